Source: an optimization exercise on an open RTL-to-GDS flow (aim: small area, a short achievable clock period and few clock cycles per item). Production flows keep margins and buffers that such runs may drop. Where RTL was checked, it was by simulation tests only, not by an equivalence proof against the original. Runs are listed by start time; runs that overlapped did not see each other's results, and the first one shown may already differ from the original design. Some runs may be left out. An edit can pass the tests and still lose a function that they never use. The RTL of runs 1 to 3, 10 and 14 to 17 was laid out without a check of its function. Power figures rest on the tool's default switching activity, not on a simulated workload.

[flow/config.mk]
export PLATFORM = sky130hd
export DESIGN_NAME = axil_fetch
export DESIGN_NICKNAME = axil_fetch
export VERILOG_FILES = /design/flow/design.v
export SDC_FILE = /design/flow/constraint.sdc
export NUM_CORES = 4
export LEC_CHECK = 0
export CAP_MARGIN = 20
export CORE_MARGIN = 2
export CORE_UTILIZATION = 40
export SETUP_SLACK_MARGIN = 1.5
export SLEW_MARGIN = 20
[flow/constraint.sdc]
create_clock -name core_clock -period 4.0 [get_ports {S_AXI_ACLK}]
set_input_delay 0.8000 -clock core_clock [delete_from_list [all_inputs] [get_ports {S_AXI_ACLK}]]
set_output_delay 0.8000 -clock core_clock [all_outputs]
set_load 0.01 [all_outputs]
[flow/design.v]
`default_nettype none
package fetch_pkg;
	localparam int ADDR_WIDTH = 32;
	localparam int BUS_WIDTH = 64;
	localparam int INSN_WIDTH = 32;
	localparam int INSNS_PER_WORD = BUS_WIDTH / INSN_WIDTH;
	localparam int WORD_LSB = 3;
	localparam int FETCH_LIMIT = 8;
	localparam int LGFIFO = 3;
	localparam int LGDEPTH = LGFIFO + 4;
	typedef logic [ADDR_WIDTH-1:0] addr_t;
	typedef logic [BUS_WIDTH-1:0] bus_word_t;
	typedef logic [INSN_WIDTH-1:0] insn_t;
	typedef logic [LGDEPTH:0] depth_t;
	typedef logic [LGDEPTH-1:0] fill_t;
	typedef enum logic [1:0] {
		RESP_OKAY   = 2'b00,
		RESP_EXOKAY = 2'b01,
		RESP_SLVERR = 2'b10,
		RESP_DECERR = 2'b11
	} axi_resp_e;
endpackage
`default_nettype wire
`default_nettype none
module axil_fetch #(
	parameter int K = 4
) (
	input  logic S_AXI_ACLK,
	input  logic fifo_reset,
	input  logic i_new_pc,
	input  fetch_pkg::addr_t i_pc,
	input  logic i_ready,
	output fetch_pkg::insn_t o_insn,
	output fetch_pkg::addr_t o_pc,
	output logic o_valid,
	output logic o_illegal,
	output logic M_AXI_ARVALID,
	input  logic M_AXI_ARREADY,
	output fetch_pkg::addr_t M_AXI_ARADDR,
	input  logic M_AXI_RVALID,
	output logic M_AXI_RREADY,
	input  fetch_pkg::bus_word_t M_AXI_RDATA,
	input  logic [1:0] M_AXI_RRESP
);
	localparam int PW = (K > 1) ? $clog2(K) : 1;
	localparam int CW = $clog2(K + 1);
	logic active;
	logic [31:3] rq_addr;
	logic stale_hold;
	logic [3:0] drop, drop_n;
	logic [CW-1:0] live, live_n;
	logic [CW-1:0] used, used_n;
	logic [63:0] buf_data [K];
	logic buf_err [K];
	logic [PW-1:0] wr_ptr, rd_ptr;
	logic [CW-1:0] fcount;
	logic acc, acc_live, ar_held;
	logic keep, fempty;
	logic nl, take, load, avail, free, pop, push;
	logic [63:0] src;
	logic src_err;
	logic [31:0] lane;
	assign M_AXI_RREADY = 1'b1;
	assign M_AXI_ARADDR = { rq_addr, 3'b000 };
	assign acc = M_AXI_ARVALID && M_AXI_ARREADY;
	assign acc_live = acc && !stale_hold && !i_new_pc;
	assign ar_held = M_AXI_ARVALID && !M_AXI_ARREADY;
	always_ff @(posedge S_AXI_ACLK)
	begin
		if (i_new_pc && !ar_held)
			rq_addr <= i_pc[31:3];
		else if (acc)
			rq_addr <= stale_hold ? o_pc[31:3] : rq_addr + 1'b1;
	end
	assign keep = M_AXI_RVALID && (drop == 0);
	always_comb
	begin
		if (i_new_pc)
		begin
			drop_n = drop + 4'(live) + 4'(acc) - 4'(M_AXI_RVALID);
			live_n = '0;
			used_n = '0;
		end
		else
		begin
			drop_n = drop + 4'(acc && stale_hold) - 4'(M_AXI_RVALID && !keep);
			live_n = live + CW'(acc_live) - CW'(keep);
			used_n = used + CW'(acc_live) - CW'(free);
		end
	end
	always_ff @(posedge S_AXI_ACLK)
	begin
		if (fifo_reset)
		begin
			drop <= '0;
			live <= '0;
			used <= '0;
			active <= 1'b0;
			stale_hold <= 1'b0;
			M_AXI_ARVALID <= 1'b0;
		end
		else
		begin
			drop <= drop_n;
			live <= live_n;
			used <= used_n;
			if (i_new_pc)
				active <= 1'b1;
			if (i_new_pc)
				stale_hold <= ar_held;
			else if (acc)
				stale_hold <= 1'b0;
			if (ar_held)
				M_AXI_ARVALID <= 1'b1;
			else
				M_AXI_ARVALID <= (active || i_new_pc) && !drop_n[3]
					&& (used_n < CW'(K));
		end
	end
	assign fempty = (fcount == 0);
	assign nl = o_pc[2] ^ o_valid;
	assign take = o_valid && i_ready && !o_illegal;
	assign load = !o_valid || take;
	assign avail = !fempty || keep;
	assign free = load && avail && nl;
	assign pop = free && !fempty;
	assign push = keep && !(fempty && load && nl);
	always_comb
	begin
		if (fempty)
		begin
			src = M_AXI_RDATA;
			src_err = M_AXI_RRESP[1];
		end
		else
		begin
			src = buf_data[rd_ptr];
			src_err = buf_err[rd_ptr];
		end
	end
	assign lane = nl ? src[63:32] : src[31:0];
	always_ff @(posedge S_AXI_ACLK)
	begin
		if (push)
		begin
			buf_data[wr_ptr] <= M_AXI_RDATA;
			buf_err[wr_ptr] <= M_AXI_RRESP[1];
		end
	end
	always_ff @(posedge S_AXI_ACLK)
	begin
		if (fifo_reset || i_new_pc)
		begin
			wr_ptr <= '0;
			rd_ptr <= '0;
			fcount <= '0;
		end
		else
		begin
			if (push)
				wr_ptr <= (wr_ptr == PW'(K - 1)) ? '0 : wr_ptr + 1'b1;
			if (pop)
				rd_ptr <= (rd_ptr == PW'(K - 1)) ? '0 : rd_ptr + 1'b1;
			fcount <= fcount + CW'(push) - CW'(pop);
		end
	end
	always_ff @(posedge S_AXI_ACLK)
	begin
		if (fifo_reset || i_new_pc)
		begin
			o_valid <= 1'b0;
			o_illegal <= 1'b0;
		end
		else if (load)
		begin
			o_valid <= avail;
			o_illegal <= avail && src_err;
		end
	end
	always_ff @(posedge S_AXI_ACLK)
	begin
		if (load)
			o_insn <= { lane[7:0], lane[15:8], lane[23:16], lane[31:24] };
	end
	always_ff @(posedge S_AXI_ACLK)
	begin
		if (i_new_pc)
			o_pc <= i_pc;
		else if (take)
			o_pc <= { o_pc[31:2] + 1'b1, 2'b00 };
	end
endmodule
`default_nettype wire
[flow/run.sh]
#!/bin/bash
# synth_recipe.tcl (not shown) runs the flow's synth.tcl, then flattens the netlist and writes it again
# the make line also repeats each setting of config.mk as NAME=value (left out here)
make -C /OpenROAD-flow-scripts/flow DESIGN_CONFIG=/design/flow/config.mk WORK_HOME=/design/flow/orfs CLKGATE_MAP_FILE= SYNTH_SCRIPT=/design/flow/synth_recipe.tcl finish
==> out/metrics.csv, run 1 <==
metric,value,unit
outcome,no timing/DRC/antenna violations,
initial core utilization,0.406,
Post-Route Setup TNS,0,ns
ys flop type,edfxtp_1,
slowest library cell on the worst path,clkdlybuf4s50_1,
"Distinct cells, synth",49,
# Max-Cap Violations,0,
RSZ-0062 raised after global routing,true,
internal power,8.05,mW
most frequent cell after synthesis,edfxtp_1,
CTS tree,done,
post-synthesis sequential area ratio,0.668,
post-synthesis register bit count,377,
final worst path period need,2.46,ns
Max stage delay on crit path,0.60,ns
Synth area leaders,"edfxtp_1, mux4_2, nand2_1",
Power Dens Cells,529,nW/um^2
Yosys top cell area share,0.639,
pre-CTS setup slack,0.567,ns
chip width,208,um
final setup fails,0,
biggest area consumer among synthesized cells,edfxtp_1,
"CP delay by family, top",buffers and inverters,
final slew viol count,0,
initial antenna violation count,6,
post-route ant nets,0,
H-tree levels,2,
largest net degree at the start of global routing,66,
CTS Buf Count,41,
Mean Syn Cell Area,14.2,sq um
Rows,74,
final worst slack,1.54,ns
DR vias,10300,
Syn Std Cell Area,16600,sq um
DR DRC count,0,
vias in the first global route,10200,
Sink Count,377,
I/O pin cnt,204,
share of post-route cells with drive strength above 1,0.146,
drt first pass iters,6,
Area growth syn-to-layout,25.4,%
sw frac,0.269,
Setup Skew,0.0223,ns
Worst-path clk slew,0.06,ns
Logic pwr share,0.206,
grt ovf,0,
CTS max path bufs,3,
gr usage total,0.177,
Worst-Margin Slew,0.849,ns
hold crit path type,reg2reg,
worst path bufs/invs,1,
vias per cell,5.29,
Sequential Power Share,0.461,
FMAX,0.407,GHz
R2R Setup Slk,1.59,ns
first-pass GRT wire length,59.8,mm
end-of-flow core utilization,0.508,
peak supply drop,0.313,mV
asr flop ratio synth,0,
crit path max fanout,6,
crit share post-route,0.615,
Final Power,11.0,mW
Post-Route WL,39.4,mm
static leakage,7.05,nW
drt wl/cell,20.2,um
kind of critical path,reg2out,
Final Hold Fails,0,
clock share of power,0.333,
Core Area,40900,sq um
die area,43100,sq um
CP required,3.20,ns
Skew-Pair Late Insertion Delay,0.55,ns
Slew Limit Headroom,0.434,
CP cell instances,clkdlybuf4s50_1,
routability cong.,0.818,
DP HPWL,24.2,mm
Ys Warns,1,
number of synthesized flops with an enable pin,353,
Synth Instances,1167,
Final #Nets,1518,
Critical Path End Type,output pin,
CP arrival,1.66,ns
Critical Path Start Type,flip-flop,
1st-iter DRT viols,854,
Fillers,3501,
P_sw,2.96,mW
Root Buffer,clkbuf_16,
Die Y,208,um
Synth top cells by count,"edfxtp_1, nand2_1, mux4_2",
Port-buffer cells,198,
-- through the flow --
step	cells	hold WS [ns]	instance area [sq um]
final	1948	0.488	20800
after global routing	1947	0.517	20800
after CTS	1943	0.493	20800
after detailed placement	1861	0.480	19400
after global placement	1861	0.454	19400
after floorplan	1169	0.441	16700
-- cells by family after synthesis --
group / synth area share
compound gates: 0.0504
simple gates: 0.109
flops: 0.668
other cells: 0.000452
xor+xnor: 0.0322
buf+inv: 0.0253
mux: 0.0907
fa+ha+maj: 0.0246
-- power groups by stage --
stage	combinational (mW)	clock, mW	sequential, mW
6_report	2.26	3.67	5.07
5_1_grt	2.47	3.91	5.12
4_1_cts	2.29	3.75	5.08
3_5_place_dp	2.23	0	5.16
3_3_place_gp	2.21	0	5.15
2_1_floorplan	1.10	0	5.20
-- flip-flops by register name (all words and copies together) (netlist names), named ones only --
| register | cells |
|---|---|
| buf_data | 256 |
| drop | 4 |
| active | 1 |
| M_AXI_ARVALID | 1 |
| live | 3 |
| used | 3 |
| stale_hold | 1 |
| rd_ptr | 2 |
| o_valid | 1 |
| rq_addr | 29 |
| o_pc | 32 |
| fcount | 3 |
| o_insn | 32 |
| wr_ptr | 2 |
| o_illegal | 1 |
| buf_err | 4 |
-- repair_timing --
item	in CTS	in global routing
setup buffers	9	4
pin swaps	7	2
endpoints found under the setup margin	66	5
hold buffers	0	0
gates resized for setup	13	3
-- cell type report --
type,instances,area (sq um),share of cell area
diodes,1,2.50,0.000120
clock inverters,24,225,0.0108
repair buffers,237,2380,0.114
well taps,532,666,0.0320
multi-input cells,691,5230,0.251
clock buffers,49,1080,0.0518
inverters,37,139,0.00667
flip-flops and latches,377,11100,0.533
-- path summary, 6_finish.rpt --
| kind | to | start | cells past startpoint |
|---|---|---|---|
| max | o_pc[26] | o_pc[26] | 1 |
| min | active | active | 2 |
| max reg2reg | M_AXI_ARVALID | fcount[1] | 10 |
| min reg2reg | active | active | 2 |
-- layout by cell type, fill, tap and decap left out, types with 4 or more instances in the layout --
master and count:
clkdlybuf4s50_1 195, and2_1 7, nor2_1 39, edfxtp_1 353, nand4_1 4, conb_1 4
o21ai_1 11, clkinv_2 5, mux4_2 65, clkbuf_16 42, nand3_1 20, nor3_1 21
inv_1 36, buf_4 28, clkbuf_1 7, dfxtp_1 19, ha_1 22, clkinv_1 9
o21ai_0 47, nand2_1 200, o22ai_1 9, a21oi_1 27, or3_1 14, xnor2_1 44
xor2_1 13, buf_12 8, a31oi_1 38, and3_1 40, nor3_2 7
-- per-layer routing --
metal	up-vias	wire, um	GRT usage
met4	8	663	0.0416
met1	5127	17500	0.241
li1	4820	-	-
met5	-	59	0
met2	296	18600	0.290
met3	55	2530	0.0422
==> run 2: changes to the inputs <==
==> flow/design.v (replaced) <==
`default_nettype none
package fetch_pkg;
	localparam int ADDR_WIDTH = 32;
	localparam int BUS_WIDTH = 64;
	localparam int INSN_WIDTH = 32;
	localparam int INSNS_PER_WORD = BUS_WIDTH / INSN_WIDTH;
	localparam int WORD_LSB = 3;
	localparam int FETCH_LIMIT = 8;
	localparam int LGFIFO = 3;
	localparam int LGDEPTH = LGFIFO + 4;
	typedef logic [ADDR_WIDTH-1:0] addr_t;
	typedef logic [BUS_WIDTH-1:0] bus_word_t;
	typedef logic [INSN_WIDTH-1:0] insn_t;
	typedef logic [LGDEPTH:0] depth_t;
	typedef logic [LGDEPTH-1:0] fill_t;
	typedef enum logic [1:0] {
		RESP_OKAY   = 2'b00,
		RESP_EXOKAY = 2'b01,
		RESP_SLVERR = 2'b10,
		RESP_DECERR = 2'b11
	} axi_resp_e;
endpackage
`default_nettype wire
`default_nettype none
module axil_fetch #(
	parameter int K = 3
) (
	input  logic S_AXI_ACLK,
	input  logic fifo_reset,
	input  logic i_new_pc,
	input  fetch_pkg::addr_t i_pc,
	input  logic i_ready,
	output fetch_pkg::insn_t o_insn,
	output fetch_pkg::addr_t o_pc,
	output logic o_valid,
	output logic o_illegal,
	output logic M_AXI_ARVALID,
	input  logic M_AXI_ARREADY,
	output fetch_pkg::addr_t M_AXI_ARADDR,
	input  logic M_AXI_RVALID,
	output logic M_AXI_RREADY,
	input  fetch_pkg::bus_word_t M_AXI_RDATA,
	input  logic [1:0] M_AXI_RRESP
);
	localparam int PW = (K > 1) ? $clog2(K) : 1;
	localparam int CW = $clog2(K + 1);
	logic active;
	logic [31:3] rq_addr;
	logic stale_hold;
	logic arv_ok, arv_spec;
	logic [3:0] inflight, inflight_n;
	logic [3:0] drop, drop_n;
	logic drop_zero;
	logic [CW-1:0] used, used_n;
	logic [63:0] buf_data [K];
	logic buf_err [K];
	logic [PW-1:0] wr_ptr, rd_ptr, wr_ptr_n, rd_ptr_n;
	logic [CW-1:0] fcount, fcount_n;
	logic [K-1:0] wsel;
	logic acc, acc_live, ar_held;
	logic keep, fempty, nl;
	logic take, load, avail, free, pop, push;
	logic o_valid_n, o_illegal_n, pc2_n, spec_n;
	logic [63:0] src;
	logic src_err;
	logic [31:0] lane;
	assign M_AXI_RREADY = 1'b1;
	assign M_AXI_ARADDR = { rq_addr, 3'b000 };
	assign fempty = (fcount == 0);
	assign nl = o_pc[2] ^ o_valid;
	assign take = o_valid && i_ready && !o_illegal;
	assign load = !o_valid || take;
	assign keep = M_AXI_RVALID && drop_zero;
	assign avail = !fempty || keep;
	assign free = load && avail && nl;
	assign pop = free && !fempty;
	assign push = keep && !(fempty && load && nl);
	always_comb
	begin
		if (fempty)
		begin
			src = M_AXI_RDATA;
			src_err = M_AXI_RRESP[1];
		end
		else
		begin
			src = buf_data[rd_ptr];
			src_err = buf_err[rd_ptr];
		end
	end
	assign lane = nl ? src[63:32] : src[31:0];
	assign M_AXI_ARVALID = arv_ok || (arv_spec && i_ready);
	assign acc = M_AXI_ARVALID && M_AXI_ARREADY;
	assign acc_live = acc && !stale_hold && !i_new_pc;
	assign ar_held = M_AXI_ARVALID && !M_AXI_ARREADY;
	always_ff @(posedge S_AXI_ACLK)
	begin
		if (i_new_pc && !ar_held)
			rq_addr <= i_pc[31:3];
		else if (acc)
			rq_addr <= stale_hold ? o_pc[31:3] : rq_addr + 1'b1;
	end
	always_comb
	begin
		inflight_n = inflight + 4'(acc) - 4'(M_AXI_RVALID);
		if (i_new_pc)
		begin
			drop_n = inflight_n;
			used_n = '0;
		end
		else
		begin
			drop_n = drop + 4'(acc && stale_hold) - 4'(M_AXI_RVALID && !drop_zero);
			used_n = used + CW'(acc_live) - CW'(free);
		end
		wr_ptr_n = wr_ptr;
		rd_ptr_n = rd_ptr;
		fcount_n = fcount + CW'(push) - CW'(pop);
		if (push)
			wr_ptr_n = (wr_ptr == PW'(K - 1)) ? '0 : wr_ptr + 1'b1;
		if (pop)
			rd_ptr_n = (rd_ptr == PW'(K - 1)) ? '0 : rd_ptr + 1'b1;
		if (i_new_pc)
		begin
			wr_ptr_n = '0;
			rd_ptr_n = '0;
			fcount_n = '0;
		end
		if (i_new_pc)
		begin
			o_valid_n = 1'b0;
			o_illegal_n = 1'b0;
			pc2_n = i_pc[2];
		end
		else
		begin
			o_valid_n = load ? avail : o_valid;
			o_illegal_n = load ? (avail && src_err) : o_illegal;
			pc2_n = o_pc[2] ^ take;
		end
		spec_n = o_valid_n && !o_illegal_n && !pc2_n && (fcount_n != 0);
	end
	always_ff @(posedge S_AXI_ACLK)
	begin
		if (fifo_reset)
		begin
			inflight <= '0;
			drop <= '0;
			drop_zero <= 1'b1;
			used <= '0;
			active <= 1'b0;
			stale_hold <= 1'b0;
			arv_ok <= 1'b0;
			arv_spec <= 1'b0;
			wr_ptr <= '0;
			rd_ptr <= '0;
			fcount <= '0;
			wsel <= K'(1);
			o_valid <= 1'b0;
			o_illegal <= 1'b0;
		end
		else
		begin
			inflight <= inflight_n;
			drop <= drop_n;
			drop_zero <= (drop_n == 0);
			used <= used_n;
			if (i_new_pc)
				active <= 1'b1;
			if (i_new_pc)
				stale_hold <= ar_held;
			else if (acc)
				stale_hold <= 1'b0;
			arv_ok <= ar_held || ((active || i_new_pc) && !drop_n[3]
				&& (used_n < CW'(K)));
			arv_spec <= !ar_held && (active || i_new_pc) && !drop_n[3]
				&& (used_n == CW'(K)) && spec_n;
			wr_ptr <= wr_ptr_n;
			rd_ptr <= rd_ptr_n;
			fcount <= fcount_n;
			for (int i = 0; i < K; i++)
				wsel[i] <= (wr_ptr_n == PW'(i)) && (drop_n == 0);
			o_valid <= o_valid_n;
			o_illegal <= o_illegal_n;
		end
	end
	always_ff @(posedge S_AXI_ACLK)
	begin
		for (int i = 0; i < K; i++)
		begin
			if (M_AXI_RVALID && wsel[i])
			begin
				buf_data[i] <= M_AXI_RDATA;
				buf_err[i] <= M_AXI_RRESP[1];
			end
		end
	end
	always_ff @(posedge S_AXI_ACLK)
	begin
		if (load)
			o_insn <= { lane[7:0], lane[15:8], lane[23:16], lane[31:24] };
	end
	always_ff @(posedge S_AXI_ACLK)
	begin
		if (i_new_pc)
			o_pc <= i_pc;
		else if (take)
			o_pc <= { o_pc[31:2] + 1'b1, 2'b00 };
	end
endmodule
`default_nettype wire
--- a/flow/config.mk
+++ b/flow/config.mk
@@ -9,4 +9,4 @@
 export CORE_MARGIN = 2
 export CORE_UTILIZATION = 40
-export SETUP_SLACK_MARGIN = 1.5
+export SETUP_SLACK_MARGIN = 1.8
 export SLEW_MARGIN = 20
==> out/metrics.csv, run 2 <==
metric,value,unit,change
Port-buffer cells,198,,unchanged
largest net degree at the start of global routing,66,,unchanged
Worst-path clk slew,0.06,ns,about the same
final setup fails,0,,unchanged
R2R Setup Slk,1.60,ns,was 1.59 ns
post-synthesis sequential area ratio,0.647,,was 0.668
Core Area,34700,sq um,was 40900 sq um
CTS Hold Buffers Added,0,,unchanged
Final Hold Fails,0,,unchanged
gr usage total,0.201,,was 0.177
crit path from,o_pc[2],,was o_pc[26]
crit share post-route,0.601,,was 0.615
Critical Path Start Type,flip-flop,,unchanged
Largest register FFs,192,,was 256
"most common cell after layout, fill and taps aside",edfxtp_1,,unchanged
largest family of logic cells by synthesized area,simple AND/OR/NAND/NOR gates,,unchanged
DR DRC count,0,,unchanged
routability cong.,0.797,,was 0.818
Sink Count,314,,was 377
Final Power,9.27,mW,was 11.0 mW
first-pass GRT wire length,56.2,mm,was 59.8 mm
asr flop ratio synth,0,,unchanged
DP HPWL,21.9,mm,was 24.2 mm
biggest regs,"buf_data: 192 flops, o_insn: 32 flops, o_pc: 32 flops",,"was buf_data: 256 flops, o_insn: 32 flops, o_pc: 32 flops"
Post-Route WL,37.6,mm,was 39.4 mm
I/O pin cnt,204,,unchanged
share of post-route cells with drive strength above 1,0.183,,was 0.146
RSZ-0062 raised after global routing,true,,unchanged
DR vias,9804,,was 10300
FMAX,0.416,GHz,was 0.407 GHz
Skew-Pair Late Insertion Delay,0.53,ns,was 0.55 ns
Final #Nets,1455,,was 1518
drt wl/cell,20.7,um,was 20.2 um
final worst slack,1.60,ns,was 1.54 ns
simple-gate share of the synthesized area,0.109,,about the same
XOR/XNOR Fraction of Synth Area,0.0377,,was 0.0322
Setup Skew,0.0211,ns,was 0.0223 ns
final slew viol count,0,,unchanged
peak supply drop,0.348,mV,was 0.313 mV
Slew Limit Headroom,0.428,,was 0.434
hold crit path type,reg2reg,,unchanged
static leakage,6.69,nW,was 7.05 nW
area fraction in compound gates after synthesis,0.0997,,was 0.0504
Yosys top cell area share,0.611,,was 0.639
Synth area leaders,"edfxtp_1, mux4_2, dfxtp_1",,"was edfxtp_1, mux4_2, nand2_1"
R2R cell count,12,,was 10
1st-iter DRT viols,713,,was 854
grt ovf,0,,unchanged
Reg-to-Reg Start,o_pc[2],,was fcount[1]
Post-Route Setup TNS,0,ns,unchanged
CTS tree,done,,unchanged
Adder-Cell Fraction of Synth Area,0.0178,,was 0.0246
number of synthesized flops with an enable pin,288,,was 353
Non-Filler Instances,1815,,was 1948
crit path max fanout,4,,was 6
Post-Place Cell Area,16800,sq um,was 19400 sq um
Power Dens Cells,499,nW/um^2,was 529 nW/um^2
vias in the first global route,9569,,was 10200
Die Y,192,um,was 208 um
Syn Std Cell Area,14200,sq um,was 16600 sq um
"Distinct cells, synth",64,,was 49
Area growth syn-to-layout,31.2,%,was 25.4%
post-synthesis register bit count,314,,was 377
Top reg by flops,buf_data,,unchanged
Synth top cells by count,"edfxtp_1, nor2_1, a21oi_1",,"was edfxtp_1, nand2_1, mux4_2"
Mean Syn Cell Area,13.2,sq um,was 14.2 sq um
CTS max path bufs,3,,unchanged
Ys Warns,3,,was 1
pre-CTS setup slack,0.273,ns,was 0.567 ns
Worst-Margin Slew,0.859,ns,was 0.849 ns
worst r2r dst,arv_ok,,was M_AXI_ARVALID
CP required,4.38,ns,was 3.20 ns
post-route ant nets,0,,unchanged
drt first pass iters,5,,was 6
CP arrival,2.79,ns,was 1.66 ns
"commonest cells after routing, fill and taps aside","edfxtp_1, nor2_1, clkdlybuf4s50_1, a21oi_1, dlygate4sd2_1",,"was edfxtp_1, nand2_1, clkdlybuf4s50_1, mux4_2, o21ai_0"
initial core utilization,0.408,,was 0.406
Critical Path End Type,flip-flop,,was output pin
vias per cell,5.40,,was 5.29
Synth Instances,1071,,was 1167
biggest area consumer among synthesized cells,edfxtp_1,,unchanged
H-tree levels,2,,unchanged
mux share of post-synthesis cell area,0.0595,,was 0.0907
kind of critical path,reg2reg,,was reg2out
Placed Instances,1681,,was 1861
Rows,68,,was 74
CTS Buf Count,36,,was 41
die area,36900,sq um,was 43100 sq um
Final Cell Area,18600,sq um,was 20800 sq um
most frequent cell after synthesis,edfxtp_1,,unchanged
ys flop type,edfxtp_1,,unchanged
Critical Path Sink,arv_ok,,was o_pc[26]
outcome,no timing/DRC/antenna violations,,unchanged
chip width,192,um,was 208 um
Root Buffer,clkbuf_16,,unchanged
final worst path period need,2.40,ns,was 2.46 ns
initial antenna violation count,3,,was 6
# Max-Cap Violations,0,,unchanged
## run 2: cell types whose count changed in the layout (fill, tap and decap cells not counted), sizes merged, moves of 33 or more
cell / change
a21oi: +68
a22oi: +65
a31oi: -35
buf: +54
clkdlybuf4s50: -94
dlygate4sd2: +81
edfxtp: -65
mux4: -33
nand2: -135
nor2: +68
## run 2: how the worst min path moves through the flow
| stage | start | to | cells after the start |
|---|---|---|---|
| detailed placement | active | active | 2 |
| global placement | active | active | 2 |
| global route | active | active | 2 |
| CTS | active | active | 2 |
| finish | active | active | 2 |
| floorplan | rd_ptr[1] | rd_ptr[1] | 2 |
## run 2: layout make-up
class	count	area (sq um)
clock buffer	48	980
multi-input combinational	671	4920
sequential	314	9180
clock inverter	15	130
tap	455	569
antenna	3	7.51
inverter	22	88.8
fill	2975	16100
timing repair buffer	287	2710
## run 2: through the flow
stage / util / hold slack [ns]
6_report: 0.535 / 0.512
3_3_place_gp: 0.483 / 0.501
3_5_place_dp: 0.483 / 0.500
2_1_floorplan: - / 0.470
4_1_cts: 0.526 / 0.513
5_1_grt: 0.535 / 0.559
## run 2: power by group
| part | switching (mW) | leakage, nW | internal [mW] |
|---|---|---|---|
| clock network | 1.29 | 0.542 | 1.79 |
| registers | 0.199 | 2.93 | 4.01 |
| logic | 1.06 | 3.21 | 0.918 |
## run 2: logic make-up (layout without fill, tap and decap cells)
group,count (synthesis),in the layout
DFF,314,314
and+or+nand+nor,305,306
AOI/OAI and AO/OA,237,237
buffers and inverters,89,372
xor gates and xnor gates,61,61
muxes,44,44
adders and majority gates,19,19
other,2,7
## run 2: worst max-delay path, cell delays in order, from the launching register on
cell	delay, ns
edfxtp_1	0.44
nand4bb_4	0.27
and2_4	0.17
a21oi_2	0.11
ha_1	0.24
inv_1	0.05
ha_1	0.14
xor2_1	0.17
xnor2_1	0.12
nor4_2	0.20
buf_4	0.16
nand2b_1	0.11
o32ai_1	0.07
## run 2: repair_timing
item                       4_1_cts  5_1_grt
gates resized for setup        125       38
setup endpoints to repair      207       57
setup buffers                   49       17
pin swaps                        9        8
cloned                           0        2
## run 2: layer usage
| metal | track usage | routed length (um) |
|---|---|---|
| met1 | 0.293 | 16800 |
| met2 | 0.310 | 17300 |
| met3 | 0.0305 | 2670 |
| met4 | 0.0599 | 773 |
| met5 | 0 | 0 |
==> run 3: changes to the inputs <==
--- a/flow/config.mk
+++ b/flow/config.mk
@@ -9,4 +9,4 @@
 export CORE_MARGIN = 2
 export CORE_UTILIZATION = 40
-export SETUP_SLACK_MARGIN = 1.8
+export SETUP_SLACK_MARGIN = 2.0
 export SLEW_MARGIN = 20
==> out/metrics.csv, run 3 <==
metric,value,unit,change
Largest register FFs,192,,unchanged
"most common cell after layout, fill and taps aside",edfxtp_1,,unchanged
drt wl/cell,20.9,um,was 20.7 um
Final Power,9.56,mW,was 9.27 mW
Setup Skew,0.0208,ns,was 0.0211 ns
crit share post-route,0.581,,was 0.601
Yosys top cell area share,0.611,,unchanged
Synth top cells by count,"edfxtp_1, nor2_1, a21oi_1",,unchanged
RSZ-0062 raised after global routing,true,,unchanged
drt first pass iters,5,,unchanged
WL met3,2.83,mm,was 2.67 mm
CTS tree,done,,unchanged
Placed Instances,1674,,was 1681
ys flop type,edfxtp_1,,unchanged
DR vias,10100,,was 9804
CP required,4.45,ns,was 4.38 ns
Power Dens Cells,501,nW/um^2,was 499 nW/um^2
post-route ant nets,0,,unchanged
gr usage total,0.207,,was 0.201
hold crit path type,reg2reg,,unchanged
first-pass GRT wire length,58.2,mm,was 56.2 mm
chip width,192,um,unchanged
Final Hold Fails,0,,unchanged
grt ovf,0,,unchanged
Port-buffer cells,198,,unchanged
DP HPWL,21.3,mm,was 21.9 mm
Final #Nets,1501,,was 1455
kind of critical path,in2reg,,was reg2reg
Sequential cell area,9190,sq um,was 9180 sq um
crit path max fanout,2,,was 4
Skew-Pair Late Insertion Delay,0.52,ns,was 0.53 ns
Synth area leaders,"edfxtp_1, mux4_2, dfxtp_1",,unchanged
Hold WS,0.518,ns,was 0.512 ns
Slew Limit Headroom,0.401,,was 0.428
final worst path period need,2.32,ns,was 2.40 ns
# Max-Cap Violations,0,,unchanged
asr flop ratio synth,0,,unchanged
Post-Route WL,39.0,mm,was 37.6 mm
CTS max path bufs,3,,unchanged
final setup fails,0,,unchanged
Critical Path Start Type,input port,,was flip-flop
die area,36900,sq um,unchanged
biggest area consumer among synthesized cells,edfxtp_1,,unchanged
vias per cell,5.43,,was 5.40
1st-iter DRT viols,724,,was 713
Multi-input gate area,5000,sq um,was 4920 sq um
CP arrival,2.77,ns,was 2.79 ns
Sink Count,314,,unchanged
static leakage,6.85,nW,was 6.69 nW
Worst-path clk slew,0.06,ns,about the same
initial core utilization,0.408,,unchanged
outcome,no timing/DRC/antenna violations,,unchanged
Post-Route Setup TNS,0,ns,unchanged
routability cong.,0.821,,was 0.797
Core Area,34700,sq um,unchanged
Rows,68,,unchanged
vias in the first global route,9984,,was 9569
most frequent cell after synthesis,edfxtp_1,,unchanged
Top reg by flops,buf_data,,unchanged
initial antenna violation count,4,,was 3
FMAX,0.431,GHz,was 0.416 GHz
H-tree levels,2,,unchanged
Synth Instances,1071,,unchanged
Met2 Wirelength,17.9,mm,was 17.3 mm
biggest regs,"buf_data: 192 flops, o_insn: 32 flops, o_pc: 32 flops",,unchanged
"commonest cells after routing, fill and taps aside","edfxtp_1, nor2_1, buf_4, clkdlybuf4s50_1, a21oi_1",,"was edfxtp_1, nor2_1, clkdlybuf4s50_1, a21oi_1, dlygate4sd2_1"
share of post-route cells with drive strength above 1,0.263,,was 0.183
Worst-Margin Slew,0.898,ns,was 0.859 ns
Area growth syn-to-layout,34.6,%,was 31.2%
largest net degree at the start of global routing,66,,unchanged
Die Y,192,um,unchanged
Ys Warns,3,,unchanged
"Distinct cells, synth",64,,unchanged
Mean Syn Cell Area,13.2,sq um,unchanged
number of synthesized flops with an enable pin,288,,unchanged
Syn Std Cell Area,14200,sq um,unchanged
DR DRC count,0,,unchanged
Critical Path End Type,flip-flop,,unchanged
post-synthesis register bit count,314,,unchanged
final slew viol count,0,,unchanged
Root Buffer,clkbuf_16,,unchanged
peak supply drop,0.323,mV,was 0.348 mV
max layer used,met4,,unchanged
CTS Buf Count,36,,unchanged
post-synthesis sequential area ratio,0.647,,unchanged
met1 WL,17.3,mm,was 16.8 mm
I/O pin cnt,204,,unchanged
Fillers,2913,,was 2975
Non-Filler Instances,1863,,was 1815
==> run 3: repair_timing <==
action / in CTS / in global routing
gates cloned: 3 / 2
pin swaps: 22 / 24
endpoints found under the setup margin: 385 / 132
setup buffers: 100 / 16
hold buffers: 0 / 0
gates resized for setup: 319 / 91
==> run 3: where the power goes <==
group	switching, mW	internal (mW)
registers	0.169	4.01
clock network	1.29	1.82
logic	1.17	1.10
total	2.63	6.93
==> run 3: through the flow <==
step / area [sq um] / worst slack, ns / util
5_1_grt: 19100 / 1.56 / 0.549
3_3_place_gp: 16800 / 0.354 / 0.483
6_report: 19100 / 1.68 / 0.549
3_5_place_dp: 16800 / 0.315 / 0.483
4_1_cts: 18800 / 1.55 / 0.543
2_1_floorplan: 14300 / 1.09 / -
==> run 3: critical path, cell delays in order <==
cell and delay, ns:
buf_6 0.09, nor2b_4 0.12, ha_4 0.20, inv_2 0.05, ha_4 0.12, inv_2 0.03
fa_1 0.47, nor2b_4 0.14, or3b_4 0.41, nor4_4 0.14, nor3b_2 0.18
==> run 3: layout make-up <==
| type | instances | share of cell area |
|---|---|---|
| sequential | 314 | 0.482 |
| multi-input combinational | 670 | 0.263 |
| timing repair buffer | 334 | 0.162 |
| clock buffer | 53 | 0.0527 |
| tap | 455 | 0.0299 |
| clock inverter | 12 | 0.00610 |
| inverter | 22 | 0.00453 |
| antenna | 3 | 0.000394 |
==> run 3: kinds of logic after synthesis <==
kind of cell | after synthesis | synth area share
buffers and inverters | 89 | 0.0280
xor gates and xnor gates | 61 | 0.0377
muxes | 44 | 0.0595
DFF | 314 | 0.647
AOI/OAI and AO/OA | 237 | 0.0997
other | 2 | 0.000530
adders and majority gates | 19 | 0.0178
and+or+nand+nor | 305 | 0.109
==> run 3: final timing paths <==
check          startpoint      end  slack, ns  depth (start not counted)
min                active   active       0.52                          2
min reg2reg        active   active       0.52                          2
max          M_AXI_RVALID  wsel[1]       1.68                         11
max reg2reg     drop_zero  wsel[1]       1.70                         10
==> run 3: layer usage <==
layer | GRT usage | vias up
met2 | 0.321 | 374
met1 | 0.296 | 4998
met3 | 0.0365 | 62
met4 | 0.0672 | 0
met5 | 0 | -
li1 | - | 4688
==> run 4: changes to the inputs <==
--- a/flow/design.v
+++ b/flow/design.v
@@ -43,5 +43,4 @@
 	input  logic [1:0] M_AXI_RRESP
 );
-	localparam int PW = (K > 1) ? $clog2(K) : 1;
 	localparam int CW = $clog2(K + 1);
 	logic active;
@@ -51,13 +50,13 @@
 	logic [3:0] inflight, inflight_n;
 	logic [3:0] drop, drop_n;
-	logic drop_zero;
+	logic drop_zero, drop_zero_n;
 	logic [CW-1:0] used, used_n;
 	logic [63:0] buf_data [K];
 	logic buf_err [K];
-	logic [PW-1:0] wr_ptr, rd_ptr, wr_ptr_n, rd_ptr_n;
+	logic [K-1:0] wr_oh, rd_oh, wr_oh_n, rd_oh_n;
 	logic [CW-1:0] fcount, fcount_n;
 	logic [K-1:0] wsel;
-	logic acc, acc_live, ar_held;
-	logic keep, fempty, nl;
+	logic acc, acc_live, acc_stale, ar_held;
+	logic keep, fempty, nl, can_take;
 	logic take, load, avail, free, pop, push;
 	logic o_valid_n, o_illegal_n, pc2_n, spec_n;
@@ -69,22 +68,23 @@
 	assign fempty = (fcount == 0);
 	assign nl = o_pc[2] ^ o_valid;
-	assign take = o_valid && i_ready && !o_illegal;
+	assign can_take = o_valid && !o_illegal;
+	assign take = can_take && i_ready;
 	assign load = !o_valid || take;
 	assign keep = M_AXI_RVALID && drop_zero;
 	assign avail = !fempty || keep;
 	assign free = load && avail && nl;
-	assign pop = free && !fempty;
+	assign pop = load && nl && !fempty;
 	assign push = keep && !(fempty && load && nl);
 	always_comb
 	begin
-		if (fempty)
-		begin
-			src = M_AXI_RDATA;
-			src_err = M_AXI_RRESP[1];
-		end
-		else
-		begin
-			src = buf_data[rd_ptr];
-			src_err = buf_err[rd_ptr];
+		src = fempty ? M_AXI_RDATA : '0;
+		src_err = fempty && M_AXI_RRESP[1];
+		for (int i = 0; i < K; i++)
+		begin
+			if (!fempty && rd_oh[i])
+			begin
+				src = src | buf_data[i];
+				src_err = src_err | buf_err[i];
+			end
 		end
 	end
@@ -92,5 +92,6 @@
 	assign M_AXI_ARVALID = arv_ok || (arv_spec && i_ready);
 	assign acc = M_AXI_ARVALID && M_AXI_ARREADY;
-	assign acc_live = acc && !stale_hold && !i_new_pc;
+	assign acc_stale = acc && (stale_hold || i_new_pc);
+	assign acc_live = acc && !acc_stale;
 	assign ar_held = M_AXI_ARVALID && !M_AXI_ARREADY;
 	always_ff @(posedge S_AXI_ACLK)
@@ -101,29 +102,60 @@
 			rq_addr <= stale_hold ? o_pc[31:3] : rq_addr + 1'b1;
 	end
+	logic [3:0] inflight_up, inflight_dn, drop_up, drop_dn;
+	logic [CW-1:0] used_up, used_dn, fcount_up, fcount_dn;
+	logic [K-1:0] wr_rot, rd_rot;
+	logic rv_stale;
+	assign inflight_up = inflight + 1'b1;
+	assign inflight_dn = inflight - 1'b1;
+	assign drop_up = drop + 1'b1;
+	assign drop_dn = drop - 1'b1;
+	assign used_up = used + 1'b1;
+	assign used_dn = used - 1'b1;
+	assign fcount_up = fcount + 1'b1;
+	assign fcount_dn = fcount - 1'b1;
+	assign wr_rot = { wr_oh[K-2:0], wr_oh[K-1] };
+	assign rd_rot = { rd_oh[K-2:0], rd_oh[K-1] };
+	assign rv_stale = M_AXI_RVALID && !drop_zero;
 	always_comb
 	begin
-		inflight_n = inflight + 4'(acc) - 4'(M_AXI_RVALID);
+		case ({ acc, M_AXI_RVALID })
+		2'b10: inflight_n = inflight_up;
+		2'b01: inflight_n = inflight_dn;
+		default: inflight_n = inflight;
+		endcase
 		if (i_new_pc)
 		begin
 			drop_n = inflight_n;
+			drop_zero_n = (inflight == 0 && acc == M_AXI_RVALID)
+				|| (inflight == 1 && !acc && M_AXI_RVALID);
+		end
+		else
+		begin
+			case ({ acc_stale, rv_stale })
+			2'b10: drop_n = drop_up;
+			2'b01: drop_n = drop_dn;
+			default: drop_n = drop;
+			endcase
+			drop_zero_n = !acc_stale && (drop_zero || (drop == 1 && M_AXI_RVALID));
+		end
+		case ({ acc_live, free })
+		2'b10: used_n = used_up;
+		2'b01: used_n = used_dn;
+		default: used_n = used;
+		endcase
+		if (i_new_pc)
 			used_n = '0;
-		end
-		else
-		begin
-			drop_n = drop + 4'(acc && stale_hold) - 4'(M_AXI_RVALID && !drop_zero);
-			used_n = used + CW'(acc_live) - CW'(free);
-		end
-		wr_ptr_n = wr_ptr;
-		rd_ptr_n = rd_ptr;
-		fcount_n = fcount + CW'(push) - CW'(pop);
-		if (push)
-			wr_ptr_n = (wr_ptr == PW'(K - 1)) ? '0 : wr_ptr + 1'b1;
-		if (pop)
-			rd_ptr_n = (rd_ptr == PW'(K - 1)) ? '0 : rd_ptr + 1'b1;
-		if (i_new_pc)
-		begin
-			wr_ptr_n = '0;
-			rd_ptr_n = '0;
+		case ({ push, pop })
+		2'b10: fcount_n = fcount_up;
+		2'b01: fcount_n = fcount_dn;
+		default: fcount_n = fcount;
+		endcase
+		wr_oh_n = push ? wr_rot : wr_oh;
+		rd_oh_n = pop ? rd_rot : rd_oh;
+		if (i_new_pc)
+		begin
 			fcount_n = '0;
+			wr_oh_n = K'(1);
+			rd_oh_n = K'(1);
 		end
 		if (i_new_pc)
@@ -153,6 +185,6 @@
 			arv_ok <= 1'b0;
 			arv_spec <= 1'b0;
-			wr_ptr <= '0;
-			rd_ptr <= '0;
+			wr_oh <= K'(1);
+			rd_oh <= K'(1);
 			fcount <= '0;
 			wsel <= K'(1);
@@ -164,5 +196,5 @@
 			inflight <= inflight_n;
 			drop <= drop_n;
-			drop_zero <= (drop_n == 0);
+			drop_zero <= drop_zero_n;
 			used <= used_n;
 			if (i_new_pc)
@@ -176,9 +208,8 @@
 			arv_spec <= !ar_held && (active || i_new_pc) && !drop_n[3]
 				&& (used_n == CW'(K)) && spec_n;
-			wr_ptr <= wr_ptr_n;
-			rd_ptr <= rd_ptr_n;
+			wr_oh <= wr_oh_n;
+			rd_oh <= rd_oh_n;
 			fcount <= fcount_n;
-			for (int i = 0; i < K; i++)
-				wsel[i] <= (wr_ptr_n == PW'(i)) && (drop_n == 0);
+			wsel <= drop_zero_n ? wr_oh_n : '0;
 			o_valid <= o_valid_n;
 			o_illegal <= o_illegal_n;
==> out/metrics.csv, run 4 <==
metric,value,unit,change
RSZ-0062 raised after global routing,true,,unchanged
drt wl/cell,21.1,um,was 20.9 um
Largest register FFs,192,,unchanged
R2R cell count,10,,unchanged
Post-Route WL,39.8,mm,was 39.0 mm
Rows,68,,unchanged
die area,36300,sq um,was 36900 sq um
1st-iter DRT viols,961,,was 724
peak supply drop,0.283,mV,was 0.323 mV
"commonest cells after routing, fill and taps aside","edfxtp_1, nand2_1, buf_4, clkdlybuf4s50_1, o21ai_0",,"was edfxtp_1, nor2_1, buf_4, clkdlybuf4s50_1, a21oi_1"
"most common cell after layout, fill and taps aside",edfxtp_1,,unchanged
final slew viol count,0,,unchanged
drt first pass iters,7,,was 5
I/O pin cnt,204,,unchanged
biggest regs,"buf_data: 192 flops, o_insn: 32 flops, o_pc: 32 flops",,unchanged
clock share of power,0.362,,was 0.326
Post-Route Setup TNS,0,ns,unchanged
crit path max fanout,3,,was 2
biggest area consumer among synthesized cells,edfxtp_1,,unchanged
Fillers,2892,,was 2913
CTS Buf Count,37,,was 36
gr usage total,0.206,,was 0.207
post-synthesis sequential area ratio,0.663,,was 0.647
Worst-path clk slew,0.06,ns,about the same
CP arrival,2.63,ns,was 2.77 ns
GRT Max-Usage Layer,met2,,unchanged
vias in the first global route,10200,,was 9984
Port-buffer cells,198,,unchanged
Reg-to-Reg Start,o_pc[2],,was drop_zero
first-pass GRT wire length,57.9,mm,was 58.2 mm
routability cong.,0.788,,was 0.821
Top reg by flops,buf_data,,unchanged
DR DRC count,0,,unchanged
outcome,no timing/DRC/antenna violations,,unchanged
CP required,4.43,ns,was 4.45 ns
grt ovf,0,,unchanged
worst r2r dst,arv_spec,,was wsel[1]
crit share post-route,0.550,,was 0.581
largest net degree at the start of global routing,68,,was 66
Area growth syn-to-layout,36.5,%,was 34.6%
CTS max path bufs,3,,unchanged
post-route ant nets,0,,unchanged
Skew-Pair Late Insertion Delay,0.52,ns,about the same
Placed Instances,1686,,was 1674
sw frac,0.253,,was 0.275
R2R Setup Slk,1.83,ns,was 1.70 ns
DR vias,10500,,was 10100
Non-Filler Instances,1883,,was 1863
final setup fails,0,,unchanged
Core Area,34400,sq um,was 34700 sq um
# Max-Cap Violations,0,,unchanged
Hold WS,0.470,ns,was 0.518 ns
internal power,6.37,mW,was 6.93 mW
Synth Instances,1082,,was 1071
Critical Path End Type,flip-flop,,unchanged
Final Hold Fails,0,,unchanged
Die Y,190,um,was 192 um
Synth top cells by count,"edfxtp_1, nand2_1, o21ai_0",,"was edfxtp_1, nor2_1, a21oi_1"
P_sw,2.16,mW,was 2.63 mW
Critical Path Start Type,input port,,unchanged
DP HPWL,21.6,mm,was 21.3 mm
static leakage,6.85,nW,about the same
ys flop type,edfxtp_1,,unchanged
Final #Nets,1521,,was 1501
post-synthesis register bit count,316,,was 314
CTS tree,done,,unchanged
H-tree levels,2,,unchanged
Sequential Power Share,0.467,,was 0.437
"Distinct cells, synth",55,,was 64
Power Dens Cells,450,nW/um^2,was 501 nW/um^2
Syn Std Cell Area,13900,sq um,was 14200 sq um
Synth area leaders,"edfxtp_1, a222oi_1, dfxtp_1",,"was edfxtp_1, mux4_2, dfxtp_1"
asr flop ratio synth,0,,unchanged
FMAX,0.455,GHz,was 0.431 GHz
grt met2 use,0.345,,was 0.321
Worst-Margin Slew,0.913,ns,was 0.898 ns
share of post-route cells with drive strength above 1,0.231,,was 0.263
Ys Warns,3,,unchanged
vias per cell,5.56,,was 5.43
Sink Count,316,,was 314
initial core utilization,0.404,,was 0.408
Final Power,8.53,mW,was 9.56 mW
Hold Path Depth,2,,unchanged
kind of critical path,in2reg,,unchanged
Root Buffer,clkbuf_16,,unchanged
hold crit path type,reg2reg,,unchanged
Worst Hold Path EP,active,,unchanged
final worst path period need,2.20,ns,was 2.32 ns
Setup Skew,0.0178,ns,was 0.0208 ns
Slew Limit Headroom,0.391,,was 0.401
met3 Usage GRT,0.0420,,was 0.0365
Logic pwr share,0.171,,was 0.238
Mean Syn Cell Area,12.8,sq um,was 13.2 sq um
GR Layer Usage met1,0.273,,was 0.296
number of synthesized flops with an enable pin,288,,unchanged
Yosys top cell area share,0.622,,was 0.611
initial antenna violation count,3,,was 4
chip width,190,um,was 192 um
hold path start,active,,unchanged
most frequent cell after synthesis,edfxtp_1,,unchanged
[run 4: cell types whose count changed in the layout (fill, tap and decap cells not counted), moves of 33 or more]
| cell | before | now |
|---|---|---|
| nand2_1 | 64 | 126 |
| nor2_1 | 99 | 38 |
| mux2i_1 | 10 | 43 |
| a222oi_1 | 0 | 66 |
| a22oi_1 | 65 | 2 |
| a21oi_1 | 91 | 35 |
[run 4: worst max-delay path by stage]
stage	to	slack (ns)	start	cells past startpoint
global route	arv_spec	1.71	o_pc[2]	10
floorplan	arv_ok	1.45	i_ready	10
CTS	arv_ok	1.81	i_ready	13
detailed placement	arv_spec	0.57	i_ready	9
finish	arv_ok	1.80	i_ready	11
global placement	arv_spec	0.62	i_ready	9
[run 4: through the flow]
stage / util / setup WS [ns] / cell area (sq um)
after detailed placement: 0.481 / 0.569 / 16500
after global placement: 0.481 / 0.617 / 16500
after floorplan: - / 1.45 / 14000
after global routing: 0.552 / 1.71 / 19000
after CTS: 0.536 / 1.81 / 18400
final: 0.552 / 1.80 / 19000
[run 4: layout make-up]
class                   instances  area, sq um  area share
clock inverters                12         51.3     0.00270
well taps                     455          569      0.0300
clock buffers                  52         1040      0.0551
multi-input cells             672         4820       0.254
repair buffers                348         3150       0.166
flip-flops and latches        316         9230       0.486
inverters                      27          104     0.00548
diodes                          1         2.50    0.000132
[run 4: layer usage]
metal	part of all wire	wire length, um
met1	0.42	16700
met2	0.48	19100
met3	0.079	3160
met4	0.019	752
met5	0.00068	27
[run 4: cells by family after synthesis]
kind of cell	count (synthesis)	synth area share
muxes	49	0.0357
buffers and inverters	97	0.0282
DFF	316	0.663
and+or+nand+nor	317	0.109
adders and majority gates	15	0.0135
other	2	0.000540
AOI/OAI and AO/OA	224	0.111
xor gates and xnor gates	62	0.0396
[run 4: repair_timing]
| action | in CTS | in global routing |
|---|---|---|
| setup buffers | 95 | 30 |
| pin swaps | 18 | 27 |
| hold buffers | 0 | 0 |
| cloned | 1 | 6 |
| setup endpoints to repair | 387 | 114 |
| gates resized for setup | 265 | 124 |
[run 4: power by group through the flow]
stage	Combinational, mW	Clock [mW]	Sequential, mW
after global placement	1.18	0	4.11
final	1.46	3.09	3.99
after floorplan	0.560	0	4.13
after detailed placement	1.20	0	4.11
after CTS	1.35	3.14	3.98
after global routing	1.57	3.29	4.01
[run 4: worst max-delay path: stages]
cell and delay [ns]:
buf_8 0.11, a21oi_4 0.14, inv_2 0.07, nand2_4 0.07
inv_4 0.05, ha_4 0.26, nor2_2 0.03, mux2_4 0.26
a222oi_1 0.39, a22oi_1 0.19, o31ai_1 0.24
Testbench counts for the RTL of run 4, summed over its fixed seeds: cycles 70,312, insns 52,201.
==> run 5: changes to the inputs <==
--- a/flow/config.mk
+++ b/flow/config.mk
@@ -9,4 +9,4 @@
 export CORE_MARGIN = 2
 export CORE_UTILIZATION = 40
-export SETUP_SLACK_MARGIN = 2.0
+export SETUP_SLACK_MARGIN = 2.3
 export SLEW_MARGIN = 20
==> out/metrics.csv, run 5 <==
metric,value,unit,change
Hold Path Depth,2,,unchanged
initial antenna violation count,2,,was 3
CTS Buf Count,34,,was 37
Worst Hold Path EP,active,,unchanged
final worst path period need,2.13,ns,was 2.20 ns
I/O pin cnt,204,,unchanged
CP required,4.46,ns,was 4.43 ns
internal power,6.70,mW,was 6.37 mW
DR vias,10900,,was 10500
drt wl/cell,22.3,um,was 21.1 um
first-pass GRT wire length,61.3,mm,was 57.9 mm
vias in the first global route,10400,,was 10200
"CP delay by family, top",simple AND/OR/NAND/NOR gates,,was compound AO/OA/AOI/OAI gates
Area growth syn-to-layout,49.0,%,was 36.5%
Critical Path End Type,flip-flop,,unchanged
gr usage total,0.222,,was 0.206
Sink Count,316,,unchanged
"commonest cells after routing, fill and taps aside","edfxtp_1, buf_4, clkdlybuf4s50_1, nand2_1, buf_2",,"was edfxtp_1, nand2_1, buf_4, clkdlybuf4s50_1, o21ai_0"
biggest regs,"buf_data: 192 flops, o_insn: 32 flops, o_pc: 32 flops",,unchanged
outcome,no timing/DRC/antenna violations,,unchanged
routability cong.,0.829,,was 0.788
Sequential Power Share,0.439,,was 0.467
R2R cell count,8,,was 10
FMAX,0.469,GHz,was 0.455 GHz
initial core utilization,0.404,,unchanged
pre-CTS setup slack,0.505,ns,was 0.569 ns
Mean Syn Cell Area,12.8,sq um,unchanged
"most common cell after layout, fill and taps aside",edfxtp_1,,unchanged
hold path start,active,,unchanged
Hold WS,0.479,ns,was 0.470 ns
asr flop ratio synth,0,,unchanged
Logic pwr share,0.202,,was 0.171
1st-iter DRT viols,970,,was 961
grt ovf,0,,unchanged
Slew Limit Headroom,0.391,,about the same
Post-Route Setup TNS,0,ns,unchanged
post-synthesis sequential area ratio,0.663,,unchanged
vias per cell,5.64,,was 5.56
Synth top cells by count,"edfxtp_1, nand2_1, o21ai_0",,unchanged
Synth area leaders,"edfxtp_1, a222oi_1, dfxtp_1",,unchanged
Max stage delay on crit path,0.40,ns,was 0.39 ns
hold crit path type,reg2reg,,unchanged
"Distinct cells, synth",55,,unchanged
Power Dens Cells,439,nW/um^2,was 450 nW/um^2
Worst-path clk slew,0.06,ns,about the same
largest net degree at the start of global routing,68,,unchanged
Root Buffer,clkbuf_16,,unchanged
CTS Hold Buffers Added,0,,unchanged
Die Y,190,um,unchanged
P_sw,2.40,mW,was 2.16 mW
Critical Path Start Type,input port,,unchanged
Yosys top cell area share,0.622,,unchanged
slowest library cell on the worst path,or3_4,,was a222oi_1
Ys Warns,3,,unchanged
share of post-route cells with drive strength above 1,0.388,,was 0.231
Final Hold Fails,0,,unchanged
Synth Instances,1082,,unchanged
peak supply drop,0.306,mV,was 0.283 mV
Sequential cell area,9230,sq um,about the same
sw frac,0.264,,was 0.253
CP cell instances,buf_12 -> buf_6 -> nand3b_1 -> mux2i_4 -> a21boi_4 -> ha_4 -> or3_4 -> a21oi_4 -> nand4_1 -> nor3_2,,was buf_8 -> a21oi_4 -> inv_2 -> nand2_4 -> inv_4 -> ha_4 -> nor2_2 -> mux2_4 -> a222oi_1 -> a22oi_1 -> o31ai_1
biggest area consumer among synthesized cells,edfxtp_1,,unchanged
Skew-Pair Late Insertion Delay,0.54,ns,was 0.52 ns
worst r2r dst,arv_spec,,unchanged
most frequent cell after synthesis,edfxtp_1,,unchanged
kind of critical path,in2reg,,unchanged
Fillers,2646,,was 2892
DR DRC count,0,,unchanged
R2R Setup Slk,1.88,ns,was 1.83 ns
CTS tree,done,,unchanged
Final #Nets,1571,,was 1521
Worst-Margin Slew,0.914,ns,was 0.913 ns
clock share of power,0.360,,was 0.362
chip width,190,um,unchanged
drt first pass iters,7,,unchanged
Largest register FFs,192,,unchanged
Syn Std Cell Area,13900,sq um,unchanged
H-tree levels,2,,unchanged
CP arrival,2.59,ns,was 2.63 ns
Reg-to-Reg Start,o_pc[2],,unchanged
Core Area,34400,sq um,unchanged
CTS max path bufs,3,,unchanged
static leakage,7.70,nW,was 6.85 nW
post-route ant nets,0,,unchanged
number of synthesized flops with an enable pin,288,,unchanged
end-of-flow core utilization,0.602,,was 0.552
worst path bufs/invs,2,,was 3
Top reg by flops,buf_data,,unchanged
Setup Skew,0.0225,ns,was 0.0178 ns
Post-Route WL,43.2,mm,was 39.8 mm
crit path max fanout,3,,unchanged
final slew viol count,0,,unchanged
crit share post-route,0.533,,was 0.550
final worst slack,1.87,ns,was 1.80 ns
die area,36300,sq um,unchanged
final setup fails,0,,unchanged
ys flop type,edfxtp_1,,unchanged
Multi-input gate area,5680,sq um,was 4820 sq um
post-synthesis register bit count,316,,unchanged
Rows,68,,unchanged
Port-buffer cells,198,,unchanged
DP HPWL,21.0,mm,was 21.6 mm
# Max-Cap Violations,0,,unchanged
RSZ-0062 raised after global routing,true,,unchanged
==> run 5: final cells by class <==
type                            count  share of cell area
Clock buffer                       43              0.0432
Sequential cell                   316               0.446
Clock inverter                     19              0.0129
Timing Repair Buffer              400               0.191
Tap cell                          455              0.0275
Antenna cell                        2            0.000242
Inverter                           27             0.00550
Multi-Input combinational cell    673               0.274
==> run 5: routing by layer <==
metal | share of wire | global-route usage
met4 | 0.035 | 0.0838
met3 | 0.079 | 0.0444
met1 | 0.42 | 0.303
met2 | 0.47 | 0.352
met5 | 0.00037 | 0
==> run 5: what timing repair did <==
item	in CTS	in global routing
pin swaps	77	105
endpoints found under the setup margin	497	323
endpoints found under the hold margin	0	0
cloned	13	4
resized for setup	581	213
setup buffers	128	42
==> run 5: cell families after synthesis <==
kind of cell / after synthesis / share of synthesized area
mux: 49 / 0.0357
simple gates: 317 / 0.109
buf+inv: 97 / 0.0282
fa+ha+maj: 15 / 0.0135
compound gates: 224 / 0.111
xor+xnor: 62 / 0.0396
flops: 316 / 0.663
other cells: 2 / 0.000540
==> run 5: worst max-delay path by stage <==
stage / startpoint / endpoint / slack [ns] / cells after the start
2_1_floorplan: i_ready / arv_ok / 1.45 / 10
3_3_place_gp: i_ready / arv_ok / 0.56 / 11
3_5_place_dp: i_ready / arv_ok / 0.50 / 11
4_1_cts: i_ready / arv_ok / 1.82 / 11
5_1_grt: o_pc[2] / arv_spec / 1.78 / 10
6_report: i_ready / arv_spec / 1.87 / 10
==> run 5: power by group through the flow <==
stage	Sequential, mW	Combinational, mW	Clock (mW)
2_1_floorplan	4.13	0.586	0
6_report	3.99	1.83	3.27
5_1_grt	4.01	1.95	3.45
3_5_place_dp	4.12	1.20	0
3_3_place_gp	4.11	1.19	0
4_1_cts	3.98	1.58	3.32
==> run 5: worst reg2reg max path: cells and delay by family, from the launching register on <==
kind / cells / cell delay (ns)
AOI/OAI and AO/OA: 2 / 0.36
buffers and inverters: 1 / 0.15
and+or+nand+nor: 3 / 0.68
muxes: 1 / 0.24
DFF: 1 / 0.38
adders and majority gates: 1 / 0.24
==> run 5: stage by stage <==
step           cell area [sq um]  std cells  total power [mW]
5_1_grt                    20700       1933              9.41
6_report                   20700       1935              9.09
3_5_place_dp               16800       1684              5.32
2_1_floorplan              14400       1084              4.72
4_1_cts                    19500       1887              8.88
3_3_place_gp               16800       1684              5.31
==> run 6: changes to the inputs <==
--- a/flow/config.mk
+++ b/flow/config.mk
@@ -9,4 +9,6 @@
 export CORE_MARGIN = 2
 export CORE_UTILIZATION = 40
-export SETUP_SLACK_MARGIN = 2.3
+export CTS_CLUSTER_DIAMETER = 60
+export CTS_CLUSTER_SIZE = 30
+export SETUP_SLACK_MARGIN = 2.0
 export SLEW_MARGIN = 20
==> out/metrics.csv, run 6 <==
metric,value,unit,change
crit share post-route,0.546,,was 0.533
drt first pass iters,6,,was 7
post-synthesis sequential area ratio,0.663,,unchanged
Slew Limit Headroom,0.382,,was 0.391
initial antenna violation count,2,,unchanged
initial core utilization,0.404,,unchanged
RSZ-0062 raised after global routing,true,,unchanged
vias in the first global route,10200,,was 10400
CTS Buf Count,27,,was 34
Synth Instances,1082,,unchanged
final slew viol count,0,,unchanged
share of post-route cells with drive strength above 1,0.264,,was 0.388
largest family of logic cells by synthesized area,compound AO/OA/AOI/OAI gates,,unchanged
pre-CTS setup slack,0.569,ns,was 0.505 ns
"commonest cells after routing, fill and taps aside","edfxtp_1, nand2_1, buf_4, clkdlybuf4s50_1",,"was edfxtp_1, buf_4, clkdlybuf4s50_1, nand2_1, buf_2"
Synth top cells by count,"edfxtp_1, nand2_1, o21ai_0",,unchanged
biggest area consumer among synthesized cells,edfxtp_1,,unchanged
Critical Path End Type,output pin,,was flip-flop
I/O pin cnt,204,,unchanged
Fillers,2938,,was 2646
"Distinct cells, synth",55,,unchanged
# Max-Cap Violations,0,,unchanged
number of synthesized flops with an enable pin,288,,unchanged
kind of critical path,in2out,,was in2reg
DP HPWL,21.6,mm,was 21.0 mm
XOR/XNOR Fraction of Synth Area,0.0396,,unchanged
largest net degree at the start of global routing,68,,unchanged
post-route ant nets,0,,unchanged
Sequential cell area,9230,sq um,about the same
Area growth syn-to-layout,34.2,%,was 49.0%
DR DRC count,0,,unchanged
Yosys top cell area share,0.622,,unchanged
Multi-input gate area,4820,sq um,was 5680 sq um
final worst slack,1.82,ns,was 1.87 ns
chip width,190,um,unchanged
simple-gate share of the synthesized area,0.109,,unchanged
peak supply drop,0.367,mV,was 0.306 mV
biggest regs,"buf_data: 192 flops, o_insn: 32 flops, o_pc: 32 flops",,unchanged
Skew-Pair Late Insertion Delay,0.56,ns,was 0.54 ns
post-synthesis register bit count,316,,unchanged
CTS tree,done,,unchanged
Final #Nets,1506,,was 1571
CP required,3.20,ns,was 4.46 ns
routability cong.,0.788,,was 0.829
die area,36300,sq um,unchanged
Worst-path clk slew,0.08,ns,was 0.06 ns
"most common cell after layout, fill and taps aside",edfxtp_1,,unchanged
most frequent cell after synthesis,edfxtp_1,,unchanged
gr usage total,0.210,,was 0.222
Ant. Diodes,0,,was 2
Top reg by flops,buf_data,,unchanged
Final Hold Fails,0,,unchanged
final setup fails,0,,unchanged
hold crit path type,reg2reg,,unchanged
H-tree levels,1,,was 2
DR vias,10400,,was 10900
asr flop ratio synth,0,,unchanged
Ys Warns,3,,unchanged
Worst-Margin Slew,0.927,ns,was 0.914 ns
drt wl/cell,21.5,um,was 22.3 um
first-pass GRT wire length,58.9,mm,was 61.3 mm
Non-Filler Instances,1862,,was 1935
Rows,68,,unchanged
outcome,no timing/DRC/antenna violations,,unchanged
CP arrival,1.38,ns,was 2.59 ns
Power Dens Cells,446,nW/um^2,was 439 nW/um^2
grt ovf,0,,unchanged
mux share of post-synthesis cell area,0.0357,,unchanged
Largest register FFs,192,,unchanged
area fraction in compound gates after synthesis,0.111,,unchanged
static leakage,6.71,nW,was 7.70 nW
Post-Route Setup TNS,0,ns,unchanged
ys flop type,edfxtp_1,,unchanged
Critical Path Start Type,input port,,unchanged
Sink Count,316,,unchanged
FMAX,0.458,GHz,was 0.469 GHz
Synth area leaders,"edfxtp_1, a222oi_1, dfxtp_1",,unchanged
Post-Route WL,40.1,mm,was 43.2 mm
Root Buffer,clkbuf_16,,unchanged
Mean Syn Cell Area,12.8,sq um,unchanged
final worst path period need,2.18,ns,was 2.13 ns
CTS max path bufs,3,,unchanged
Die Y,190,um,unchanged
Port-buffer cells,198,,unchanged
crit path max fanout,3,,unchanged
Core Area,34400,sq um,unchanged
Placed Instances,1686,,was 1684
Syn Std Cell Area,13900,sq um,unchanged
Adder-Cell Fraction of Synth Area,0.0135,,unchanged
vias per cell,5.59,,was 5.64
1st-iter DRT viols,1101,,was 970
Setup Skew,0.0186,ns,was 0.0225 ns
-- run 6: critical path: stages --
cell and delay (ns):
buf_6 0.11, a21oi_4 0.16, inv_2 0.07, buf_4 0.13, buf_6 0.11
-- run 6: metal layers --
layer	global-route usage	wire length [um]
met5	0	26
met4	0.0394	670
met3	0.0399	3320
met2	0.366	19500
met1	0.276	16600
-- run 6: cell type report --
class,count,share of cell area
clock buffers,28,0.0364
clock inverters,21,0.0156
inverters,27,0.00557
multi-input cells,672,0.258
flip-flops and latches,316,0.495
well taps,455,0.0305
repair buffers,343,0.159
-- run 6: logic make-up after synthesis --
logic type	after synthesis
AND/OR/NAND/NOR	317
flip-flops	316
AO/OA/AOI/OAI	224
buffers and inverters	97
XOR/XNOR	62
multiplexers	49
adder cells (fa/ha/maj)	15
other	2
-- run 6: repair_timing --
action / CTS / global route
cloned: 6 / 6
pin swaps: 23 / 23
gates resized for setup: 379 / 120
hold buffers: 0 / 0
setup endpoints to repair: 350 / 112
setup buffers: 94 / 21
-- run 6: report_power, final --
part / switching (mW) / leakage, nW / internal [mW]
registers: 0.113 / 2.95 / 3.87
logic: 0.783 / 3.28 / 0.688
clock network: 1.35 / 0.470 / 1.51
total: 2.25 / 6.71 / 6.07
-- run 6: worst paths after layout --
| check | from | endpoint | slack [ns] | depth (start not counted) |
|---|---|---|---|---|
| worst max-delay path | i_ready | M_AXI_ARVALID | 1.82 | 5 |
| worst min-delay path | active | active | 0.48 | 2 |
| worst max register to register | o_pc[2] | arv_spec | 1.83 | 8 |
| worst min register to register | active | active | 0.48 | 2 |
-- run 6: metrics by stage --
stage	power [mW]	util	cell area, sq um	hold slack [ns]
2_1_floorplan	4.69	-	14000	0.435
3_3_place_gp	5.29	0.481	16500	0.450
3_5_place_dp	5.31	0.481	16500	0.459
4_1_cts	8.31	0.532	18300	0.479
5_1_grt	8.64	0.543	18700	0.502
6_report	8.32	0.543	18700	0.475
==> run 7: changes to the inputs <==
==> flow/flow/run.sh (new file) <==
#!/bin/bash
set -euo pipefail
bash standard.sh "BUFFER_PORTS_ARGS=-buffer_cell sky130_fd_sc_hd__buf_1" finish > standard_flow.log 2>&1
==> flow/standard.sh (new file) <==
#!/bin/bash
# synth_recipe.tcl (not shown) runs the flow's synth.tcl, then flattens the netlist and writes it again
# the make line also repeats each setting of config.mk as NAME=value (left out here)
make -C /OpenROAD-flow-scripts/flow DESIGN_CONFIG=/design/flow/config.mk WORK_HOME=/design/flow/orfs CLKGATE_MAP_FILE= SYNTH_SCRIPT=/design/flow/synth_recipe.tcl "${@:-finish}"
--- a/flow/config.mk
+++ b/flow/config.mk
@@ -9,6 +9,4 @@
 export CORE_MARGIN = 2
 export CORE_UTILIZATION = 40
-export CTS_CLUSTER_DIAMETER = 60
-export CTS_CLUSTER_SIZE = 30
 export SETUP_SLACK_MARGIN = 2.0
 export SLEW_MARGIN = 20
removed: flow/run.sh
==> out/metrics.csv, run 7 <==
metric,value,unit,change
# Max-Cap Violations,0,,unchanged
Power Dens Cells,475,nW/um^2,was 446 nW/um^2
ys flop type,edfxtp_1,,unchanged
XOR/XNOR Fraction of Synth Area,0.0396,,unchanged
Port-buffer cells,198,,unchanged
Synth area leaders,"edfxtp_1, a222oi_1, dfxtp_1",,unchanged
final worst slack,1.90,ns,was 1.82 ns
Root Buffer,clkbuf_16,,unchanged
Ys Warns,3,,unchanged
worst r2r dst,arv_ok,,was arv_spec
post-route ant nets,0,,unchanged
post-synthesis register bit count,316,,unchanged
kind of critical path,in2reg,,was in2out
Yosys top cell area share,0.622,,unchanged
simple-gate share of the synthesized area,0.109,,unchanged
biggest regs,"buf_data: 192 flops, o_insn: 32 flops, o_pc: 32 flops",,unchanged
final slew viol count,0,,unchanged
largest family of logic cells by synthesized area,compound AO/OA/AOI/OAI gates,,unchanged
1st-iter DRT viols,996,,was 1101
initial antenna violation count,4,,was 2
Skew-Pair Late Insertion Delay,0.54,ns,was 0.56 ns
Post-Route WL,37.6,mm,was 40.1 mm
crit share post-route,0.525,,was 0.546
vias in the first global route,9868,,was 10200
outcome,no timing/DRC/antenna violations,,unchanged
Hold Path Depth,2,,unchanged
Final #Nets,1477,,was 1506
biggest area consumer among synthesized cells,edfxtp_1,,unchanged
Mean Syn Cell Area,12.8,sq um,unchanged
Slew Limit Headroom,0.385,,was 0.382
Largest register FFs,192,,unchanged
H-tree levels,2,,was 1
"Distinct cells, synth",55,,unchanged
drt first pass iters,6,,unchanged
DP HPWL,20.9,mm,was 21.6 mm
most frequent cell after synthesis,edfxtp_1,,unchanged
static leakage,6.04,nW,was 6.71 nW
gr usage total,0.196,,was 0.210
CP required,4.43,ns,was 3.20 ns
Die Y,190,um,unchanged
Core Area,34400,sq um,unchanged
Area growth syn-to-layout,26.1,%,was 34.2%
Final Hold Fails,0,,unchanged
final setup fails,0,,unchanged
Rows,68,,unchanged
Worst-Margin Slew,0.922,ns,was 0.927 ns
final worst path period need,2.10,ns,was 2.18 ns
end-of-flow core utilization,0.510,,was 0.543
Critical Path End Type,flip-flop,,was output pin
Worst Hold Path EP,active,,unchanged
drt wl/cell,20.4,um,was 21.5 um
"commonest cells after routing, fill and taps aside","edfxtp_1, buf_1, nand2_1, buf_4, o21ai_0",,"was edfxtp_1, nand2_1, buf_4, clkdlybuf4s50_1"
Fillers,3017,,was 2938
Worst-path clk slew,0.06,ns,was 0.08 ns
Reg-to-Reg Start,arv_spec,,was o_pc[2]
CP arrival,2.53,ns,was 1.38 ns
FMAX,0.477,GHz,was 0.458 GHz
post-synthesis sequential area ratio,0.663,,unchanged
die area,36300,sq um,unchanged
number of synthesized flops with an enable pin,288,,unchanged
peak supply drop,0.362,mV,was 0.367 mV
Critical Path Start Type,input port,,unchanged
CTS Hold Buffers Added,0,,unchanged
R2R Setup Slk,1.92,ns,was 1.83 ns
I/O pin cnt,204,,unchanged
Syn Std Cell Area,13900,sq um,unchanged
crit path max fanout,3,,unchanged
"most common cell after layout, fill and taps aside",edfxtp_1,,unchanged
largest net degree at the start of global routing,68,,unchanged
hold crit path type,reg2reg,,unchanged
area fraction in compound gates after synthesis,0.111,,unchanged
Setup Skew,0.0269,ns,was 0.0186 ns
Synth top cells by count,"edfxtp_1, nand2_1, o21ai_0",,unchanged
chip width,190,um,unchanged
pre-CTS setup slack,0.943,ns,was 0.569 ns
CTS tree,done,,unchanged
Synth Instances,1082,,unchanged
DR vias,10200,,was 10400
first-pass GRT wire length,55.8,mm,was 58.9 mm
DR DRC count,0,,unchanged
Top reg by flops,buf_data,,unchanged
vias per cell,5.56,,was 5.59
mux share of post-synthesis cell area,0.0357,,unchanged
Hold WS,0.489,ns,was 0.475 ns
CTS max path bufs,3,,unchanged
asr flop ratio synth,0,,unchanged
R2R cell count,11,,was 8
initial core utilization,0.404,,unchanged
Sink Count,316,,unchanged
hold path start,active,,unchanged
share of post-route cells with drive strength above 1,0.175,,was 0.264
Adder-Cell Fraction of Synth Area,0.0135,,unchanged
grt ovf,0,,unchanged
Post-Route Setup TNS,0,ns,unchanged
CTS Buf Count,36,,was 27
RSZ-0062 raised after global routing,true,,unchanged
routability cong.,0.863,,was 0.788
## run 7: cell counts after synthesis
No cell type changed its count.
## run 7: what timing repair did
item,CTS,global route
setup buffers,52,34
pin swaps,23,26
gates resized for setup,58,55
gates cloned,1,3
endpoints found under the setup margin,166,92
## run 7: kinds of logic (layout without fill, tap and decap cells)
| logic type | Yosys count | in the layout |
|---|---|---|
| compound gates | 224 | 224 |
| xor+xnor | 62 | 62 |
| fa+ha+maj | 15 | 15 |
| buf+inv | 97 | 398 |
| flops | 316 | 316 |
| mux | 49 | 49 |
| other cells | 2 | 6 |
| simple gates | 317 | 317 |
## run 7: layout make-up
type | instances | area, sq um | share of cell area
Clock buffer | 42 | 923 | 0.0527
Multi-Input combinational cell | 671 | 4730 | 0.270
Tap cell | 455 | 569 | 0.0325
Clock inverter | 23 | 200 | 0.0114
Timing Repair Buffer | 306 | 1760 | 0.101
Antenna cell | 2 | 5.00 | 0.000286
Inverter | 27 | 104 | 0.00593
Sequential cell | 316 | 9230 | 0.527
## run 7: stage by stage
stage | instances | instance area [sq um] | power, mW
after global routing | 1840 | 17500 | 8.66
after global placement | 1685 | 15300 | 5.06
after CTS | 1803 | 17100 | 8.30
final | 1842 | 17500 | 8.32
after floorplan | 1084 | 14000 | 4.69
after detailed placement | 1685 | 15300 | 5.07
## run 7: worst max path at each step
stage / depth (start not counted) / endpoint / start
after CTS: 13 / arv_ok / i_ready
after global placement: 9 / arv_spec / i_ready
after floorplan: 10 / arv_ok / i_ready
final: 12 / arv_ok / i_ready
after global routing: 12 / arv_ok / i_ready
after detailed placement: 9 / arv_spec / i_ready
## run 7: worst max-delay path, stage by stage
cell and delay [ns]:
buf_8 0.10, a21oi_4 0.12, inv_2 0.06, nand2_4 0.07
inv_4 0.05, ha_4 0.26, nor2_2 0.03, mux2_2 0.25
a222oi_1 0.32, buf_4 0.19, a22oi_2 0.07, o31ai_1 0.20
## run 7: report_power, final
part / leakage (nW) / switching, mW / internal (mW)
logic: 2.54 / 0.689 / 0.478
clock network: 0.539 / 1.33 / 1.80
registers: 2.96 / 0.148 / 3.87
total: 6.04 / 2.17 / 6.15
## run 7: layer usage
layer	vias up	global-route usage	share of wire	wire, um
li1	4736	-	-	-
met1	5010	0.262	0.42	15800
met2	425	0.324	0.47	17700
met3	64	0.0455	0.088	3310
met4	6	0.0468	0.018	688
met5	-	0	0.00093	35
==> run 8: changes to the inputs <==
--- a/flow/design.v
+++ b/flow/design.v
@@ -60,6 +60,6 @@
 	logic keep, fempty, nl, can_take;
 	logic take, load, avail, free, pop, push;
-	logic o_valid_n, o_illegal_n, pc2_n, spec_n;
-	logic [63:0] src;
+	logic o_valid_n, o_illegal_n, spec_n;
+	logic room_n, full_n, choke_n;
 	logic src_err;
 	logic [31:0] lane;
@@ -78,16 +78,20 @@
 	always_comb
 	begin
-		src = fempty ? M_AXI_RDATA : '0;
+		lane = '0;
 		src_err = fempty && M_AXI_RRESP[1];
+		if (fempty && !nl)
+			lane = lane | M_AXI_RDATA[31:0];
+		if (fempty && nl)
+			lane = lane | M_AXI_RDATA[63:32];
 		for (int i = 0; i < K; i++)
 		begin
+			if (!fempty && rd_oh[i] && !nl)
+				lane = lane | buf_data[i][31:0];
+			if (!fempty && rd_oh[i] && nl)
+				lane = lane | buf_data[i][63:32];
 			if (!fempty && rd_oh[i])
-			begin
-				src = src | buf_data[i];
 				src_err = src_err | buf_err[i];
-			end
-		end
-	end
-	assign lane = nl ? src[63:32] : src[31:0];
+		end
+	end
 	assign M_AXI_ARVALID = arv_ok || (arv_spec && i_ready);
 	assign acc = M_AXI_ARVALID && M_AXI_ARREADY;
@@ -163,5 +167,4 @@
 			o_valid_n = 1'b0;
 			o_illegal_n = 1'b0;
-			pc2_n = i_pc[2];
 		end
 		else
@@ -169,7 +172,45 @@
 			o_valid_n = load ? avail : o_valid;
 			o_illegal_n = load ? (avail && src_err) : o_illegal;
-			pc2_n = o_pc[2] ^ take;
-		end
-		spec_n = o_valid_n && !o_illegal_n && !pc2_n && (fcount_n != 0);
+		end
+		spec_n = !i_new_pc && (!fempty || keep)
+			&& (load ? (!nl && !src_err) : (!o_illegal && nl));
+		if (i_new_pc)
+		begin
+			room_n = 1'b1;
+			full_n = 1'b0;
+		end
+		else if (acc_live && !free)
+		begin
+			room_n = (used < CW'(K - 1));
+			full_n = (used == CW'(K - 1));
+		end
+		else if (free && !acc_live)
+		begin
+			room_n = 1'b1;
+			full_n = 1'b0;
+		end
+		else
+		begin
+			room_n = (used < CW'(K));
+			full_n = (used == CW'(K));
+		end
+		if (i_new_pc)
+		begin
+			if (acc && !M_AXI_RVALID)
+				choke_n = inflight_up[3];
+			else if (!acc && M_AXI_RVALID)
+				choke_n = inflight_dn[3];
+			else
+				choke_n = inflight[3];
+		end
+		else
+		begin
+			if (acc_stale && !rv_stale)
+				choke_n = drop_up[3];
+			else if (!acc_stale && rv_stale)
+				choke_n = drop_dn[3];
+			else
+				choke_n = drop[3];
+		end
 	end
 	always_ff @(posedge S_AXI_ACLK)
@@ -204,8 +245,7 @@
 			else if (acc)
 				stale_hold <= 1'b0;
-			arv_ok <= ar_held || ((active || i_new_pc) && !drop_n[3]
-				&& (used_n < CW'(K)));
-			arv_spec <= !ar_held && (active || i_new_pc) && !drop_n[3]
-				&& (used_n == CW'(K)) && spec_n;
+			arv_ok <= ar_held || ((active || i_new_pc) && !choke_n && room_n);
+			arv_spec <= !ar_held && (active || i_new_pc) && !choke_n && full_n
+				&& spec_n;
 			wr_oh <= wr_oh_n;
 			rd_oh <= rd_oh_n;
--- a/flow/config.mk
+++ b/flow/config.mk
@@ -9,4 +9,6 @@
 export CORE_MARGIN = 2
 export CORE_UTILIZATION = 40
+export CTS_CLUSTER_DIAMETER = 60
+export CTS_CLUSTER_SIZE = 30
 export SETUP_SLACK_MARGIN = 2.0
 export SLEW_MARGIN = 20
==> out/metrics.csv, run 8 <==
metric,value,unit,change
outcome,no timing/DRC/antenna violations,,unchanged
crit share post-route,0.527,,was 0.525
Largest register FFs,192,,unchanged
Core Area,35300,sq um,was 34400 sq um
vias in the first global route,9708,,was 9868
FMAX,0.475,GHz,was 0.477 GHz
Rows,69,,was 68
Adder-Cell Fraction of Synth Area,0.0123,,was 0.0135
Logic pwr share,0.160,,was 0.140
initial core utilization,0.404,,about the same
grt ovf,0,,unchanged
gr usage total,0.190,,was 0.196
Port-buffer cells,198,,unchanged
crit path max fanout,5,,was 3
"most common cell after layout, fill and taps aside",edfxtp_1,,unchanged
"commonest cells after routing, fill and taps aside","edfxtp_1, buf_1, nand2_1, buf_4, a21oi_1",,"was edfxtp_1, buf_1, nand2_1, buf_4, o21ai_0"
Final Power,8.11,mW,was 8.32 mW
Mean Syn Cell Area,12.6,sq um,was 12.8 sq um
Final Cell Area,17600,sq um,was 17500 sq um
Post-Route WL,37.4,mm,was 37.6 mm
drt wl/cell,20.1,um,was 20.4 um
Yosys top cell area share,0.606,,was 0.622
Die Y,193,um,was 190 um
Fillers,3096,,was 3017
Critical Path End Type,output pin,,was flip-flop
hold crit path type,in2reg,,was reg2reg
final slew viol count,0,,unchanged
share of post-route cells with drive strength above 1,0.184,,was 0.175
CTS Hold Buffers Added,0,,unchanged
XOR/XNOR Fraction of Synth Area,0.0386,,was 0.0396
Sequential Power Share,0.497,,was 0.483
CP arrival,1.31,ns,was 2.53 ns
Syn Std Cell Area,14300,sq um,was 13900 sq um
post-synthesis sequential area ratio,0.646,,was 0.663
final setup fails,0,,unchanged
RSZ-0062 raised after global routing,true,,unchanged
Ys Warns,3,,unchanged
drt first pass iters,5,,was 6
post-synthesis register bit count,316,,unchanged
biggest regs,"buf_data: 192 flops, o_insn: 32 flops, o_pc: 32 flops",,unchanged
initial antenna violation count,4,,unchanged
P_sw,2.33,mW,was 2.17 mW
biggest area consumer among synthesized cells,edfxtp_1,,unchanged
Synth top cells by count,"edfxtp_1, nand2_1, a21oi_1",,"was edfxtp_1, nand2_1, o21ai_0"
"Distinct cells, synth",67,,was 55
Critical Path Start Type,flip-flop,,was input port
vias per cell,5.46,,was 5.56
Worst-path clk slew,0.08,ns,was 0.06 ns
Power Dens Cells,460,nW/um^2,was 475 nW/um^2
Post-Place Cell Area,15600,sq um,was 15300 sq um
largest family of logic cells by synthesized area,compound AO/OA/AOI/OAI gates,,unchanged
Slew Limit Headroom,0.333,,was 0.385
DR vias,10100,,was 10200
end-of-flow core utilization,0.499,,was 0.510
chip width,193,um,was 190 um
Final #Nets,1493,,was 1477
simple-gate share of the synthesized area,0.119,,was 0.109
Post-Route Setup TNS,0,ns,unchanged
CTS Buf Count,27,,was 36
CP required,3.20,ns,was 4.43 ns
Root Buffer,clkbuf_16,,unchanged
DR DRC count,0,,unchanged
I/O pin cnt,204,,unchanged
Synth Instances,1129,,was 1082
die area,37200,sq um,was 36300 sq um
Sink Count,316,,unchanged
static leakage,6.14,nW,was 6.04 nW
internal power,5.78,mW,was 6.15 mW
asr flop ratio synth,0,,unchanged
Synth area leaders,"edfxtp_1, dfxtp_1, nand2_1",,"was edfxtp_1, a222oi_1, dfxtp_1"
post-route ant nets,0,,unchanged
CTS tree,done,,unchanged
CTS max path bufs,3,,unchanged
mux share of post-synthesis cell area,0.0243,,was 0.0357
# Max-Cap Violations,0,,unchanged
ys flop type,edfxtp_1,,unchanged
H-tree levels,1,,was 2
Hold WS,0.487,ns,was 0.489 ns
Final Hold Fails,0,,unchanged
number of synthesized flops with an enable pin,288,,unchanged
largest net degree at the start of global routing,66,,was 68
Worst-Margin Slew,1.00,ns,was 0.922 ns
clock share of power,0.343,,was 0.376
Top reg by flops,buf_data,,unchanged
routability cong.,0.835,,was 0.863
1st-iter DRT viols,724,,was 996
Setup Skew,0.0280,ns,was 0.0269 ns
area fraction in compound gates after synthesis,0.127,,was 0.111
DP HPWL,22.0,mm,was 20.9 mm
first-pass GRT wire length,55.1,mm,was 55.8 mm
kind of critical path,reg2out,,was in2reg
Hold Path Depth,1,,was 2
sw frac,0.288,,was 0.261
peak supply drop,0.339,mV,was 0.362 mV
Skew-Pair Late Insertion Delay,0.57,ns,was 0.54 ns
most frequent cell after synthesis,edfxtp_1,,unchanged
Area growth syn-to-layout,23.6,%,was 26.1%
R2R cell count,9,,was 11
final worst path period need,2.11,ns,was 2.10 ns
## run 8: final timing paths
| kind | startpoint | to | slack (ns) |
|---|---|---|---|
| setup reg to reg | o_pc[2] | fcount[1] | 1.98 |
| setup / recovery | o_pc[2] | o_pc[2] | 1.89 |
| hold reg to reg | active | active | 0.51 |
| hold / removal | M_AXI_RDATA[29] | buf_data[0][29] | 0.49 |
## run 8: metal layers
metal	routed length, um	vias up	part of all wire	GRT usage
met1	15900	4925	0.43	0.251
li1	-	4841	-	-
met4	681	4	0.018	0.0402
met5	30	-	0.00080	0
met3	3000	45	0.080	0.0409
met2	17700	327	0.47	0.322
## run 8: cell families after synthesis
logic type	count (synthesis)
adders and majority gates	14
other	2
DFF	316
and+or+nand+nor	332
muxes	34
buffers and inverters	102
AOI/OAI and AO/OA	267
xor gates and xnor gates	62
## run 8: critical path: stages (launching register included)
cell and delay [ns]:
edfxtp_1 0.38, buf_6 0.14, buf_8 0.13, buf_6 0.12
## run 8: final cells by class
type	instances	area (sq um)	share of cell area
multi-input combinational	716	5110	0.290
tap	461	577	0.0327
sequential	316	9220	0.523
antenna	2	5.00	0.000284
inverter	22	87.6	0.00497
clock inverter	22	279	0.0158
clock buffer	28	679	0.0385
timing repair buffer	292	1670	0.0945
## run 8: what timing repair did
item                                    in CTS  in global routing
endpoints found under the setup margin     123                103
setup buffers                               50                 23
pin swaps                                    5                 22
gates resized for setup                     52                 57
cloned                                       1                  5
## run 8: metrics by stage
| step | instances | setup WS (ns) |
|---|---|---|
| after global routing | 1857 | 1.86 |
| after global placement | 1728 | 1.00 |
| after floorplan | 1131 | 1.81 |
| final | 1859 | 1.89 |
| after detailed placement | 1728 | 0.967 |
| after CTS | 1829 | 1.87 |
## run 8: power by group through the flow
stage          combinational [mW]  sequential (mW)  clock [mW]
2_1_floorplan               0.661             4.16           0
3_3_place_gp                 1.05             4.14           0
3_5_place_dp                 1.07             4.14           0
6_report                     1.30             4.03        2.78
5_1_grt                      1.43             4.06        2.95
4_1_cts                      1.21             4.04        2.84
Testbench counts for the RTL of run 8, summed over its fixed seeds: cycles 70,312, insns 52,201.
==> run 9: changes to the inputs <==
--- a/flow/config.mk
+++ b/flow/config.mk
@@ -8,6 +8,6 @@
 export CAP_MARGIN = 20
 export CORE_MARGIN = 2
-export CORE_UTILIZATION = 40
-export CTS_CLUSTER_DIAMETER = 60
+export CORE_UTILIZATION = 60
+export CTS_CLUSTER_DIAMETER = 50
 export CTS_CLUSTER_SIZE = 30
 export SETUP_SLACK_MARGIN = 2.0
==> out/metrics.csv, run 9 <==
metric,value,unit,change
ys flop type,edfxtp_1,,unchanged
"commonest cells after routing, fill and taps aside","edfxtp_1, buf_1, nand2_1, buf_4, a21oi_1",,unchanged
worst r2r dst,o_insn[29],,was fcount[1]
Mean Syn Cell Area,12.6,sq um,unchanged
outcome,no timing/DRC/antenna violations,,unchanged
Root Buffer,clkbuf_16,,unchanged
end-of-flow core utilization,0.760,,was 0.499
Setup Skew,0.0278,ns,was 0.0280 ns
die area,25000,sq um,was 37200 sq um
FMAX,0.487,GHz,was 0.475 GHz
Final Power,8.39,mW,was 8.11 mW
CTS max path bufs,3,,unchanged
"most common cell after layout, fill and taps aside",edfxtp_1,,unchanged
Final Hold Fails,0,,unchanged
Port-buffer cells,198,,unchanged
Yosys top cell area share,0.606,,unchanged
biggest area consumer among synthesized cells,edfxtp_1,,unchanged
Reg-to-Reg Start,o_pc[2],,unchanged
crit share post-route,0.514,,was 0.527
Synth area leaders,"edfxtp_1, dfxtp_1, nand2_1",,unchanged
1st-iter DRT viols,946,,was 724
Post-Place Cell Area,15300,sq um,was 15600 sq um
Worst-Margin Slew,0.988,ns,was 1.00 ns
Slew Limit Headroom,0.341,,was 0.333
Syn Std Cell Area,14300,sq um,unchanged
Die Y,158,um,was 193 um
Power Dens Cells,472,nW/um^2,was 460 nW/um^2
"CP delay by family, top",flip-flops,,was buffers and inverters
Core Area,23400,sq um,was 35300 sq um
Critical Path Sink,o_pc[2],,unchanged
chip width,158,um,was 193 um
share of post-route cells with drive strength above 1,0.202,,was 0.184
post-synthesis sequential area ratio,0.646,,unchanged
biggest regs,"buf_data: 192 flops, o_insn: 32 flops, o_pc: 32 flops",,unchanged
final setup fails,0,,unchanged
routability cong.,0.838,,was 0.835
post-route ant nets,0,,unchanged
first-pass GRT wire length,52.7,mm,was 55.1 mm
Critical Path Stages,2,,was 3
Area growth syn-to-layout,24.7,%,was 23.6%
Synth Instances,1129,,unchanged
CTS tree,done,,unchanged
initial antenna violation count,5,,was 4
CP required,3.20,ns,about the same
DR vias,10600,,was 10100
Hold WS,0.468,ns,was 0.487 ns
Top reg by flops,buf_data,,unchanged
Hold Path Depth,1,,unchanged
# Max-Cap Violations,0,,unchanged
final slew viol count,0,,unchanged
post-synthesis register bit count,316,,unchanged
asr flop ratio synth,0,,unchanged
CP arrival,1.26,ns,was 1.31 ns
hold crit path type,in2reg,,unchanged
Critical Path Start Type,flip-flop,,unchanged
peak supply drop,0.378,mV,was 0.339 mV
Final Cell Area,17800,sq um,was 17600 sq um
vias per cell,6.09,,was 5.46
largest net degree at the start of global routing,66,,unchanged
drt first pass iters,6,,was 5
number of synthesized flops with an enable pin,288,,unchanged
R2R Setup Slk,1.96,ns,was 1.98 ns
CP cell instances,buf_12 -> buf_6,,was buf_6 -> buf_8 -> buf_6
H-tree levels,1,,unchanged
most frequent cell after synthesis,edfxtp_1,,unchanged
Largest register FFs,192,,unchanged
Synth top cells by count,"edfxtp_1, nand2_1, a21oi_1",,unchanged
Rows,56,,was 69
slowest library cell on the worst path,edfxtp_1,,unchanged
grt ovf,0,,unchanged
vias in the first global route,9792,,was 9708
final worst path period need,2.06,ns,was 2.11 ns
static leakage,6.29,nW,was 6.14 nW
Critical Path End Type,output pin,,unchanged
drt wl/cell,20.8,um,was 20.1 um
Skew-Pair Late Insertion Delay,0.59,ns,was 0.57 ns
Sink Count,316,,unchanged
initial core utilization,0.610,,was 0.404
Ys Warns,3,,unchanged
crit path from,o_pc[2],,unchanged
DP HPWL,20.4,mm,was 22.0 mm
DR DRC count,0,,unchanged
RSZ-0062 raised after global routing,true,,unchanged
crit path max fanout,7,,was 5
CTS Buf Count,30,,was 27
Post-Route Setup TNS,0,ns,unchanged
worst path bufs/invs,2,,was 3
kind of critical path,reg2out,,unchanged
Final #Nets,1512,,was 1493
Worst-path clk slew,0.07,ns,was 0.08 ns
gr usage total,0.274,,was 0.190
Post-Route WL,36.2,mm,was 37.4 mm
R2R cell count,9,,unchanged
Max stage delay on crit path,0.42,ns,was 0.38 ns
"Distinct cells, synth",67,,unchanged
I/O pin cnt,204,,unchanged
## run 9: what timing repair did
item | CTS | global route
gates resized for setup | 42 | 86
pin swaps | 8 | 22
endpoints found under the setup margin | 111 | 77
setup buffers | 53 | 38
hold buffers | 0 | 0
gates cloned | 3 | 3
endpoints found under the hold margin | 0 | 0
## run 9: how the worst min path moves through the flow
| stage | start | to |
|---|---|---|
| 4_1_cts | M_AXI_RDATA[13] | buf_data[2][13] |
| 3_5_place_dp | active | active |
| 6_report | M_AXI_RDATA[13] | buf_data[1][13] |
| 2_1_floorplan | active | active |
| 5_1_grt | M_AXI_RDATA[9] | buf_data[1][9] |
| 3_3_place_gp | active | active |
## run 9: worst reg2reg max path, cell delays in order, from the launching register on
cell,delay [ns]
edfxtp_1,0.42
buf_12,0.17
buf_12,0.12
xnor2_4,0.17
buf_12,0.17
buf_8,0.13
and3_4,0.16
a31oi_1,0.13
o22ai_1,0.09
a221o_1,0.26
## run 9: final cells by class
class                   count  area [sq um]
fillers                  1558          5620
clock inverters            23           293
clock buffers              32           758
repair buffers            308          1800
well taps                 319           399
multi-input cells         716          5220
inverters                  22          87.6
flip-flops and latches    316          9220
diodes                      3          7.51
## run 9: kinds of logic after synthesis
family | Yosys count | synth area share
AO/OA/AOI/OAI | 267 | 0.127
XOR/XNOR | 62 | 0.0386
adder cells (fa/ha/maj) | 14 | 0.0123
buffers and inverters | 102 | 0.0327
flip-flops | 316 | 0.646
multiplexers | 34 | 0.0243
other | 2 | 0.000526
AND/OR/NAND/NOR | 332 | 0.119
## run 9: metrics by stage
step                      setup slack [ns]  instances
after floorplan                       1.81       1131
after global placement                1.20       1584
after detailed placement              1.15       1584
after CTS                             1.94       1695
after global routing                  1.88       1738
final                                 1.94       1739
## run 9: report_power, final
part           total [mW]  switching, mW  internal (mW)
Sequential           4.03          0.141           3.89
Clock                2.99           1.32           1.67
Combinational        1.36          0.798          0.567
## run 9: per-layer routing
metal	vias up	wire length [um]	GRT usage
met1	5117	14700	0.377
met3	92	3350	0.0523
li1	4878	-	-
met4	4	1130	0.0858
met2	502	17000	0.447
met5	-	26	0
==> run 10: changes to the inputs <==
--- a/flow/design.v
+++ b/flow/design.v
@@ -58,4 +58,7 @@
 	logic [K-1:0] wsel;
 	logic acc, acc_live, acc_stale, ar_held;
+	logic hold_q;
+	logic ar_np;
+	logic [31:3] ar_w;
 	logic keep, fempty, nl, can_take;
 	logic take, load, avail, free, pop, push;
@@ -65,5 +68,5 @@
 	logic [31:0] lane;
 	assign M_AXI_RREADY = 1'b1;
-	assign M_AXI_ARADDR = { rq_addr, 3'b000 };
+	assign M_AXI_ARADDR = { ar_w, 3'b000 };
 	assign fempty = (fcount == 0);
 	assign nl = o_pc[2] ^ o_valid;
@@ -94,15 +97,19 @@
 		end
 	end
-	assign M_AXI_ARVALID = arv_ok || (arv_spec && i_ready);
+	assign ar_np = i_new_pc && !hold_q;
+	assign M_AXI_ARVALID = arv_ok || (arv_spec && i_ready) || (ar_np && !inflight[3]);
+	assign ar_w = ar_np ? i_pc[31:3] : rq_addr;
 	assign acc = M_AXI_ARVALID && M_AXI_ARREADY;
-	assign acc_stale = acc && (stale_hold || i_new_pc);
+	assign acc_stale = acc && (stale_hold || (i_new_pc && hold_q));
 	assign acc_live = acc && !acc_stale;
 	assign ar_held = M_AXI_ARVALID && !M_AXI_ARREADY;
 	always_ff @(posedge S_AXI_ACLK)
 	begin
-		if (i_new_pc && !ar_held)
+		if (acc_live)
+			rq_addr <= ar_w + 1'b1;
+		else if (i_new_pc && !(hold_q && !M_AXI_ARREADY))
 			rq_addr <= i_pc[31:3];
-		else if (acc)
-			rq_addr <= stale_hold ? o_pc[31:3] : rq_addr + 1'b1;
+		else if (acc_stale)
+			rq_addr <= o_pc[31:3];
 	end
 	logic [3:0] inflight_up, inflight_dn, drop_up, drop_dn;
@@ -130,7 +137,7 @@
 		if (i_new_pc)
 		begin
-			drop_n = inflight_n;
-			drop_zero_n = (inflight == 0 && acc == M_AXI_RVALID)
-				|| (inflight == 1 && !acc && M_AXI_RVALID);
+			drop_n = inflight_n - 4'(acc_live);
+			drop_zero_n = (inflight == 0 && acc_stale == M_AXI_RVALID)
+				|| (inflight == 1 && !acc_stale && M_AXI_RVALID);
 		end
 		else
@@ -149,5 +156,5 @@
 		endcase
 		if (i_new_pc)
-			used_n = '0;
+			used_n = CW'(acc_live);
 		case ({ push, pop })
 		2'b10: fcount_n = fcount_up;
@@ -179,4 +186,9 @@
 			room_n = 1'b1;
 			full_n = 1'b0;
+			if (K == 1 && acc_live)
+			begin
+				room_n = 1'b0;
+				full_n = 1'b1;
+			end
 		end
 		else if (acc_live && !free)
@@ -197,7 +209,7 @@
 		if (i_new_pc)
 		begin
-			if (acc && !M_AXI_RVALID)
+			if (acc_stale && !M_AXI_RVALID)
 				choke_n = inflight_up[3];
-			else if (!acc && M_AXI_RVALID)
+			else if (!acc_stale && M_AXI_RVALID)
 				choke_n = inflight_dn[3];
 			else
@@ -224,4 +236,5 @@
 			active <= 1'b0;
 			stale_hold <= 1'b0;
+			hold_q <= 1'b0;
 			arv_ok <= 1'b0;
 			arv_spec <= 1'b0;
@@ -241,6 +254,7 @@
 			if (i_new_pc)
 				active <= 1'b1;
+			hold_q <= ar_held;
 			if (i_new_pc)
-				stale_hold <= ar_held;
+				stale_hold <= hold_q && !M_AXI_ARREADY;
 			else if (acc)
 				stale_hold <= 1'b0;
--- a/flow/config.mk
+++ b/flow/config.mk
@@ -8,6 +8,6 @@
 export CAP_MARGIN = 20
 export CORE_MARGIN = 2
-export CORE_UTILIZATION = 60
-export CTS_CLUSTER_DIAMETER = 50
+export CORE_UTILIZATION = 40
+export CTS_CLUSTER_DIAMETER = 60
 export CTS_CLUSTER_SIZE = 30
 export SETUP_SLACK_MARGIN = 2.0
==> out/metrics.csv, run 10 <==
metric,value,unit,change
outcome,no timing/DRC/antenna violations,,unchanged
grt met2 use,0.386,,was 0.447
DR vias,11200,,was 10600
GR Layer Usage met1,0.275,,was 0.377
Synth top cells by count,"edfxtp_1, nand2_1, nand3_1",,"was edfxtp_1, nand2_1, a21oi_1"
"most common cell after layout, fill and taps aside",edfxtp_1,,unchanged
CP arrival,1.85,ns,was 1.26 ns
Die Y,195,um,was 158 um
Critical Path End Type,output pin,,unchanged
I/O pin cnt,204,,unchanged
met3 Usage GRT,0.0554,,was 0.0523
Power Dens Cells,435,nW/um^2,was 472 nW/um^2
routability cong.,0.805,,was 0.838
initial core utilization,0.408,,was 0.610
FMAX,0.377,GHz,was 0.487 GHz
first-pass GRT wire length,65.8,mm,was 52.7 mm
Max stage delay on crit path,0.36,ns,was 0.42 ns
peak supply drop,0.391,mV,was 0.378 mV
vias in the first global route,11200,,was 9792
die area,38000,sq um,was 25000 sq um
Post-Place Cell Area,16100,sq um,was 15300 sq um
drt wl/cell,22.3,um,was 20.8 um
Root Buffer,clkbuf_16,,unchanged
Critical Path Stages,5,,was 2
Reg-to-Reg Start,hold_q,,was o_pc[2]
Sequential Power Share,0.453,,was 0.480
Critical Path Start Type,flip-flop,,unchanged
worst path bufs/invs,3,,was 2
Yosys top cell area share,0.593,,was 0.606
crit path max fanout,8,,was 7
grt ovf,0,,unchanged
DR DRC count,0,,unchanged
Post-Route Setup TNS,0,ns,unchanged
# Max-Cap Violations,0,,unchanged
CTS Buf Count,29,,was 30
RSZ-0062 raised after global routing,true,,unchanged
crit path from,hold_q,,was o_pc[2]
Syn Std Cell Area,14600,sq um,was 14300 sq um
"CP delay by family, top",buffers and inverters,,was flip-flops
drt first pass iters,5,,was 6
Setup Skew,0.0148,ns,was 0.0278 ns
"commonest cells after routing, fill and taps aside","edfxtp_1, buf_1, nand2_1, buf_4, buf_6",,"was edfxtp_1, buf_1, nand2_1, buf_4, a21oi_1"
final setup fails,0,,unchanged
gr usage total,0.222,,was 0.274
Ys Warns,3,,unchanged
biggest area consumer among synthesized cells,edfxtp_1,,unchanged
GRT Max-Usage Layer,met2,,unchanged
CP required,3.20,ns,about the same
Area growth syn-to-layout,39.8,%,was 24.7%
post-synthesis sequential area ratio,0.633,,was 0.646
Sink Count,317,,was 316
Worst-path clk slew,0.07,ns,about the same
Post-Route WL,44.4,mm,was 36.2 mm
hold path start,active,,was M_AXI_RDATA[13]
Final Hold Fails,0,,unchanged
P_sw,2.60,mW,was 2.26 mW
Synth Instances,1143,,was 1129
Port-buffer cells,198,,unchanged
DP HPWL,24.3,mm,was 20.4 mm
chip width,195,um,was 158 um
internal power,6.26,mW,was 6.13 mW
kind of critical path,reg2out,,unchanged
static leakage,7.39,nW,was 6.29 nW
final worst path period need,2.65,ns,was 2.06 ns
Skew-Pair Late Insertion Delay,0.58,ns,was 0.59 ns
largest net degree at the start of global routing,66,,unchanged
biggest regs,"buf_data: 192 flops, o_insn: 32 flops, o_pc: 32 flops",,unchanged
CP cell instances,nand2b_4 -> buf_12 -> buf_12 -> mux2_4 -> buf_6,,was buf_12 -> buf_6
hold crit path type,reg2reg,,was in2reg
Mean Syn Cell Area,12.8,sq um,was 12.6 sq um
Hold Path Depth,2,,was 1
crit share post-route,0.663,,was 0.514
Top reg by flops,buf_data,,unchanged
R2R cell count,11,,was 9
Core Area,35700,sq um,was 23400 sq um
CTS tree,done,,unchanged
post-route ant nets,0,,unchanged
CTS max path bufs,3,,unchanged
Final Cell Area,20400,sq um,was 17800 sq um
Synth area leaders,"edfxtp_1, mux2_2, dfxtp_1",,"was edfxtp_1, dfxtp_1, nand2_1"
Worst-Margin Slew,1.04,ns,was 0.988 ns
final slew viol count,0,,unchanged
share of post-route cells with drive strength above 1,0.341,,was 0.202
clock share of power,0.344,,was 0.357
1st-iter DRT viols,759,,was 946
Logic pwr share,0.204,,was 0.163
Slew Limit Headroom,0.306,,was 0.341
most frequent CP cell,buf_12,,
number of synthesized flops with an enable pin,288,,unchanged
ys flop type,edfxtp_1,,unchanged
CTS Hold Buffers Added,0,,unchanged
"Distinct cells, synth",62,,was 67
sw frac,0.294,,was 0.270
most frequent cell after synthesis,edfxtp_1,,unchanged
Largest register FFs,192,,unchanged
Rows,69,,was 56
H-tree levels,1,,unchanged
slowest library cell on the worst path,dfxtp_4,,was edfxtp_1
initial antenna violation count,3,,was 5
post-synthesis register bit count,317,,was 316
Final #Nets,1624,,was 1512
asr flop ratio synth,0,,unchanged
vias per cell,5.63,,was 6.09
-- run 10: timing repair --
item	4_1_cts	5_1_grt
setup buffers	115	38
endpoints found under the setup margin	203	168
pin swaps	52	77
gates cloned	15	3
resized for setup	224	157
-- run 10: worst min-delay path, delay by kind of cell, from the launching register on --
| kind | cells | cell delay (ns) |
|---|---|---|
| DFF | 1 | 0.33 |
| and+or+nand+nor | 2 | 0.11 |
-- run 10: cell type report --
class	instances	area [sq um]
Fill cell	2872	15400
Clock inverter	24	324
Antenna cell	2	5.00
Sequential cell	317	9240
Timing Repair Buffer	389	3060
Clock buffer	30	729
Tap cell	461	577
Inverter	24	118
Multi-Input combinational cell	742	6330
-- run 10: cell families (layout without fill, tap and decap cells) --
| kind of cell | Yosys count | after routing | synth area share |
|---|---|---|---|
| muxes | 93 | 93 | 0.0688 |
| AOI/OAI and AO/OA | 230 | 231 | 0.107 |
| xor gates and xnor gates | 58 | 58 | 0.0348 |
| and+or+nand+nor | 335 | 339 | 0.115 |
| adders and majority gates | 17 | 17 | 0.0146 |
| DFF | 317 | 317 | 0.633 |
| buffers and inverters | 91 | 467 | 0.0263 |
| other | 2 | 6 | 0.000515 |
-- run 10: worst paths after layout --
path | to | slack [ns]
max | M_AXI_ARADDR[18] | 1.35
min | active | 0.47
max reg2reg | rq_addr[31] | 1.40
min reg2reg | active | 0.47
-- run 10: power by group through the flow --
stage / Combinational (mW) / Sequential (mW) / Clock (mW)
2_1_floorplan: 0.778 / 4.10 / 0
3_3_place_gp: 1.18 / 4.09 / 0
3_5_place_dp: 1.20 / 4.09 / 0
4_1_cts: 1.59 / 4.00 / 3.10
5_1_grt: 1.93 / 4.03 / 3.22
6_report: 1.80 / 4.01 / 3.05
-- run 10: metrics by stage --
stage               power, mW  hold WS [ns]  setup WS [ns]   util  cells
detailed placement       5.29         0.457          0.605  0.451   1762
global placement         5.27         0.450          0.629  0.451   1762
CTS                      8.70         0.463           1.35  0.540   1946
finish                   8.86         0.474           1.35  0.570   1989
floorplan                4.88         0.435           1.17      -   1145
global route             9.19         0.482           1.30  0.570   1987
-- run 10: layer usage --
metal | vias up | part of all wire
met2 | 414 | 0.50
li1 | 5141 | -
met4 | 4 | 0.030
met1 | 5548 | 0.39
met3 | 94 | 0.079
met5 | - | 0.00038
==> run 11: changes to the inputs <==
==> flow/design.v: back to that of run 8 <==
==> flow/flow/run.sh (replaced) <==
#!/bin/bash
set -euo pipefail
bash standard.sh "BUFFER_PORTS_ARGS=-buffer_cell sky130_fd_sc_hd__buf_1" \
	"CTS_ARGS=-sink_clustering_enable -repair_clock_nets -dont_use_dummy_load -sink_clustering_size 30 -sink_clustering_max_diameter 60" \
	finish > standard_flow.log 2>&1
--- a/flow/config.mk
+++ b/flow/config.mk
@@ -9,6 +9,4 @@
 export CORE_MARGIN = 2
 export CORE_UTILIZATION = 40
-export CTS_CLUSTER_DIAMETER = 60
-export CTS_CLUSTER_SIZE = 30
 export SETUP_SLACK_MARGIN = 2.0
 export SLEW_MARGIN = 20
==> out/metrics.csv, run 11 <==
metric,value,unit,change
biggest area consumer among synthesized cells,edfxtp_1,,unchanged
ys flop type,edfxtp_1,,unchanged
Rows,69,,unchanged
routability cong.,0.835,,was 0.805
Synth top cells by count,"edfxtp_1, nand2_1, a21oi_1",,"was edfxtp_1, nand2_1, nand3_1"
asr flop ratio synth,0,,unchanged
initial antenna violation count,4,,was 3
vias per cell,5.55,,was 5.63
Critical Path End Type,output pin,,unchanged
Setup Skew,0.0468,ns,was 0.0148 ns
final slew viol count,0,,unchanged
die area,37200,sq um,was 38000 sq um
Top reg by flops,buf_data,,unchanged
Core Area,35300,sq um,was 35700 sq um
Ys Warns,3,,unchanged
DR DRC count,0,,unchanged
R2R Setup Slk,1.97,ns,was 1.40 ns
DP HPWL,22.0,mm,was 24.3 mm
post-synthesis sequential area ratio,0.646,,was 0.633
Worst-path clk slew,0.06,ns,was 0.07 ns
first-pass GRT wire length,54.7,mm,was 65.8 mm
Post-Route Setup TNS,0,ns,unchanged
Root Buffer,clkbuf_16,,unchanged
drt first pass iters,5,,unchanged
outcome,no timing/DRC/antenna violations,,unchanged
Final #Nets,1473,,was 1624
Hold Path Depth,2,,unchanged
Post-Route WL,36.9,mm,was 44.4 mm
peak supply drop,0.324,mV,was 0.391 mV
Hold WS,0.502,ns,was 0.474 ns
biggest regs,"buf_data: 192 flops, o_insn: 32 flops, o_pc: 32 flops",,unchanged
post-route ant nets,0,,unchanged
grt ovf,0,,unchanged
crit path max fanout,4,,was 8
Non-Filler Instances,1816,,was 1989
initial core utilization,0.404,,was 0.408
CTS tree,done,,unchanged
share of post-route cells with drive strength above 1,0.152,,was 0.341
"Distinct cells, synth",67,,was 62
Skew-Pair Late Insertion Delay,0.56,ns,was 0.58 ns
worst r2r dst,fcount[1],,was rq_addr[31]
Mean Syn Cell Area,12.6,sq um,was 12.8 sq um
Final Cell Area,17200,sq um,was 20400 sq um
hold path start,active,,unchanged
FMAX,0.482,GHz,was 0.377 GHz
hold crit path type,reg2reg,,unchanged
kind of critical path,reg2out,,unchanged
chip width,193,um,was 195 um
Post-Place Cell Area,15600,sq um,was 16100 sq um
Placed Instances,1728,,was 1762
final worst path period need,2.07,ns,was 2.65 ns
Final Hold Fails,0,,unchanged
most frequent cell after synthesis,edfxtp_1,,unchanged
# Max-Cap Violations,0,,unchanged
Critical Path Start Type,flip-flop,,unchanged
DR vias,10100,,was 11200
Multi-input gate area,5120,sq um,was 6330 sq um
Largest register FFs,192,,unchanged
H-tree levels,1,,unchanged
CP required,3.20,ns,about the same
number of synthesized flops with an enable pin,288,,unchanged
final setup fails,0,,unchanged
Syn Std Cell Area,14300,sq um,was 14600 sq um
final worst slack,1.93,ns,was 1.35 ns
post-synthesis register bit count,316,,was 317
Reg-to-Reg Start,o_pc[2],,was hold_q
RSZ-0062 raised after global routing,true,,unchanged
Sink Count,316,,was 317
I/O pin cnt,204,,unchanged
CTS max path bufs,3,,unchanged
pre-CTS setup slack,0.967,ns,was 0.605 ns
CTS Hold Buffers Added,0,,unchanged
CTS Buf Count,27,,was 29
drt wl/cell,20.3,um,was 22.3 um
Power Dens Cells,439,nW/um^2,was 435 nW/um^2
R2R cell count,10,,was 11
Fillers,3138,,was 2872
largest net degree at the start of global routing,66,,unchanged
Final Power,7.55,mW,was 8.86 mW
crit share post-route,0.518,,was 0.663
Yosys top cell area share,0.606,,was 0.593
vias in the first global route,9583,,was 11200
"commonest cells after routing, fill and taps aside","edfxtp_1, buf_1, nand2_1, a21oi_1, nand3_1",,"was edfxtp_1, buf_1, nand2_1, buf_4, buf_6"
Synth area leaders,"edfxtp_1, dfxtp_1, nand2_1",,"was edfxtp_1, mux2_2, dfxtp_1"
Worst Hold Path EP,active,,unchanged
static leakage,5.89,nW,was 7.39 nW
gr usage total,0.189,,was 0.222
"most common cell after layout, fill and taps aside",edfxtp_1,,unchanged
Area growth syn-to-layout,20.5,%,was 39.8%
Sequential cell area,9220,sq um,was 9240 sq um
Die Y,193,um,was 195 um
end-of-flow core utilization,0.487,,was 0.570
Slew Limit Headroom,0.337,,was 0.306
Synth Instances,1129,,was 1143
Worst-Margin Slew,0.995,ns,was 1.04 ns
1st-iter DRT viols,608,,was 759
CP arrival,1.27,ns,was 1.85 ns
Port-buffer cells,198,,unchanged
run 11: worst max-delay path, cell delays in order, from the launching register on:
cell and delay, ns:
edfxtp_1 0.37, buf_6 0.14, buf_8 0.13, buf_6 0.12
run 11: metal layers:
metal / global-route usage / share of wire / vias up
li1: - / - / 4762
met5: 0 / 0.00081 / -
met3: 0.0411 / 0.085 / 53
met4: 0.0429 / 0.020 / 4
met1: 0.248 / 0.42 / 4900
met2: 0.321 / 0.48 / 353
run 11: worst max path at each step:
| stage | cells after the start | to | start | slack, ns |
|---|---|---|---|---|
| 3_3_place_gp | 5 | o_insn[27] | o_pc[2] | 1.00 |
| 5_1_grt | 3 | o_pc[2] | o_pc[2] | 1.90 |
| 4_1_cts | 3 | o_pc[2] | o_pc[2] | 1.90 |
| 6_report | 3 | o_pc[2] | o_pc[2] | 1.93 |
| 2_1_floorplan | 9 | drop_zero | i_ready | 1.81 |
| 3_5_place_dp | 5 | o_insn[19] | o_pc[2] | 0.97 |
run 11: timing repair:
action / in CTS / in global routing
endpoints found under the setup margin: 105 / 79
pin swaps: 5 / 18
cloned: 2 / 5
setup buffers: 28 / 24
endpoints found under the hold margin: 0 / 0
resized for setup: 48 / 50
run 11: kinds of logic after synthesis:
logic type      Yosys count  synth area share
simple gates            332             0.119
flops                   316             0.646
compound gates          267             0.127
buf+inv                 102            0.0327
xor+xnor                 62            0.0386
mux                      34            0.0243
fa+ha+maj                14            0.0123
other cells               2          0.000526
run 11: final cells by class:
cell class                      count  share of cell area
Timing Repair Buffer              271              0.0874
Inverter                           22             0.00509
Multi-Input combinational cell    717               0.298
Antenna cell                        2            0.000291
Clock buffer                       27              0.0393
Sequential cell                   316               0.536
Tap cell                          461              0.0335
run 11: report_power, final:
group / switching (mW) / internal, mW
clock network: 1.08 / 1.18
registers: 0.163 / 3.89
logic: 0.740 / 0.500
total: 1.98 / 5.57
Testbench counts for the RTL of run 11, summed over its fixed seeds: cycles 70,312, insns 52,201.
==> run 12: changes to the inputs <==
--- a/flow/config.mk
+++ b/flow/config.mk
@@ -9,4 +9,4 @@
 export CORE_MARGIN = 2
 export CORE_UTILIZATION = 40
-export SETUP_SLACK_MARGIN = 2.0
+export SETUP_SLACK_MARGIN = 1.8
 export SLEW_MARGIN = 20
==> out/metrics.csv, run 12 <==
metric,value,unit,change
hold crit path type,in2reg,,was reg2reg
"Distinct cells, synth",67,,unchanged
Rows,69,,unchanged
hold path start,M_AXI_RDATA[9],,was active
biggest area consumer among synthesized cells,edfxtp_1,,unchanged
final slew viol count,0,,unchanged
Worst-Margin Slew,0.858,ns,was 0.995 ns
vias per cell,5.54,,was 5.55
share of post-route cells with drive strength above 1,0.0872,,was 0.152
CP arrival,1.36,ns,was 1.27 ns
final setup fails,0,,unchanged
Area growth syn-to-layout,15.0,%,was 20.5%
peak supply drop,0.333,mV,was 0.324 mV
Multi-input gate area,4810,sq um,was 5120 sq um
Fillers,3200,,was 3138
Synth top cells by count,"edfxtp_1, nand2_1, a21oi_1",,unchanged
Non-Filler Instances,1771,,was 1816
I/O pin cnt,204,,unchanged
Syn Std Cell Area,14300,sq um,unchanged
number of synthesized flops with an enable pin,288,,unchanged
post-synthesis register bit count,316,,unchanged
ys flop type,edfxtp_1,,unchanged
Skew-Pair Late Insertion Delay,0.57,ns,was 0.56 ns
CTS Buf Count,27,,unchanged
DR DRC count,0,,unchanged
Final Power,7.42,mW,was 7.55 mW
# Max-Cap Violations,0,,unchanged
Post-Route WL,35.6,mm,was 36.9 mm
static leakage,5.51,nW,was 5.89 nW
Mean Syn Cell Area,12.6,sq um,unchanged
crit share post-route,0.540,,was 0.518
Sequential cell area,9220,sq um,about the same
Final Cell Area,16400,sq um,was 17200 sq um
crit path from,i_ready,,was o_pc[2]
1st-iter DRT viols,764,,was 608
FMAX,0.463,GHz,was 0.482 GHz
initial antenna violation count,7,,was 4
"most common cell after layout, fill and taps aside",edfxtp_1,,unchanged
Hold Path Depth,1,,was 2
Synth area leaders,"edfxtp_1, dfxtp_1, nand2_1",,unchanged
kind of critical path,in2out,,was reg2out
Hold WS,0.489,ns,was 0.502 ns
drt wl/cell,20.1,um,was 20.3 um
Ys Warns,3,,unchanged
final worst path period need,2.16,ns,was 2.07 ns
Placed Instances,1729,,was 1728
Root Buffer,clkbuf_16,,unchanged
Top reg by flops,buf_data,,unchanged
R2R cell count,7,,was 10
gr usage total,0.187,,was 0.189
RSZ-0062 raised after global routing,true,,unchanged
CTS Hold Buffers Added,0,,unchanged
Reg-to-Reg Start,o_valid,,was o_pc[2]
outcome,no timing/DRC/antenna violations,,unchanged
biggest regs,"buf_data: 192 flops, o_insn: 32 flops, o_pc: 32 flops",,unchanged
"commonest cells after routing, fill and taps aside","edfxtp_1, buf_1, nand2_1, a21oi_1, nand3_1",,unchanged
Die Y,193,um,unchanged
vias in the first global route,9554,,was 9583
largest net degree at the start of global routing,66,,unchanged
chip width,193,um,unchanged
Slew Limit Headroom,0.428,,was 0.337
most frequent cell after synthesis,edfxtp_1,,unchanged
Power Dens Cells,452,nW/um^2,was 439 nW/um^2
Final Hold Fails,0,,unchanged
Critical Path End Type,output pin,,unchanged
CTS tree,done,,unchanged
post-route ant nets,0,,unchanged
Core Area,35300,sq um,unchanged
post-synthesis sequential area ratio,0.646,,unchanged
grt ovf,0,,unchanged
asr flop ratio synth,0,,unchanged
CP required,3.20,ns,about the same
crit path max fanout,6,,was 4
Post-Place Cell Area,15600,sq um,about the same
Synth Instances,1129,,unchanged
Setup Skew,0.0775,ns,was 0.0468 ns
Yosys top cell area share,0.606,,unchanged
Largest register FFs,192,,unchanged
Port-buffer cells,198,,unchanged
Sink Count,316,,unchanged
Critical Path Start Type,input port,,was flip-flop
routability cong.,0.810,,was 0.835
H-tree levels,1,,unchanged
initial core utilization,0.404,,unchanged
DP HPWL,22.5,mm,was 22.0 mm
die area,37200,sq um,unchanged
Post-Route Setup TNS,0,ns,unchanged
first-pass GRT wire length,54.0,mm,was 54.7 mm
DR vias,9817,,was 10100
drt first pass iters,5,,unchanged
Final #Nets,1428,,was 1473
CTS max path bufs,3,,unchanged
R2R Setup Slk,1.87,ns,was 1.97 ns
Worst-path clk slew,0.08,ns,was 0.06 ns
run 12: per-stage QoR:
| stage | utilization | setup WS (ns) |
|---|---|---|
| after floorplan | - | 1.76 |
| after global placement | 0.440 | 1.25 |
| after detailed placement | 0.441 | 1.20 |
| after CTS | 0.462 | 1.77 |
| after global routing | 0.465 | 1.75 |
| final | 0.465 | 1.84 |
run 12: worst paths after layout:
check,endpoint
setup / recovery,M_AXI_ARVALID
hold / removal,buf_data[2][9]
hold reg to reg,o_insn[24]
setup reg to reg,fcount[1]
run 12: layer usage:
layer	up-vias	GRT usage	share of wire
li1	4664	-	-
met1	4778	0.245	0.43
met2	314	0.315	0.47
met3	51	0.0431	0.079
met4	10	0.0443	0.018
met5	-	0	0.0019
run 12: worst max-delay path, stage by stage:
cell and delay, ns:
buf_1 0.20, a21oi_4 0.10, inv_4 0.10, buf_1 0.16
run 12: cells by family (layout without fill, tap and decap cells):
logic type / after synthesis / after routing / share of synthesized area
AO/OA/AOI/OAI: 267 / 267 / 0.127
XOR/XNOR: 62 / 64 / 0.0386
adder cells (fa/ha/maj): 14 / 14 / 0.0123
buffers and inverters: 102 / 275 / 0.0327
flip-flops: 316 / 316 / 0.646
multiplexers: 34 / 34 / 0.0243
other: 2 / 6 / 0.000526
AND/OR/NAND/NOR: 332 / 334 / 0.119
run 12: final cells by class:
cell class,instances,area share
Antenna cell,2,0.000305
Clock buffer,27,0.0412
Inverter,22,0.00519
Multi-Input combinational cell,717,0.293
Sequential cell,316,0.562
Tap cell,461,0.0352
Timing Repair Buffer,226,0.0633
run 12: where the power goes:
group	internal [mW]	switching (mW)
combinational	0.416	0.688
sequential	3.89	0.172
clock	1.18	1.07
total	5.49	1.93
run 12: repair_timing:
item	CTS	global route
endpoints found under the setup margin	49	35
gates cloned	2	2
setup buffers	4	5
gates resized for setup	7	8
endpoints found under the hold margin	0	0
pin swaps	3	4
==> run 13: changes to the inputs <==
--- a/flow/config.mk
+++ b/flow/config.mk
@@ -9,4 +9,4 @@
 export CORE_MARGIN = 2
 export CORE_UTILIZATION = 40
-export SETUP_SLACK_MARGIN = 1.8
+export SETUP_SLACK_MARGIN = 2.2
 export SLEW_MARGIN = 20
==> out/metrics.csv, run 13 <==
metric,value,unit,change
DP HPWL,22.3,mm,was 22.5 mm
Core Area,35300,sq um,unchanged
final worst slack,1.96,ns,was 1.84 ns
end-of-flow core utilization,0.548,,was 0.465
Mean Syn Cell Area,12.6,sq um,unchanged
peak supply drop,0.405,mV,was 0.333 mV
Largest register FFs,192,,unchanged
Die Y,193,um,unchanged
crit path max fanout,6,,unchanged
FMAX,0.490,GHz,was 0.463 GHz
Slew Limit Headroom,0.368,,was 0.428
drt wl/cell,21.8,um,was 20.1 um
asr flop ratio synth,0,,unchanged
Worst-path clk slew,0.08,ns,about the same
# Max-Cap Violations,0,,unchanged
"Distinct cells, synth",67,,unchanged
Synth Instances,1129,,unchanged
pre-CTS setup slack,1.18,ns,was 1.20 ns
Port-buffer cells,198,,unchanged
I/O pin cnt,204,,unchanged
crit share post-route,0.511,,was 0.540
CP arrival,1.24,ns,was 1.36 ns
Worst-Margin Slew,0.948,ns,was 0.858 ns
largest net degree at the start of global routing,66,,unchanged
initial core utilization,0.404,,unchanged
DR DRC count,0,,unchanged
first-pass GRT wire length,59.5,mm,was 54.0 mm
hold crit path type,in2reg,,unchanged
number of synthesized flops with an enable pin,288,,unchanged
CTS tree,done,,unchanged
Root Buffer,clkbuf_16,,unchanged
vias in the first global route,10400,,was 9554
gr usage total,0.208,,was 0.187
most frequent cell after synthesis,edfxtp_1,,unchanged
Ys Warns,3,,unchanged
post-route ant nets,0,,unchanged
Rows,69,,unchanged
Setup Skew,0.0452,ns,was 0.0775 ns
Power Dens Cells,419,nW/um^2,was 452 nW/um^2
initial antenna violation count,3,,was 7
chip width,193,um,unchanged
Critical Path Start Type,flip-flop,,was input port
CTS Hold Buffers Added,0,,unchanged
final setup fails,0,,unchanged
H-tree levels,1,,unchanged
"commonest cells after routing, fill and taps aside","edfxtp_1, buf_4, buf_1, nand2_1, clkbuf_2",,"was edfxtp_1, buf_1, nand2_1, a21oi_1, nand3_1"
post-synthesis sequential area ratio,0.646,,unchanged
CP required,3.20,ns,about the same
final worst path period need,2.04,ns,was 2.16 ns
routability cong.,0.852,,was 0.810
post-synthesis register bit count,316,,unchanged
CTS Buf Count,28,,was 27
biggest regs,"buf_data: 192 flops, o_insn: 32 flops, o_pc: 32 flops",,unchanged
drt first pass iters,5,,unchanged
die area,37200,sq um,unchanged
Area growth syn-to-layout,35.7,%,was 15.0%
DR vias,10800,,was 9817
Final #Nets,1586,,was 1428
share of post-route cells with drive strength above 1,0.351,,was 0.0872
Non-Filler Instances,1929,,was 1771
Final Hold Fails,0,,unchanged
outcome,no timing/DRC/antenna violations,,unchanged
Yosys top cell area share,0.606,,unchanged
final slew viol count,0,,unchanged
Top reg by flops,buf_data,,unchanged
biggest area consumer among synthesized cells,edfxtp_1,,unchanged
Synth top cells by count,"edfxtp_1, nand2_1, a21oi_1",,unchanged
ys flop type,edfxtp_1,,unchanged
RSZ-0062 raised after global routing,true,,unchanged
Syn Std Cell Area,14300,sq um,unchanged
Sink Count,316,,unchanged
Hold WS,0.494,ns,was 0.489 ns
"most common cell after layout, fill and taps aside",edfxtp_1,,unchanged
Synth area leaders,"edfxtp_1, dfxtp_1, nand2_1",,unchanged
Critical Path End Type,output pin,,unchanged
1st-iter DRT viols,763,,was 764
Post-Route Setup TNS,0,ns,unchanged
static leakage,7.03,nW,was 5.51 nW
Placed Instances,1731,,was 1729
CTS max path bufs,3,,unchanged
kind of critical path,reg2out,,was in2out
grt ovf,0,,unchanged
vias per cell,5.59,,was 5.54
Skew-Pair Late Insertion Delay,0.57,ns,about the same
Post-Route WL,42.0,mm,was 35.6 mm
-- run 13: cell counts after synthesis --
No cell type changed its count.
-- run 13: cells by family (layout without fill, tap and decap cells) --
logic type               Yosys count  in the layout  share of synthesized area
AO/OA/AOI/OAI                    267            267                      0.127
multiplexers                      34             34                     0.0243
AND/OR/NAND/NOR                  332            340                      0.119
flip-flops                       316            316                      0.646
other                              2              6                   0.000526
XOR/XNOR                          62             62                     0.0386
adder cells (fa/ha/maj)           14             14                     0.0123
buffers and inverters            102            429                     0.0327
-- run 13: final cells by class --
| cell class | count | area (sq um) |
|---|---|---|
| timing repair inverter | 1 | 7.51 |
| inverter | 22 | 109 |
| antenna | 2 | 5.00 |
| multi-input combinational | 721 | 5880 |
| fill | 2965 | 15900 |
| clock buffer | 28 | 701 |
| tap | 461 | 577 |
| sequential | 316 | 9230 |
| timing repair buffer | 378 | 2860 |
-- run 13: critical path: stages, from the launching register on --
cell,delay [ns]
edfxtp_1,0.43
buf_6,0.17
buf_6,0.12
-- run 13: timing repair --
action,CTS,global route
pin swaps,62,97
gates resized for setup,180,224
setup endpoints to repair,483,242
cloned,13,5
setup buffers,106,44
-- run 13: final timing paths --
path | startpoint | end | slack [ns] | cells past startpoint
worst min register to register | active | active | 0.52 | 2
worst min-delay path | M_AXI_RDATA[29] | buf_data[1][29] | 0.49 | 1
worst max-delay path | o_pc[2] | o_pc[2] | 1.96 | 2
worst max register to register | o_pc[2] | o_insn[13] | 1.96 | 9
-- run 13: where the power goes --
part | total [mW] | leakage (nW) | internal (mW) | switching (mW)
registers | 4.03 | 2.95 | 3.89 | 0.138
clock network | 2.34 | 0.345 | 1.22 | 1.12
logic | 1.74 | 3.73 | 0.808 | 0.936
total | 8.12 | 7.03 | 5.92 | 2.19
-- run 13: routing by layer --
metal,global-route usage,wire length (um),vias to the layer above
met5,0,23,-
met4,0.0493,1100,4
met3,0.0382,3300,72
met2,0.356,20400,383
met1,0.275,17200,5323
li1,-,-,4998
-- run 13: metrics by stage --
step / area, sq um / power, mW
2_1_floorplan: 14600 / 4.84
3_3_place_gp: 15600 / 5.19
3_5_place_dp: 15600 / 5.22
4_1_cts: 18200 / 7.93
5_1_grt: 19400 / 8.42
6_report: 19400 / 8.12
==> run 14: changes to the inputs <==
--- a/flow/design.v
+++ b/flow/design.v
@@ -56,5 +56,4 @@
 	logic [K-1:0] wr_oh, rd_oh, wr_oh_n, rd_oh_n;
 	logic [CW-1:0] fcount, fcount_n;
-	logic [K-1:0] wsel;
 	logic acc, acc_live, acc_stale, ar_held;
 	logic keep, fempty, nl, can_take;
@@ -229,5 +228,4 @@
 			rd_oh <= K'(1);
 			fcount <= '0;
-			wsel <= K'(1);
 			o_valid <= 1'b0;
 			o_illegal <= 1'b0;
@@ -251,5 +249,4 @@
 			rd_oh <= rd_oh_n;
 			fcount <= fcount_n;
-			wsel <= drop_zero_n ? wr_oh_n : '0;
 			o_valid <= o_valid_n;
 			o_illegal <= o_illegal_n;
@@ -260,5 +257,5 @@
 		for (int i = 0; i < K; i++)
 		begin
-			if (M_AXI_RVALID && wsel[i])
+			if (keep && wr_oh[i])
 			begin
 				buf_data[i] <= M_AXI_RDATA;
==> flow/flow/run.sh (replaced) <==
#!/bin/bash
set -euo pipefail
bash standard.sh "BUFFER_PORTS_ARGS=-buffer_cell sky130_fd_sc_hd__buf_1" \
	"CTS_ARGS=-sink_clustering_enable -repair_clock_nets -dont_use_dummy_load -sink_clustering_size 30 -sink_clustering_max_diameter 60 -sink_clustering_buffer sky130_fd_sc_hd__clkbuf_8" \
	finish > standard_flow.log 2>&1
--- a/flow/config.mk
+++ b/flow/config.mk
@@ -9,4 +9,4 @@
 export CORE_MARGIN = 2
 export CORE_UTILIZATION = 40
-export SETUP_SLACK_MARGIN = 2.2
+export SETUP_SLACK_MARGIN = 2.0
 export SLEW_MARGIN = 20
==> out/metrics.csv, run 14 <==
metric,value,unit,change
Final #Nets,1609,,was 1586
die area,36900,sq um,was 37200 sq um
Sequential Power Share,0.544,,was 0.496
routability cong.,0.833,,was 0.852
WL met3,3.54,mm,was 3.30 mm
final worst path period need,2.09,ns,was 2.04 ns
Worst-path clk slew,0.08,ns,about the same
largest net degree at the start of global routing,72,,was 66
"Distinct cells, synth",60,,was 67
Die Y,192,um,was 193 um
Logic pwr share,0.194,,was 0.215
hold crit path type,reg2reg,,was in2reg
vias in the first global route,10100,,was 10400
first-pass GRT wire length,57.9,mm,was 59.5 mm
# Max-Cap Violations,0,,unchanged
Port-buffer cells,198,,unchanged
share of post-route cells with drive strength above 1,0.161,,was 0.351
Final Power,7.44,mW,was 8.12 mW
biggest regs,"buf_data: 192 flops, o_insn: 32 flops, o_pc: 32 flops",,unchanged
pre-CTS setup slack,1.20,ns,was 1.18 ns
end-of-flow core utilization,0.499,,was 0.548
gr usage total,0.202,,was 0.208
Rows,68,,was 69
Met2 Wirelength,18.7,mm,was 20.4 mm
DR DRC count,0,,unchanged
vias per cell,5.49,,was 5.59
slowest library cell on the worst path,edfxtp_1,,unchanged
Worst-Margin Slew,1.05,ns,was 0.948 ns
CTS max path bufs,3,,unchanged
max layer used,met5,,unchanged
CTS Buf Count,34,,was 28
Sink Count,313,,was 316
Synth area leaders,"edfxtp_1, nand2_1, dfxtp_1",,"was edfxtp_1, dfxtp_1, nand2_1"
Mean Syn Cell Area,11.5,sq um,was 12.6 sq um
number of synthesized flops with an enable pin,288,,unchanged
Max stage delay on crit path,0.45,ns,was 0.43 ns
Ys Warns,3,,unchanged
"commonest cells after routing, fill and taps aside","edfxtp_1, nand2_1, buf_1, a21oi_1, buf_4",,"was edfxtp_1, buf_4, buf_1, nand2_1, clkbuf_2"
grt ovf,0,,unchanged
asr flop ratio synth,0,,unchanged
Top reg by flops,buf_data,,unchanged
most frequent cell after synthesis,edfxtp_1,,unchanged
CTS tree,done,,unchanged
clock share of power,0.262,,was 0.289
Hold WS,0.490,ns,was 0.494 ns
RSZ-0062 raised after global routing,true,,unchanged
P_sw,2.11,mW,was 2.19 mW
CP arrival,2.50,ns,was 1.24 ns
Final Hold Fails,0,,unchanged
R2R cell count,9,,unchanged
drt first pass iters,7,,was 5
chip width,192,um,was 193 um
crit path max fanout,3,,was 6
Post-Place Cell Area,15500,sq um,was 15600 sq um
DR vias,10700,,was 10800
CTS Hold Buffers Added,0,,unchanged
FMAX,0.480,GHz,was 0.490 GHz
Core Area,34700,sq um,was 35300 sq um
post-synthesis sequential area ratio,0.647,,was 0.646
ys flop type,edfxtp_1,,unchanged
Root Buffer,clkbuf_16,,unchanged
Sequential cell area,9150,sq um,was 9230 sq um
Critical Path Start Type,flip-flop,,unchanged
static leakage,6.09,nW,was 7.03 nW
Synth top cells by count,"edfxtp_1, nand2_1, a21oi_1",,unchanged
Slew Limit Headroom,0.300,,was 0.368
1st-iter DRT viols,1009,,was 763
Syn Std Cell Area,14100,sq um,was 14300 sq um
final setup fails,0,,unchanged
"CP delay by family, top",flip-flops,,unchanged
biggest area consumer among synthesized cells,edfxtp_1,,unchanged
post-synthesis register bit count,313,,was 316
post-route ant nets,0,,unchanged
kind of critical path,reg2reg,,was reg2out
crit share post-route,0.521,,was 0.511
worst path bufs/invs,3,,was 2
final slew viol count,0,,unchanged
initial antenna violation count,5,,was 3
Final Cell Area,17300,sq um,was 19400 sq um
CP cell instances,buf_6 -> mux2_4 -> a21o_1 -> inv_1 -> ha_2 -> buf_4 -> xnor2_1 -> or3_1 -> a21oi_2,,was buf_6 -> buf_6
Setup Skew,0.0618,ns,was 0.0452 ns
H-tree levels,2,,was 1
Hold Path Depth,2,,was 1
internal power,5.33,mW,was 5.92 mW
Critical Path Stages,9,,was 2
Post-Route WL,39.5,mm,was 42.0 mm
met1 WL,16.4,mm,was 17.2 mm
Synth Instances,1229,,was 1129
final worst slack,1.91,ns,was 1.96 ns
CP required,4.42,ns,was 3.20 ns
Critical Path End Type,flip-flop,,was output pin
I/O pin cnt,204,,unchanged
peak supply drop,0.248,mV,was 0.405 mV
Multi-input gate area,5200,sq um,was 5880 sq um
Power Dens Cells,430,nW/um^2,was 419 nW/um^2
Fillers,3161,,was 2965
Placed Instances,1830,,was 1731
initial core utilization,0.408,,was 0.404
Area growth syn-to-layout,22.4,%,was 35.7%
sw frac,0.284,,was 0.270
Skew-Pair Late Insertion Delay,0.51,ns,was 0.57 ns
Yosys top cell area share,0.611,,was 0.606
Post-Route Setup TNS,0,ns,unchanged
outcome,no timing/DRC/antenna violations,,unchanged
DP HPWL,22.6,mm,was 22.3 mm
Non-Filler Instances,1946,,was 1929
Largest register FFs,192,,unchanged
drt wl/cell,20.3,um,was 21.8 um
"most common cell after layout, fill and taps aside",edfxtp_1,,unchanged
==> run 14: layout make-up <==
type | count | share of cell area
multi-input cells | 830 | 0.300
flip-flops and latches | 313 | 0.528
clock buffers | 34 | 0.0303
repair buffers | 295 | 0.104
well taps | 455 | 0.0329
diodes | 2 | 0.000289
inverters | 17 | 0.00383
==> run 14: worst paths after layout <==
path | from | end | slack [ns]
worst max-delay path | o_pc[2] | used[1] | 1.91
worst min register to register | active | active | 0.49
worst max register to register | o_pc[2] | used[1] | 1.91
worst min-delay path | active | active | 0.49
==> run 14: logic make-up after synthesis <==
logic type,Yosys count,synth area share
fa+ha+maj,14,0.0124
xor+xnor,64,0.0401
flops,313,0.647
buf+inv,90,0.0260
compound gates,249,0.107
mux,26,0.0195
simple gates,471,0.148
other cells,2,0.000531
==> run 14: layer usage <==
metal  vias to the layer above  track usage
met1                      5214        0.270
met5                         -            0
li1                       5001            -
met3                        68       0.0544
met2                       404        0.330
met4                         6       0.0487
==> run 14: worst reg2reg max path: stages, from the launching register on <==
cell,delay (ns)
edfxtp_1,0.45
buf_6,0.19
mux2_4,0.33
a21o_1,0.18
inv_1,0.07
ha_2,0.19
buf_4,0.11
xnor2_1,0.08
or3_1,0.34
a21oi_2,0.12
==> run 14: repair_timing <==
action / in CTS / in global routing
hold endpoints to repair: 0 / 0
gates cloned: 3 / 10
setup buffers: 29 / 38
gates resized for setup: 53 / 90
setup endpoints to repair: 166 / 77
pin swaps: 13 / 30
==> run 14: power by group through the flow <==
stage               sequential [mW]  clock [mW]  combinational (mW)
floorplan                      4.15           0               0.679
global placement               4.11           0                1.14
detailed placement             4.12           0                1.15
CTS                            4.04        1.99                1.27
global route                   4.08        2.11                1.59
finish                         4.05        1.95                1.45
==> run 15: changes to the inputs <==
==> flow/flow/run.sh (replaced) <==
#!/bin/bash
set -euo pipefail
bash standard.sh "BUFFER_PORTS_ARGS=-buffer_cell sky130_fd_sc_hd__buf_1" \
	"CTS_ARGS=-sink_clustering_enable -repair_clock_nets -dont_use_dummy_load -sink_clustering_size 40 -sink_clustering_max_diameter 50" \
	finish > standard_flow.log 2>&1
==> out/metrics.csv, run 15 <==
metric,value,unit,change
chip width,192,um,unchanged
Die Y,192,um,unchanged
# Max-Cap Violations,0,,unchanged
Top reg by flops,buf_data,,unchanged
Setup Skew,0.0643,ns,was 0.0618 ns
Synth top cells by count,"edfxtp_1, nand2_1, a21oi_1",,unchanged
drt wl/cell,19.7,um,was 20.3 um
final slew viol count,0,,unchanged
Synth area leaders,"edfxtp_1, nand2_1, dfxtp_1",,unchanged
Ys Warns,3,,unchanged
initial core utilization,0.408,,unchanged
I/O pin cnt,204,,unchanged
Hold WS,0.484,ns,was 0.490 ns
routability cong.,0.833,,unchanged
CTS tree,done,,unchanged
drt first pass iters,6,,was 7
"most common cell after layout, fill and taps aside",edfxtp_1,,unchanged
hold crit path type,reg2reg,,unchanged
post-route ant nets,0,,unchanged
CP arrival,1.29,ns,was 2.50 ns
final worst path period need,2.09,ns,about the same
Core Area,34700,sq um,unchanged
Power Dens Cells,471,nW/um^2,was 430 nW/um^2
final worst slack,1.91,ns,about the same
Sink Count,313,,unchanged
"commonest cells after routing, fill and taps aside","edfxtp_1, nand2_1, buf_1, a21oi_1, buf_4",,unchanged
gr usage total,0.204,,was 0.202
DR vias,10600,,was 10700
post-synthesis sequential area ratio,0.647,,unchanged
CP required,3.20,ns,was 4.42 ns
crit path max fanout,3,,unchanged
1st-iter DRT viols,813,,was 1009
CTS Buf Count,36,,was 34
Slew Limit Headroom,0.305,,was 0.300
Worst-path clk slew,0.05,ns,was 0.08 ns
DR DRC count,0,,unchanged
asr flop ratio synth,0,,unchanged
Port-buffer cells,198,,unchanged
"Distinct cells, synth",60,,unchanged
Largest register FFs,192,,unchanged
outcome,no timing/DRC/antenna violations,,unchanged
Mean Syn Cell Area,11.5,sq um,unchanged
vias in the first global route,10200,,was 10100
Final #Nets,1597,,was 1609
DP HPWL,22.6,mm,unchanged
Final Hold Fails,0,,unchanged
Critical Path Start Type,flip-flop,,unchanged
Critical Path End Type,output pin,,was flip-flop
first-pass GRT wire length,58.4,mm,was 57.9 mm
CTS max path bufs,3,,unchanged
static leakage,6.08,nW,was 6.09 nW
Yosys top cell area share,0.611,,unchanged
Skew-Pair Late Insertion Delay,0.53,ns,was 0.51 ns
most frequent cell after synthesis,edfxtp_1,,unchanged
final setup fails,0,,unchanged
largest net degree at the start of global routing,72,,unchanged
Root Buffer,clkbuf_16,,unchanged
initial antenna violation count,3,,was 5
ys flop type,edfxtp_1,,unchanged
hold path start,active,,unchanged
crit path from,o_pc[2],,unchanged
peak supply drop,0.275,mV,was 0.248 mV
Post-Route WL,38.1,mm,was 39.5 mm
grt ovf,0,,unchanged
biggest area consumer among synthesized cells,edfxtp_1,,unchanged
Syn Std Cell Area,14100,sq um,unchanged
CTS Hold Buffers Added,0,,unchanged
crit share post-route,0.523,,was 0.521
biggest regs,"buf_data: 192 flops, o_insn: 32 flops, o_pc: 32 flops",,unchanged
H-tree levels,2,,unchanged
share of post-route cells with drive strength above 1,0.139,,was 0.161
number of synthesized flops with an enable pin,288,,unchanged
RSZ-0062 raised after global routing,true,,unchanged
kind of critical path,reg2out,,was reg2reg
post-synthesis register bit count,313,,unchanged
Rows,68,,unchanged
pre-CTS setup slack,1.20,ns,unchanged
Area growth syn-to-layout,21.8,%,was 22.4%
Fillers,3187,,was 3161
Synth Instances,1229,,unchanged
FMAX,0.478,GHz,was 0.480 GHz
Reg-to-Reg Start,o_pc[2],,unchanged
vias per cell,5.46,,was 5.49
Worst-Margin Slew,1.04,ns,was 1.05 ns
die area,36900,sq um,unchanged
Post-Route Setup TNS,0,ns,unchanged
[run 15: cell counts after synthesis]
No cell type changed its count.
[run 15: final timing paths]
check	cells past startpoint	endpoint	slack [ns]
setup / recovery	3	o_pc[2]	1.91
hold / removal	2	active	0.48
setup reg to reg	10	arv_ok	1.93
hold reg to reg	2	active	0.48
[run 15: worst max-delay path: stages, from the launching register on]
cell and delay, ns:
edfxtp_1 0.45, buf_6 0.16, buf_6 0.10, buf_6 0.11
[run 15: metrics by stage]
stage               instance area [sq um]  cells  utilization  total power, mW
CTS                                 16800   1900        0.485             8.11
global route                        17200   1932        0.496             8.47
detailed placement                  15500   1830        0.446             5.28
global placement                    15500   1830        0.446             5.25
floorplan                           14300   1231            -             4.83
finish                              17200   1934        0.496             8.11
[run 15: cell type report]
class | count | area, sq um | area share
Inverter | 17 | 66.3 | 0.00385
Sequential cell | 313 | 9150 | 0.531
Antenna cell | 2 | 5.00 | 0.000290
Clock buffer | 36 | 901 | 0.0523
Timing Repair Buffer | 281 | 1510 | 0.0876
Multi-Input combinational cell | 830 | 5020 | 0.292
Tap cell | 455 | 569 | 0.0330
[run 15: repair_timing]
action                     CTS  global route
cloned                       2             0
gates resized for setup     50            29
pin swaps                   13            15
setup endpoints to repair  149            75
setup buffers               32            32
[run 15: power breakdown]
part	internal, mW	switching [mW]	leakage, nW
Clock	1.57	1.17	0.444
Combinational	0.497	0.819	2.70
Sequential	3.88	0.166	2.94
[run 15: cell families (layout without fill, tap and decap cells)]
logic type      after synthesis  after routing  synth area share
xor+xnor                     64             64            0.0401
compound gates              249            249             0.107
mux                          26             26            0.0195
simple gates                471            473             0.148
fa+ha+maj                    14             14            0.0124
other cells                   2              6          0.000531
flops                       313            313             0.647
buf+inv                      90            334            0.0260
[run 15: routing by layer]
metal	vias to the layer above	track usage	wire length, um
met5	-	0	27
li1	4981	-	-
met3	60	0.0581	3680
met4	4	0.0511	710
met1	5095	0.271	16000
met2	424	0.330	17700
==> run 16: changes to the inputs <==
==> flow/flow/run.sh (replaced) <==
#!/bin/bash
set -euo pipefail
bash standard.sh "BUFFER_PORTS_ARGS=-buffer_cell sky130_fd_sc_hd__buf_1" \
	"CTS_ARGS=-sink_clustering_enable -repair_clock_nets -dont_use_dummy_load -sink_clustering_size 30 -sink_clustering_max_diameter 60" \
	finish > standard_flow.log 2>&1
==> out/metrics.csv, run 16 <==
metric,value,unit,change
outcome,no timing/DRC/antenna violations,,unchanged
ys flop type,edfxtp_1,,unchanged
R2R Setup Slk,1.92,ns,was 1.93 ns
first-pass GRT wire length,57.4,mm,was 58.4 mm
"most common cell after layout, fill and taps aside",edfxtp_1,,unchanged
FMAX,0.481,GHz,was 0.478 GHz
routability cong.,0.833,,unchanged
hold path start,active,,unchanged
Final #Nets,1613,,was 1597
Post-Route WL,40.4,mm,was 38.1 mm
Synth top cells by count,"edfxtp_1, nand2_1, a21oi_1",,unchanged
final worst slack,1.92,ns,was 1.91 ns
Hold WS,0.488,ns,was 0.484 ns
biggest regs,"buf_data: 192 flops, o_insn: 32 flops, o_pc: 32 flops",,unchanged
GR Layer Usage met1,0.265,,was 0.271
Largest register FFs,192,,unchanged
post-synthesis sequential area ratio,0.647,,unchanged
crit path max fanout,5,,was 3
final slew viol count,0,,unchanged
"commonest cells after routing, fill and taps aside","edfxtp_1, nand2_1, buf_1, a21oi_1, buf_4",,unchanged
post-synthesis register bit count,313,,unchanged
Sequential Power Share,0.496,,was 0.499
Final Hold Fails,0,,unchanged
Worst-Margin Slew,1.08,ns,was 1.04 ns
Rows,68,,unchanged
Worst-path clk slew,0.07,ns,was 0.05 ns
Power Dens Cells,463,nW/um^2,was 471 nW/um^2
asr flop ratio synth,0,,unchanged
post-route ant nets,0,,unchanged
Top reg by flops,buf_data,,unchanged
Yosys top cell area share,0.611,,unchanged
H-tree levels,2,,unchanged
Worst Hold Path EP,active,,unchanged
die area,36900,sq um,unchanged
grt met2 use,0.324,,was 0.330
Setup Skew,0.0497,ns,was 0.0643 ns
Logic pwr share,0.181,,was 0.162
Sink Count,313,,unchanged
CTS Buf Count,34,,was 36
Critical Path End Type,flip-flop,,was output pin
peak supply drop,0.290,mV,was 0.275 mV
Syn Std Cell Area,14100,sq um,unchanged
I/O pin cnt,204,,unchanged
Final Cell Area,17600,sq um,was 17200 sq um
Synth area leaders,"edfxtp_1, nand2_1, dfxtp_1",,unchanged
static leakage,6.24,nW,was 6.08 nW
final worst path period need,2.08,ns,was 2.09 ns
Mean Syn Cell Area,11.5,sq um,unchanged
worst r2r dst,o_insn[23],,was arv_ok
CP required,4.21,ns,was 3.20 ns
initial antenna violation count,5,,was 3
Reg-to-Reg Start,o_pc[2],,unchanged
# Max-Cap Violations,0,,unchanged
DP HPWL,22.6,mm,unchanged
share of post-route cells with drive strength above 1,0.155,,was 0.139
sw frac,0.270,,was 0.266
most frequent cell after synthesis,edfxtp_1,,unchanged
Slew Limit Headroom,0.280,,was 0.305
largest net degree at the start of global routing,72,,unchanged
Die Y,192,um,unchanged
Core Area,34700,sq um,unchanged
kind of critical path,reg2reg,,was reg2out
number of synthesized flops with an enable pin,288,,unchanged
clock share of power,0.324,,was 0.339
chip width,192,um,unchanged
biggest area consumer among synthesized cells,edfxtp_1,,unchanged
RSZ-0062 raised after global routing,true,,unchanged
Root Buffer,clkbuf_16,,unchanged
crit share post-route,0.520,,was 0.523
DR vias,10700,,was 10600
Skew-Pair Late Insertion Delay,0.52,ns,was 0.53 ns
DR DRC count,0,,unchanged
drt wl/cell,20.7,um,was 19.7 um
Hold Path Depth,2,,unchanged
1st-iter DRT viols,979,,was 813
Post-Route Setup TNS,0,ns,unchanged
internal power,5.96,mW,was 5.95 mW
met3 Usage GRT,0.0587,,was 0.0581
CTS tree,done,,unchanged
CP arrival,2.29,ns,was 1.29 ns
Ys Warns,3,,unchanged
GRT Max-Usage Layer,met2,,unchanged
Synth Instances,1229,,unchanged
"Distinct cells, synth",60,,unchanged
grt ovf,0,,unchanged
gr usage total,0.200,,was 0.204
R2R cell count,10,,unchanged
CTS max path bufs,3,,unchanged
P_sw,2.21,mW,was 2.16 mW
Post-Place Cell Area,15500,sq um,unchanged
Area growth syn-to-layout,24.6,%,was 21.8%
initial core utilization,0.408,,unchanged
Port-buffer cells,198,,unchanged
vias in the first global route,10100,,was 10200
hold crit path type,reg2reg,,unchanged
pre-CTS setup slack,1.20,ns,unchanged
vias per cell,5.48,,was 5.46
final setup fails,0,,unchanged
Critical Path Start Type,flip-flop,,unchanged
drt first pass iters,5,,was 6
[run 16: cell counts after synthesis]
Identical to the previous run, type by type.
[run 16: worst max-delay path by stage]
stage,to,from,cells past startpoint
after floorplan,drop[3],i_ready,11
after global placement,drop[3],i_ready,11
after detailed placement,drop[3],i_ready,11
after CTS,o_pc[2],o_pc[2],3
after global routing,arv_spec,o_pc[2],7
final,o_insn[23],o_pc[2],10
[run 16: what timing repair did]
action,CTS,global route
endpoints found under the hold margin,0,0
hold buffers,0,0
pin swaps,12,29
setup endpoints to repair,171,71
gates cloned,1,11
resized for setup,50,72
setup buffers,26,46
[run 16: power groups by stage]
| stage | combinational, mW | sequential, mW | clock, mW |
|---|---|---|---|
| global route | 1.62 | 4.08 | 2.84 |
| finish | 1.48 | 4.05 | 2.64 |
| CTS | 1.23 | 4.05 | 2.70 |
| detailed placement | 1.15 | 4.12 | 0 |
| global placement | 1.14 | 4.11 | 0 |
| floorplan | 0.679 | 4.15 | 0 |
[run 16: critical path, stage by stage (launching register included)]
cell and delay, ns:
edfxtp_1 0.44, buf_6 0.18, xnor2_4 0.14, buf_12 0.15, buf_12 0.13, buf_12 0.12
buf_6 0.11, nand2_1 0.05, a21boi_1 0.08, a2111oi_4 0.32, a31oi_1 0.07
[run 16: cells by family after synthesis]
family          synth area share
compound gates             0.107
xor+xnor                  0.0401
fa+ha+maj                 0.0124
buf+inv                   0.0260
flops                      0.647
mux                       0.0195
other cells             0.000531
simple gates               0.148
[run 16: metal layers]
layer  share of wire  vias up  wire length (um)
met1            0.40     5151             16300
met5          0.0010        -                41
li1                -     5013                 -
met4           0.018        6               745
met3            0.10       60              4170
met2            0.47      453             19200
[run 16: final cells by class]
| cell class | instances | area, sq um |
|---|---|---|
| inverters | 17 | 66.3 |
| multi-input cells | 830 | 5130 |
| clock buffers | 34 | 851 |
| diodes | 2 | 5.00 |
| fillers | 3135 | 17100 |
| repair buffers | 299 | 1850 |
| well taps | 455 | 569 |
| flip-flops and latches | 313 | 9150 |
[run 16: stage by stage]
stage                      util  total power, mW  cells
after floorplan               -             4.83   1231
after global placement    0.446             5.25   1830
after detailed placement  0.446             5.28   1830
after CTS                 0.482             7.98   1891
after global routing      0.508             8.53   1948
final                     0.508             8.17   1950
==> run 17: changes to the inputs <==
--- a/flow/config.mk
+++ b/flow/config.mk
@@ -6,7 +6,7 @@
 export NUM_CORES = 4
 export LEC_CHECK = 0
-export CAP_MARGIN = 20
+export CAP_MARGIN = 5
 export CORE_MARGIN = 2
 export CORE_UTILIZATION = 40
 export SETUP_SLACK_MARGIN = 2.0
-export SLEW_MARGIN = 20
+export SLEW_MARGIN = 5
==> out/metrics.csv, run 17 <==
metric,value,unit,change
Synth area leaders,"edfxtp_1, nand2_1, dfxtp_1",,unchanged
Post-Route Setup TNS,0,ns,unchanged
initial antenna violation count,5,,unchanged
Die Y,192,um,unchanged
Hold WS,0.488,ns,unchanged
Worst-path clk slew,0.07,ns,about the same
drt wl/cell,20.7,um,unchanged
Final #Nets,1613,,unchanged
final worst path period need,2.08,ns,unchanged
Worst-Margin Slew,1.08,ns,unchanged
crit path from,o_pc[2],,unchanged
static leakage,6.24,nW,unchanged
Synth top cells by count,"edfxtp_1, nand2_1, a21oi_1",,unchanged
initial core utilization,0.408,,unchanged
final slew viol count,0,,unchanged
first-pass GRT wire length,57.4,mm,unchanged
Ys Warns,3,,unchanged
CTS Hold Buffers Added,0,,unchanged
asr flop ratio synth,0,,unchanged
Core Area,34700,sq um,unchanged
Top reg by flops,buf_data,,unchanged
"commonest cells after routing, fill and taps aside","edfxtp_1, nand2_1, buf_1, a21oi_1, buf_4",,unchanged
Synth Instances,1229,,unchanged
peak supply drop,0.290,mV,unchanged
post-synthesis sequential area ratio,0.647,,unchanged
hold path start,active,,unchanged
ys flop type,edfxtp_1,,unchanged
Skew-Pair Late Insertion Delay,0.52,ns,about the same
I/O pin cnt,204,,unchanged
crit path max fanout,5,,unchanged
1st-iter DRT viols,979,,unchanged
Syn Std Cell Area,14100,sq um,unchanged
biggest area consumer among synthesized cells,edfxtp_1,,unchanged
share of post-route cells with drive strength above 1,0.155,,unchanged
Rows,68,,unchanged
"Distinct cells, synth",60,,unchanged
Sink Count,313,,unchanged
biggest regs,"buf_data: 192 flops, o_insn: 32 flops, o_pc: 32 flops",,unchanged
CP required,4.21,ns,about the same
number of synthesized flops with an enable pin,288,,unchanged
# Max-Cap Violations,0,,unchanged
Setup Skew,0.0497,ns,unchanged
RSZ-0062 raised after global routing,true,,unchanged
post-synthesis register bit count,313,,unchanged
final setup fails,0,,unchanged
gr usage total,0.200,,unchanged
DP HPWL,22.6,mm,unchanged
DR vias,10700,,unchanged
FMAX,0.481,GHz,unchanged
vias in the first global route,10100,,unchanged
die area,36900,sq um,unchanged
CTS max path bufs,3,,unchanged
CP arrival,2.29,ns,about the same
chip width,192,um,unchanged
outcome,no timing/DRC/antenna violations,,unchanged
CTS Buf Count,34,,unchanged
Reg-to-Reg Start,o_pc[2],,unchanged
post-route ant nets,0,,unchanged
Critical Path End Type,flip-flop,,unchanged
crit share post-route,0.520,,unchanged
Power Dens Cells,463,nW/um^2,unchanged
DR DRC count,0,,unchanged
Area growth syn-to-layout,24.6,%,unchanged
Root Buffer,clkbuf_16,,unchanged
Slew Limit Headroom,0.280,,unchanged
Yosys top cell area share,0.611,,unchanged
routability cong.,0.833,,unchanged
hold crit path type,reg2reg,,unchanged
Mean Syn Cell Area,11.5,sq um,unchanged
Post-Route WL,40.4,mm,unchanged
Largest register FFs,192,,unchanged
"most common cell after layout, fill and taps aside",edfxtp_1,,unchanged
Fillers,3135,,unchanged
vias per cell,5.48,,unchanged
largest net degree at the start of global routing,72,,unchanged
H-tree levels,2,,unchanged
grt ovf,0,,unchanged
drt first pass iters,5,,unchanged
Port-buffer cells,198,,unchanged
Final Hold Fails,0,,unchanged
most frequent cell after synthesis,edfxtp_1,,unchanged
kind of critical path,reg2reg,,unchanged
CTS tree,done,,unchanged
Final Power,8.17,mW,unchanged
Critical Path Start Type,flip-flop,,unchanged
-- run 17: cell counts after synthesis --
No cell type changed its count.
-- run 17: cell families (layout without fill, tap and decap cells) --
kind of cell / Yosys count / after routing / synth area share
other: 2 / 6 / 0.000531
and+or+nand+nor: 471 / 473 / 0.148
adders and majority gates: 14 / 14 / 0.0124
DFF: 313 / 313 / 0.647
AOI/OAI and AO/OA: 249 / 249 / 0.107
muxes: 26 / 26 / 0.0195
xor gates and xnor gates: 64 / 64 / 0.0401
buffers and inverters: 90 / 350 / 0.0260
-- run 17: layout make-up --
type | count | area (sq um) | area share
diodes | 2 | 5.00 | 0.000284
clock buffers | 34 | 851 | 0.0483
inverters | 17 | 66.3 | 0.00376
multi-input cells | 830 | 5130 | 0.291
flip-flops and latches | 313 | 9150 | 0.519
well taps | 455 | 569 | 0.0323
repair buffers | 299 | 1850 | 0.105
-- run 17: final timing paths --
| kind | endpoint | slack [ns] | depth (start not counted) |
|---|---|---|---|
| hold / removal | active | 0.49 | 2 |
| setup reg to reg | o_insn[23] | 1.92 | 10 |
| setup / recovery | o_insn[23] | 1.92 | 10 |
| hold reg to reg | active | 0.49 | 2 |
-- run 17: what timing repair did --
action	4_1_cts	5_1_grt
gates cloned	1	11
setup buffers	26	46
gates resized for setup	50	72
setup endpoints to repair	171	71
pin swaps	12	29
-- run 17: critical path, cell delays in order (launching register included) --
cell and delay [ns]:
edfxtp_1 0.44, buf_6 0.18, xnor2_4 0.14, buf_12 0.15
buf_12 0.13, buf_12 0.12, buf_6 0.11, nand2_1 0.05
a21boi_1 0.08, a2111oi_4 0.32, a31oi_1 0.07
-- run 17: metal layers --
layer,part of all wire,vias up,global-route usage
met5,0.0010,-,0
met4,0.018,6,0.0440
met3,0.10,60,0.0587
met2,0.47,453,0.324
met1,0.40,5151,0.265
li1,-,5013,-
-- run 17: power by group --
group          leakage (nW)  total (mW)  internal, mW  switching, mW
logic                  2.88        1.48         0.594          0.882
registers              2.94        4.05          3.88          0.172
clock network         0.419        2.64          1.49           1.15
total                  6.24        8.17          5.96           2.21
-- run 17: metrics by stage --
stage / setup WS, ns / instances / util / cell area (sq um)
2_1_floorplan: 1.43 / 1231 / - / 14300
4_1_cts: 1.90 / 1891 / 0.482 / 16700
6_report: 1.92 / 1950 / 0.508 / 17600
5_1_grt: 1.84 / 1948 / 0.508 / 17600
3_5_place_dp: 1.20 / 1830 / 0.446 / 15500
3_3_place_gp: 1.21 / 1830 / 0.446 / 15500
==> run 18: changes to the inputs <==
--- a/flow/design.v
+++ b/flow/design.v
@@ -56,4 +56,5 @@
 	logic [K-1:0] wr_oh, rd_oh, wr_oh_n, rd_oh_n;
 	logic [CW-1:0] fcount, fcount_n;
+	logic [K-1:0] wsel;
 	logic acc, acc_live, acc_stale, ar_held;
 	logic keep, fempty, nl, can_take;
@@ -228,4 +229,5 @@
 			rd_oh <= K'(1);
 			fcount <= '0;
+			wsel <= K'(1);
 			o_valid <= 1'b0;
 			o_illegal <= 1'b0;
@@ -249,4 +251,5 @@
 			rd_oh <= rd_oh_n;
 			fcount <= fcount_n;
+			wsel <= drop_zero_n ? wr_oh_n : '0;
 			o_valid <= o_valid_n;
 			o_illegal <= o_illegal_n;
@@ -257,5 +260,5 @@
 		for (int i = 0; i < K; i++)
 		begin
-			if (keep && wr_oh[i])
+			if (M_AXI_RVALID && wsel[i])
 			begin
 				buf_data[i] <= M_AXI_RDATA;
--- a/flow/config.mk
+++ b/flow/config.mk
@@ -6,7 +6,8 @@
 export NUM_CORES = 4
 export LEC_CHECK = 0
-export CAP_MARGIN = 5
+export CAP_MARGIN = 20
 export CORE_MARGIN = 2
 export CORE_UTILIZATION = 40
+export GPL_TIMING_DRIVEN = 1
 export SETUP_SLACK_MARGIN = 2.0
-export SLEW_MARGIN = 5
+export SLEW_MARGIN = 20
==> out/metrics.csv, run 18 <==
metric,value,unit,change
crit share post-route,0.518,,was 0.520
Syn Std Cell Area,14300,sq um,was 14100 sq um
Post-Route Setup TNS,0,ns,unchanged
largest family of logic cells by synthesized area,compound AO/OA/AOI/OAI gates,,was simple AND/OR/NAND/NOR gates
most frequent CP cell,buf_6,,was buf_12
initial core utilization,0.404,,was 0.408
H-tree levels,1,,was 2
Synth Instances,1129,,was 1229
Area growth syn-to-layout,20.5,%,was 24.6%
FMAX,0.482,GHz,was 0.481 GHz
max layer used,met5,,unchanged
worst path bufs/invs,3,,was 5
1st-iter DRT viols,608,,was 979
drt wl/cell,20.3,um,was 20.7 um
WL met3,3.12,mm,was 4.17 mm
most frequent cell after synthesis,edfxtp_1,,unchanged
R2R cell count,10,,unchanged
Met2 Wirelength,17.7,mm,was 19.2 mm
area fraction in compound gates after synthesis,0.127,,was 0.107
DP HPWL,22.0,mm,was 22.6 mm
Placed Instances,1728,,was 1830
final worst path period need,2.07,ns,was 2.08 ns
chip width,193,um,was 192 um
RSZ-0062 raised after global routing,true,,unchanged
Sequential cell area,9220,sq um,was 9150 sq um
drt first pass iters,5,,unchanged
Post-Place Cell Area,15600,sq um,was 15500 sq um
Final Cell Area,17200,sq um,was 17600 sq um
Largest register FFs,192,,unchanged
CTS tree,done,,unchanged
kind of critical path,reg2out,,was reg2reg
Rows,69,,was 68
first-pass GRT wire length,54.7,mm,was 57.4 mm
final worst slack,1.93,ns,was 1.92 ns
I/O pin cnt,204,,unchanged
CTS max path bufs,3,,unchanged
XOR/XNOR Fraction of Synth Area,0.0386,,was 0.0401
CTS Buf Count,27,,was 34
Port-buffer cells,198,,unchanged
simple-gate share of the synthesized area,0.119,,was 0.148
asr flop ratio synth,0,,unchanged
Non-Filler Instances,1816,,was 1950
DR DRC count,0,,unchanged
Yosys top cell area share,0.606,,was 0.611
Critical Path Stages,3,,was 10
biggest area consumer among synthesized cells,edfxtp_1,,unchanged
Max stage delay on crit path,0.37,ns,was 0.44 ns
Mean Syn Cell Area,12.6,sq um,was 11.5 sq um
initial antenna violation count,4,,was 5
mux share of post-synthesis cell area,0.0243,,was 0.0195
pre-CTS setup slack,0.967,ns,was 1.20 ns
Final Hold Fails,0,,unchanged
Power Dens Cells,439,nW/um^2,was 463 nW/um^2
Critical Path Start Type,flip-flop,,unchanged
Ys Warns,3,,unchanged
Die Y,193,um,was 192 um
Adder-Cell Fraction of Synth Area,0.0123,,was 0.0124
crit path from,o_pc[2],,unchanged
CP cell instances,buf_6 -> buf_8 -> buf_6,,was buf_6 -> xnor2_4 -> buf_12 -> buf_12 -> buf_12 -> buf_6 -> nand2_1 -> a21boi_1 -> a2111oi_4 -> a31oi_1
Top reg by flops,buf_data,,unchanged
vias in the first global route,9583,,was 10100
# Max-Cap Violations,0,,unchanged
die area,37200,sq um,was 36900 sq um
Slew Limit Headroom,0.337,,was 0.280
Root Buffer,clkbuf_16,,unchanged
vias per cell,5.55,,was 5.48
Final #Nets,1473,,was 1613
biggest regs,"buf_data: 192 flops, o_insn: 32 flops, o_pc: 32 flops",,unchanged
static leakage,5.89,nW,was 6.24 nW
Reg-to-Reg Start,o_pc[2],,unchanged
Skew-Pair Late Insertion Delay,0.56,ns,was 0.52 ns
post-synthesis sequential area ratio,0.646,,was 0.647
grt ovf,0,,unchanged
Critical Path Sink,o_pc[2],,was o_insn[23]
Sink Count,316,,was 313
final setup fails,0,,unchanged
post-route ant nets,0,,unchanged
Worst-path clk slew,0.06,ns,was 0.07 ns
share of post-route cells with drive strength above 1,0.152,,was 0.155
Post-Route WL,36.9,mm,was 40.4 mm
crit path max fanout,4,,was 5
R2R Setup Slk,1.97,ns,was 1.92 ns
"Distinct cells, synth",67,,was 60
"CP delay by family, top",buffers and inverters,,unchanged
Synth area leaders,"edfxtp_1, dfxtp_1, nand2_1",,"was edfxtp_1, nand2_1, dfxtp_1"
"commonest cells after routing, fill and taps aside","edfxtp_1, buf_1, nand2_1, a21oi_1, nand3_1",,"was edfxtp_1, nand2_1, buf_1, a21oi_1, buf_4"
Worst-Margin Slew,0.995,ns,was 1.08 ns
largest net degree at the start of global routing,66,,was 72
CP required,3.20,ns,was 4.21 ns
hold crit path type,reg2reg,,unchanged
Multi-input gate area,5120,sq um,was 5130 sq um
Critical Path End Type,output pin,,was flip-flop
final slew viol count,0,,unchanged
Core Area,35300,sq um,was 34700 sq um
"most common cell after layout, fill and taps aside",edfxtp_1,,unchanged
outcome,no timing/DRC/antenna violations,,unchanged
number of synthesized flops with an enable pin,288,,unchanged
gr usage total,0.189,,was 0.200
Hold Path Depth,2,,unchanged
post-synthesis register bit count,316,,was 313
slowest library cell on the worst path,edfxtp_1,,unchanged
ys flop type,edfxtp_1,,unchanged
Hold WS,0.502,ns,was 0.488 ns
Synth top cells by count,"edfxtp_1, nand2_1, a21oi_1",,unchanged
met1 WL,15.3,mm,was 16.3 mm
routability cong.,0.835,,was 0.833
Setup Skew,0.0468,ns,was 0.0497 ns
CTS Hold Buffers Added,0,,unchanged
DR vias,10100,,was 10700
CP arrival,1.27,ns,was 2.29 ns
Fillers,3138,,was 3135
peak supply drop,0.324,mV,was 0.290 mV
worst r2r dst,fcount[1],,was o_insn[23]
-- run 18: cell types whose count changed after synthesis, moves of 14 or more --
cell      before  now
a211oi_1       1   16
a21oi_1       90   67
a221oi_1       2   22
and3_1        14   37
buf_2         11   25
mux2i_1       14   29
nand2_1      278  100
o211ai_1       0   16
o21ai_0       54   27
o21ai_1       23   37
-- run 18: cell type report --
cell class,instances,share of cell area
clock buffers,27,0.0393
well taps,461,0.0335
diodes,2,0.000291
repair buffers,271,0.0874
inverters,22,0.00509
flip-flops and latches,316,0.536
multi-input cells,717,0.298
-- run 18: cells by family after synthesis --
family	after synthesis
buf+inv	102
mux	34
fa+ha+maj	14
simple gates	332
flops	316
other cells	2
xor+xnor	62
compound gates	267
-- run 18: worst min-delay path by stage --
| stage | slack [ns] | start | endpoint |
|---|---|---|---|
| 3_5_place_dp | 0.49 | active | active |
| 2_1_floorplan | 0.46 | active | active |
| 6_report | 0.50 | active | active |
| 3_3_place_gp | 0.48 | active | active |
| 4_1_cts | 0.47 | M_AXI_RDATA[8] | buf_data[1][8] |
| 5_1_grt | 0.49 | M_AXI_RDATA[62] | buf_data[1][62] |
-- run 18: timing repair --
item,in CTS,in global routing
endpoints found under the setup margin,105,79
endpoints found under the hold margin,0,0
setup buffers,28,24
pin swaps,5,18
gates resized for setup,48,50
gates cloned,2,5
-- run 18: routing by layer --
metal  global-route usage  up-vias
li1                     -     4762
met2                0.321      353
met1                0.248     4900
met5                    0        -
met3               0.0411       53
met4               0.0429        4
-- run 18: power by group --
part | internal, mW | total [mW] | switching [mW]
registers | 3.89 | 4.05 | 0.163
clock network | 1.18 | 2.26 | 1.08
logic | 0.500 | 1.24 | 0.740
-- run 18: stage by stage --
| step | total power [mW] | utilization |
|---|---|---|
| floorplan | 4.82 | - |
| global route | 7.87 | 0.487 |
| global placement | 5.19 | 0.441 |
| finish | 7.55 | 0.487 |
| CTS | 7.54 | 0.473 |
| detailed placement | 5.21 | 0.441 |
-- run 18: worst reg2reg max path: cells and delay by family (launching register included) --
family	cells	cell delay (ns)
AND/OR/NAND/NOR	1	0.33
flip-flops	1	0.37
adder cells (fa/ha/maj)	1	0.15
buffers and inverters	4	0.47
multiplexers	1	0.22
XOR/XNOR	1	0.12
AO/OA/AOI/OAI	2	0.30
Testbench counts for the RTL of run 18, summed over its fixed seeds: cycles 70,312, insns 52,201.
==> run 19: changes to the inputs <==
--- a/flow/config.mk
+++ b/flow/config.mk
@@ -9,5 +9,4 @@
 export CORE_MARGIN = 2
 export CORE_UTILIZATION = 40
-export GPL_TIMING_DRIVEN = 1
-export SETUP_SLACK_MARGIN = 2.0
+export SETUP_SLACK_MARGIN = 1.6
 export SLEW_MARGIN = 20
==> out/metrics.csv, run 19 <==
metric,value,unit,change
final worst slack,1.74,ns,was 1.93 ns
1st-iter DRT viols,631,,was 608
outcome,no timing/DRC/antenna violations,,unchanged
Synth Instances,1129,,unchanged
CTS tree,done,,unchanged
Top reg by flops,buf_data,,unchanged
Core Area,35300,sq um,unchanged
Die Y,193,um,unchanged
most frequent cell after synthesis,edfxtp_1,,unchanged
GRT Max-Usage Layer,met2,,unchanged
Area growth syn-to-layout,13.8,%,was 20.5%
DR DRC count,0,,unchanged
Skew-Pair Late Insertion Delay,0.57,ns,was 0.56 ns
drt first pass iters,5,,unchanged
Final Hold Fails,0,,unchanged
Syn Std Cell Area,14300,sq um,unchanged
Ys Warns,3,,unchanged
final setup fails,0,,unchanged
Worst-Margin Slew,1.04,ns,was 0.995 ns
I/O pin cnt,204,,unchanged
first-pass GRT wire length,53.0,mm,was 54.7 mm
Post-Route Setup TNS,0,ns,unchanged
pre-CTS setup slack,1.14,ns,was 0.967 ns
biggest regs,"buf_data: 192 flops, o_insn: 32 flops, o_pc: 32 flops",,unchanged
Synth top cells by count,"edfxtp_1, nand2_1, a21oi_1",,unchanged
"most common cell after layout, fill and taps aside",edfxtp_1,,unchanged
CP cell instances,or2_2 -> buf_4 -> buf_4 -> and3_1 -> a221oi_2 -> a21oi_1 -> a221o_1,,was buf_6 -> buf_8 -> buf_6
"Distinct cells, synth",67,,unchanged
FMAX,0.443,GHz,was 0.482 GHz
die area,37200,sq um,unchanged
"commonest cells after routing, fill and taps aside","edfxtp_1, buf_1, nand2_1, a21oi_1, nand3_1",,unchanged
CTS max path bufs,3,,unchanged
R2R Setup Slk,1.74,ns,was 1.97 ns
most frequent CP cell,buf_4,,was buf_6
Post-Route WL,35.2,mm,was 36.9 mm
vias in the first global route,9426,,was 9583
post-route ant nets,0,,unchanged
Setup Skew,0.0466,ns,was 0.0468 ns
worst path bufs/invs,2,,was 3
Critical Path End Type,flip-flop,,was output pin
gr usage total,0.185,,was 0.189
CTS Hold Buffers Added,0,,unchanged
Port-buffer cells,198,,unchanged
Slew Limit Headroom,0.306,,was 0.337
final slew viol count,0,,unchanged
static leakage,5.46,nW,was 5.89 nW
Power Dens Cells,458,nW/um^2,was 439 nW/um^2
Mean Syn Cell Area,12.6,sq um,unchanged
largest net degree at the start of global routing,66,,unchanged
number of synthesized flops with an enable pin,288,,unchanged
Largest register FFs,192,,unchanged
H-tree levels,1,,unchanged
share of post-route cells with drive strength above 1,0.0760,,was 0.152
grt met2 use,0.310,,was 0.321
initial core utilization,0.404,,unchanged
Rows,69,,unchanged
met3 Usage GRT,0.0438,,was 0.0411
kind of critical path,reg2reg,,was reg2out
Max stage delay on crit path,0.48,ns,was 0.37 ns
DP HPWL,22.2,mm,was 22.0 mm
grt ovf,0,,unchanged
RSZ-0062 raised after global routing,false,,was true
"CP delay by family, top",simple AND/OR/NAND/NOR gates,,was buffers and inverters
GR Layer Usage met1,0.242,,was 0.248
initial antenna violation count,3,,was 4
crit path max fanout,16,,was 4
Sink Count,316,,unchanged
chip width,193,um,unchanged
routability cong.,0.820,,was 0.835
Root Buffer,clkbuf_16,,unchanged
Worst-path clk slew,0.08,ns,was 0.06 ns
CTS Buf Count,28,,was 27
vias per cell,5.59,,was 5.55
Fillers,3221,,was 3138
Critical Path Start Type,flip-flop,,unchanged
final worst path period need,2.26,ns,was 2.07 ns
Yosys top cell area share,0.606,,unchanged
asr flop ratio synth,0,,unchanged
# Max-Cap Violations,0,,unchanged
post-synthesis sequential area ratio,0.646,,unchanged
slowest library cell on the worst path,or2_2,,was edfxtp_1
biggest area consumer among synthesized cells,edfxtp_1,,unchanged
Final #Nets,1423,,was 1473
CP arrival,2.57,ns,was 1.27 ns
Synth area leaders,"edfxtp_1, dfxtp_1, nand2_1",,unchanged
hold crit path type,in2reg,,was reg2reg
drt wl/cell,19.9,um,was 20.3 um
peak supply drop,0.347,mV,was 0.324 mV
crit share post-route,0.565,,was 0.518
CP required,4.31,ns,was 3.20 ns
DR vias,9890,,was 10100
ys flop type,edfxtp_1,,unchanged
post-synthesis register bit count,316,,unchanged
-- run 19: cell counts after synthesis --
No cell type changed its count.
-- run 19: layout make-up --
type	instances	area [sq um]	share of cell area
flip-flops and latches	316	9220	0.568
well taps	461	577	0.0355
diodes	4	10.0	0.000617
multi-input cells	714	4700	0.290
inverters	22	82.6	0.00509
clock buffers	28	701	0.0432
repair buffers	223	945	0.0582
-- run 19: kinds of logic (layout without fill, tap and decap cells) --
kind of cell,after synthesis,in the layout,share of synthesized area
buf+inv,102,273,0.0327
xor+xnor,62,63,0.0386
simple gates,332,332,0.119
other cells,2,8,0.000526
fa+ha+maj,14,14,0.0123
flops,316,316,0.646
compound gates,267,267,0.127
mux,34,34,0.0243
-- run 19: layer usage --
layer  part of all wire  vias to the layer above
li1                   -                     4652
met1               0.43                     4875
met2               0.47                      319
met3              0.087                       44
met4              0.018                        0
met5                  0                        -
-- run 19: final timing paths --
path                                       from              end  depth (start not counted)
worst max-delay path                  fcount[0]       o_insn[14]                          7
worst min-delay path            M_AXI_RDATA[31]  buf_data[2][31]                          1
worst max register to register        fcount[0]       o_insn[14]                          7
worst min register to register           active           active                          2
-- run 19: report_power, final --
| group | switching (mW) | total [mW] | internal [mW] |
|---|---|---|---|
| clock | 1.09 | 2.31 | 1.22 |
| sequential | 0.171 | 4.07 | 3.89 |
| combinational | 0.666 | 1.06 | 0.391 |
| total | 1.93 | 7.43 | 5.51 |
-- run 19: stage by stage --
stage / hold WS [ns] / utilization / power [mW] / instances / area, sq um
floorplan: 0.460 / - / 4.79 / 1131 / 14300
global placement: 0.479 / 0.438 / 5.16 / 1731 / 15500
detailed placement: 0.488 / 0.438 / 5.18 / 1731 / 15500
CTS: 0.469 / 0.459 / 7.51 / 1762 / 16200
global route: 0.493 / 0.459 / 7.76 / 1764 / 16200
finish: 0.491 / 0.460 / 7.43 / 1768 / 16200
-- run 19: worst register-to-register path, delay by kind of cell, from the launching register on --
kind | cells | cell delay, ns
flops | 1 | 0.36
buf+inv | 2 | 0.48
simple gates | 2 | 0.67
compound gates | 3 | 0.53
-- run 19: repair_timing --
| action | in CTS | in global routing |
|---|---|---|
| gates cloned | 1 | 0 |
| setup endpoints to repair | 35 | 17 |
| setup buffers | 2 | 2 |
| hold endpoints to repair | 0 | 0 |
| gates resized for setup | 4 | 5 |
| pin swaps | 1 | 2 |
==> run 20: changes to the inputs <==
==> flow/flow/run.sh (replaced) <==
#!/bin/bash
set -euo pipefail
bash standard.sh "BUFFER_PORTS_ARGS=-buffer_cell sky130_fd_sc_hd__buf_1" \
	"CTS_ARGS=-sink_clustering_enable -repair_clock_nets -dont_use_dummy_load -sink_clustering_size 36 -sink_clustering_max_diameter 45" \
	finish > standard_flow.log 2>&1
--- a/flow/config.mk
+++ b/flow/config.mk
@@ -9,4 +9,4 @@
 export CORE_MARGIN = 2
 export CORE_UTILIZATION = 40
-export SETUP_SLACK_MARGIN = 1.6
+export SETUP_SLACK_MARGIN = 2.0
 export SLEW_MARGIN = 20
==> out/metrics.csv, run 20 <==
metric,value,unit,change
crit path max fanout,6,,was 16
Critical Path End Type,output pin,,was flip-flop
Rows,69,,unchanged
DP HPWL,22.0,mm,was 22.2 mm
Sink Count,316,,unchanged
Hold WS,0.498,ns,was 0.491 ns
asr flop ratio synth,0,,unchanged
Port-buffer cells,198,,unchanged
Core Area,35300,sq um,unchanged
outcome,no timing/DRC/antenna violations,,unchanged
initial core utilization,0.404,,unchanged
RSZ-0062 raised after global routing,true,,was false
slowest library cell on the worst path,edfxtp_1,,was or2_2
"commonest cells after routing, fill and taps aside","edfxtp_1, buf_1, nand2_1, a21oi_1, nand3_1",,unchanged
hold crit path type,reg2reg,,was in2reg
I/O pin cnt,204,,unchanged
Setup Skew,0.0644,ns,was 0.0466 ns
Die Y,193,um,unchanged
Critical Path Start Type,flip-flop,,unchanged
drt first pass iters,5,,unchanged
Yosys top cell area share,0.606,,unchanged
Largest register FFs,192,,unchanged
chip width,193,um,unchanged
Fillers,3102,,was 3221
Post-Route WL,37.3,mm,was 35.2 mm
largest net degree at the start of global routing,66,,unchanged
Power Dens Cells,470,nW/um^2,was 458 nW/um^2
crit share post-route,0.515,,was 0.565
most frequent cell after synthesis,edfxtp_1,,unchanged
Worst-Margin Slew,0.993,ns,was 1.04 ns
Synth top cells by count,"edfxtp_1, nand2_1, a21oi_1",,unchanged
drt wl/cell,20.4,um,was 19.9 um
CP arrival,1.26,ns,was 2.57 ns
Root Buffer,clkbuf_16,,unchanged
Top reg by flops,buf_data,,unchanged
Synth area leaders,"edfxtp_1, dfxtp_1, nand2_1",,unchanged
grt ovf,0,,unchanged
CP required,3.20,ns,was 4.31 ns
final slew viol count,0,,unchanged
post-synthesis sequential area ratio,0.646,,unchanged
Skew-Pair Late Insertion Delay,0.54,ns,was 0.57 ns
routability cong.,0.835,,was 0.820
CTS Hold Buffers Added,0,,unchanged
final setup fails,0,,unchanged
peak supply drop,0.313,mV,was 0.347 mV
Final Hold Fails,0,,unchanged
"most common cell after layout, fill and taps aside",edfxtp_1,,unchanged
Max stage delay on crit path,0.37,ns,was 0.48 ns
kind of critical path,reg2out,,was reg2reg
die area,37200,sq um,unchanged
Mean Syn Cell Area,12.6,sq um,unchanged
initial antenna violation count,3,,unchanged
post-route ant nets,0,,unchanged
Hold Path Depth,2,,was 1
Multi-input gate area,5120,sq um,was 4700 sq um
vias per cell,5.54,,was 5.59
first-pass GRT wire length,55.1,mm,was 53.0 mm
Syn Std Cell Area,14300,sq um,unchanged
gr usage total,0.192,,was 0.185
CP cell instances,buf_6 -> buf_8 -> buf_6,,was or2_2 -> buf_4 -> buf_4 -> and3_1 -> a221oi_2 -> a21oi_1 -> a221o_1
most frequent CP cell,buf_6,,was buf_4
H-tree levels,2,,was 1
Post-Route Setup TNS,0,ns,unchanged
share of post-route cells with drive strength above 1,0.160,,was 0.0760
Ys Warns,3,,unchanged
final worst path period need,2.06,ns,was 2.26 ns
vias in the first global route,9741,,was 9426
Post-Place Cell Area,15600,sq um,was 15500 sq um
DR vias,10100,,was 9890
CTS Buf Count,40,,was 28
Sequential cell area,9220,sq um,about the same
static leakage,6.04,nW,was 5.46 nW
ys flop type,edfxtp_1,,unchanged
DR DRC count,0,,unchanged
number of synthesized flops with an enable pin,288,,unchanged
R2R cell count,6,,was 7
Area growth syn-to-layout,22.9,%,was 13.8%
Final #Nets,1485,,was 1423
Final Cell Area,17500,sq um,was 16200 sq um
post-synthesis register bit count,316,,unchanged
Slew Limit Headroom,0.338,,was 0.306
1st-iter DRT viols,651,,was 631
CTS tree,done,,unchanged
Synth Instances,1129,,unchanged
Worst-path clk slew,0.05,ns,was 0.08 ns
# Max-Cap Violations,0,,unchanged
CTS max path bufs,3,,unchanged
biggest area consumer among synthesized cells,edfxtp_1,,unchanged
FMAX,0.486,GHz,was 0.443 GHz
"Distinct cells, synth",67,,unchanged
biggest regs,"buf_data: 192 flops, o_insn: 32 flops, o_pc: 32 flops",,unchanged
run 20: kinds of logic after synthesis:
logic type	Yosys count	share of synthesized area
xor+xnor	62	0.0386
flops	316	0.646
mux	34	0.0243
compound gates	267	0.127
simple gates	332	0.119
other cells	2	0.000526
fa+ha+maj	14	0.0123
buf+inv	102	0.0327
run 20: worst paths after layout:
path                                start          to  slack [ns]
worst min-delay path               active      active        0.50
worst max-delay path              o_pc[2]     o_pc[2]        1.94
worst max register to register  fcount[0]  o_insn[28]        2.03
worst min register to register     active      active        0.50
run 20: final cells by class:
cell class	count	area share
clock buffers	40	0.0571
flip-flops and latches	316	0.526
repair buffers	270	0.0869
diodes	1	0.000143
multi-input cells	717	0.292
well taps	461	0.0329
inverters	22	0.00500
run 20: power by group:
group	internal, mW	switching, mW	total (mW)
clock	1.74	1.19	2.93
combinational	0.506	0.736	1.24
sequential	3.90	0.169	4.07
total	6.14	2.09	8.24
run 20: routing by layer:
layer,global-route usage,share of wire,vias up
met5,0,0.00081,-
met4,0.0435,0.018,4
met3,0.0466,0.082,52
met2,0.322,0.48,348
met1,0.251,0.42,4919
li1,-,-,4796
run 20: what timing repair did:
action / in CTS / in global routing
pin swaps: 10 / 14
resized for setup: 45 / 51
setup endpoints to repair: 129 / 98
setup buffers: 24 / 26
gates cloned: 2 / 6
hold endpoints to repair: 0 / 0
run 20: critical path, delay by kind of cell, from the launching register on:
kind / cells / cell delay (ns)
buffers and inverters: 3 / 0.39
DFF: 1 / 0.37
run 20: metrics by stage:
| step | utilization | power, mW | setup slack, ns | std cells |
|---|---|---|---|---|
| finish | 0.496 | 8.24 | 1.94 | 1827 |
| CTS | 0.481 | 8.20 | 1.92 | 1794 |
| global route | 0.496 | 8.57 | 1.90 | 1826 |
| global placement | 0.441 | 5.19 | 1.00 | 1728 |
| detailed placement | 0.441 | 5.21 | 0.967 | 1728 |
| floorplan | - | 4.82 | 1.81 | 1131 |
==> run 21: changes to the inputs <==
==> flow/flow/run.sh (replaced) <==
#!/bin/bash
set -euo pipefail
bash standard.sh "BUFFER_PORTS_ARGS=-buffer_cell sky130_fd_sc_hd__buf_1" \
	"CTS_ARGS=-sink_clustering_enable -repair_clock_nets -dont_use_dummy_load -sink_clustering_size 30 -sink_clustering_max_diameter 60" \
	finish > standard_flow.log 2>&1
--- a/flow/config.mk
+++ b/flow/config.mk
@@ -6,4 +6,5 @@
 export NUM_CORES = 4
 export LEC_CHECK = 0
+export ABC_AREA = 1
 export CAP_MARGIN = 20
 export CORE_MARGIN = 2
==> out/metrics.csv, run 21 <==
metric,value,unit,change
post-route ant nets,0,,unchanged
RSZ-0062 raised after global routing,true,,unchanged
Core Area,36400,sq um,was 35300 sq um
Largest register FFs,192,,unchanged
Mean Syn Cell Area,10.5,sq um,was 12.6 sq um
Synth top cells by count,"nand2_1, edfxtp_1, inv_1",,"was edfxtp_1, nand2_1, a21oi_1"
CP arrival,1.22,ns,was 1.26 ns
Final Cell Area,17500,sq um,about the same
Worst Hold Path EP,active,,unchanged
vias in the first global route,10600,,was 9741
Max stage delay on crit path,0.44,ns,was 0.37 ns
worst r2r dst,arv_spec,,was o_insn[28]
most frequent cell after synthesis,nand2_1,,was edfxtp_1
Setup Skew,0.101,ns,was 0.0644 ns
Yosys top cell area share,0.587,,was 0.606
Sink Count,316,,unchanged
Sequential cell area,9210,sq um,was 9220 sq um
largest net degree at the start of global routing,39,,was 66
# Max-Cap Violations,0,,unchanged
outcome,no timing/DRC/antenna violations,,unchanged
Adder-Cell Fraction of Synth Area,0.0119,,was 0.0123
Area growth syn-to-layout,18.9,%,was 22.9%
1st-iter DRT viols,954,,was 651
Post-Route WL,40.6,mm,was 37.3 mm
Post-Place Cell Area,16100,sq um,was 15600 sq um
grt ovf,0,,unchanged
"commonest cells after routing, fill and taps aside","nand2_1, edfxtp_1, buf_1, inv_1, nor2_1",,"was edfxtp_1, buf_1, nand2_1, a21oi_1, nand3_1"
CTS Buf Count,29,,was 40
Top reg by flops,buf_data,,unchanged
"most common cell after layout, fill and taps aside",nand2_1,,was edfxtp_1
gr usage total,0.207,,was 0.192
Power Dens Cells,434,nW/um^2,was 470 nW/um^2
initial core utilization,0.404,,about the same
Worst-path clk slew,0.05,ns,about the same
crit share post-route,0.506,,was 0.515
pre-CTS setup slack,1.15,ns,was 0.967 ns
hold path start,active,,unchanged
DP HPWL,25.9,mm,was 22.0 mm
initial antenna violation count,2,,was 3
Root Buffer,clkbuf_16,,unchanged
die area,38400,sq um,was 37200 sq um
Ant. Diodes,0,,was 1
Reg-to-Reg Start,o_pc[2],,was fcount[0]
Port-buffer cells,198,,unchanged
Slew Limit Headroom,0.451,,was 0.338
R2R cell count,13,,was 6
Rows,70,,was 69
routability cong.,0.872,,was 0.835
CTS max path bufs,3,,unchanged
DR DRC count,0,,unchanged
Multi-input gate area,5080,sq um,was 5120 sq um
share of post-route cells with drive strength above 1,0.138,,was 0.160
Synth Instances,1407,,was 1129
end-of-flow core utilization,0.481,,was 0.496
H-tree levels,1,,was 2
Placed Instances,2039,,was 1728
Final #Nets,1778,,was 1485
post-synthesis sequential area ratio,0.625,,was 0.646
vias per cell,5.23,,was 5.54
Hold Path Depth,2,,unchanged
Post-Route Setup TNS,0,ns,unchanged
I/O pin cnt,204,,unchanged
CP required,3.20,ns,about the same
final worst path period need,2.02,ns,was 2.06 ns
Fillers,3413,,was 3102
hold crit path type,reg2reg,,unchanged
post-synthesis register bit count,316,,unchanged
Ys Warns,3,,unchanged
FMAX,0.494,GHz,was 0.486 GHz
Final Hold Fails,0,,unchanged
kind of critical path,reg2out,,unchanged
"Distinct cells, synth",43,,was 67
slowest library cell on the worst path,edfxtp_1,,unchanged
Skew-Pair Late Insertion Delay,0.60,ns,was 0.54 ns
Critical Path Start Type,flip-flop,,unchanged
ys flop type,edfxtp_1,,unchanged
drt wl/cell,19.1,um,was 20.4 um
area fraction in compound gates after synthesis,0.102,,was 0.127
final setup fails,0,,unchanged
Worst-Margin Slew,0.822,ns,was 0.993 ns
mux share of post-synthesis cell area,0,,was 0.0243
most frequent CP cell,buf_6,,unchanged
chip width,196,um,was 193 um
CTS Hold Buffers Added,0,,unchanged
XOR/XNOR Fraction of Synth Area,0.0167,,was 0.0386
biggest regs,"buf_data: 192 flops, o_insn: 32 flops, o_pc: 32 flops",,unchanged
final slew viol count,0,,unchanged
CTS tree,done,,unchanged
DR vias,11100,,was 10100
peak supply drop,0.341,mV,was 0.313 mV
static leakage,6.59,nW,was 6.04 nW
Critical Path End Type,output pin,,unchanged
R2R Setup Slk,2.05,ns,was 2.03 ns
Syn Std Cell Area,14700,sq um,was 14300 sq um
Non-Filler Instances,2126,,was 1827
biggest area consumer among synthesized cells,edfxtp_1,,unchanged
crit path from,o_pc[2],,unchanged
Die Y,196,um,was 193 um
asr flop ratio synth,0,,unchanged
CP cell instances,buf_6 -> buf_6,,was buf_6 -> buf_8 -> buf_6
drt first pass iters,5,,unchanged
simple-gate share of the synthesized area,0.188,,was 0.119
crit path max fanout,3,,was 6
final worst slack,1.98,ns,was 1.94 ns
number of synthesized flops with an enable pin,288,,unchanged
first-pass GRT wire length,60.8,mm,was 55.1 mm
largest family of logic cells by synthesized area,simple AND/OR/NAND/NOR gates,,was compound AO/OA/AOI/OAI gates
Synth area leaders,"edfxtp_1, nand2_1, dfxtp_1",,"was edfxtp_1, dfxtp_1, nand2_1"
-- run 21: cell count changes after synthesis, sizes merged, moves of 12 or more --
cell and delta:
nand2 +294, a211oi -16, clkbuf -27, a222oi -16, o21ai +12, nand4 +12
and3 -37, inv +122, mux2i -29, nor2 +51, a22oi -13, a22o +26
xnor2 -25
-- run 21: repair_timing --
action / 4_1_cts / 5_1_grt
resized for setup: 33 / 45
endpoints found under the setup margin: 163 / 79
pin swaps: 7 / 9
setup buffers: 37 / 15
gates cloned: 6 / 0
-- run 21: logic make-up after synthesis --
| family | Yosys count |
|---|---|
| AND/OR/NAND/NOR | 631 |
| flip-flops | 316 |
| AO/OA/AOI/OAI | 222 |
| buffers and inverters | 194 |
| XOR/XNOR | 28 |
| adder cells (fa/ha/maj) | 14 |
| other | 2 |
-- run 21: metrics by stage --
stage	power (mW)	hold WS (ns)
after detailed placement	5.17	0.441
after global routing	7.92	0.462
after floorplan	4.75	0.421
after CTS	7.61	0.442
after global placement	5.15	0.431
final	7.61	0.448
-- run 21: worst max-delay path, delay by kind of cell (launching register included) --
family,cells,cell delay (ns)
buffers and inverters,2,0.27
flip-flops,1,0.44
-- run 21: report_power, final --
part | switching, mW | internal [mW]
Combinational | 0.811 | 0.419
Clock | 1.10 | 1.26
Sequential | 0.134 | 3.88
-- run 21: final cells by class --
class	instances	share of cell area
repair inverters	2	0.000786
multi-input cells	903	0.290
clock buffers	29	0.0414
well taps	468	0.0334
inverters	144	0.0339
flip-flops and latches	316	0.526
repair buffers	264	0.0746
-- run 21: layer usage --
layer,vias to the layer above,GRT usage,share of wire
met5,-,0,0.00066
met4,4,0.0631,0.026
met3,70,0.0316,0.064
met2,345,0.351,0.48
met1,5311,0.273,0.43
li1,5384,-,-
-- run 21: worst max-delay path by stage --
| stage | end | slack, ns | cells after the start |
|---|---|---|---|
| 3_5_place_dp | arv_spec | 1.15 | 11 |
| 2_1_floorplan | arv_spec | 1.80 | 13 |
| 3_3_place_gp | arv_spec | 1.16 | 11 |
| 4_1_cts | rq_addr[8] | 1.95 | 7 |
| 6_report | o_pc[2] | 1.98 | 2 |
| 5_1_grt | arv_spec | 1.92 | 13 |
==> run 22: changes to the inputs <==
==> flow/flow/run.sh (replaced) <==
#!/bin/bash
set -euo pipefail
bash standard.sh "BUFFER_PORTS_ARGS=-buffer_cell sky130_fd_sc_hd__buf_1" \
	"CTS_ARGS=-sink_clustering_enable -repair_clock_nets -dont_use_dummy_load -sink_clustering_size 20 -sink_clustering_max_diameter 40 -sink_clustering_buffer sky130_fd_sc_hd__clkbuf_8" \
	finish > standard_flow.log 2>&1
==> out/metrics.csv, run 22 <==
metric,value,unit,change
Critical Path End Type,output pin,,unchanged
Slew Limit Headroom,0.444,,was 0.451
Synth Instances,1407,,unchanged
Ys Warns,3,,unchanged
GRT Max-Usage Layer,met2,,unchanged
Syn Std Cell Area,14700,sq um,unchanged
Worst-Margin Slew,0.830,ns,was 0.822 ns
first-pass GRT wire length,61.7,mm,was 60.8 mm
Critical Path Start Type,flip-flop,,unchanged
Largest register FFs,192,,unchanged
initial core utilization,0.404,,unchanged
static leakage,6.53,nW,was 6.59 nW
Rows,70,,unchanged
end-of-flow core utilization,0.480,,was 0.481
vias in the first global route,10700,,was 10600
Synth area leaders,"edfxtp_1, nand2_1, dfxtp_1",,unchanged
Root Buffer,clkbuf_16,,unchanged
Power Dens Cells,422,nW/um^2,was 434 nW/um^2
biggest regs,"buf_data: 192 flops, o_insn: 32 flops, o_pc: 32 flops",,unchanged
chip width,196,um,unchanged
I/O pin cnt,204,,unchanged
CTS Buf Count,42,,was 29
post-synthesis register bit count,316,,unchanged
internal power,5.34,mW,was 5.56 mW
largest net degree at the start of global routing,39,,unchanged
initial antenna violation count,2,,unchanged
routability cong.,0.872,,unchanged
post-synthesis sequential area ratio,0.625,,unchanged
Setup Skew,0.0663,ns,was 0.101 ns
Placed Instances,2039,,unchanged
crit share post-route,0.521,,was 0.506
hold crit path type,reg2reg,,unchanged
ys flop type,edfxtp_1,,unchanged
P_sw,2.05,mW,about the same
Logic pwr share,0.163,,was 0.162
Multi-input gate area,5140,sq um,was 5080 sq um
grt met2 use,0.357,,was 0.351
CTS max path bufs,3,,unchanged
final worst path period need,2.08,ns,was 2.02 ns
CP arrival,1.28,ns,was 1.22 ns
met3 Usage GRT,0.0409,,was 0.0316
Final #Nets,1783,,was 1778
Area growth syn-to-layout,18.8,%,was 18.9%
grt ovf,0,,unchanged
share of post-route cells with drive strength above 1,0.140,,was 0.138
vias per cell,5.24,,was 5.23
Sequential cell area,9210,sq um,unchanged
DP HPWL,25.9,mm,unchanged
"Distinct cells, synth",43,,unchanged
Port-buffer cells,198,,unchanged
# Max-Cap Violations,0,,unchanged
Die Y,196,um,unchanged
clock share of power,0.290,,was 0.311
number of synthesized flops with an enable pin,288,,unchanged
crit path max fanout,4,,was 3
Synth top cells by count,"nand2_1, edfxtp_1, inv_1",,unchanged
RSZ-0062 raised after global routing,true,,unchanged
FMAX,0.480,GHz,was 0.494 GHz
Skew-Pair Late Insertion Delay,0.53,ns,was 0.60 ns
post-route ant nets,0,,unchanged
DR DRC count,0,,unchanged
CTS tree,done,,unchanged
1st-iter DRT viols,894,,was 954
Worst-path clk slew,0.06,ns,was 0.05 ns
Fillers,3417,,was 3413
"most common cell after layout, fill and taps aside",nand2_1,,unchanged
Mean Syn Cell Area,10.5,sq um,unchanged
Post-Route Setup TNS,0,ns,unchanged
Sink Count,316,,unchanged
Non-Filler Instances,2132,,was 2126
"commonest cells after routing, fill and taps aside","nand2_1, edfxtp_1, buf_1, inv_1, nor2_1",,unchanged
H-tree levels,2,,was 1
drt wl/cell,19.6,um,was 19.1 um
Final Hold Fails,0,,unchanged
outcome,no timing/DRC/antenna violations,,unchanged
GR Layer Usage met1,0.275,,was 0.273
asr flop ratio synth,0,,unchanged
Post-Route WL,41.7,mm,was 40.6 mm
Top reg by flops,buf_data,,unchanged
CP required,3.20,ns,about the same
DR vias,11200,,was 11100
final setup fails,0,,unchanged
die area,38400,sq um,unchanged
most frequent cell after synthesis,nand2_1,,unchanged
kind of critical path,reg2out,,unchanged
Sequential Power Share,0.547,,was 0.528
biggest area consumer among synthesized cells,edfxtp_1,,unchanged
Yosys top cell area share,0.587,,unchanged
sw frac,0.278,,was 0.269
peak supply drop,0.345,mV,was 0.341 mV
Core Area,36400,sq um,unchanged
gr usage total,0.212,,was 0.207
drt first pass iters,5,,unchanged
final slew viol count,0,,unchanged
run 22: layout make-up:
class,count,share of cell area
Antenna cell,1,0.000143
Multi-Input combinational cell,904,0.294
Clock buffer,42,0.0363
Timing Repair Buffer,252,0.0724
Sequential cell,316,0.527
Inverter,144,0.0354
Tap cell,468,0.0335
Timing Repair inverter,5,0.00186
run 22: per-stage QoR:
stage               total power [mW]  worst slack (ns)  area (sq um)  hold slack, ns
floorplan                       4.75              1.80         14900           0.421
global placement                5.15              1.16         16100           0.431
detailed placement              5.17              1.15         16100           0.441
CTS                             7.38              1.97         17000           0.454
global route                    7.72              1.86         17500           0.467
finish                          7.39              1.92         17500           0.449
run 22: path summary, 6_finish.rpt:
path	startpoint	endpoint	slack (ns)	cells after the start
worst min register to register	active	active	0.45	2
worst max-delay path	o_pc[2]	o_pc[2]	1.92	3
worst min-delay path	active	active	0.45	2
worst max register to register	o_pc[2]	fcount[1]	2.00	13
run 22: per-layer routing:
layer / vias to the layer above / share of wire
li1: 5393 / -
met1: 5333 / 0.42
met2: 370 / 0.48
met3: 72 / 0.069
met4: 4 / 0.025
met5: - / 0.00072
run 22: kinds of logic (layout without fill, tap and decap cells):
family                   Yosys count  count (layout)  share of synthesized area
buffers and inverters            194             443                     0.0566
AO/OA/AOI/OAI                    222             223                      0.102
AND/OR/NAND/NOR                  631             635                      0.188
XOR/XNOR                          28              28                     0.0167
other                              2               5                   0.000510
adder cells (fa/ha/maj)           14              14                     0.0119
flip-flops                       316             316                      0.625
run 22: power groups by stage:
stage	logic, mW	clock network, mW	registers, mW
floorplan	0.603	0	4.14
global placement	1.04	0	4.11
detailed placement	1.05	0	4.12
CTS	1.13	2.21	4.04
global route	1.34	2.32	4.06
finish	1.21	2.14	4.04
run 22: repair_timing:
action | CTS | global route
hold buffers | 0 | 0
pin swaps | 7 | 12
setup endpoints to repair | 221 | 79
setup buffers | 18 | 22
resized for setup | 30 | 73
cloned | 8 | 2
run 22: critical path, cell delays in order (launching register included):
cell      delay (ns)
edfxtp_1        0.45
buf_6           0.15
buf_6           0.10
buf_6           0.11
==> run 23: changes to the inputs <==
==> flow/flow/run.sh (replaced) <==
#!/bin/bash
set -euo pipefail
bash standard.sh "BUFFER_PORTS_ARGS=-buffer_cell sky130_fd_sc_hd__buf_1" \
	"CTS_ARGS=-sink_clustering_enable -repair_clock_nets -dont_use_dummy_load -sink_clustering_size 30 -sink_clustering_max_diameter 60" \
	finish > standard_flow.log 2>&1
--- a/flow/config.mk
+++ b/flow/config.mk
@@ -10,4 +10,4 @@
 export CORE_MARGIN = 2
 export CORE_UTILIZATION = 40
-export SETUP_SLACK_MARGIN = 2.0
+export SETUP_SLACK_MARGIN = 1.9
 export SLEW_MARGIN = 20
==> out/metrics.csv, run 23 <==
metric,value,unit,change
outcome,no timing/DRC/antenna violations,,unchanged
drt wl/cell,19.2,um,was 19.6 um
Port-buffer cells,198,,unchanged
Critical Path End Type,output pin,,unchanged
Mean Syn Cell Area,10.5,sq um,unchanged
Final Hold Fails,0,,unchanged
"most common cell after layout, fill and taps aside",nand2_1,,unchanged
Ys Warns,3,,unchanged
Slew Limit Headroom,0.344,,was 0.444
Worst-path clk slew,0.06,ns,about the same
most frequent cell after synthesis,nand2_1,,unchanged
Root Buffer,clkbuf_16,,unchanged
Final Cell Area,17000,sq um,was 17500 sq um
R2R cell count,8,,was 13
chip width,196,um,unchanged
Skew-Pair Late Insertion Delay,0.57,ns,was 0.53 ns
Post-Place Cell Area,16100,sq um,about the same
Max stage delay on crit path,0.49,ns,was 0.45 ns
Post-Route Setup TNS,0,ns,unchanged
slowest library cell on the worst path,edfxtp_1,,unchanged
1st-iter DRT viols,694,,was 894
"Distinct cells, synth",43,,unchanged
Top reg by flops,buf_data,,unchanged
number of synthesized flops with an enable pin,288,,unchanged
biggest area consumer among synthesized cells,edfxtp_1,,unchanged
CP arrival,1.30,ns,was 1.28 ns
Syn Std Cell Area,14700,sq um,unchanged
worst r2r dst,o_insn[30],,was fcount[1]
final worst path period need,2.10,ns,was 2.08 ns
crit path max fanout,6,,was 4
grt ovf,0,,unchanged
initial antenna violation count,3,,was 2
peak supply drop,0.339,mV,was 0.345 mV
Reg-to-Reg Start,o_pc[2],,unchanged
Worst-Margin Slew,0.979,ns,was 0.830 ns
Area growth syn-to-layout,15.5,%,was 18.8%
post-route ant nets,0,,unchanged
DR DRC count,0,,unchanged
CTS max path bufs,3,,unchanged
initial core utilization,0.404,,unchanged
Synth area leaders,"edfxtp_1, nand2_1, dfxtp_1",,unchanged
ys flop type,edfxtp_1,,unchanged
kind of critical path,reg2out,,unchanged
Die Y,196,um,unchanged
Hold Path Depth,2,,unchanged
DP HPWL,26.4,mm,was 25.9 mm
final slew viol count,0,,unchanged
R2R Setup Slk,2.01,ns,was 2.00 ns
worst path bufs/invs,2,,was 3
Worst Hold Path EP,rd_oh[2],,was active
largest net degree at the start of global routing,39,,unchanged
routability cong.,0.854,,was 0.872
final setup fails,0,,unchanged
FMAX,0.477,GHz,was 0.480 GHz
Core Area,36400,sq um,unchanged
Largest register FFs,192,,unchanged
Yosys top cell area share,0.587,,unchanged
I/O pin cnt,204,,unchanged
first-pass GRT wire length,60.7,mm,was 61.7 mm
CTS Buf Count,27,,was 42
Post-Route WL,40.2,mm,was 41.7 mm
post-synthesis sequential area ratio,0.625,,unchanged
Power Dens Cells,435,nW/um^2,was 422 nW/um^2
die area,38400,sq um,unchanged
Setup Skew,0.0813,ns,was 0.0663 ns
# Max-Cap Violations,0,,unchanged
"CP delay by family, top",flip-flops,,unchanged
asr flop ratio synth,0,,unchanged
drt first pass iters,5,,unchanged
RSZ-0062 raised after global routing,true,,unchanged
share of post-route cells with drive strength above 1,0.0994,,was 0.140
DR vias,10900,,was 11200
CP required,3.20,ns,about the same
Sink Count,316,,unchanged
H-tree levels,1,,was 2
"commonest cells after routing, fill and taps aside","nand2_1, edfxtp_1, buf_1, inv_1, nor2_1",,unchanged
biggest regs,"buf_data: 192 flops, o_insn: 32 flops, o_pc: 32 flops",,unchanged
vias in the first global route,10600,,was 10700
Critical Path Start Type,flip-flop,,unchanged
vias per cell,5.24,,about the same
Final #Nets,1739,,was 1783
hold crit path type,reg2reg,,unchanged
Synth top cells by count,"nand2_1, edfxtp_1, inv_1",,unchanged
CTS tree,done,,unchanged
CTS Hold Buffers Added,0,,unchanged
hold path start,rd_oh[2],,was active
crit share post-route,0.524,,was 0.521
CP cell instances,buf_4 -> buf_1,,was buf_6 -> buf_6 -> buf_6
post-synthesis register bit count,316,,unchanged
static leakage,6.32,nW,was 6.53 nW
Rows,70,,unchanged
gr usage total,0.205,,was 0.212
Fillers,3447,,was 3417
Synth Instances,1407,,unchanged
end-of-flow core utilization,0.467,,was 0.480
[run 23: cell counts after synthesis]
No cell type changed its count.
[run 23: worst max-delay path by stage]
stage,from,to,cells after the start
finish,o_pc[2],o_pc[2],2
global route,stale_hold,drop[3],10
CTS,stale_hold,arv_spec,11
detailed placement,i_ready,used[1],13
global placement,i_ready,arv_spec,14
floorplan,i_ready,used[1],12
[run 23: power breakdown]
part	switching (mW)	internal (mW)
combinational	0.740	0.356
sequential	0.169	3.88
clock	1.07	1.18
[run 23: what timing repair did]
| item | CTS | global route |
|---|---|---|
| cloned | 2 | 1 |
| gates resized for setup | 16 | 17 |
| endpoints found under the setup margin | 52 | 30 |
| pin swaps | 3 | 2 |
| setup buffers | 6 | 11 |
[run 23: cells by family after synthesis]
family / share of synthesized area
buffers and inverters: 0.0566
XOR/XNOR: 0.0167
AND/OR/NAND/NOR: 0.188
flip-flops: 0.625
adder cells (fa/ha/maj): 0.0119
AO/OA/AOI/OAI: 0.102
other: 0.000510
[run 23: area by class of cell]
cell class	instances	area, sq um	area share
multi-input combinational	901	4920	0.289
clock buffer	27	676	0.0397
timing repair buffer	230	1020	0.0601
timing repair inverter	1	5.00	0.000294
antenna	1	2.50	0.000147
sequential	316	9210	0.542
tap	468	586	0.0344
inverter	144	581	0.0341
[run 23: worst register-to-register path, cell delays in order, from the launching register on]
cell and delay, ns:
edfxtp_1 0.49, buf_6 0.17, nand2_4 0.10, nand2_8 0.10
nand2_8 0.22, inv_2 0.20, a22o_1 0.22, a21oi_1 0.11
nand3b_1 0.12
[run 23: metal layers]
layer	track usage	wire, um	vias up
met4	0.0544	993	6
met5	0	40	-
met1	0.276	17200	5220
met2	0.347	19300	367
met3	0.0299	2630	57
li1	-	-	5299
[run 23: per-stage QoR]
stage | total power, mW | hold slack, ns | std cells | setup WS, ns
5_1_grt | 7.73 | 0.463 | 2087 | 1.84
4_1_cts | 7.44 | 0.461 | 2075 | 1.84
3_3_place_gp | 5.15 | 0.433 | 2040 | 1.33
6_report | 7.40 | 0.464 | 2088 | 1.90
2_1_floorplan | 4.74 | 0.421 | 1409 | 1.77
3_5_place_dp | 5.17 | 0.448 | 2040 | 1.31
==> run 24: changes to the inputs <==
--- a/flow/config.mk
+++ b/flow/config.mk
@@ -10,4 +10,4 @@
 export CORE_MARGIN = 2
 export CORE_UTILIZATION = 40
-export SETUP_SLACK_MARGIN = 1.9
+export SETUP_SLACK_MARGIN = 2.1
 export SLEW_MARGIN = 20
==> out/metrics.csv, run 24 <==
metric,value,unit,change
share of post-route cells with drive strength above 1,0.227,,was 0.0994
CP cell instances,buf_1,,was buf_4 -> buf_1
final worst path period need,2.02,ns,was 2.10 ns
"CP delay by family, top",flip-flops,,unchanged
Final Power,7.91,mW,was 7.40 mW
Power Dens Cells,425,nW/um^2,was 435 nW/um^2
Port-buffer cells,198,,unchanged
largest net degree at the start of global routing,66,,was 39
Critical Path Start Type,flip-flop,,unchanged
Largest register FFs,192,,unchanged
drt first pass iters,7,,was 5
hold path start,M_AXI_RDATA[2],,was rd_oh[2]
Slew Limit Headroom,0.528,,was 0.344
Final Cell Area,18600,sq um,was 17000 sq um
kind of critical path,reg2out,,unchanged
initial core utilization,0.404,,unchanged
number of synthesized flops with an enable pin,288,,unchanged
hold crit path type,in2reg,,was reg2reg
Post-Route Setup TNS,0,ns,unchanged
Yosys top cell area share,0.587,,unchanged
Non-Filler Instances,2183,,was 2088
post-synthesis sequential area ratio,0.625,,unchanged
CTS tree,done,,unchanged
first-pass GRT wire length,63.6,mm,was 60.7 mm
Final Hold Fails,0,,unchanged
H-tree levels,1,,unchanged
post-route ant nets,0,,unchanged
crit path max fanout,6,,unchanged
Final #Nets,1832,,was 1739
Mean Syn Cell Area,10.5,sq um,unchanged
post-synthesis register bit count,316,,unchanged
chip width,196,um,unchanged
vias per cell,5.25,,was 5.24
routability cong.,0.881,,was 0.854
Post-Route WL,42.8,mm,was 40.2 mm
Synth Instances,1407,,unchanged
DR DRC count,0,,unchanged
drt wl/cell,19.6,um,was 19.2 um
Reg-to-Reg Start,o_pc[2],,unchanged
Critical Path End Type,output pin,,unchanged
RSZ-0062 raised after global routing,true,,unchanged
Top reg by flops,buf_data,,unchanged
Max stage delay on crit path,0.50,ns,was 0.49 ns
Core Area,36400,sq um,unchanged
I/O pin cnt,204,,unchanged
crit path from,o_pc[12],,was o_pc[2]
DP HPWL,25.9,mm,was 26.4 mm
static leakage,7.21,nW,was 6.32 nW
outcome,no timing/DRC/antenna violations,,unchanged
biggest area consumer among synthesized cells,edfxtp_1,,unchanged
biggest regs,"buf_data: 192 flops, o_insn: 32 flops, o_pc: 32 flops",,unchanged
DR vias,11500,,was 10900
Root Buffer,clkbuf_16,,unchanged
Post-Place Cell Area,16100,sq um,about the same
Sink Count,316,,unchanged
"commonest cells after routing, fill and taps aside","nand2_1, edfxtp_1, buf_1, inv_1, buf_4",,"was nand2_1, edfxtp_1, buf_1, inv_1, nor2_1"
final setup fails,0,,unchanged
Placed Instances,2038,,was 2040
CP arrival,1.22,ns,was 1.30 ns
CTS max path bufs,3,,unchanged
CTS Buf Count,30,,was 27
# Max-Cap Violations,0,,unchanged
slowest library cell on the worst path,edfxtp_1,,unchanged
gr usage total,0.215,,was 0.205
Worst-Margin Slew,0.706,ns,was 0.979 ns
Rows,70,,unchanged
asr flop ratio synth,0,,unchanged
vias in the first global route,11100,,was 10600
1st-iter DRT viols,869,,was 694
Area growth syn-to-layout,26.4,%,was 15.5%
crit share post-route,0.504,,was 0.524
Syn Std Cell Area,14700,sq um,unchanged
Die Y,196,um,unchanged
Hold WS,0.439,ns,was 0.464 ns
die area,38400,sq um,unchanged
Worst-path clk slew,0.11,ns,was 0.06 ns
Ys Warns,3,,unchanged
FMAX,0.496,GHz,was 0.477 GHz
CP required,3.20,ns,about the same
most frequent cell after synthesis,nand2_1,,unchanged
Fillers,3283,,was 3447
grt ovf,0,,unchanged
initial antenna violation count,4,,was 3
Synth area leaders,"edfxtp_1, nand2_1, dfxtp_1",,unchanged
ys flop type,edfxtp_1,,unchanged
peak supply drop,0.319,mV,was 0.339 mV
worst path bufs/invs,1,,was 2
final slew viol count,0,,unchanged
"Distinct cells, synth",43,,unchanged
Setup Skew,0.0967,ns,was 0.0813 ns
Synth top cells by count,"nand2_1, edfxtp_1, inv_1",,unchanged
"most common cell after layout, fill and taps aside",nand2_1,,unchanged
Skew-Pair Late Insertion Delay,0.61,ns,was 0.57 ns
-- run 24: cell counts after synthesis --
No cell type changed its count.
-- run 24: through the flow --
| stage | setup slack, ns | util |
|---|---|---|
| after global placement | 1.20 | 0.442 |
| after floorplan | 1.80 | - |
| final | 1.98 | 0.511 |
| after detailed placement | 1.17 | 0.442 |
| after global routing | 1.94 | 0.511 |
| after CTS | 1.96 | 0.484 |
-- run 24: path summary, 6_finish.rpt --
path	endpoint	slack (ns)	cells past startpoint
setup / recovery	o_pc[12]	1.98	1
setup reg to reg	fcount[1]	2.10	13
hold reg to reg	active	0.45	2
hold / removal	buf_data[2][2]	0.44	1
-- run 24: repair_timing --
| item | CTS | global route |
|---|---|---|
| gates resized for setup | 74 | 187 |
| pin swaps | 11 | 28 |
| gates cloned | 2 | 6 |
| hold endpoints to repair | 0 | 0 |
| setup buffers | 74 | 30 |
| endpoints found under the setup margin | 253 | 204 |
| hold buffers | 0 | 0 |
-- run 24: logic make-up (layout without fill, tap and decap cells) --
kind of cell	after synthesis	after routing	share of synthesized area
other	2	7	0.000510
buffers and inverters	194	494	0.0566
AOI/OAI and AO/OA	222	223	0.102
adders and majority gates	14	14	0.0119
xor gates and xnor gates	28	28	0.0167
DFF	316	316	0.625
and+or+nand+nor	631	633	0.188
-- run 24: per-layer routing --
layer	vias to the layer above	global-route usage	part of all wire
li1	5502	-	-
met1	5476	0.293	0.43
met2	398	0.356	0.47
met3	76	0.0366	0.069
met4	4	0.0629	0.029
met5	-	0	0.00065
-- run 24: report_power, final --
group | internal (mW) | switching [mW] | leakage (nW)
clock network | 1.30 | 1.13 | 0.370
logic | 0.584 | 0.891 | 3.88
registers | 3.88 | 0.124 | 2.96
-- run 24: cell type report --
| type | instances | area [sq um] | share of cell area |
|---|---|---|---|
| Sequential cell | 316 | 9210 | 0.495 |
| Multi-Input combinational cell | 902 | 5310 | 0.285 |
| Timing Repair Buffer | 318 | 2100 | 0.113 |
| Clock buffer | 30 | 751 | 0.0403 |
| Inverter | 144 | 619 | 0.0333 |
| Tap cell | 468 | 586 | 0.0315 |
| Timing Repair inverter | 2 | 17.5 | 0.000941 |
| Antenna cell | 3 | 7.51 | 0.000403 |

[port drivers added, routing unchanged]
The flow's constraints put no driver on any port. The routed layouts listed below were extracted and timed again, unchanged, in two steps. Step 1 assumes that a clkbuf_16 drives the clock port and a buf_2 every other input. Step 2, shift: input delay + t, output delay - t, t = (earliest + latest rising clock arrival at the registers) / 2. This alone moves slack from input paths to output paths. Three values: ideal, step 1, step 2; two values: the first two.
run	shift t [ns]	setup WS [ns]	worst setup path after step 2	clock arrival spread, ns
run 1	0.595	1.541 / 1.487 / 1.068	input to register	0.024 / 0.023
run 2	0.564	1.596 / 1.596 / 1.070	input to register	0.023 / 0.023
run 3	0.564	1.678 / 1.673 / 1.109	input to register	0.024 / 0.024
run 4	0.558	1.801 / 1.798 / 1.255	input to register	0.018 / 0.018
run 5	0.581	1.870 / 1.834 / 1.252	input to register	0.023 / 0.023
run 6	0.602	1.817 / 1.786 / 1.244	input to register	0.026 / 0.026
run 7	0.572	1.902 / 1.898 / 1.342	input to register	0.037 / 0.037
run 8	0.607	1.893 / 1.840 / 1.419	input to register	0.036 / 0.036
run 9	0.618	1.945 / 1.897 / 1.460	input to register	0.029 / 0.030
run 10	0.620	1.348 / 1.300 / 0.908	input to register	0.016 / 0.016
run 11	0.584	1.927 / 1.875 / 1.429	input to register	0.058 / 0.057
run 12	0.573	1.839 / 1.796 / 1.324	input to register	0.096 / 0.096
run 13	0.592	1.958 / 1.889 / 1.454	input to register	0.060 / 0.060
run 14	0.521	1.915 / 1.873 / 1.418	input to register	0.083 / 0.083
run 15	0.548	1.908 / 1.857 / 1.437	input to register	0.076 / 0.076
run 16	0.532	1.922 / 1.875 / 1.437	input to register	0.062 / 0.062
run 17	0.532	1.922 / 1.875 / 1.437	input to register	0.062 / 0.062
run 18	0.584	1.927 / 1.875 / 1.429	input to register	0.058 / 0.057
run 19	0.597	1.740 / 1.740 / 1.216	input to register	0.047 / 0.047
run 20	0.561	1.942 / 1.887 / 1.440	input to register	0.067 / 0.068
run 21	0.597	1.977 / 1.927 / 1.474	input to register	0.103 / 0.102
run 22	0.538	1.916 / 1.867 / 1.524	input to register	0.083 / 0.084
run 23	0.579	1.904 / 1.853 / 1.466	input to register	0.093 / 0.093
run 24	0.609	1.983 / 1.937 / 1.570	input to register	0.103 / 0.104
After both steps every run listed still meets setup and hold. For run 5, which loses most, drivers alone change the setup slack by -0.036 ns; drivers and shift together by -0.618 ns.
